From an optimization exercise on the open Yosys and OpenROAD flow, aimed at small area, a short achievable clock period and few clock cycles per item; shortcuts taken in it are not production practice. Where RTL was checked, it was by simulation tests only, not by an equivalence proof against the original. Order is by start time. A run may have started before the one above it ended, and the first run may already hold edits. Some runs may be left out. An edit can pass the tests and still lose a function that they never use. For runs 1 to 6, 8 to 12, 14, 15, 28 and 29, only the layout was checked, not whether the RTL still works. No activity file was given, so power comes from the tool's default toggle rates.

[design/flow/run.sh]
#!/bin/bash
# synth_recipe.tcl (not shown) runs the flow's synth.tcl, then flattens the netlist and writes it again
# the make line also repeats each setting of config.mk as NAME=value (left out here)
make -C /OpenROAD-flow-scripts/flow DESIGN_CONFIG=/design/flow/config.mk WORK_HOME=/design/flow/orfs CLKGATE_MAP_FILE= SYNTH_SCRIPT=/design/flow/synth_recipe.tcl finish
[design/flow/config.mk]
export PLATFORM = sky130hd
export DESIGN_NAME = mat_engine_top
export DESIGN_NICKNAME = mat_engine_top
export VERILOG_FILES = /design/flow/design.v
export SDC_FILE = /design/flow/constraint.sdc
export NUM_CORES = 4
export LEC_CHECK = 0
export CAP_MARGIN = 20
export CORE_MARGIN = 2
export CORE_UTILIZATION = 35
export PLACE_DENSITY = 0.55
export SETUP_SLACK_MARGIN = 4.0
export SLEW_MARGIN = 20
[design/flow/design.v]
`timescale 1ns/1ps
package mat_cfg_pkg;
    localparam int MAT_N  = 4;
    localparam int IDX_W  = 2;
    localparam int ADDR_W = 4;
    localparam int OPND_W = 8;
    localparam int ACC_W  = 20;
    typedef logic signed [OPND_W-1:0] operand_t;
    typedef logic signed [ACC_W-1:0]  acc_t;
    typedef logic [MAT_N*OPND_W-1:0] opnd_row_t;
    typedef logic [MAT_N*ACC_W-1:0] acc_row_t;
endpackage
`timescale 1ns/1ps
package mat_ctrl_pkg;
    typedef enum logic [1:0] {
        OP_NOP    = 2'd0,
        OP_LOAD_A = 2'd1,
        OP_LOAD_B = 2'd2,
        OP_START  = 2'd3
    } host_op_e;
    typedef enum logic [1:0] {
        EX_IDLE,
        EX_MAC,
        EX_STORE
    } exec_state_e;
endpackage
`timescale 1ns/1ps
import mat_ctrl_pkg::*;
module host_cmd_decode (
    input  logic                           clk,
    input  logic                           rst_n,
    input  logic                           cmd_valid,
    input  logic [1:0]                     cmd_op,
    input  logic [mat_cfg_pkg::ADDR_W-1:0] cmd_addr,
    input  mat_cfg_pkg::operand_t          cmd_data,
    input  logic                           busy_next,
    output logic                           wr_a,
    output logic                           wr_b,
    output logic [mat_cfg_pkg::ADDR_W-1:0] wr_addr,
    output mat_cfg_pkg::operand_t          wr_data,
    output logic                           start
);
    logic cmd_ok;
    assign cmd_ok  = cmd_valid && !busy_next;
    assign wr_a    = cmd_ok && (cmd_op == OP_LOAD_A);
    assign wr_b    = cmd_ok && (cmd_op == OP_LOAD_B);
    assign wr_addr = cmd_addr;
    assign wr_data = cmd_data;
    always_ff @(posedge clk or negedge rst_n) begin
        if (!rst_n) begin
            start <= 1'b0;
        end else begin
            start <= cmd_ok && (cmd_op == OP_START);
        end
    end
endmodule
`timescale 1ns/1ps
import mat_cfg_pkg::*;
module operand_bank (
    input  logic                                 clk,
    input  logic                                 rst_n,
    input  logic                                 wr_a,
    input  logic                                 wr_b,
    input  logic [mat_cfg_pkg::ADDR_W-1:0]       wr_addr,
    input  mat_cfg_pkg::operand_t                wr_data,
    output logic [MAT_N*MAT_N*OPND_W-1:0]        a_all,
    output logic [MAT_N*MAT_N*OPND_W-1:0]        b_all
);
    logic [MAT_N*MAT_N*OPND_W-1:0] mat_a;
    logic [MAT_N*MAT_N*OPND_W-1:0] mat_b;
    always_ff @(posedge clk or negedge rst_n) begin
        if (!rst_n) begin
            mat_a <= '0;
            mat_b <= '0;
        end else begin
            for (int i = 0; i < MAT_N*MAT_N; i++) begin
                if (wr_a && wr_addr == ADDR_W'(i)) mat_a[i*OPND_W +: OPND_W] <= wr_data;
                if (wr_b && wr_addr == ADDR_W'(i)) mat_b[i*OPND_W +: OPND_W] <= wr_data;
            end
        end
    end
    assign a_all = mat_a;
    assign b_all = mat_b;
endmodule
`timescale 1ns/1ps
import mat_cfg_pkg::*;
module matmul_execute (
    input  logic                            clk,
    input  logic                            rst_n,
    input  logic                            start,
    input  logic [MAT_N*MAT_N*OPND_W-1:0]   a_all,
    input  logic [MAT_N*MAT_N*OPND_W-1:0]   b_all,
    output logic                            busy,
    output logic                            busy_next,
    output logic                            done,
    output logic                            res_we,
    output logic [ADDR_W-1:0]               res_idx,
    output logic [ACC_W-1:0]                res_data
);
    localparam int PW = 2*OPND_W;
    logic              run;
    logic [ADDR_W-1:0] step;
    logic [ADDR_W-1:0] midx;
    logic [ADDR_W-1:0] pidx;
    logic              fin;
    logic [IDX_W-1:0]  r;
    logic [IDX_W-1:0]  c;
    logic signed [PW-1:0] prod   [MAT_N];
    logic signed [PW-1:0] prod_q [MAT_N];
    assign midx = {step[ADDR_W-1:1], step[0] | start};
    assign r    = midx[ADDR_W-1:IDX_W];
    assign c    = midx[IDX_W-1:0];
    assign fin  = run && (pidx == ADDR_W'(MAT_N*MAT_N - 1));
    assign busy_next = start || (busy && !fin);
    always_ff @(posedge clk or negedge rst_n) begin
        if (!rst_n) begin
            run  <= 1'b0;
            step <= '0;
            busy <= 1'b0;
            done <= 1'b0;
        end else begin
            step <= (midx == '0) ? '0 : midx + 1'b1;
            busy <= busy_next;
            if (start) begin
                run  <= 1'b1;
                done <= 1'b0;
            end else if (fin) begin
                run  <= 1'b0;
                done <= 1'b1;
            end
        end
    end
    always_comb begin
        for (int k = 0; k < MAT_N; k++) begin
            prod[k] = $signed(a_all[(r*MAT_N + k)*OPND_W +: OPND_W])
                    * $signed(b_all[(k*MAT_N + c)*OPND_W +: OPND_W]);
        end
    end
    always_ff @(posedge clk) begin
        pidx <= midx;
        for (int k = 0; k < MAT_N; k++) prod_q[k] <= prod[k];
    end
    assign res_data = ACC_W'(prod_q[0]) + ACC_W'(prod_q[1])
                    + ACC_W'(prod_q[2]) + ACC_W'(prod_q[3]);
    assign res_we   = start || run;
    assign res_idx  = pidx;
endmodule
`timescale 1ns/1ps
import mat_cfg_pkg::*;
module result_store (
    input  logic                           clk,
    input  logic                           res_we,
    input  logic [ADDR_W-1:0]              res_idx,
    input  mat_cfg_pkg::acc_t              res_data,
    input  logic [ADDR_W-1:0]              rd_addr,
    output mat_cfg_pkg::acc_t              rd_data
);
    logic [ACC_W-1:0] res [MAT_N*MAT_N];
    always_ff @(posedge clk) begin
        for (int i = 0; i < MAT_N*MAT_N; i++) begin
            if (res_we && res_idx == ADDR_W'(i)) res[i] <= res_data;
        end
    end
    assign rd_data = res[rd_addr];
endmodule
`timescale 1ns/1ps
import mat_cfg_pkg::*;
module mat_engine_top (
    input  logic                           clk,
    input  logic                           rst_n,
    input  logic                           cmd_valid,
    input  logic [1:0]                     cmd_op,
    input  logic [mat_cfg_pkg::ADDR_W-1:0] cmd_addr,
    input  logic [mat_cfg_pkg::OPND_W-1:0] cmd_data,
    input  logic [mat_cfg_pkg::ADDR_W-1:0] rd_addr,
    output logic [mat_cfg_pkg::ACC_W-1:0]  rd_data,
    output logic                           busy,
    output logic                           done
);
    logic                          wr_a;
    logic                          wr_b;
    logic [ADDR_W-1:0]             wr_addr;
    mat_cfg_pkg::operand_t         wr_data;
    logic                          start;
    logic                          busy_next;
    logic [MAT_N*MAT_N*OPND_W-1:0] a_all;
    logic [MAT_N*MAT_N*OPND_W-1:0] b_all;
    logic                          res_we;
    logic [ADDR_W-1:0]             res_idx;
    logic [ACC_W-1:0]              res_data;
    host_cmd_decode u_decode (
        .clk       (clk),
        .rst_n     (rst_n),
        .cmd_valid (cmd_valid),
        .cmd_op    (cmd_op),
        .cmd_addr  (cmd_addr),
        .cmd_data  (cmd_data),
        .busy_next (busy_next),
        .wr_a      (wr_a),
        .wr_b      (wr_b),
        .wr_addr   (wr_addr),
        .wr_data   (wr_data),
        .start     (start)
    );
    operand_bank u_bank (
        .clk     (clk),
        .rst_n   (rst_n),
        .wr_a    (wr_a),
        .wr_b    (wr_b),
        .wr_addr (wr_addr),
        .wr_data (wr_data),
        .a_all   (a_all),
        .b_all   (b_all)
    );
    matmul_execute u_exec (
        .clk      (clk),
        .rst_n    (rst_n),
        .start    (start),
        .a_all    (a_all),
        .b_all    (b_all),
        .busy     (busy),
        .busy_next(busy_next),
        .done     (done),
        .res_we   (res_we),
        .res_idx  (res_idx),
        .res_data (res_data)
    );
    result_store u_result (
        .clk      (clk),
        .res_we   (res_we),
        .res_idx  (res_idx),
        .res_data (res_data),
        .rd_addr  (rd_addr),
        .rd_data  (rd_data)
    );
endmodule
[design/flow/constraint.sdc]
create_clock -name core_clock -period 8.5 [get_ports {clk}]
set_input_delay 1.7000 -clock core_clock [delete_from_list [all_inputs] [get_ports {clk}]]
set_output_delay 1.7000 -clock core_clock [all_outputs]
set_load 0.01 [all_outputs]
==> key figures, run 1 <==
Worst setup path
  – CP delay by family, top: adder cells
  – Critical path class: reg -> reg
  – CP cell instances: or2_4, buf_12, buf_12, mux4_2, and2_4, fa_1, inv_2, fa_1, inv_2, fa_1, inv_1, fa_1, inv_2, ha_4, or3_4, a311oi_4, o21ai_2, a31o_2, a21oi_4, xnor2_2
  – CP endpoint kind: register
  – Setup crit start: u_decode.start
  – Critical Path RT: 9.03 ns
  – Crit path arrival time: 6.00 ns
  – R2R Path Start: u_decode.start
  – Critical path's largest stage delay: 0.55 ns
  – CP bufs+invs: 6
  – Crit-path most repeated cell: fa_1
  – Slowest cell on crit path: fa_1
  – Startpoint types: register
  – Crit Path Max Fanout: 5
  – R2R cell count: 20
  – Crit Reg-Reg Endpoint: u_exec.prod_q[2][15]
  – R2r setup slk: 3.03 ns

Layout
  – Filler instances: 9,523
  – Most common cell after layout, fill and taps aside: edfxtp_1
  – Area Overhead vs Synth: 23.02%
  – Register area: 17,580 µm²
  – Nets: 3,522
  – Most frequent cells in the layout: 320 x edfxtp_1, 319 x inv_1, 261 x dfrtp_1, 260 x mux2_2, 223 x fa_1
  – Multi-input gate area: 19,080 µm²
  – Share of layout cells above drive strength 1: 32.93%

GRT
  – First-pass GRT wire length: 144,100 µm
  – Vias in the first global route: 23,694
  – Overall routing resource usage: 17.57%
  – Largest net degree at the start of global routing: 151
  – GRT overflow: 0
  – Initial antenna violation count: 0

Run status
  – Outcome: complete, no violations

Logic synthesis
  – Sequential fraction of the synthesis area: 47.99%
  – Share of the synthesized area in the top cell type: 26.23%
  – Syn avg cell area: 12.96 µm²
  – Leading area contributor after synthesis: edfxtp_1
  – Post-Syn Nets: 3,238
  – Post-synthesis cell count: 2,827
  – Register bit total from synthesis: 652
  – Top_reg_cell synth: edfxtp_1
  – Warnings, synthesis: 7
  – Synthesized area: 36,630 µm²
  – Ys async rst share: 40.49%
  – Yosys cell types: 83
  – Synth area leaders: edfxtp_1 26%, dfrtp_1 18%, fa_1 13%
  – EDFF count, synth: 320

Floorplanning
  – Top Ports: 43
  – # rows: 118
  – Die extent in x: 327.5 µm
  – Die area: 107,300 µm²
  – Core Box Area: 103,600 µm²
  – Initial core utilization: 35.34%
  – Die Y: 327.5 µm

Power
  – Switch share: 38.03%
  – Pwr/cell area: 377.2 nW/µm²
  – Logic pwr share: 46.9%
  – Leakage power: 0.01924 µW
  – IR drop worst, VDD: 0.7207 mV
  – Reg power frac: 34.9%
  – P_int: 10,530 µW
  – PnR Total Power: 17,000 µW
  – Part of the power in the clock network: 18.2%
  – NetSw: 6465 µW

Drt
  – Avg WL per Cell: 20.95 µm
  – DR vias: 23,024
  – Vias per cell: 5.062
  – Antenna-violating nets left: 0
  – Post-route DRC: 0
  – Initial drt markers: 1,642
  – Final wirelength: 95,280 µm
  – DR pass1 iterations: 6

Clocking
  – H-tree depth: 3
  – CTS Hold Bufs: 0
  – Sink Count: 652
  – Clock latency on the worst-skew pair: 0.63 ns
  – Clock Pin Slew Worst Setup and Hold Paths: 0.06 ns
  – CTS tree: built
  – CTS Buf Count: 72
  – Clk root buf: clkbuf_16
  – CTS Buffer Depth: 3

STA
  – RSZ-0062 raised after global routing: yes
  – Setup tns final: 0 ns
  – Slew Limit Fails: 0
  – Worst-margin pin slew: 1.143 ns
  – Hold Vio Cnt, Final: 0
  – Clock skew: 0.03580 ns
  – Slew HR: 23.41%
  – F_max: 0.1827 GHz
  – Setup violators final: 0
  – Minimum clock period: 5.473 ns
  – Part of the cycle the worst path needs: 64.39%

Worst hold path
  – Hold path cells: 1
  – Hold Path Class: reg -> reg
  – Worst hold endpoint: u_bank.mat_b[51]
  – Min-delay src: u_bank.mat_b[51]

Run
  – Number of max-cap violations: 0

Placement
  – Placer Congestion: 0.8062
  – PortBufs: 42
  – DP Wirelength: 62,420 µm
-- routing by layer --
layer	wire [µm]	global-route usage (%)	up-vias
met5	0	0	-
met4	2737	4.906	0
met3	4512	2.428	158
met2	45080	28.90	603
met1	42950	24.31	11795
li1	-	-	10468
-- worst max path at each step --
stage | slack [ns] | to | depth (start not counted)
2_1_floorplan | 3.24 | u_exec.prod_q[3][15] | 20
3_3_place_gp | 1.59 | rd_data[1] | 9
3_5_place_dp | 1.51 | rd_data[14] | 8
4_1_cts | 3.00 | u_exec.prod_q[1][15] | 21
5_1_grt | 2.88 | u_exec.prod_q[1][15] | 22
6_report | 3.03 | u_exec.prod_q[2][15] | 20
-- cell families after synthesis --
| group | Yosys count | share of synthesized area, % |
|---|---|---|
| DFF | 652 | 47.99 |
| adders and majority gates | 390 | 18.20 |
| xor gates and xnor gates | 88 | 2.104 |
| AOI/OAI and AO/OA | 333 | 6.518 |
| muxes | 327 | 11.88 |
| buffers and inverters | 426 | 4.437 |
| and+or+nand+nor | 611 | 8.871 |
-- power groups by stage --
stage	sequential (µW)	combinational (µW)	clock, µW
after global placement	6020	6290	0
after CTS	5930	6930	3180
after detailed placement	6010	6360	0
final	5930	7970	3100
after floorplan	5850	4000	0
after global routing	5990	8690	3290
-- stage by stage --
stage	setup slack [ns]	hold WS (ns)	cell area (µm²)	utilization [%]	instances
6_report	3.027	0.4998	45060	43.48	4548
4_1_cts	3.002	0.5029	43750	42.22	4468
5_1_grt	2.876	0.5094	45050	43.47	4544
2_1_floorplan	3.238	0.3454	37250	-	2827
3_3_place_gp	1.586	0.4826	39370	37.98	4220
3_5_place_dp	1.514	0.4893	39370	37.98	4220
-- cell type report --
| type | count | area share, % |
|---|---|---|
| Multi-Input combinational cell | 1751 | 42.34 |
| Sequential cell | 652 | 39.02 |
| Timing Repair Buffer | 289 | 6.695 |
| Clock buffer | 102 | 4.382 |
| Tap cell | 1380 | 3.832 |
| Inverter | 345 | 2.910 |
| Clock inverter | 25 | 0.7997 |
| Antenna cell | 4 | 0.02221 |
-- worst reg2reg max path: cells and delay by family, from the launching register on --
family | cells | cell delay (ns)
mux | 1 | 0.51
simple gates | 3 | 0.79
fa+ha+maj | 5 | 2.24
xor+xnor | 1 | 0.15
compound gates | 4 | 0.82
buf+inv | 6 | 0.48
flops | 1 | 0.43
-- synthesized netlist by cell type (9+ instances only) --
| cell | number |
|---|---|
| inv_1 | 343 |
| edfxtp_1 | 320 |
| dfrtp_1 | 264 |
| mux2_2 | 262 |
| fa_1 | 238 |
| and2_1 | 165 |
| ha_1 | 152 |
| nand2_1 | 144 |
| nor2_1 | 109 |
| a22oi_1 | 78 |
| dfxtp_1 | 68 |
| xnor2_1 | 67 |
| mux4_2 | 60 |
| a21oi_1 | 56 |
| clkbuf_1 | 53 |
| nand3_1 | 38 |
| o21ai_0 | 37 |
| nor3_1 | 27 |
| nand4_1 | 22 |
| xor2_1 | 21 |
| buf_2 | 17 |
| a21o_1 | 16 |
| a222oi_1 | 16 |
| a31oi_1 | 16 |
| nand2b_1 | 15 |
| nor2b_1 | 15 |
| nand2_2 | 12 |
| nor2_2 | 12 |
| or2_2 | 11 |
| a211oi_1 | 10 |
| a221oi_1 | 10 |
| o21a_1 | 10 |
| a22o_1 | 9 |
| buf_1 | 9 |
| o21bai_1 | 9 |
| o22a_1 | 9 |
-- sequential cells by signal (all words and copies together), names as in the netlist, 4 cells and up --
register       cells
u_exec.pidx        4
u_result.res     320
u_bank.mat_a     128
u_bank.mat_b     128
u_exec.step        4
u_exec.prod_q     64
-- repair_timing --
action	CTS	global route
pin swaps	148	154
setup endpoints to repair	129	190
gates cloned	3	4
endpoints found under the hold margin	0	0
gates resized for setup	302	173
setup buffers	118	71
==> run 2: changes to the inputs <==
==> design/flow/design.v (replaced) <==
`timescale 1ns/1ps
package mat_cfg_pkg;
    localparam int MAT_N  = 4;
    localparam int IDX_W  = 2;
    localparam int ADDR_W = 4;
    localparam int OPND_W = 8;
    localparam int ACC_W  = 20;
    typedef logic signed [OPND_W-1:0] operand_t;
    typedef logic signed [ACC_W-1:0]  acc_t;
    typedef logic [MAT_N*OPND_W-1:0] opnd_row_t;
    typedef logic [MAT_N*ACC_W-1:0] acc_row_t;
endpackage
`timescale 1ns/1ps
package mat_ctrl_pkg;
    typedef enum logic [1:0] {
        OP_NOP    = 2'd0,
        OP_LOAD_A = 2'd1,
        OP_LOAD_B = 2'd2,
        OP_START  = 2'd3
    } host_op_e;
    typedef enum logic [1:0] {
        EX_IDLE,
        EX_MAC,
        EX_STORE
    } exec_state_e;
endpackage
`timescale 1ns/1ps
import mat_ctrl_pkg::*;
module host_cmd_decode (
    input  logic                           clk,
    input  logic                           rst_n,
    input  logic                           cmd_valid,
    input  logic [1:0]                     cmd_op,
    input  logic                           busy_next,
    output logic                           wr_a,
    output logic                           wr_b,
    output logic                           start
);
    logic cmd_ok;
    assign cmd_ok = cmd_valid && !busy_next;
    assign wr_a   = cmd_ok && (cmd_op == OP_LOAD_A);
    assign wr_b   = cmd_ok && (cmd_op == OP_LOAD_B);
    always_ff @(posedge clk or negedge rst_n) begin
        if (!rst_n) begin
            start <= 1'b0;
        end else begin
            start <= cmd_ok && (cmd_op == OP_START);
        end
    end
endmodule
`timescale 1ns/1ps
import mat_cfg_pkg::*;
module operand_bank (
    input  logic                                 clk,
    input  logic                                 rst_n,
    input  logic                                 wr_a,
    input  logic                                 wr_b,
    input  logic                                 sel_a,
    input  logic [mat_cfg_pkg::ADDR_W-1:0]       addr,
    input  mat_cfg_pkg::operand_t                data,
    output logic [OPND_W-1:0]                    old_val,
    output logic [MAT_N*OPND_W-1:0]              x_row
);
    logic [MAT_N*MAT_N*OPND_W-1:0] mat_a;
    logic [MAT_N*MAT_N*OPND_W-1:0] mat_b;
    logic [IDX_W-1:0]              ai;
    logic [IDX_W-1:0]              aj;
    logic [MAT_N*OPND_W-1:0]       a_col;
    logic [MAT_N*OPND_W-1:0]       b_row;
    assign ai = addr[ADDR_W-1:IDX_W];
    assign aj = addr[IDX_W-1:0];
    always_ff @(posedge clk or negedge rst_n) begin
        if (!rst_n) begin
            mat_a <= '0;
            mat_b <= '0;
        end else begin
            for (int e = 0; e < MAT_N*MAT_N; e++) begin
                if (wr_a && addr == ADDR_W'(e)) mat_a[e*OPND_W +: OPND_W] <= data;
                if (wr_b && addr == ADDR_W'(e)) mat_b[e*OPND_W +: OPND_W] <= data;
            end
        end
    end
    always_comb begin
        for (int n = 0; n < MAT_N; n++) begin
            a_col[n*OPND_W +: OPND_W] = mat_a[(n*MAT_N + ai)*OPND_W +: OPND_W];
            b_row[n*OPND_W +: OPND_W] = mat_b[(aj*MAT_N + n)*OPND_W +: OPND_W];
        end
        for (int m = 0; m < MAT_N; m++) begin
            logic [IDX_W-1:0] ra;
            logic [IDX_W-1:0] rb;
            ra = IDX_W'(m) - ai;
            rb = IDX_W'(m) - aj;
            x_row[m*OPND_W +: OPND_W] = sel_a ? b_row[ra*OPND_W +: OPND_W]
                                              : a_col[rb*OPND_W +: OPND_W];
        end
        old_val = sel_a ? mat_a[addr*OPND_W +: OPND_W] : mat_b[addr*OPND_W +: OPND_W];
    end
endmodule
`timescale 1ns/1ps
import mat_cfg_pkg::*;
module matmul_execute (
    input  logic                            clk,
    input  logic                            rst_n,
    input  logic                            start,
    input  logic                            load,
    input  logic                            sel_a,
    input  logic [ADDR_W-1:0]               addr,
    input  mat_cfg_pkg::operand_t           data,
    input  logic [OPND_W-1:0]               old_val,
    input  logic [MAT_N*OPND_W-1:0]         x_row,
    output logic                            busy,
    output logic                            busy_next,
    output logic                            done,
    output logic [MAT_N*MAT_N*ACC_W-1:0]    c_live
);
    localparam int DW = OPND_W + 1;
    localparam int PW = DW + OPND_W;
    logic                        s1_vld;
    logic signed [DW-1:0]        s1_d;
    logic signed [OPND_W-1:0]    s1_x   [MAT_N];
    logic [IDX_W-1:0]            s1_sel [MAT_N];
    logic                        s2_vld;
    logic signed [PW-1:0]        s2_p   [MAT_N];
    logic [IDX_W-1:0]            s2_sel [MAT_N];
    logic [ACC_W-1:0]            c_old  [MAT_N];
    logic [ACC_W-1:0]            c_new  [MAT_N];
    assign busy_next = start;
    always_ff @(posedge clk or negedge rst_n) begin
        if (!rst_n) begin
            busy <= 1'b0;
            done <= 1'b0;
        end else begin
            busy <= busy_next;
            if (start) begin
                done <= 1'b0;
            end else if (busy) begin
                done <= 1'b1;
            end
        end
    end
    always_ff @(posedge clk or negedge rst_n) begin
        if (!rst_n) begin
            s1_vld <= 1'b0;
            s2_vld <= 1'b0;
        end else begin
            s1_vld <= load;
            s2_vld <= s1_vld;
        end
    end
    always_ff @(posedge clk) begin
        s1_d <= DW'($signed(data)) - DW'($signed(old_val));
        for (int m = 0; m < MAT_N; m++) begin
            s1_x[m] <= x_row[m*OPND_W +: OPND_W];
            s1_sel[m] <= sel_a ? addr[ADDR_W-1:IDX_W] : IDX_W'(m) - addr[IDX_W-1:0];
        end
    end
    always_ff @(posedge clk) begin
        for (int m = 0; m < MAT_N; m++) begin
            s2_p[m]   <= s1_d * s1_x[m];
            s2_sel[m] <= s1_sel[m];
        end
    end
    always_comb begin
        for (int m = 0; m < MAT_N; m++) begin
            c_old[m] = '0;
            for (int r = 0; r < MAT_N; r++) begin
                if (s2_sel[m] == IDX_W'(r)) begin
                    c_old[m] = c_live[(r*MAT_N + ((m - r) & (MAT_N - 1)))*ACC_W +: ACC_W];
                end
            end
            c_new[m] = c_old[m] + ACC_W'(s2_p[m]);
        end
    end
    always_ff @(posedge clk or negedge rst_n) begin
        if (!rst_n) begin
            c_live <= '0;
        end else begin
            for (int r = 0; r < MAT_N; r++) begin
                for (int c = 0; c < MAT_N; c++) begin
                    if (s2_vld && s2_sel[(r + c) % MAT_N] == IDX_W'(r)) begin
                        c_live[(r*MAT_N + c)*ACC_W +: ACC_W] <= c_new[(r + c) % MAT_N];
                    end
                end
            end
        end
    end
endmodule
`timescale 1ns/1ps
import mat_cfg_pkg::*;
module result_store (
    input  logic                           clk,
    input  logic                           copy,
    input  logic [MAT_N*MAT_N*ACC_W-1:0]   c_live,
    input  logic [ADDR_W-1:0]              rd_addr,
    output mat_cfg_pkg::acc_t              rd_data
);
    logic [MAT_N*MAT_N*ACC_W-1:0] res;
    always_ff @(posedge clk) begin
        if (copy) res <= c_live;
    end
    assign rd_data = res[rd_addr*ACC_W +: ACC_W];
endmodule
`timescale 1ns/1ps
import mat_cfg_pkg::*;
module mat_engine_top (
    input  logic                           clk,
    input  logic                           rst_n,
    input  logic                           cmd_valid,
    input  logic [1:0]                     cmd_op,
    input  logic [mat_cfg_pkg::ADDR_W-1:0] cmd_addr,
    input  logic [mat_cfg_pkg::OPND_W-1:0] cmd_data,
    input  logic [mat_cfg_pkg::ADDR_W-1:0] rd_addr,
    output logic [mat_cfg_pkg::ACC_W-1:0]  rd_data,
    output logic                           busy,
    output logic                           done
);
    logic                          wr_a;
    logic                          wr_b;
    logic                          start;
    logic                          busy_next;
    logic                          sel_a;
    logic [OPND_W-1:0]             old_val;
    logic [MAT_N*OPND_W-1:0]       x_row;
    logic [MAT_N*MAT_N*ACC_W-1:0]  c_live;
    assign sel_a = (cmd_op == mat_ctrl_pkg::OP_LOAD_A);
    host_cmd_decode u_decode (
        .clk       (clk),
        .rst_n     (rst_n),
        .cmd_valid (cmd_valid),
        .cmd_op    (cmd_op),
        .busy_next (busy_next),
        .wr_a      (wr_a),
        .wr_b      (wr_b),
        .start     (start)
    );
    operand_bank u_bank (
        .clk     (clk),
        .rst_n   (rst_n),
        .wr_a    (wr_a),
        .wr_b    (wr_b),
        .sel_a   (sel_a),
        .addr    (cmd_addr),
        .data    (cmd_data),
        .old_val (old_val),
        .x_row   (x_row)
    );
    matmul_execute u_exec (
        .clk       (clk),
        .rst_n     (rst_n),
        .start     (start),
        .load      (wr_a || wr_b),
        .sel_a     (sel_a),
        .addr      (cmd_addr),
        .data      (cmd_data),
        .old_val   (old_val),
        .x_row     (x_row),
        .busy      (busy),
        .busy_next (busy_next),
        .done      (done),
        .c_live    (c_live)
    );
    result_store u_result (
        .clk      (clk),
        .copy     (busy),
        .c_live   (c_live),
        .rd_addr  (rd_addr),
        .rd_data  (rd_data)
    );
endmodule
==> key figures, run 2 <==
Run status
  – Outcome: complete, no violations

Logic synthesis
  – XOR/XNOR Fraction of Synth Area: 2.075%
  – Post-synthesis mux area share: 19.34%
  – Synth cell count leaders: 684 x nand2_1, 581 x dfrtp_1, 388 x mux4_2
  – Sequential fraction of the synthesis area: 45.95%
  – Main combinational cell family by area after synthesis: multiplexers
  – Warnings, synthesis: 10
  – EDFF count, synth: 320
  – Top_reg_cell synth: dfrtp_1
  – Top-count cell post-synth: nand2_1
  – Syn avg cell area: 12.56 µm²
  – Ys async rst share: 56.85%
  – Simple logic cell fraction of the synthesized area: 8.581%
  – Synthesized area: 57,830 µm²
  – Post-Syn Nets: 5,092
  – Synth area leaders: dfrtp_1 25%, edfxtp_1 17%, mux4_2 15%
  – Register bit total from synthesis: 1,022
  – Post-synthesis cell count: 4,606
  – Yosys cell types: 67
  – Post-synthesis compound-gate area fraction: 6.666%
  – Leading area contributor after synthesis: dfrtp_1
  – Adder-cell share of the synthesized area: 13.29%
  – Share of the synthesized area in the top cell type: 25.14%

Floorplanning
  – Die Y: 410.5 µm
  – Initial core utilization: 35.13%
  – Die area: 168,500 µm²
  – Die extent in x: 410.5 µm
  – # rows: 149
  – Core Box Area: 164,600 µm²
  – Top Ports: 43

Drt
  – DR vias: 37,539
  – DR pass1 iterations: 5
  – Antenna-violating nets left: 0
  – Vias per cell: 5.391
  – Avg WL per Cell: 25.54 µm
  – Initial drt markers: 3,531
  – Final wirelength: 177,900 µm
  – Post-route DRC: 0

Worst setup path
  – Slowest cell on crit path: mux4_2
  – CP delay by family, top: multiplexers
  – CP endpoint kind: primary output
  – Startpoint types: input pin
  – Crit path arrival time: 3.29 ns
  – Crit Path Max Fanout: 7
  – CP cell instances: buf_16, buf_6, mux4_2, mux4_2, buf_6
  – Critical path class: in -> out
  – R2r setup slk: 4.05 ns
  – Critical path's largest stage delay: 0.62 ns
  – Critical Path RT: 6.80 ns
  – CP bufs+invs: 3

Power
  – PnR Total Power: 21,120 µW
  – Leakage power: 0.02843 µW
  – Pwr/cell area: 318.8 nW/µm²
  – IR drop worst, VDD: 0.1752 mV

Layout
  – Most common cell after layout, fill and taps aside: nand2_1
  – Most frequent cells in the layout: 680 x nand2_1, 580 x dfrtp_1, 388 x mux4_2, 363 x o21ai_0, 351 x inv_1
  – Area Overhead vs Synth: 14.55%
  – Share of layout cells above drive strength 1: 22.91%
  – Fin util: 40.24%
  – Nets: 5,158
  – Top flop regs: u_exec.c_live x320, u_result.res x320

Clocking
  – Clock Pin Slew Worst Setup and Hold Paths: 0.06 ns
  – CTS Buffer Depth: 3
  – H-tree depth: 3
  – CTS Buf Count: 111
  – CTS tree: built
  – CTS Hold Bufs: 0
  – Clk root buf: clkbuf_16
  – Sink Count: 1,022
  – Clock latency on the worst-skew pair: 0.76 ns

Placement
  – DP Wirelength: 117,000 µm
  – PortBufs: 42
  – Placer Congestion: 0.8882

STA
  – Hold Vio Cnt, Final: 0
  – Slew HR: 23.37%
  – Setup tns final: 0 ns
  – Clock skew: 0.1114 ns
  – Minimum clock period: 4.985 ns
  – Worst-margin pin slew: 1.147 ns
  – F_max: 0.2006 GHz
  – Setup violators final: 0
  – Part of the cycle the worst path needs: 58.65%
  – Slew Limit Fails: 0
  – RSZ-0062 raised after global routing: yes

GRT
  – First-pass GRT wire length: 261,800 µm
  – Largest net degree at the start of global routing: 167
  – GRT overflow: 0
  – Vias in the first global route: 38,102
  – Overall routing resource usage: 21.08%
  – Initial antenna violation count: 8

Worst hold path
  – Hold Path Class: reg -> reg

Run
  – Number of max-cap violations: 0
## run 2: what timing repair did
action	in CTS	in global routing
setup buffers	42	38
pin swaps	1	33
cloned	13	5
endpoints found under the setup margin	110	78
gates resized for setup	157	106
endpoints found under the hold margin	0	0
## run 2: kinds of logic after synthesis
logic type               after synthesis
AO/OA/AOI/OAI                        660
AND/OR/NAND/NOR                     1109
buffers and inverters                607
XOR/XNOR                             137
multiplexers                         606
adder cells (fa/ha/maj)              465
flip-flops                          1022
## run 2: final timing paths
path                                           from                   to  depth (start not counted)
max in group asynchronous                     rst_n     u_bank.mat_b[70]                          2
worst min-delay path            u_exec.s1_sel[1][0]  u_exec.s2_sel[1][0]                          0
worst max-delay path                     rd_addr[0]           rd_data[0]                          5
worst min register to register  u_exec.s1_sel[1][0]  u_exec.s2_sel[1][0]                          0
min in group asynchronous                     rst_n    u_exec.c_live[73]                          1
worst max register to register       u_exec.s1_d[3]   u_exec.s2_p[0][16]                         18
## run 2: cell type report
cell class                      count  area (µm²)
Timing Repair Buffer              198        2471
Clock buffer                      163        3246
Sequential cell                  1022       26650
Inverter                          362        1371
Fill cell                       15307       98370
Clock inverter                     49       508.0
Antenna cell                        3       7.507
Multi-Input combinational cell   2977       29250
Tap cell                         2189        2739
## run 2: per-layer routing
| metal | global-route usage (%) | up-vias | routed length, µm |
|---|---|---|---|
| li1 | - | 16484 | - |
| met1 | 29.06 | 19413 | 76230 |
| met2 | 33.33 | 1334 | 82170 |
| met3 | 3.785 | 304 | 12350 |
| met4 | 7.594 | 4 | 7084 |
| met5 | 0 | - | 27 |
## run 2: through the flow
stage / area (µm²) / hold slack (ns) / worst slack, ns / std cells
2_1_floorplan: 58030 / 0.3096 / 3.723 / 4606
3_3_place_gp: 60510 / 0.3106 / 2.261 / 6650
3_5_place_dp: 60510 / 0.3131 / 2.233 / 6650
4_1_cts: 65440 / 0.3252 / 3.531 / 6917
5_1_grt: 66240 / 0.3269 / 3.513 / 6961
6_report: 66240 / 0.3237 / 3.515 / 6963
## run 2: where the power goes
| group | switching [µW] | total (µW) | internal (µW) |
|---|---|---|---|
| logic | 5060 | 8650 | 3590 |
| registers | 1100 | 7550 | 6450 |
| clock network | 2100 | 4920 | 2810 |
| total | 8260 | 21100 | 12900 |
==> run 3: changes to the inputs <==
--- a/design/flow/config.mk
+++ b/design/flow/config.mk
@@ -9,5 +9,5 @@
 export CORE_MARGIN = 2
-export CORE_UTILIZATION = 35
-export PLACE_DENSITY = 0.55
-export SETUP_SLACK_MARGIN = 4.0
+export CORE_UTILIZATION = 55
+export PLACE_DENSITY = 0.7
+export SETUP_SLACK_MARGIN = 4.5
 export SLEW_MARGIN = 20
==> key figures, run 3 <==
Power
  – Logic pwr share: 44.3%
  – Switch share: 39.13%
  – Reg power frac: 34.0%
  – Pwr/cell area: 330.5 nW/µm²
  – Leakage power: 0.02887 µW
  – P_int: 13,420 µW
  – NetSw: 8624 µW
  – IR drop worst, VDD: 0.2203 mV
  – Part of the power in the clock network: 21.8%

STA
  – Setup tns final: 0 ns
  – Worst-margin pin slew: 1.180 ns
  – Final WS setup: 3.521 ns
  – Slew Limit Fails: 0
  – Minimum clock period: 4.979 ns
  – Slew HR: 21.35%
  – F_max: 0.2008 GHz
  – Clock skew: 0.07043 ns
  – Part of the cycle the worst path needs: 58.58%
  – Setup violators final: 0
  – RSZ-0062 raised after global routing: yes
  – Hold Vio Cnt, Final: 0

Worst setup path
  – R2r setup slk: 4.12 ns
  – Startpoint types: input pin
  – CP endpoint kind: primary output
  – CP bufs+invs: 4
  – CP cell instances: buf_16, buf_16, buf_12, mux4_2, mux4_2, buf_6
  – Critical path's largest stage delay: 0.50 ns
  – Critical Path RT: 6.80 ns
  – Crit path arrival time: 3.28 ns
  – Crit Path Max Fanout: 7
  – CP delay by family, top: multiplexers
  – Critical path class: in -> out
  – Slowest cell on crit path: mux4_2

Drt
  – DR vias: 39,273
  – Final wirelength: 172,300 µm
  – DR pass1 iterations: 8
  – Vias per cell: 6.354
  – Antenna-violating nets left: 0
  – Initial drt markers: 4,491
  – Post-route DRC: 0
  – Avg WL per Cell: 27.88 µm

Logic synthesis
  – Leading area contributor after synthesis: dfrtp_1
  – Synth cell count leaders: 684 x nand2_1, 581 x dfrtp_1, 388 x mux4_2
  – Share of the synthesized area in the top cell type: 25.14%
  – Post-Syn Nets: 5,092
  – Synth area leaders: dfrtp_1 25%, edfxtp_1 17%, mux4_2 15%
  – Warnings, synthesis: 10
  – Yosys cell types: 67
  – Top-count cell post-synth: nand2_1
  – EDFF count, synth: 320
  – Top_reg_cell synth: dfrtp_1
  – Ys async rst share: 56.85%
  – Sequential fraction of the synthesis area: 45.95%
  – Syn avg cell area: 12.56 µm²
  – Register bit total from synthesis: 1,022
  – Post-synthesis cell count: 4,606
  – Synthesized area: 57,830 µm²

Clocking
  – Sink Count: 1,022
  – Clock Pin Slew Worst Setup and Hold Paths: 0.07 ns
  – CTS Hold Bufs: 0
  – CTS Buffer Depth: 3
  – Clk root buf: clkbuf_16
  – Clock latency on the worst-skew pair: 0.73 ns
  – H-tree depth: 3
  – CTS tree: built
  – CTS Buf Count: 103

Layout
  – Most frequent cells in the layout: 659 x nand2_1, 580 x dfrtp_1, 388 x mux4_2, 356 x o21ai_0, 326 x inv_1
  – Top flop regs: u_exec.c_live x320, u_result.res x320
  – Most common cell after layout, fill and taps aside: nand2_1
  – Area Overhead vs Synth: 15.34%
  – Antenna cell count: 0
  – Fin cells: 6,181
  – Nets: 5,198
  – Share of layout cells above drive strength 1: 26.91%

Floorplanning
  – Die extent in x: 328.3 µm
  – Die Y: 328.3 µm
  – # rows: 118
  – Die area: 107,800 µm²
  – Core Box Area: 103,900 µm²
  – Top Ports: 43
  – Initial core utilization: 55.64%

Placement
  – Placed Instances: 5,838
  – Setup WS pre-CTS: 2.368 ns
  – PortBufs: 42
  – DP Wirelength: 109,200 µm
  – Placer Congestion: 0.9613

Worst hold path
  – Hold Path Class: reg -> reg

GRT
  – Overall routing resource usage: 32.32%
  – Vias in the first global route: 39,523
  – GRT overflow: 0
  – Largest net degree at the start of global routing: 146
  – Initial antenna violation count: 1
  – First-pass GRT wire length: 255,900 µm

Run status
  – Outcome: complete, no violations

Run
  – Number of max-cap violations: 0
run 3: cell counts after synthesis:
No cell type changed its count.
run 3: cells by family (layout without fill, tap and decap cells):
group / Yosys count / in the layout / share of synthesized area (%)
and+or+nand+nor: 1109 / 1109 / 8.581
DFF: 1022 / 1022 / 45.95
AOI/OAI and AO/OA: 660 / 660 / 6.666
buffers and inverters: 607 / 802 / 4.102
muxes: 606 / 606 / 19.34
adders and majority gates: 465 / 465 / 13.29
xor gates and xnor gates: 137 / 137 / 2.075
run 3: repair_timing:
action | CTS | global route
pin swaps | 100 | 89
gates resized for setup | 355 | 151
cloned | 19 | 5
setup buffers | 91 | 33
endpoints found under the setup margin | 323 | 273
run 3: final cells by class:
type / count / area [µm²]
repair buffers: 246 / 3268
flip-flops and latches: 1022 / 26640
multi-input cells: 2977 / 30130
clock buffers: 135 / 2859
fillers: 7576 / 37240
inverters: 362 / 1379
clock inverters: 59 / 698.2
well taps: 1380 / 1727
run 3: metal layers:
metal	track usage, %	share of wire [%]	up-vias
li1	-	-	16530
met1	43.02	38	20132
met2	50.35	47	2125
met3	7.767	10	484
met5	0.2218	0.0075	-
met4	15.63	5.6	2
run 3: power by group through the flow:
stage / sequential [µW] / clock, µW / combinational (µW)
after global routing: 7590 / 5010 / 10600
after floorplan: 7020 / 0 / 5790
final: 7490 / 4800 / 9750
after CTS: 7440 / 4820 / 9160
after global placement: 7540 / 0 / 7770
after detailed placement: 7590 / 0 / 7940
run 3: final timing paths:
kind / from / endpoint / cells past startpoint
worst max-delay path: rd_addr[0] / rd_data[6] / 6
worst min-delay path: u_exec.s1_sel[3][1] / u_exec.s2_sel[3][1] / 0
worst max register to register: u_exec.s1_d[7] / u_exec.s2_p[1][15] / 20
worst min register to register: u_exec.s1_sel[3][1] / u_exec.s2_sel[3][1] / 0
max in group asynchronous: rst_n / u_bank.mat_b[94] / 2
min in group asynchronous: rst_n / u_exec.busy / 1
run 3: through the flow:
stage / utilization [%] / hold WS [ns] / instance area [µm²] / total power [µW]
after global routing: 64.17 / 0.3255 / 66700 / 23190
after global placement: 57.33 / 0.3118 / 59590 / 15310
after detailed placement: 57.33 / 0.3127 / 59590 / 15530
final: 64.17 / 0.3211 / 66700 / 22040
after floorplan: - / 0.3096 / 58230 / 12810
after CTS: 63.19 / 0.3228 / 65680 / 21420
==> run 4: changes to the inputs <==
--- a/design/flow/design.v
+++ b/design/flow/design.v
@@ -67,6 +67,11 @@
     logic [IDX_W-1:0]              aj;
+    logic [IDX_W-1:0]              n_sel;
+    logic [IDX_W-1:0]              rot;
     logic [MAT_N*OPND_W-1:0]       a_col;
     logic [MAT_N*OPND_W-1:0]       b_row;
-    assign ai = addr[ADDR_W-1:IDX_W];
-    assign aj = addr[IDX_W-1:0];
+    logic [MAT_N*OPND_W-1:0]       vec;
+    assign ai    = addr[ADDR_W-1:IDX_W];
+    assign aj    = addr[IDX_W-1:0];
+    assign n_sel = sel_a ? aj : ai;
+    assign rot   = sel_a ? ai : aj;
     always_ff @(posedge clk or negedge rst_n) begin
@@ -84,14 +89,12 @@
         for (int n = 0; n < MAT_N; n++) begin
-            a_col[n*OPND_W +: OPND_W] = mat_a[(n*MAT_N + ai)*OPND_W +: OPND_W];
-            b_row[n*OPND_W +: OPND_W] = mat_b[(aj*MAT_N + n)*OPND_W +: OPND_W];
-        end
+            a_col[n*OPND_W +: OPND_W] = mat_a[(n*MAT_N + n_sel)*OPND_W +: OPND_W];
+            b_row[n*OPND_W +: OPND_W] = mat_b[(n_sel*MAT_N + n)*OPND_W +: OPND_W];
+        end
+        vec = sel_a ? b_row : a_col;
         for (int m = 0; m < MAT_N; m++) begin
-            logic [IDX_W-1:0] ra;
-            logic [IDX_W-1:0] rb;
-            ra = IDX_W'(m) - ai;
-            rb = IDX_W'(m) - aj;
-            x_row[m*OPND_W +: OPND_W] = sel_a ? b_row[ra*OPND_W +: OPND_W]
-                                              : a_col[rb*OPND_W +: OPND_W];
-        end
-        old_val = sel_a ? mat_a[addr*OPND_W +: OPND_W] : mat_b[addr*OPND_W +: OPND_W];
+            logic [IDX_W-1:0] q;
+            q = IDX_W'(m) - rot;
+            x_row[m*OPND_W +: OPND_W] = vec[q*OPND_W +: OPND_W];
+        end
+        old_val = sel_a ? a_col[ai*OPND_W +: OPND_W] : b_row[aj*OPND_W +: OPND_W];
     end
@@ -116,3 +119,2 @@
     localparam int DW = OPND_W + 1;
-    localparam int PW = DW + OPND_W;
     logic                        s1_vld;
@@ -121,7 +123,4 @@
     logic [IDX_W-1:0]            s1_sel [MAT_N];
-    logic                        s2_vld;
-    logic signed [PW-1:0]        s2_p   [MAT_N];
-    logic [IDX_W-1:0]            s2_sel [MAT_N];
-    logic [ACC_W-1:0]            c_old  [MAT_N];
-    logic [ACC_W-1:0]            c_new  [MAT_N];
+    logic signed [ACC_W-1:0]     c_old  [MAT_N];
+    logic signed [ACC_W-1:0]     c_new  [MAT_N];
     assign busy_next = start;
@@ -143,6 +142,4 @@
             s1_vld <= 1'b0;
-            s2_vld <= 1'b0;
         end else begin
             s1_vld <= load;
-            s2_vld <= s1_vld;
         end
@@ -156,8 +153,2 @@
     end
-    always_ff @(posedge clk) begin
-        for (int m = 0; m < MAT_N; m++) begin
-            s2_p[m]   <= s1_d * s1_x[m];
-            s2_sel[m] <= s1_sel[m];
-        end
-    end
     always_comb begin
@@ -166,3 +157,3 @@
             for (int r = 0; r < MAT_N; r++) begin
-                if (s2_sel[m] == IDX_W'(r)) begin
+                if (s1_sel[m] == IDX_W'(r)) begin
                     c_old[m] = c_live[(r*MAT_N + ((m - r) & (MAT_N - 1)))*ACC_W +: ACC_W];
@@ -170,3 +161,3 @@
             end
-            c_new[m] = c_old[m] + ACC_W'(s2_p[m]);
+            c_new[m] = c_old[m] + s1_d * s1_x[m];
         end
@@ -179,3 +170,3 @@
                 for (int c = 0; c < MAT_N; c++) begin
-                    if (s2_vld && s2_sel[(r + c) % MAT_N] == IDX_W'(r)) begin
+                    if (s1_vld && s1_sel[(r + c) % MAT_N] == IDX_W'(r)) begin
                         c_live[(r*MAT_N + c)*ACC_W +: ACC_W] <= c_new[(r + c) % MAT_N];
--- a/design/flow/config.mk
+++ b/design/flow/config.mk
@@ -9,5 +9,5 @@
 export CORE_MARGIN = 2
-export CORE_UTILIZATION = 55
-export PLACE_DENSITY = 0.7
-export SETUP_SLACK_MARGIN = 4.5
+export CORE_UTILIZATION = 40
+export PLACE_DENSITY = 0.6
+export SETUP_SLACK_MARGIN = 3.5
 export SLEW_MARGIN = 20
==> key figures, run 4 <==
Run status
  – Outcome: complete, no violations

GRT
  – Largest net degree at the start of global routing: 157
  – Vias in the first global route: 36,715
  – First-pass GRT wire length: 237,800 µm
  – Initial antenna violation count: 0
  – Overall routing resource usage: 23.20%
  – GRT overflow: 0

STA
  – Part of the cycle the worst path needs: 72.41%
  – Minimum clock period: 6.155 ns
  – Slew HR: 24.90%
  – RSZ-0062 raised after global routing: yes
  – Worst-margin pin slew: 1.124 ns
  – Setup tns final: 0 ns
  – Hold Vio Cnt, Final: 0
  – F_max: 0.1625 GHz
  – Setup violators final: 0
  – Slew Limit Fails: 0
  – Clock skew: 0.06307 ns

Logic synthesis
  – Synth cell count leaders: 580 x dfrtp_1, 580 x nand2_1, 401 x inv_1
  – Synthesized area: 53,890 µm²
  – Syn avg cell area: 12.21 µm²
  – Warnings, synthesis: 8
  – EDFF count, synth: 320
  – Ys async rst share: 61.25%
  – Register bit total from synthesis: 947
  – Share of the synthesized area in the top cell type: 26.93%
  – Synth area leaders: dfrtp_1 27%, edfxtp_1 18%, mux4_2 11%
  – Leading area contributor after synthesis: dfrtp_1
  – Post-Syn Nets: 4,896
  – Post-synthesis cell count: 4,414
  – Top_reg_cell synth: dfrtp_1
  – Yosys cell types: 78
  – Sequential fraction of the synthesis area: 46.51%

Clocking
  – Clk root buf: clkbuf_16
  – CTS tree: built
  – H-tree depth: 3
  – Clock Pin Slew Worst Setup and Hold Paths: 0.06 ns
  – Clock latency on the worst-skew pair: 0.75 ns
  – Sink Count: 947
  – CTS Buf Count: 103
  – CTS Buffer Depth: 3

Layout
  – Nets: 5,140
  – Share of layout cells above drive strength 1: 32.53%
  – Register area: 25,150 µm²
  – Antenna cell count: 0
  – Most frequent cells in the layout: 579 x dfrtp_1, 549 x nand2_1, 359 x inv_1, 320 x edfxtp_1, 256 x mux4_2
  – Top flop regs: u_exec.c_live x320, u_result.res x320
  – Multi-input gate area: 29,910 µm²
  – Filler instances: 11,385
  – Most common cell after layout, fill and taps aside: dfrtp_1
  – Area Overhead vs Synth: 23.28%

Drt
  – Post-route DRC: 0
  – Final wirelength: 159,100 µm
  – DR vias: 35,766
  – Avg WL per Cell: 24.41 µm
  – Vias per cell: 5.488
  – Initial drt markers: 2,844
  – DR pass1 iterations: 5
  – Antenna-violating nets left: 0

Floorplanning
  – Die Y: 371.1 µm
  – # rows: 134
  – Core Box Area: 133,600 µm²
  – Top Ports: 43
  – Die extent in x: 371.1 µm
  – Die area: 137,700 µm²
  – Initial core utilization: 40.33%

Worst setup path
  – Critical Path RT: 9.11 ns
  – Slowest cell on crit path: fa_1
  – Crit Path Max Fanout: 7
  – R2R cell count: 26
  – Crit path arrival time: 6.77 ns
  – CP endpoint kind: register
  – Critical path's largest stage delay: 0.53 ns
  – Crit-path most repeated cell: fa_1
  – Critical path class: reg -> reg
  – Startpoint types: register

Placement
  – PortBufs: 42
  – Placer Congestion: 0.8838
  – DP Wirelength: 106,100 µm

Worst hold path
  – Hold Path Class: reg -> reg
  – Hold path cells: 0

Run
  – Number of max-cap violations: 0
## run 4: cell types whose count changed after synthesis, sizes merged, moves of 11 or more
cell	change
a21o	-15
a21oi	-11
buf	-16
clkbuf	-15
dfxtp	-74
inv	+47
mux2	+11
mux2i	+68
mux4	-132
nand2	-104
nor3	+11
o21ai	+20
xnor2	+11
## run 4: cell type report
cell class / instances / share of cell area [%]
clock buffer: 135 / 4.288
clock inverter: 61 / 1.281
inverter: 411 / 2.375
multi-input combinational: 2842 / 45.02
sequential: 947 / 37.86
tap: 1768 / 3.330
timing repair buffer: 353 / 5.850
## run 4: worst max-delay path, delay by kind of cell, from the launching register on
kind | cells | cell delay [ns]
adder cells (fa/ha/maj) | 6 | 2.59
AO/OA/AOI/OAI | 9 | 1.77
buffers and inverters | 6 | 0.48
XOR/XNOR | 2 | 0.42
AND/OR/NAND/NOR | 3 | 0.40
flip-flops | 1 | 0.37
## run 4: cell families (layout without fill, tap and decap cells)
kind of cell             Yosys count  count (layout)  synth area share (%)
multiplexers                     553             553                 16.74
flip-flops                       947             947                 46.51
adder cells (fa/ha/maj)          461             461                 14.17
XOR/XNOR                         153             153                 2.561
AO/OA/AOI/OAI                    637             637                 6.800
AND/OR/NAND/NOR                 1038            1038                 8.823
buffers and inverters            625             960                 4.400
## run 4: repair_timing
action	CTS	global route
pin swaps	250	155
hold buffers	0	0
endpoints found under the setup margin	228	206
setup buffers	181	47
resized for setup	610	233
gates cloned	17	3
## run 4: path summary, 6_finish.rpt
| path | slack (ns) | startpoint | to |
|---|---|---|---|
| hold / removal | 0.41 | u_decode.start | u_exec.busy |
| hold reg to reg | 0.41 | u_decode.start | u_exec.busy |
| max in group asynchronous | 5.98 | rst_n | u_bank.mat_b[109] |
| setup reg to reg | 2.35 | u_exec.s1_d[6] | u_exec.c_live[239] |
| min in group asynchronous | 1.02 | rst_n | u_exec.c_live[119] |
| setup / recovery | 2.35 | u_exec.s1_d[6] | u_exec.c_live[239] |
## run 4: per-stage QoR
stage | utilization, % | hold slack [ns] | area, µm² | instances | worst slack, ns
3_3_place_gp | 42.65 | 0.4078 | 56990 | 6073 | 1.746
5_1_grt | 49.72 | 0.4442 | 66440 | 6517 | 2.202
3_5_place_dp | 42.65 | 0.4044 | 56990 | 6073 | 1.689
4_1_cts | 48.70 | 0.4162 | 65080 | 6467 | 2.424
2_1_floorplan | - | 0.3749 | 54840 | 4414 | 2.894
6_report | 49.72 | 0.4080 | 66440 | 6517 | 2.346
## run 4: per-layer routing
| metal | global-route usage (%) | vias up | routed length [µm] |
|---|---|---|---|
| li1 | - | 15838 | - |
| met1 | 31.01 | 18626 | 67670 |
| met2 | 38.72 | 1009 | 77370 |
| met3 | 3.141 | 293 | 7524 |
| met4 | 8.331 | 0 | 6494 |
| met5 | 0 | - | 0 |
Power of run 4 is not shown: the default activity estimate is doubtful for this run.
==> run 5: changes to the inputs <==
--- a/design/flow/config.mk
+++ b/design/flow/config.mk
@@ -11,3 +11,3 @@
 export PLACE_DENSITY = 0.6
-export SETUP_SLACK_MARGIN = 3.5
+export SETUP_SLACK_MARGIN = 4.0
 export SLEW_MARGIN = 20
==> key figures, run 5 <==
Worst hold path
  – Min-delay src: u_exec.c_live[162]
  – Worst hold endpoint: u_result.res[162]
  – Hold Path Class: reg -> reg
  – Hold path cells: 0

Worst setup path
  – Startpoint types: register
  – Slowest cell on crit path: fa_1
  – R2R cell count: 29
  – R2R Path Start: u_exec.s1_d[5]
  – Critical path's largest stage delay: 0.56 ns
  – CP endpoint kind: register
  – Crit Reg-Reg Endpoint: u_exec.c_live[218]
  – Critical path class: reg -> reg
  – R2r setup slk: 2.35 ns
  – Crit path arrival time: 6.77 ns
  – Crit Path Max Fanout: 7
  – Critical Path RT: 9.13 ns

Layout
  – Most frequent cells in the layout: 579 x dfrtp_1, 539 x nand2_1, 358 x inv_1, 320 x edfxtp_1, 256 x mux4_2
  – Antenna cell count: 0
  – Filler instances: 11,343
  – Most common cell after layout, fill and taps aside: dfrtp_1
  – Top flop regs: u_exec.c_live x320, u_result.res x320
  – Area Overhead vs Synth: 24.45%
  – Share of layout cells above drive strength 1: 33.24%
  – Nets: 5,190

Logic synthesis
  – Register bit total from synthesis: 947
  – Warnings, synthesis: 8
  – Syn avg cell area: 12.21 µm²
  – Synth area leaders: dfrtp_1 27%, edfxtp_1 18%, mux4_2 11%
  – Share of the synthesized area in the top cell type: 26.93%
  – Top_reg_cell synth: dfrtp_1
  – Synthesized area: 53,890 µm²
  – Synth cell count leaders: 580 x dfrtp_1, 580 x nand2_1, 401 x inv_1
  – EDFF count, synth: 320
  – Ys async rst share: 61.25%
  – Leading area contributor after synthesis: dfrtp_1
  – Sequential fraction of the synthesis area: 46.51%
  – Post-Syn Nets: 4,896
  – Yosys cell types: 78
  – Post-synthesis cell count: 4,414

Drt
  – Initial drt markers: 3,001
  – Avg WL per Cell: 24.69 µm
  – DR vias: 36,209
  – Highest Signal Layer: met4
  – Post-route met1 wirelength: 67,620 µm
  – Antenna-violating nets left: 0
  – DR pass1 iterations: 7
  – Final wirelength: 162,000 µm
  – Vias per cell: 5.517
  – Met3 Wirelength: 9231 µm
  – Post-route DRC: 0
  – Metal2 WL: 77,650 µm

GRT
  – Initial antenna violation count: 2
  – GRT overflow: 0
  – Vias in the first global route: 36,442
  – Largest net degree at the start of global routing: 150
  – Overall routing resource usage: 23.43%
  – First-pass GRT wire length: 238,200 µm

Floorplanning
  – Initial core utilization: 40.33%
  – Die extent in x: 371.1 µm
  – Core Box Area: 133,600 µm²
  – Die Y: 371.1 µm
  – # rows: 134
  – Die area: 137,700 µm²
  – Top Ports: 43

STA
  – Minimum clock period: 6.145 ns
  – Part of the cycle the worst path needs: 72.30%
  – Clock skew: 0.07060 ns
  – Worst-margin pin slew: 1.246 ns
  – Slew HR: 16.93%
  – Setup tns final: 0 ns
  – RSZ-0062 raised after global routing: yes
  – Setup violators final: 0
  – F_max: 0.1627 GHz
  – Slew Limit Fails: 0
  – Hold Vio Cnt, Final: 0

Run status
  – Outcome: complete, no violations

Clocking
  – Clk root buf: clkbuf_16
  – H-tree depth: 3
  – CTS Hold Bufs: 0
  – Clock Pin Slew Worst Setup and Hold Paths: 0.07 ns
  – Sink Count: 947
  – Clock latency on the worst-skew pair: 0.76 ns
  – CTS Buf Count: 100
  – CTS tree: built
  – CTS Buffer Depth: 3

Placement
  – Placer Congestion: 0.8919
  – PortBufs: 42
  – DP Wirelength: 103,400 µm

Run
  – Number of max-cap violations: 0
## run 5: cell count changes in the layout (fill, tap and decap cells not counted), sizes merged, moves of 2 or more
cell         before  now
clkinv           41   31
nand2b           30   32
bufinv           16    9
buf             316  383
bufbuf            8    6
dlygate4sd2       5    0
inv             408  412
## run 5: worst max-delay path, delay by kind of cell (launching register included)
family	cells	cell delay, ns
AND/OR/NAND/NOR	3	0.27
AO/OA/AOI/OAI	11	1.93
XOR/XNOR	1	0.15
flip-flops	1	0.41
buffers and inverters	8	0.87
adder cells (fa/ha/maj)	6	2.44
## run 5: how the worst max path moves through the flow
stage,from,slack (ns),endpoint
2_1_floorplan,u_exec.s1_d[6],2.89,u_exec.c_live[18]
3_3_place_gp,u_exec.s1_d[0],1.71,u_exec.c_live[197]
3_5_place_dp,u_exec.s1_d[0],1.60,u_exec.c_live[199]
4_1_cts,u_exec.s1_d[6],2.48,u_exec.c_live[279]
5_1_grt,u_exec.s1_d[5],2.17,u_exec.c_live[199]
6_report,u_exec.s1_d[5],2.35,u_exec.c_live[218]
## run 5: kinds of logic (layout without fill, tap and decap cells)
| group | Yosys count | after routing | synth area share (%) |
|---|---|---|---|
| adders and majority gates | 461 | 461 | 14.17 |
| DFF | 947 | 947 | 46.51 |
| and+or+nand+nor | 1038 | 1040 | 8.823 |
| muxes | 553 | 553 | 16.74 |
| buffers and inverters | 625 | 1004 | 4.400 |
| AOI/OAI and AO/OA | 637 | 637 | 6.800 |
| xor gates and xnor gates | 153 | 153 | 2.561 |
## run 5: what timing repair did
action | CTS | global route
cloned | 21 | 3
setup buffers | 189 | 93
gates resized for setup | 665 | 287
pin swaps | 188 | 188
endpoints found under the setup margin | 268 | 237
## run 5: metal layers
metal | vias to the layer above | GRT usage, %
met5 | - | 0
met2 | 1204 | 38.37
met4 | 0 | 9.070
li1 | 15942 | -
met3 | 305 | 3.250
met1 | 18758 | 31.63
## run 5: stage by stage
stage	instance area, µm²	util [%]	worst slack [ns]	hold WS, ns	std cells
3_3_place_gp	56980	42.64	1.706	0.4354	6068
6_report	67070	50.19	2.355	0.4406	6563
3_5_place_dp	56980	42.64	1.602	0.4520	6068
5_1_grt	67070	50.19	2.173	0.4488	6563
2_1_floorplan	54860	-	2.894	0.3749	4414
4_1_cts	65060	48.69	2.481	0.4425	6467
## run 5: cell type report
type	count	area, µm²	share of cell area (%)
Clock inverter	47	620.6	0.9253
Timing Repair Buffer	404	4643	6.923
Inverter	411	1567	2.336
Sequential cell	947	25140	37.49
Tap cell	1768	2212	3.298
Clock buffer	142	2904	4.330
Multi-Input combinational cell	2844	29980	44.70
Power of run 5 is not shown: the default activity estimate is doubtful for this run.
==> run 6: changes to the inputs <==
--- a/design/flow/design.v
+++ b/design/flow/design.v
@@ -36,3 +36,4 @@
     output logic                           wr_b,
-    output logic                           start
+    output logic                           start,
+    output logic                           clr
 );
@@ -49,2 +50,9 @@
     end
+    always_ff @(posedge clk or negedge rst_n) begin
+        if (!rst_n) begin
+            clr <= 1'b1;
+        end else begin
+            clr <= 1'b0;
+        end
+    end
 endmodule
@@ -54,3 +62,3 @@
     input  logic                                 clk,
-    input  logic                                 rst_n,
+    input  logic                                 clr,
     input  logic                                 wr_a,
@@ -76,11 +84,6 @@
     assign rot   = sel_a ? ai : aj;
-    always_ff @(posedge clk or negedge rst_n) begin
-        if (!rst_n) begin
-            mat_a <= '0;
-            mat_b <= '0;
-        end else begin
-            for (int e = 0; e < MAT_N*MAT_N; e++) begin
-                if (wr_a && addr == ADDR_W'(e)) mat_a[e*OPND_W +: OPND_W] <= data;
-                if (wr_b && addr == ADDR_W'(e)) mat_b[e*OPND_W +: OPND_W] <= data;
-            end
+    always_ff @(posedge clk) begin
+        for (int e = 0; e < MAT_N*MAT_N; e++) begin
+            if (clr || (wr_a && addr == ADDR_W'(e))) mat_a[e*OPND_W +: OPND_W] <= clr ? '0 : data;
+            if (clr || (wr_b && addr == ADDR_W'(e))) mat_b[e*OPND_W +: OPND_W] <= clr ? '0 : data;
         end
@@ -106,2 +109,3 @@
     input  logic                            rst_n,
+    input  logic                            clr,
     input  logic                            start,
@@ -161,14 +165,17 @@
             end
-            c_new[m] = c_old[m] + s1_d * s1_x[m];
         end
     end
-    always_ff @(posedge clk or negedge rst_n) begin
-        if (!rst_n) begin
-            c_live <= '0;
-        end else begin
-            for (int r = 0; r < MAT_N; r++) begin
-                for (int c = 0; c < MAT_N; c++) begin
-                    if (s1_vld && s1_sel[(r + c) % MAT_N] == IDX_W'(r)) begin
-                        c_live[(r*MAT_N + c)*ACC_W +: ACC_W] <= c_new[(r + c) % MAT_N];
-                    end
+    for (genvar m = 0; m < MAT_N; m++) begin : g_lane
+        mac_lane u_mac (
+            .d (s1_d),
+            .x (s1_x[m]),
+            .c (c_old[m]),
+            .y (c_new[m])
+        );
+    end
+    always_ff @(posedge clk) begin
+        for (int r = 0; r < MAT_N; r++) begin
+            for (int c = 0; c < MAT_N; c++) begin
+                if (clr || (s1_vld && s1_sel[(r + c) % MAT_N] == IDX_W'(r))) begin
+                    c_live[(r*MAT_N + c)*ACC_W +: ACC_W] <= clr ? '0 : c_new[(r + c) % MAT_N];
                 end
@@ -178,2 +185,225 @@
 endmodule
+module mac_lane (
+    input  logic [8:0]  d,
+    input  logic [7:0]  x,
+    input  logic [19:0] c,
+    output logic [19:0] y
+);
+    logic pp_0_0, pp_1_0, pp_2_0, pp_3_0, pp_4_0, pp_5_0, pp_6_0, pp_7_0, pp_8_0, pp_0_1, pp_1_1, pp_2_1, pp_3_1, pp_4_1, pp_5_1, pp_6_1, pp_7_1, pp_8_1, pp_0_2, pp_1_2, pp_2_2, pp_3_2, pp_4_2, pp_5_2, pp_6_2, pp_7_2, pp_8_2, pp_0_3, pp_1_3, pp_2_3, pp_3_3, pp_4_3, pp_5_3, pp_6_3, pp_7_3, pp_8_3, pp_0_4, pp_1_4, pp_2_4, pp_3_4, pp_4_4, pp_5_4, pp_6_4, pp_7_4, pp_8_4, pp_0_5, pp_1_5, pp_2_5, pp_3_5, pp_4_5, pp_5_5, pp_6_5, pp_7_5, pp_8_5, pp_0_6, pp_1_6, pp_2_6, pp_3_6, pp_4_6, pp_5_6, pp_6_6, pp_7_6, pp_8_6, pp_0_7, pp_1_7, pp_2_7, pp_3_7, pp_4_7, pp_5_7, pp_6_7, pp_7_7, pp_8_7, s0, k0, s1, k1, s2, k2, s3, k3, s4, k4, s5, k5, s6, k6, s7, k7, s8, k8, s9, k9, s10, k10, s11, k11, s12, k12, s13, k13, s14, k14, s15, k15, s16, k16, s17, k17, s18, k18, s19, k19, s20, k20, s21, k21, s22, k22, s23, k23, s24, k24, s25, k25, s26, k26, s27, k27, s28, k28, s29, k29, s30, k30, s31, k31, s32, k32, s33, k33, s34, k34, s35, k35, s36, k36, s37, k37, s38, k38, s39, k39, s40, k40, s41, k41, s42, k42, s43, k43, s44, k44, s45, k45, s46, k46, s47, k47, s48, k48, s49, k49, s50, k50, s51, k51, s52, k52, s53, k53, s54, k54, s55, k55, s56, k56, s57, k57, s58, k58, s59, k59, s60, k60, s61, k61, s62, k62, s63, k63, s64, k64, s65, k65, s66, k66, s67, k67, s68, k68;
+    logic [19:0] r0;
+    logic [19:0] r1;
+    assign pp_0_0 = d[0] & x[0];
+    assign pp_1_0 = d[1] & x[0];
+    assign pp_2_0 = d[2] & x[0];
+    assign pp_3_0 = d[3] & x[0];
+    assign pp_4_0 = d[4] & x[0];
+    assign pp_5_0 = d[5] & x[0];
+    assign pp_6_0 = d[6] & x[0];
+    assign pp_7_0 = d[7] & x[0];
+    assign pp_8_0 = ~(d[8] & x[0]);
+    assign pp_0_1 = d[0] & x[1];
+    assign pp_1_1 = d[1] & x[1];
+    assign pp_2_1 = d[2] & x[1];
+    assign pp_3_1 = d[3] & x[1];
+    assign pp_4_1 = d[4] & x[1];
+    assign pp_5_1 = d[5] & x[1];
+    assign pp_6_1 = d[6] & x[1];
+    assign pp_7_1 = d[7] & x[1];
+    assign pp_8_1 = ~(d[8] & x[1]);
+    assign pp_0_2 = d[0] & x[2];
+    assign pp_1_2 = d[1] & x[2];
+    assign pp_2_2 = d[2] & x[2];
+    assign pp_3_2 = d[3] & x[2];
+    assign pp_4_2 = d[4] & x[2];
+    assign pp_5_2 = d[5] & x[2];
+    assign pp_6_2 = d[6] & x[2];
+    assign pp_7_2 = d[7] & x[2];
+    assign pp_8_2 = ~(d[8] & x[2]);
+    assign pp_0_3 = d[0] & x[3];
+    assign pp_1_3 = d[1] & x[3];
+    assign pp_2_3 = d[2] & x[3];
+    assign pp_3_3 = d[3] & x[3];
+    assign pp_4_3 = d[4] & x[3];
+    assign pp_5_3 = d[5] & x[3];
+    assign pp_6_3 = d[6] & x[3];
+    assign pp_7_3 = d[7] & x[3];
+    assign pp_8_3 = ~(d[8] & x[3]);
+    assign pp_0_4 = d[0] & x[4];
+    assign pp_1_4 = d[1] & x[4];
+    assign pp_2_4 = d[2] & x[4];
+    assign pp_3_4 = d[3] & x[4];
+    assign pp_4_4 = d[4] & x[4];
+    assign pp_5_4 = d[5] & x[4];
+    assign pp_6_4 = d[6] & x[4];
+    assign pp_7_4 = d[7] & x[4];
+    assign pp_8_4 = ~(d[8] & x[4]);
+    assign pp_0_5 = d[0] & x[5];
+    assign pp_1_5 = d[1] & x[5];
+    assign pp_2_5 = d[2] & x[5];
+    assign pp_3_5 = d[3] & x[5];
+    assign pp_4_5 = d[4] & x[5];
+    assign pp_5_5 = d[5] & x[5];
+    assign pp_6_5 = d[6] & x[5];
+    assign pp_7_5 = d[7] & x[5];
+    assign pp_8_5 = ~(d[8] & x[5]);
+    assign pp_0_6 = d[0] & x[6];
+    assign pp_1_6 = d[1] & x[6];
+    assign pp_2_6 = d[2] & x[6];
+    assign pp_3_6 = d[3] & x[6];
+    assign pp_4_6 = d[4] & x[6];
+    assign pp_5_6 = d[5] & x[6];
+    assign pp_6_6 = d[6] & x[6];
+    assign pp_7_6 = d[7] & x[6];
+    assign pp_8_6 = ~(d[8] & x[6]);
+    assign pp_0_7 = ~(d[0] & x[7]);
+    assign pp_1_7 = ~(d[1] & x[7]);
+    assign pp_2_7 = ~(d[2] & x[7]);
+    assign pp_3_7 = ~(d[3] & x[7]);
+    assign pp_4_7 = ~(d[4] & x[7]);
+    assign pp_5_7 = ~(d[5] & x[7]);
+    assign pp_6_7 = ~(d[6] & x[7]);
+    assign pp_7_7 = ~(d[7] & x[7]);
+    assign pp_8_7 = d[8] & x[7];
+    assign s0 = pp_7_0 ^ pp_6_1;
+    assign k0 = pp_7_0 & pp_6_1;
+    assign s1 = pp_8_0 ^ pp_7_1 ^ pp_6_2;
+    assign k1 = (pp_8_0 & pp_7_1) | (pp_8_0 & pp_6_2) | (pp_7_1 & pp_6_2);
+    assign s2 = pp_5_0 ^ pp_4_1;
+    assign k2 = pp_5_0 & pp_4_1;
+    assign s3 = pp_6_0 ^ pp_5_1 ^ pp_4_2;
+    assign k3 = (pp_6_0 & pp_5_1) | (pp_6_0 & pp_4_2) | (pp_5_1 & pp_4_2);
+    assign s4 = pp_3_3 ^ pp_2_4;
+    assign k4 = pp_3_3 & pp_2_4;
+    assign s5 = pp_5_2 ^ pp_4_3 ^ pp_3_4;
+    assign k5 = (pp_5_2 & pp_4_3) | (pp_5_2 & pp_3_4) | (pp_4_3 & pp_3_4);
+    assign s6 = pp_2_5 ^ pp_1_6 ^ pp_0_7;
+    assign k6 = (pp_2_5 & pp_1_6) | (pp_2_5 & pp_0_7) | (pp_1_6 & pp_0_7);
+    assign s7 = c[7] ^ 1'b1;
+    assign k7 = c[7] & 1'b1;
+    assign s8 = pp_5_3 ^ pp_4_4 ^ pp_3_5;
+    assign k8 = (pp_5_3 & pp_4_4) | (pp_5_3 & pp_3_5) | (pp_4_4 & pp_3_5);
+    assign s9 = pp_2_6 ^ pp_1_7 ^ c[8];
+    assign k9 = (pp_2_6 & pp_1_7) | (pp_2_6 & c[8]) | (pp_1_7 & c[8]);
+    assign s10 = 1'b1 ^ k0 ^ s1;
+    assign k10 = (1'b1 & k0) | (1'b1 & s1) | (k0 & s1);
+    assign s11 = pp_8_1 ^ pp_7_2 ^ pp_6_3;
+    assign k11 = (pp_8_1 & pp_7_2) | (pp_8_1 & pp_6_3) | (pp_7_2 & pp_6_3);
+    assign s12 = pp_5_4 ^ pp_4_5 ^ pp_3_6;
+    assign k12 = (pp_5_4 & pp_4_5) | (pp_5_4 & pp_3_6) | (pp_4_5 & pp_3_6);
+    assign s13 = pp_2_7 ^ c[9] ^ k1;
+    assign k13 = (pp_2_7 & c[9]) | (pp_2_7 & k1) | (c[9] & k1);
+    assign s14 = pp_8_2 ^ pp_7_3 ^ pp_6_4;
+    assign k14 = (pp_8_2 & pp_7_3) | (pp_8_2 & pp_6_4) | (pp_7_3 & pp_6_4);
+    assign s15 = pp_5_5 ^ pp_4_6 ^ pp_3_7;
+    assign k15 = (pp_5_5 & pp_4_6) | (pp_5_5 & pp_3_7) | (pp_4_6 & pp_3_7);
+    assign s16 = pp_8_3 ^ pp_7_4 ^ pp_6_5;
+    assign k16 = (pp_8_3 & pp_7_4) | (pp_8_3 & pp_6_5) | (pp_7_4 & pp_6_5);
+    assign s17 = pp_3_0 ^ pp_2_1;
+    assign k17 = pp_3_0 & pp_2_1;
+    assign s18 = pp_4_0 ^ pp_3_1 ^ pp_2_2;
+    assign k18 = (pp_4_0 & pp_3_1) | (pp_4_0 & pp_2_2) | (pp_3_1 & pp_2_2);
+    assign s19 = pp_1_3 ^ pp_0_4;
+    assign k19 = pp_1_3 & pp_0_4;
+    assign s20 = pp_3_2 ^ pp_2_3 ^ pp_1_4;
+    assign k20 = (pp_3_2 & pp_2_3) | (pp_3_2 & pp_1_4) | (pp_2_3 & pp_1_4);
+    assign s21 = pp_0_5 ^ c[5] ^ s2;
+    assign k21 = (pp_0_5 & c[5]) | (pp_0_5 & s2) | (c[5] & s2);
+    assign s22 = pp_1_5 ^ pp_0_6 ^ c[6];
+    assign k22 = (pp_1_5 & pp_0_6) | (pp_1_5 & c[6]) | (pp_0_6 & c[6]);
+    assign s23 = k2 ^ s3 ^ s4;
+    assign k23 = (k2 & s3) | (k2 & s4) | (s3 & s4);
+    assign s24 = s0 ^ k3 ^ k4;
+    assign k24 = (s0 & k3) | (s0 & k4) | (k3 & k4);
+    assign s25 = s5 ^ s6 ^ s7;
+    assign k25 = (s5 & s6) | (s5 & s7) | (s6 & s7);
+    assign s26 = k5 ^ k6 ^ k7;
+    assign k26 = (k5 & k6) | (k5 & k7) | (k6 & k7);
+    assign s27 = s8 ^ s9 ^ s10;
+    assign k27 = (s8 & s9) | (s8 & s10) | (s9 & s10);
+    assign s28 = k8 ^ k9 ^ k10;
+    assign k28 = (k8 & k9) | (k8 & k10) | (k9 & k10);
+    assign s29 = s11 ^ s12 ^ s13;
+    assign k29 = (s11 & s12) | (s11 & s13) | (s12 & s13);
+    assign s30 = c[10] ^ k11 ^ k12;
+    assign k30 = (c[10] & k11) | (c[10] & k12) | (k11 & k12);
+    assign s31 = k13 ^ s14 ^ s15;
+    assign k31 = (k13 & s14) | (k13 & s15) | (s14 & s15);
+    assign s32 = pp_5_6 ^ pp_4_7 ^ c[11];
+    assign k32 = (pp_5_6 & pp_4_7) | (pp_5_6 & c[11]) | (pp_4_7 & c[11]);
+    assign s33 = k14 ^ k15 ^ s16;
+    assign k33 = (k14 & k15) | (k14 & s16) | (k15 & s16);
+    assign s34 = pp_8_4 ^ pp_7_5 ^ pp_6_6;
+    assign k34 = (pp_8_4 & pp_7_5) | (pp_8_4 & pp_6_6) | (pp_7_5 & pp_6_6);
+    assign s35 = pp_5_7 ^ c[12] ^ k16;
+    assign k35 = (pp_5_7 & c[12]) | (pp_5_7 & k16) | (c[12] & k16);
+    assign s36 = pp_8_5 ^ pp_7_6 ^ pp_6_7;
+    assign k36 = (pp_8_5 & pp_7_6) | (pp_8_5 & pp_6_7) | (pp_7_6 & pp_6_7);
+    assign s37 = pp_2_0 ^ pp_1_1;
+    assign k37 = pp_2_0 & pp_1_1;
+    assign s38 = pp_1_2 ^ pp_0_3 ^ c[3];
+    assign k38 = (pp_1_2 & pp_0_3) | (pp_1_2 & c[3]) | (pp_0_3 & c[3]);
+    assign s39 = c[4] ^ k17 ^ s18;
+    assign k39 = (c[4] & k17) | (c[4] & s18) | (k17 & s18);
+    assign s40 = k18 ^ k19 ^ s20;
+    assign k40 = (k18 & k19) | (k18 & s20) | (k19 & s20);
+    assign s41 = k20 ^ k21 ^ s22;
+    assign k41 = (k20 & k21) | (k20 & s22) | (k21 & s22);
+    assign s42 = k22 ^ k23 ^ s24;
+    assign k42 = (k22 & k23) | (k22 & s24) | (k23 & s24);
+    assign s43 = k24 ^ k25 ^ s26;
+    assign k43 = (k24 & k25) | (k24 & s26) | (k25 & s26);
+    assign s44 = k26 ^ k27 ^ s28;
+    assign k44 = (k26 & k27) | (k26 & s28) | (k27 & s28);
+    assign s45 = k28 ^ k29 ^ s30;
+    assign k45 = (k28 & k29) | (k28 & s30) | (k29 & s30);
+    assign s46 = k30 ^ k31 ^ s32;
+    assign k46 = (k30 & k31) | (k30 & s32) | (k31 & s32);
+    assign s47 = k32 ^ k33 ^ s34;
+    assign k47 = (k32 & k33) | (k32 & s34) | (k33 & s34);
+    assign s48 = c[13] ^ k34 ^ k35;
+    assign k48 = (c[13] & k34) | (c[13] & k35) | (k34 & k35);
+    assign s49 = pp_8_6 ^ pp_7_7 ^ c[14];
+    assign k49 = (pp_8_6 & pp_7_7) | (pp_8_6 & c[14]) | (pp_7_7 & c[14]);
+    assign s50 = pp_1_0 ^ pp_0_1;
+    assign k50 = pp_1_0 & pp_0_1;
+    assign s51 = pp_0_2 ^ c[2] ^ s37;
+    assign k51 = (pp_0_2 & c[2]) | (pp_0_2 & s37) | (c[2] & s37);
+    assign s52 = s17 ^ k37 ^ s38;
+    assign k52 = (s17 & k37) | (s17 & s38) | (k37 & s38);
+    assign s53 = s19 ^ k38 ^ s39;
+    assign k53 = (s19 & k38) | (s19 & s39) | (k38 & s39);
+    assign s54 = s21 ^ k39 ^ s40;
+    assign k54 = (s21 & k39) | (s21 & s40) | (k39 & s40);
+    assign s55 = s23 ^ k40 ^ s41;
+    assign k55 = (s23 & k40) | (s23 & s41) | (k40 & s41);
+    assign s56 = s25 ^ k41 ^ s42;
+    assign k56 = (s25 & k41) | (s25 & s42) | (k41 & s42);
+    assign s57 = s27 ^ k42 ^ s43;
+    assign k57 = (s27 & k42) | (s27 & s43) | (k42 & s43);
+    assign s58 = s29 ^ k43 ^ s44;
+    assign k58 = (s29 & k43) | (s29 & s44) | (k43 & s44);
+    assign s59 = s31 ^ k44 ^ s45;
+    assign k59 = (s31 & k44) | (s31 & s45) | (k44 & s45);
+    assign s60 = s33 ^ k45 ^ s46;
+    assign k60 = (s33 & k45) | (s33 & s46) | (k45 & s46);
+    assign s61 = s35 ^ k46 ^ s47;
+    assign k61 = (s35 & k46) | (s35 & s47) | (k46 & s47);
+    assign s62 = s36 ^ k47 ^ s48;
+    assign k62 = (s36 & k47) | (s36 & s48) | (k47 & s48);
+    assign s63 = k36 ^ k48 ^ s49;
+    assign k63 = (k36 & k48) | (k36 & s49) | (k48 & s49);
+    assign s64 = pp_8_7 ^ c[15] ^ k49;
+    assign k64 = (pp_8_7 & c[15]) | (pp_8_7 & k49) | (c[15] & k49);
+    assign s65 = c[16] ^ 1'b1;
+    assign k65 = c[16] & 1'b1;
+    assign s66 = c[17] ^ 1'b1;
+    assign k66 = c[17] & 1'b1;
+    assign s67 = c[18] ^ 1'b1;
+    assign k67 = c[18] & 1'b1;
+    assign s68 = c[19] ^ 1'b1;
+    assign k68 = c[19] & 1'b1;
+    assign r0 = {k67, k66, k65, k64, k63, k62, k61, k60, k59, k58, k57, k56, k55, k54, k53, k52, k51, k50, c[1], pp_0_0};
+    assign r1 = {s68, s67, s66, s65, s64, s63, s62, s61, s60, s59, s58, s57, s56, s55, s54, s53, s52, s51, s50, c[0]};
+    assign y  = r0 + r1;
+endmodule
 `timescale 1ns/1ps
@@ -210,2 +440,3 @@
     logic                          start;
+    logic                          clr;
     logic                          busy_next;
@@ -224,3 +455,4 @@
         .wr_b      (wr_b),
-        .start     (start)
+        .start     (start),
+        .clr       (clr)
     );
@@ -228,3 +460,3 @@
         .clk     (clk),
-        .rst_n   (rst_n),
+        .clr     (clr),
         .wr_a    (wr_a),
@@ -240,2 +472,3 @@
         .rst_n     (rst_n),
+        .clr       (clr),
         .start     (start),
--- a/design/flow/config.mk
+++ b/design/flow/config.mk
@@ -11,3 +11,3 @@
 export PLACE_DENSITY = 0.6
-export SETUP_SLACK_MARGIN = 4.0
+export SETUP_SLACK_MARGIN = 3.5
 export SLEW_MARGIN = 20
==> key figures, run 6 <==
Run status
  – Outcome: complete, no violations

Floorplanning
  – Die extent in x: 354.8 µm
  – Top Ports: 43
  – # rows: 128
  – Die Y: 354.8 µm
  – Core Box Area: 122,000 µm²
  – Die area: 125,900 µm²
  – Initial core utilization: 40.35%

Placement
  – PortBufs: 42
  – Placer Congestion: 0.9432
  – DP Wirelength: 101,200 µm
  – Setup WS pre-CTS: 1.851 ns

Clocking
  – CTS Buf Count: 98
  – H-tree depth: 3
  – CTS Buffer Depth: 3
  – Clock latency on the worst-skew pair: 0.73 ns
  – CTS Hold Bufs: 0
  – CTS tree: built
  – Clk root buf: clkbuf_16
  – Clock Pin Slew Worst Setup and Hold Paths: 0.07 ns
  – Sink Count: 948

Worst setup path
  – Critical path's largest stage delay: 0.56 ns
  – Crit path arrival time: 5.47 ns
  – Startpoint types: register
  – Critical Path RT: 8.90 ns
  – Crit Path Max Fanout: 4
  – Slowest cell on crit path: fa_2
  – CP endpoint kind: register
  – CP cell instances: buf_12, mux4_2, fa_2, inv_2, fa_2, fa_1, fa_1, inv_2, ha_4, a21oi_4, nand2_1, o211ai_1, a21boi_2, o2111ai_2, mux2i_1, nand3_2
  – Critical path class: reg -> reg

STA
  – Hold Vio Cnt, Final: 0
  – Final WS setup: 3.431 ns
  – Setup violators final: 0
  – Setup tns final: 0 ns
  – Slew Limit Fails: 0
  – Minimum clock period: 5.069 ns
  – Worst-margin pin slew: 1.121 ns
  – Clock skew: 0.05445 ns
  – RSZ-0062 raised after global routing: yes
  – Slew HR: 25.09%
  – Part of the cycle the worst path needs: 59.63%
  – F_max: 0.1973 GHz

GRT
  – GRT overflow: 0
  – First-pass GRT wire length: 214,900 µm
  – Layer with the highest usage: met2
  – Initial antenna violation count: 2
  – Global routing usage on met3: 4.497%
  – Met1 usage in global routing: 32.85%
  – Overall routing resource usage: 23.74%
  – Vias in the first global route: 30,178
  – Largest net degree at the start of global routing: 80
  – GR Util met2: 37.53%

Layout
  – Multi-input gate area: 20,230 µm²
  – Antenna cell count: 0
  – Share of layout cells above drive strength 1: 22.20%
  – Top flop regs: u_exec.c_live x320, u_result.res x320
  – Fin util: 47.06%
  – Area Overhead vs Synth: 16.64%
  – Most common cell after layout, fill and taps aside: edfxtp_1
  – Filler instances: 10,556
  – Register area: 28,020 µm²
  – Nets: 3,923
  – Most frequent cells in the layout: 896 x edfxtp_1, 360 x inv_1, 240 x nand2_1, 213 x fa_1, 203 x mux4_2

Logic synthesis
  – EDFF count, synth: 896
  – Ys async rst share: 0.5274%
  – Post-synthesis compound-gate area fraction: 7.067%
  – Sequential fraction of the synthesis area: 56.81%
  – Synth area leaders: edfxtp_1 55%, fa_1 9.3%, mux4_2 9.3%
  – Top_reg_cell synth: edfxtp_1
  – XOR/XNOR Fraction of Synth Area: 1.352%
  – Main combinational cell family by area after synthesis: adder cells
  – Simple logic cell fraction of the synthesized area: 6.437%
  – Syn avg cell area: 14.46 µm²
  – Adder-cell share of the synthesized area: 12.36%
  – Synthesized area: 49,240 µm²
  – Register bit total from synthesis: 948
  – Post-Syn Nets: 3,776
  – Post-synthesis mux area share: 11.52%
  – Post-synthesis cell count: 3,406
  – Synth cell count leaders: 896 x edfxtp_1, 388 x inv_1, 243 x nand2_1
  – Warnings, synthesis: 11
  – Leading area contributor after synthesis: edfxtp_1
  – Share of the synthesized area in the top cell type: 54.65%
  – Yosys cell types: 76
  – Top-count cell post-synth: edfxtp_1

Drt
  – Avg WL per Cell: 28.54 µm
  – DR pass1 iterations: 6
  – DR vias: 30,524
  – Antenna-violating nets left: 0
  – Initial drt markers: 3,786
  – Vias per cell: 5.799
  – Final wirelength: 150,200 µm
  – Post-route DRC: 0

Worst hold path
  – Hold Path Class: reg -> reg

Run
  – Number of max-cap violations: 0
## run 6: cell count changes after synthesis, moves of 71 or more
cell	change
edfxtp_1	+576
dfrtp_1	-576
o21ai_0	-316
mux2_2	-200
a22oi_1	+71
nand2_1	-337
ha_1	-92
## run 6: metrics by stage
stage,hold WS (ns),std cells,cell area [µm²]
after floorplan,0.3750,3406,49330
after global placement,0.4240,4973,51680
after detailed placement,0.4274,4974,51710
after CTS,0.4115,5230,56650
after global routing,0.4275,5264,57430
final,0.4056,5264,57430
## run 6: worst paths after layout
check,startpoint,to,slack (ns),cells after the start
max reg2reg,u_exec.s1_sel[1][0],u_exec.c_live[138],3.43,16
max,u_exec.s1_sel[1][0],u_exec.c_live[138],3.43,16
min in group asynchronous,rst_n,u_exec.s1_vld,1.26,1
min,u_exec.c_live[300],u_result.res[300],0.41,0
max in group asynchronous,rst_n,u_decode.clr,6.96,1
min reg2reg,u_exec.c_live[300],u_result.res[300],0.41,0
## run 6: per-layer routing
layer  wire length (µm)  vias to the layer above
li1                   -                    12793
met1              61760                    15937
met2              70020                     1528
met3              12730                      266
met4               5737                        0
met5                  0                        -
## run 6: timing repair
action	CTS	global route
cloned	11	2
pin swaps	45	64
setup buffers	59	31
setup endpoints to repair	208	163
resized for setup	255	144
## run 6: logic make-up after synthesis
kind of cell    after synthesis
flops                       948
fa+ha+maj                   349
other cells                   1
simple gates                661
xor+xnor                     76
buf+inv                     564
compound gates              498
mux                         309
## run 6: critical path, delay by kind of cell (launching register included)
| family | cells | cell delay (ns) |
|---|---|---|
| fa+ha+maj | 5 | 2.20 |
| buf+inv | 3 | 0.21 |
| simple gates | 2 | 0.26 |
| flops | 1 | 0.38 |
| mux | 2 | 0.81 |
| compound gates | 4 | 0.87 |
## run 6: cell type report
class | count | share of cell area (%)
sequential | 948 | 48.80
tap | 1625 | 3.540
timing repair buffer | 220 | 4.246
clock buffer | 112 | 4.399
clock inverter | 74 | 1.214
multi-input combinational | 1894 | 35.23
inverter | 391 | 2.575
Power of run 6 is not shown: default switching activity piles up to over one toggle a cycle in this logic, so the estimate is an artifact.
==> run 7: changes to the inputs <==
==> design/flow/design.v (replaced) <==
`timescale 1ns/1ps
package mat_cfg_pkg;
    localparam int MAT_N  = 4;
    localparam int IDX_W  = 2;
    localparam int ADDR_W = 4;
    localparam int OPND_W = 8;
    localparam int ACC_W  = 20;
    typedef logic signed [OPND_W-1:0] operand_t;
    typedef logic signed [ACC_W-1:0]  acc_t;
    typedef logic [MAT_N*OPND_W-1:0] opnd_row_t;
    typedef logic [MAT_N*ACC_W-1:0] acc_row_t;
endpackage
`timescale 1ns/1ps
package mat_ctrl_pkg;
    typedef enum logic [1:0] {
        OP_NOP    = 2'd0,
        OP_LOAD_A = 2'd1,
        OP_LOAD_B = 2'd2,
        OP_START  = 2'd3
    } host_op_e;
    typedef enum logic [1:0] {
        EX_IDLE,
        EX_MAC,
        EX_STORE
    } exec_state_e;
endpackage
`timescale 1ns/1ps
import mat_ctrl_pkg::*;
module host_cmd_decode (
    input  logic                           clk,
    input  logic                           rst_n,
    input  logic                           cmd_valid,
    input  logic [1:0]                     cmd_op,
    input  logic                           busy_next,
    output logic                           wr_a,
    output logic                           wr_b,
    output logic                           start,
    output logic                           clr
);
    logic cmd_ok;
    assign cmd_ok = cmd_valid && !busy_next;
    assign wr_a   = cmd_ok && (cmd_op == OP_LOAD_A);
    assign wr_b   = cmd_ok && (cmd_op == OP_LOAD_B);
    always_ff @(posedge clk or negedge rst_n) begin
        if (!rst_n) begin
            start <= 1'b0;
        end else begin
            start <= cmd_ok && (cmd_op == OP_START);
        end
    end
    always_ff @(posedge clk or negedge rst_n) begin
        if (!rst_n) begin
            clr <= 1'b1;
        end else begin
            clr <= 1'b0;
        end
    end
endmodule
`timescale 1ns/1ps
import mat_cfg_pkg::*;
module operand_bank (
    input  logic                                 clk,
    input  logic                                 clr,
    input  logic                                 wr_a,
    input  logic                                 wr_b,
    input  logic                                 sel_a,
    input  logic [mat_cfg_pkg::ADDR_W-1:0]       addr,
    input  mat_cfg_pkg::operand_t                data,
    output logic [OPND_W-1:0]                    old_val,
    output logic [MAT_N*OPND_W-1:0]              x_row
);
    logic [MAT_N*MAT_N*OPND_W-1:0] mat_a;
    logic [MAT_N*MAT_N*OPND_W-1:0] mat_b;
    logic [IDX_W-1:0]              ai;
    logic [IDX_W-1:0]              aj;
    logic [IDX_W-1:0]              n_sel;
    logic [IDX_W-1:0]              rot;
    logic [MAT_N*OPND_W-1:0]       a_col;
    logic [MAT_N*OPND_W-1:0]       b_row;
    logic [MAT_N*OPND_W-1:0]       vec;
    assign ai    = addr[ADDR_W-1:IDX_W];
    assign aj    = addr[IDX_W-1:0];
    assign n_sel = sel_a ? aj : ai;
    assign rot   = sel_a ? ai : aj;
    always_ff @(posedge clk) begin
        for (int e = 0; e < MAT_N*MAT_N; e++) begin
            if (clr || (wr_a && addr == ADDR_W'(e))) mat_a[e*OPND_W +: OPND_W] <= clr ? '0 : data;
            if (clr || (wr_b && addr == ADDR_W'(e))) mat_b[e*OPND_W +: OPND_W] <= clr ? '0 : data;
        end
    end
    always_comb begin
        for (int n = 0; n < MAT_N; n++) begin
            a_col[n*OPND_W +: OPND_W] = mat_a[(n*MAT_N + n_sel)*OPND_W +: OPND_W];
            b_row[n*OPND_W +: OPND_W] = mat_b[(n_sel*MAT_N + n)*OPND_W +: OPND_W];
        end
        vec = sel_a ? b_row : a_col;
        for (int m = 0; m < MAT_N; m++) begin
            logic [IDX_W-1:0] q;
            q = IDX_W'(m) - rot;
            x_row[m*OPND_W +: OPND_W] = vec[q*OPND_W +: OPND_W];
        end
        old_val = sel_a ? a_col[ai*OPND_W +: OPND_W] : b_row[aj*OPND_W +: OPND_W];
    end
endmodule
`timescale 1ns/1ps
import mat_cfg_pkg::*;
module matmul_execute (
    input  logic                            clk,
    input  logic                            rst_n,
    input  logic                            clr,
    input  logic                            start,
    input  logic                            load,
    input  logic                            sel_a,
    input  logic [ADDR_W-1:0]               addr,
    input  mat_cfg_pkg::operand_t           data,
    input  logic [OPND_W-1:0]               old_val,
    input  logic [MAT_N*OPND_W-1:0]         x_row,
    output logic                            busy,
    output logic                            busy_next,
    output logic                            done,
    output logic [MAT_N*MAT_N*ACC_W-1:0]    c_live
);
    localparam int DW = OPND_W + 1;
    logic                        s1_vld;
    logic signed [DW-1:0]        s1_d;
    logic [3:0]                  s1_bn  [MAT_N];
    logic [3:0]                  s1_bo  [MAT_N];
    logic [3:0]                  s1_bt  [MAT_N];
    logic [IDX_W-1:0]            s1_sel [MAT_N];
    logic signed [ACC_W-1:0]     c_old  [MAT_N];
    logic signed [ACC_W-1:0]     c_new  [MAT_N];
    assign busy_next = start;
    always_ff @(posedge clk or negedge rst_n) begin
        if (!rst_n) begin
            busy <= 1'b0;
            done <= 1'b0;
        end else begin
            busy <= busy_next;
            if (start) begin
                done <= 1'b0;
            end else if (busy) begin
                done <= 1'b1;
            end
        end
    end
    always_ff @(posedge clk or negedge rst_n) begin
        if (!rst_n) begin
            s1_vld <= 1'b0;
        end else begin
            s1_vld <= load;
        end
    end
    always_ff @(posedge clk) begin
        s1_d <= DW'($signed(data)) - DW'($signed(old_val));
        for (int m = 0; m < MAT_N; m++) begin
            for (int k = 0; k < 4; k++) begin
                logic [2:0] t;
                t = {x_row[m*OPND_W + 2*k + 1], x_row[m*OPND_W + 2*k],
                     (k == 0) ? 1'b0 : x_row[m*OPND_W + 2*k - 1]};
                s1_bn[m][k] <= t[2];
                s1_bo[m][k] <= t[1] ^ t[0];
                s1_bt[m][k] <= (t == 3'b011) || (t == 3'b100);
            end
            s1_sel[m] <= sel_a ? addr[ADDR_W-1:IDX_W] : IDX_W'(m) - addr[IDX_W-1:0];
        end
    end
    always_comb begin
        for (int m = 0; m < MAT_N; m++) begin
            c_old[m] = '0;
            for (int r = 0; r < MAT_N; r++) begin
                if (s1_sel[m] == IDX_W'(r)) begin
                    c_old[m] = c_live[(r*MAT_N + ((m - r) & (MAT_N - 1)))*ACC_W +: ACC_W];
                end
            end
        end
    end
    for (genvar m = 0; m < MAT_N; m++) begin : g_lane
        mac_lane u_mac (
            .d (s1_d),
            .bn(s1_bn[m]),
            .bo(s1_bo[m]),
            .bt(s1_bt[m]),
            .c (c_old[m]),
            .y (c_new[m])
        );
    end
    always_ff @(posedge clk) begin
        for (int r = 0; r < MAT_N; r++) begin
            for (int c = 0; c < MAT_N; c++) begin
                if (clr || (s1_vld && s1_sel[(r + c) % MAT_N] == IDX_W'(r))) begin
                    c_live[(r*MAT_N + c)*ACC_W +: ACC_W] <= clr ? '0 : c_new[(r + c) % MAT_N];
                end
            end
        end
    end
endmodule
module mac_lane (
    input  logic [8:0]  d,
    input  logic [3:0]  bn,
    input  logic [3:0]  bo,
    input  logic [3:0]  bt,
    input  logic [19:0] c,
    output logic [19:0] y
);
    logic p0_0, p0_1, p0_2, p0_3, p0_4, p0_5, p0_6, p0_7, p0_8, p0_9, p1_0, p1_1, p1_2, p1_3, p1_4, p1_5, p1_6, p1_7, p1_8, p1_9, p2_0, p2_1, p2_2, p2_3, p2_4, p2_5, p2_6, p2_7, p2_8, p2_9, p3_0, p3_1, p3_2, p3_3, p3_4, p3_5, p3_6, p3_7, p3_8, p3_9, s0, k0, s1, k1, s2, k2, s3, k3, s4, k4, s5, k5, s6, k6, s7, k7, s8, k8, s9, k9, s10, k10, s11, k11, s12, k12, s13, k13, s14, k14, s15, k15, s16, k16, s17, k17, s18, k18, s19, k19, s20, k20, s21, k21, s22, k22, s23, k23, s24, k24, s25, k25, s26, k26, s27, k27, s28, k28, s29, k29, s30, k30, s31, k31, s32, k32, s33, k33, s34, k34, s35, k35, s36, k36, s37, k37, s38, k38, s39, k39, s40, k40, s41, k41, s42, k42, s43, k43, s44, k44, s45, k45, s46, k46;
    logic [19:0] r0;
    logic [19:0] r1;
    assign p0_0 = ((bo[0] & d[0]) | (bt[0] & 1'b0)) ^ bn[0];
    assign p0_1 = ((bo[0] & d[1]) | (bt[0] & d[0])) ^ bn[0];
    assign p0_2 = ((bo[0] & d[2]) | (bt[0] & d[1])) ^ bn[0];
    assign p0_3 = ((bo[0] & d[3]) | (bt[0] & d[2])) ^ bn[0];
    assign p0_4 = ((bo[0] & d[4]) | (bt[0] & d[3])) ^ bn[0];
    assign p0_5 = ((bo[0] & d[5]) | (bt[0] & d[4])) ^ bn[0];
    assign p0_6 = ((bo[0] & d[6]) | (bt[0] & d[5])) ^ bn[0];
    assign p0_7 = ((bo[0] & d[7]) | (bt[0] & d[6])) ^ bn[0];
    assign p0_8 = ((bo[0] & d[8]) | (bt[0] & d[7])) ^ bn[0];
    assign p0_9 = ((bo[0] & d[8]) | (bt[0] & d[8])) ^ bn[0];
    assign p1_0 = ((bo[1] & d[0]) | (bt[1] & 1'b0)) ^ bn[1];
    assign p1_1 = ((bo[1] & d[1]) | (bt[1] & d[0])) ^ bn[1];
    assign p1_2 = ((bo[1] & d[2]) | (bt[1] & d[1])) ^ bn[1];
    assign p1_3 = ((bo[1] & d[3]) | (bt[1] & d[2])) ^ bn[1];
    assign p1_4 = ((bo[1] & d[4]) | (bt[1] & d[3])) ^ bn[1];
    assign p1_5 = ((bo[1] & d[5]) | (bt[1] & d[4])) ^ bn[1];
    assign p1_6 = ((bo[1] & d[6]) | (bt[1] & d[5])) ^ bn[1];
    assign p1_7 = ((bo[1] & d[7]) | (bt[1] & d[6])) ^ bn[1];
    assign p1_8 = ((bo[1] & d[8]) | (bt[1] & d[7])) ^ bn[1];
    assign p1_9 = ((bo[1] & d[8]) | (bt[1] & d[8])) ^ bn[1];
    assign p2_0 = ((bo[2] & d[0]) | (bt[2] & 1'b0)) ^ bn[2];
    assign p2_1 = ((bo[2] & d[1]) | (bt[2] & d[0])) ^ bn[2];
    assign p2_2 = ((bo[2] & d[2]) | (bt[2] & d[1])) ^ bn[2];
    assign p2_3 = ((bo[2] & d[3]) | (bt[2] & d[2])) ^ bn[2];
    assign p2_4 = ((bo[2] & d[4]) | (bt[2] & d[3])) ^ bn[2];
    assign p2_5 = ((bo[2] & d[5]) | (bt[2] & d[4])) ^ bn[2];
    assign p2_6 = ((bo[2] & d[6]) | (bt[2] & d[5])) ^ bn[2];
    assign p2_7 = ((bo[2] & d[7]) | (bt[2] & d[6])) ^ bn[2];
    assign p2_8 = ((bo[2] & d[8]) | (bt[2] & d[7])) ^ bn[2];
    assign p2_9 = ((bo[2] & d[8]) | (bt[2] & d[8])) ^ bn[2];
    assign p3_0 = ((bo[3] & d[0]) | (bt[3] & 1'b0)) ^ bn[3];
    assign p3_1 = ((bo[3] & d[1]) | (bt[3] & d[0])) ^ bn[3];
    assign p3_2 = ((bo[3] & d[2]) | (bt[3] & d[1])) ^ bn[3];
    assign p3_3 = ((bo[3] & d[3]) | (bt[3] & d[2])) ^ bn[3];
    assign p3_4 = ((bo[3] & d[4]) | (bt[3] & d[3])) ^ bn[3];
    assign p3_5 = ((bo[3] & d[5]) | (bt[3] & d[4])) ^ bn[3];
    assign p3_6 = ((bo[3] & d[6]) | (bt[3] & d[5])) ^ bn[3];
    assign p3_7 = ((bo[3] & d[7]) | (bt[3] & d[6])) ^ bn[3];
    assign p3_8 = ((bo[3] & d[8]) | (bt[3] & d[7])) ^ bn[3];
    assign p3_9 = ((bo[3] & d[8]) | (bt[3] & d[8])) ^ bn[3];
    assign s0 = p0_4 ^ p1_2;
    assign k0 = p0_4 & p1_2;
    assign s1 = p0_5 ^ p1_3;
    assign k1 = p0_5 & p1_3;
    assign s2 = p0_6 ^ p1_4 ^ p2_2;
    assign k2 = (p0_6 & p1_4) | (p0_6 & p2_2) | (p1_4 & p2_2);
    assign s3 = p3_0 ^ bn[3];
    assign k3 = p3_0 & bn[3];
    assign s4 = p0_7 ^ p1_5 ^ p2_3;
    assign k4 = (p0_7 & p1_5) | (p0_7 & p2_3) | (p1_5 & p2_3);
    assign s5 = p3_1 ^ c[7];
    assign k5 = p3_1 & c[7];
    assign s6 = p0_8 ^ p1_6 ^ p2_4;
    assign k6 = (p0_8 & p1_6) | (p0_8 & p2_4) | (p1_6 & p2_4);
    assign s7 = p3_2 ^ c[8];
    assign k7 = p3_2 & c[8];
    assign s8 = ~p0_9 ^ p1_7 ^ p2_5;
    assign k8 = (~p0_9 & p1_7) | (~p0_9 & p2_5) | (p1_7 & p2_5);
    assign s9 = p3_3 ^ c[9] ^ 1'b1;
    assign k9 = (p3_3 & c[9]) | (p3_3 & 1'b1) | (c[9] & 1'b1);
    assign s10 = p1_8 ^ p2_6 ^ p3_4;
    assign k10 = (p1_8 & p2_6) | (p1_8 & p3_4) | (p2_6 & p3_4);
    assign s11 = c[10] ^ 1'b1;
    assign k11 = c[10] & 1'b1;
    assign s12 = ~p1_9 ^ p2_7 ^ p3_5;
    assign k12 = (~p1_9 & p2_7) | (~p1_9 & p3_5) | (p2_7 & p3_5);
    assign s13 = p2_8 ^ p3_6;
    assign k13 = p2_8 & p3_6;
    assign s14 = p0_2 ^ p1_0;
    assign k14 = p0_2 & p1_0;
    assign s15 = p0_3 ^ p1_1;
    assign k15 = p0_3 & p1_1;
    assign s16 = p2_0 ^ bn[2] ^ c[4];
    assign k16 = (p2_0 & bn[2]) | (p2_0 & c[4]) | (bn[2] & c[4]);
    assign s17 = p2_1 ^ c[5] ^ k0;
    assign k17 = (p2_1 & c[5]) | (p2_1 & k0) | (c[5] & k0);
    assign s18 = c[6] ^ k1 ^ s2;
    assign k18 = (c[6] & k1) | (c[6] & s2) | (k1 & s2);
    assign s19 = k2 ^ k3 ^ s4;
    assign k19 = (k2 & k3) | (k2 & s4) | (k3 & s4);
    assign s20 = k4 ^ k5 ^ s6;
    assign k20 = (k4 & k5) | (k4 & s6) | (k5 & s6);
    assign s21 = k6 ^ k7 ^ s8;
    assign k21 = (k6 & k7) | (k6 & s8) | (k7 & s8);
    assign s22 = k8 ^ k9 ^ s10;
    assign k22 = (k8 & k9) | (k8 & s10) | (k9 & s10);
    assign s23 = c[11] ^ k10 ^ k11;
    assign k23 = (c[11] & k10) | (c[11] & k11) | (k10 & k11);
    assign s24 = c[12] ^ 1'b1 ^ k12;
    assign k24 = (c[12] & 1'b1) | (c[12] & k12) | (1'b1 & k12);
    assign s25 = ~p2_9 ^ p3_7 ^ c[13];
    assign k25 = (~p2_9 & p3_7) | (~p2_9 & c[13]) | (p3_7 & c[13]);
    assign s26 = p3_8 ^ c[14];
    assign k26 = p3_8 & c[14];
    assign s27 = p0_0 ^ bn[0];
    assign k27 = p0_0 & bn[0];
    assign s28 = p0_1 ^ c[1];
    assign k28 = p0_1 & c[1];
    assign s29 = bn[1] ^ c[2] ^ s14;
    assign k29 = (bn[1] & c[2]) | (bn[1] & s14) | (c[2] & s14);
    assign s30 = c[3] ^ k14 ^ s15;
    assign k30 = (c[3] & k14) | (c[3] & s15) | (k14 & s15);
    assign s31 = s0 ^ k15 ^ s16;
    assign k31 = (s0 & k15) | (s0 & s16) | (k15 & s16);
    assign s32 = s1 ^ k16 ^ s17;
    assign k32 = (s1 & k16) | (s1 & s17) | (k16 & s17);
    assign s33 = s3 ^ k17 ^ s18;
    assign k33 = (s3 & k17) | (s3 & s18) | (k17 & s18);
    assign s34 = s5 ^ k18 ^ s19;
    assign k34 = (s5 & k18) | (s5 & s19) | (k18 & s19);
    assign s35 = s7 ^ k19 ^ s20;
    assign k35 = (s7 & k19) | (s7 & s20) | (k19 & s20);
    assign s36 = s9 ^ k20 ^ s21;
    assign k36 = (s9 & k20) | (s9 & s21) | (k20 & s21);
    assign s37 = s11 ^ k21 ^ s22;
    assign k37 = (s11 & k21) | (s11 & s22) | (k21 & s22);
    assign s38 = s12 ^ k22 ^ s23;
    assign k38 = (s12 & k22) | (s12 & s23) | (k22 & s23);
    assign s39 = s13 ^ k23 ^ s24;
    assign k39 = (s13 & k23) | (s13 & s24) | (k23 & s24);
    assign s40 = k13 ^ k24 ^ s25;
    assign k40 = (k13 & k24) | (k13 & s25) | (k24 & s25);
    assign s41 = 1'b1 ^ k25 ^ s26;
    assign k41 = (1'b1 & k25) | (1'b1 & s26) | (k25 & s26);
    assign s42 = ~p3_9 ^ c[15] ^ k26;
    assign k42 = (~p3_9 & c[15]) | (~p3_9 & k26) | (c[15] & k26);
    assign s43 = c[16] ^ 1'b1;
    assign k43 = c[16] & 1'b1;
    assign s44 = c[17] ^ 1'b1;
    assign k44 = c[17] & 1'b1;
    assign s45 = c[18] ^ 1'b1;
    assign k45 = c[18] & 1'b1;
    assign s46 = c[19] ^ 1'b1;
    assign k46 = c[19] & 1'b1;
    assign r0 = {k45, k44, k43, k42, k41, k40, k39, k38, k37, k36, k35, k34, k33, k32, k31, k30, k29, k28, k27, c[0]};
    assign r1 = {s46, s45, s44, s43, s42, s41, s40, s39, s38, s37, s36, s35, s34, s33, s32, s31, s30, s29, s28, s27};
    assign y  = r0 + r1;
endmodule
`timescale 1ns/1ps
import mat_cfg_pkg::*;
module result_store (
    input  logic                           clk,
    input  logic                           copy,
    input  logic [MAT_N*MAT_N*ACC_W-1:0]   c_live,
    input  logic [ADDR_W-1:0]              rd_addr,
    output mat_cfg_pkg::acc_t              rd_data
);
    logic [MAT_N*MAT_N*ACC_W-1:0] res;
    always_ff @(posedge clk) begin
        if (copy) res <= c_live;
    end
    assign rd_data = res[rd_addr*ACC_W +: ACC_W];
endmodule
`timescale 1ns/1ps
import mat_cfg_pkg::*;
module mat_engine_top (
    input  logic                           clk,
    input  logic                           rst_n,
    input  logic                           cmd_valid,
    input  logic [1:0]                     cmd_op,
    input  logic [mat_cfg_pkg::ADDR_W-1:0] cmd_addr,
    input  logic [mat_cfg_pkg::OPND_W-1:0] cmd_data,
    input  logic [mat_cfg_pkg::ADDR_W-1:0] rd_addr,
    output logic [mat_cfg_pkg::ACC_W-1:0]  rd_data,
    output logic                           busy,
    output logic                           done
);
    logic                          wr_a;
    logic                          wr_b;
    logic                          start;
    logic                          clr;
    logic                          busy_next;
    logic                          sel_a;
    logic [OPND_W-1:0]             old_val;
    logic [MAT_N*OPND_W-1:0]       x_row;
    logic [MAT_N*MAT_N*ACC_W-1:0]  c_live;
    assign sel_a = (cmd_op == mat_ctrl_pkg::OP_LOAD_A);
    host_cmd_decode u_decode (
        .clk       (clk),
        .rst_n     (rst_n),
        .cmd_valid (cmd_valid),
        .cmd_op    (cmd_op),
        .busy_next (busy_next),
        .wr_a      (wr_a),
        .wr_b      (wr_b),
        .start     (start),
        .clr       (clr)
    );
    operand_bank u_bank (
        .clk     (clk),
        .clr     (clr),
        .wr_a    (wr_a),
        .wr_b    (wr_b),
        .sel_a   (sel_a),
        .addr    (cmd_addr),
        .data    (cmd_data),
        .old_val (old_val),
        .x_row   (x_row)
    );
    matmul_execute u_exec (
        .clk       (clk),
        .rst_n     (rst_n),
        .clr       (clr),
        .start     (start),
        .load      (wr_a || wr_b),
        .sel_a     (sel_a),
        .addr      (cmd_addr),
        .data      (cmd_data),
        .old_val   (old_val),
        .x_row     (x_row),
        .busy      (busy),
        .busy_next (busy_next),
        .done      (done),
        .c_live    (c_live)
    );
    result_store u_result (
        .clk      (clk),
        .copy     (busy),
        .c_live   (c_live),
        .rd_addr  (rd_addr),
        .rd_data  (rd_data)
    );
endmodule
==> key figures, run 7 <==
Placement
  – Placer Congestion: 0.9451
  – Dpl cell area: 51,150 µm²
  – Placed Instances: 4,922
  – PortBufs: 42
  – DP Wirelength: 96,750 µm

Floorplanning
  – Die Y: 353.6 µm
  – Die area: 125,100 µm²
  – Die extent in x: 353.6 µm
  – # rows: 128
  – Core Box Area: 121,600 µm²
  – Top Ports: 43
  – Initial core utilization: 40.22%

Logic synthesis
  – Top_reg_cell synth: edfxtp_1
  – Post-Syn Nets: 3,684
  – Register bit total from synthesis: 964
  – Leading area contributor after synthesis: edfxtp_1
  – Ys async rst share: 0.5187%
  – Warnings, synthesis: 15
  – Post-synthesis cell count: 3,390
  – Synth cell count leaders: 896 x edfxtp_1, 248 x inv_1, 226 x nand2_1
  – Share of the synthesized area in the top cell type: 55.03%
  – Yosys cell types: 84
  – Synthesized area: 48,900 µm²
  – Synth area leaders: edfxtp_1 55%, mux4_2 9.4%, fa_1 4.6%
  – Syn avg cell area: 14.42 µm²
  – Top-count cell post-synth: edfxtp_1
  – EDFF count, synth: 896
  – Sequential fraction of the synthesis area: 57.86%

Clocking
  – Sink Count: 964
  – CTS tree: built
  – CTS Buf Count: 99
  – CTS Hold Bufs: 0
  – Clock latency on the worst-skew pair: 0.72 ns
  – Clk root buf: clkbuf_16
  – Clock Pin Slew Worst Setup and Hold Paths: 0.06 ns
  – CTS Buffer Depth: 3
  – H-tree depth: 3

Worst setup path
  – Critical Path RT: 6.80 ns
  – R2r setup slk: 3.60 ns
  – R2R Path Start: u_exec.s1_sel[1][1]
  – Startpoint types: input pin
  – CP endpoint kind: primary output
  – Crit Reg-Reg Endpoint: u_exec.c_live[99]
  – Crit Path Max Fanout: 5
  – R2R cell count: 16
  – Critical path class: in -> out
  – Crit path arrival time: 3.30 ns

GRT
  – Initial antenna violation count: 3
  – Overall routing resource usage: 22.61%
  – Largest net degree at the start of global routing: 80
  – Vias in the first global route: 29,217
  – First-pass GRT wire length: 205,300 µm
  – GRT overflow: 0

STA
  – Worst-margin pin slew: 1.122 ns
  – Hold Vio Cnt, Final: 0
  – Clock skew: 0.05550 ns
  – Part of the cycle the worst path needs: 58.84%
  – Setup violators final: 0
  – Minimum clock period: 5.001 ns
  – Slew Limit Fails: 0
  – RSZ-0062 raised after global routing: yes
  – Setup tns final: 0 ns
  – F_max: 0.2000 GHz
  – Slew HR: 24.61%

Drt
  – Vias per cell: 5.814
  – Final wirelength: 144,200 µm
  – DR pass1 iterations: 6
  – Antenna-violating nets left: 0
  – DR vias: 30,046
  – Avg WL per Cell: 27.91 µm
  – Initial drt markers: 3,347
  – Post-route DRC: 0

Layout
  – Most frequent cells in the layout: 896 x edfxtp_1, 246 x inv_1, 226 x nand2_1, 203 x mux4_2, 159 x ha_1
  – Filler instances: 10,569
  – Nets: 3,760
  – Most common cell after layout, fill and taps aside: edfxtp_1
  – Top flop regs: u_exec.c_live x320, u_result.res x320
  – Design area: 55,930 µm²
  – Area Overhead vs Synth: 14.39%
  – Antenna cell count: 0
  – Share of layout cells above drive strength 1: 18.57%
  – Fin cells: 5,168

Run
  – Number of max-cap violations: 0

Worst hold path
  – Worst hold endpoint: u_result.res[79]
  – Min-delay src: u_exec.c_live[79]
  – Hold path cells: 0
  – Hold Path Class: reg -> reg

Run status
  – Outcome: complete, no violations
-- run 7: cell families after synthesis --
logic type                 share of synthesized area (%)
other                                           0.007669
AOI/OAI and AO/OA                                  8.580
DFF                                                57.86
adders and majority gates                          8.721
xor gates and xnor gates                           3.994
buffers and inverters                              3.774
muxes                                              12.27
and+or+nand+nor                                    4.788
-- run 7: layer usage --
metal / global-route usage, % / up-vias / routed length (µm)
met5: 0 / - / 18
met3: 3.052 / 214 / 10730
met4: 6.111 / 2 / 4037
met2: 37.26 / 1351 / 69250
li1: - / 12925 / -
met1: 31.54 / 15554 / 60210
-- run 7: area by class of cell --
class,instances,area [µm²],share of cell area [%]
Tap cell,1625,2033,3.635
Sequential cell,964,28360,50.70
Multi-Input combinational cell,1968,19270,34.46
Clock inverter,52,536.8,0.9597
Inverter,256,969.7,1.734
Clock buffer,126,2621,4.686
Timing Repair Buffer,177,2137,3.821
-- run 7: worst max-delay path by stage --
stage / startpoint / endpoint / slack (ns) / depth (start not counted)
after CTS: rd_addr[0] / rd_data[4] / 3.49 / 6
after floorplan: cmd_op[0] / u_exec.s1_d[7] / 3.52 / 17
after global routing: rd_addr[0] / rd_data[4] / 3.47 / 6
after global placement: cmd_op[0] / u_exec.s1_d[8] / 1.89 / 20
final: rd_addr[0] / rd_data[4] / 3.50 / 6
after detailed placement: cmd_op[0] / u_exec.s1_d[8] / 1.81 / 20
-- run 7: worst max-delay path, stage by stage --
cell    delay, ns
buf_16       0.14
buf_16       0.14
buf_12       0.12
mux4_2       0.50
mux4_2       0.54
buf_6        0.15
-- run 7: per-stage QoR --
stage                     utilization, %  setup slack (ns)  hold slack [ns]
final                              46.01             3.499           0.4008
after CTS                          45.49             3.491           0.4081
after detailed placement           42.08             1.811           0.4274
after global placement             42.05             1.890           0.4257
after floorplan                        -             3.518           0.3750
after global routing               46.01             3.471           0.4174
-- run 7: timing repair --
action                                 in CTS  in global routing
cloned                                     11                  5
pin swaps                                   5                 10
gates resized for setup                   170                 78
setup endpoints to repair                 201                102
endpoints found under the hold margin       0                  0
setup buffers                              33                 18
Testbench counts for the RTL of run 7, summed over its fixed seeds: cycles 12,816, items 480.
Power of run 7 is left out for the same reason.
==> run 8: changes to the inputs <==
--- a/design/flow/design.v
+++ b/design/flow/design.v
@@ -7,2 +7,3 @@
     localparam int ACC_W  = 20;
+    localparam int C_W    = 18;
     typedef logic signed [OPND_W-1:0] operand_t;
@@ -120,3 +121,3 @@
     output logic                            done,
-    output logic [MAT_N*MAT_N*ACC_W-1:0]    c_live
+    output logic [MAT_N*MAT_N*C_W-1:0]    c_live
 );
@@ -129,4 +130,4 @@
     logic [IDX_W-1:0]            s1_sel [MAT_N];
-    logic signed [ACC_W-1:0]     c_old  [MAT_N];
-    logic signed [ACC_W-1:0]     c_new  [MAT_N];
+    logic signed [C_W-1:0]       c_old  [MAT_N];
+    logic signed [C_W-1:0]       c_new  [MAT_N];
     assign busy_next = start;
@@ -171,3 +172,3 @@
                 if (s1_sel[m] == IDX_W'(r)) begin
-                    c_old[m] = c_live[(r*MAT_N + ((m - r) & (MAT_N - 1)))*ACC_W +: ACC_W];
+                    c_old[m] = c_live[(r*MAT_N + ((m - r) & (MAT_N - 1)))*C_W +: C_W];
                 end
@@ -190,3 +191,3 @@
                 if (clr || (s1_vld && s1_sel[(r + c) % MAT_N] == IDX_W'(r))) begin
-                    c_live[(r*MAT_N + c)*ACC_W +: ACC_W] <= clr ? '0 : c_new[(r + c) % MAT_N];
+                    c_live[(r*MAT_N + c)*C_W +: C_W] <= clr ? '0 : c_new[(r + c) % MAT_N];
                 end
@@ -201,8 +202,8 @@
     input  logic [3:0]  bt,
-    input  logic [19:0] c,
-    output logic [19:0] y
+    input  logic [17:0] c,
+    output logic [17:0] y
 );
-    logic p0_0, p0_1, p0_2, p0_3, p0_4, p0_5, p0_6, p0_7, p0_8, p0_9, p1_0, p1_1, p1_2, p1_3, p1_4, p1_5, p1_6, p1_7, p1_8, p1_9, p2_0, p2_1, p2_2, p2_3, p2_4, p2_5, p2_6, p2_7, p2_8, p2_9, p3_0, p3_1, p3_2, p3_3, p3_4, p3_5, p3_6, p3_7, p3_8, p3_9, s0, k0, s1, k1, s2, k2, s3, k3, s4, k4, s5, k5, s6, k6, s7, k7, s8, k8, s9, k9, s10, k10, s11, k11, s12, k12, s13, k13, s14, k14, s15, k15, s16, k16, s17, k17, s18, k18, s19, k19, s20, k20, s21, k21, s22, k22, s23, k23, s24, k24, s25, k25, s26, k26, s27, k27, s28, k28, s29, k29, s30, k30, s31, k31, s32, k32, s33, k33, s34, k34, s35, k35, s36, k36, s37, k37, s38, k38, s39, k39, s40, k40, s41, k41, s42, k42, s43, k43, s44, k44, s45, k45, s46, k46;
-    logic [19:0] r0;
-    logic [19:0] r1;
+    logic p0_0, p0_1, p0_2, p0_3, p0_4, p0_5, p0_6, p0_7, p0_8, p0_9, p1_0, p1_1, p1_2, p1_3, p1_4, p1_5, p1_6, p1_7, p1_8, p1_9, p2_0, p2_1, p2_2, p2_3, p2_4, p2_5, p2_6, p2_7, p2_8, p2_9, p3_0, p3_1, p3_2, p3_3, p3_4, p3_5, p3_6, p3_7, p3_8, p3_9, s0, k0, s1, k1, s2, k2, s3, k3, s4, k4, s5, k5, s6, k6, s7, k7, s8, k8, s9, k9, s10, k10, s11, k11, s12, k12, s13, k13, s14, k14, s15, k15, s16, k16, s17, k17, s18, k18, s19, k19, s20, k20, s21, k21, s22, k22, s23, k23, s24, k24, s25, k25, s26, k26, s27, k27, s28, k28, s29, k29, s30, k30, s31, k31, s32, k32, s33, k33, s34, k34, s35, k35, s36, k36, s37, k37, s38, k38, s39, k39, s40, k40, s41, k41, s42, k42, s43, k43, s44, k44;
+    logic [17:0] r0;
+    logic [17:0] r1;
     assign p0_0 = ((bo[0] & d[0]) | (bt[0] & 1'b0)) ^ bn[0];
@@ -337,8 +338,4 @@
     assign k44 = c[17] & 1'b1;
-    assign s45 = c[18] ^ 1'b1;
-    assign k45 = c[18] & 1'b1;
-    assign s46 = c[19] ^ 1'b1;
-    assign k46 = c[19] & 1'b1;
-    assign r0 = {k45, k44, k43, k42, k41, k40, k39, k38, k37, k36, k35, k34, k33, k32, k31, k30, k29, k28, k27, c[0]};
-    assign r1 = {s46, s45, s44, s43, s42, s41, s40, s39, s38, s37, s36, s35, s34, s33, s32, s31, s30, s29, s28, s27};
+    assign r0 = {k43, k42, k41, k40, k39, k38, k37, k36, k35, k34, k33, k32, k31, k30, k29, k28, k27, c[0]};
+    assign r1 = {s44, s43, s42, s41, s40, s39, s38, s37, s36, s35, s34, s33, s32, s31, s30, s29, s28, s27};
     assign y  = r0 + r1;
@@ -350,3 +347,3 @@
     input  logic                           copy,
-    input  logic [MAT_N*MAT_N*ACC_W-1:0]   c_live,
+    input  logic [MAT_N*MAT_N*C_W-1:0]   c_live,
     input  logic [ADDR_W-1:0]              rd_addr,
@@ -354,3 +351,3 @@
 );
-    logic [MAT_N*MAT_N*ACC_W-1:0] res;
+    logic [MAT_N*MAT_N*C_W-1:0] res;
     always_ff @(posedge clk) begin
@@ -358,3 +355,3 @@
     end
-    assign rd_data = res[rd_addr*ACC_W +: ACC_W];
+    assign rd_data = ACC_W'($signed(res[rd_addr*C_W +: C_W]));
 endmodule
@@ -382,3 +379,3 @@
     logic [MAT_N*OPND_W-1:0]       x_row;
-    logic [MAT_N*MAT_N*ACC_W-1:0]  c_live;
+    logic [MAT_N*MAT_N*C_W-1:0]  c_live;
     assign sel_a = (cmd_op == mat_ctrl_pkg::OP_LOAD_A);
==> key figures, run 8 <==
Logic synthesis
  – Post-Syn Nets: 3,346
  – EDFF count, synth: 832
  – Sequential fraction of the synthesis area: 57.49%
  – Synth area leaders: edfxtp_1 54%, mux4_2 11%, fa_1 4.9%
  – Register bit total from synthesis: 900
  – Share of the synthesized area in the top cell type: 54.47%
  – Syn avg cell area: 14.99 µm²
  – Yosys cell types: 70
  – Warnings, synthesis: 15
  – Top-count cell post-synth: edfxtp_1
  – Synthesized area: 45,870 µm²
  – Ys async rst share: 0.5556%
  – Synth cell count leaders: 832 x edfxtp_1, 231 x inv_1, 217 x mux4_2
  – Top_reg_cell synth: edfxtp_1
  – Leading area contributor after synthesis: edfxtp_1
  – Post-synthesis cell count: 3,060

Drt
  – DR pass1 iterations: 6
  – Final wirelength: 131,800 µm
  – Metal2 WL: 64,310 µm
  – Highest Signal Layer: met5
  – Met3 Wirelength: 9462 µm
  – Antenna-violating nets left: 0
  – DR vias: 27,437
  – Vias per cell: 5.782
  – Post-route DRC: 0
  – Avg WL per Cell: 27.77 µm
  – Post-route met1 wirelength: 54,420 µm
  – Initial drt markers: 3,055

GRT
  – GRT overflow: 0
  – Initial antenna violation count: 4
  – Overall routing resource usage: 22.43%
  – Largest net degree at the start of global routing: 81
  – First-pass GRT wire length: 190,000 µm
  – Vias in the first global route: 27,211

Clocking
  – Sink Count: 900
  – CTS tree: built
  – CTS Buf Count: 92
  – CTS Buffer Depth: 3
  – Clock latency on the worst-skew pair: 0.70 ns
  – CTS Hold Bufs: 0
  – H-tree depth: 3
  – Clock Pin Slew Worst Setup and Hold Paths: 0.06 ns
  – Clk root buf: clkbuf_16

Layout
  – Nets: 3,439
  – Top flop regs: u_exec.c_live x288, u_result.res x288
  – Fin util: 45.94%
  – Most common cell after layout, fill and taps aside: edfxtp_1
  – Share of layout cells above drive strength 1: 19.40%
  – Filler instances: 10,029
  – Area Overhead vs Synth: 14.20%
  – Most frequent cells in the layout: 832 x edfxtp_1, 229 x inv_1, 217 x mux4_2, 161 x a22oi_1, 152 x ha_1

Worst setup path
  – Startpoint types: input pin
  – CP endpoint kind: primary output
  – Critical Path RT: 6.80 ns
  – Critical path's largest stage delay: 0.51 ns
  – Critical path class: in -> out
  – R2r setup slk: 3.65 ns
  – Crit Path Max Fanout: 6
  – CP cell instances: buf_16, buf_12, buf_16, buf_12, buf_6, mux4_2, mux4_2, buf_6
  – Crit path arrival time: 3.43 ns
  – Slowest cell on crit path: mux4_2

Floorplanning
  – Die Y: 342.6 µm
  – Top Ports: 43
  – Core Box Area: 114,000 µm²
  – Initial core utilization: 40.22%
  – Die area: 117,400 µm²
  – Die extent in x: 342.6 µm
  – # rows: 124

STA
  – Part of the cycle the worst path needs: 60.37%
  – Hold Vio Cnt, Final: 0
  – Setup tns final: 0 ns
  – F_max: 0.1949 GHz
  – Worst-margin pin slew: 1.090 ns
  – RSZ-0062 raised after global routing: yes
  – Slew HR: 27.17%
  – Setup violators final: 0
  – Minimum clock period: 5.132 ns
  – Clock skew: 0.06411 ns
  – Slew Limit Fails: 0

Worst hold path
  – Hold Path Class: reg -> reg

Placement
  – DP Wirelength: 88,860 µm
  – PortBufs: 42
  – Placer Congestion: 0.9513

Run
  – Number of max-cap violations: 0

Run status
  – Outcome: complete, no violations
## run 8: cell families after synthesis
family	after synthesis	share of synthesized area, %
other	1	0.008175
XOR/XNOR	216	4.124
flip-flops	900	57.49
buffers and inverters	421	3.751
AO/OA/AOI/OAI	527	8.208
AND/OR/NAND/NOR	388	3.865
multiplexers	342	13.47
adder cells (fa/ha/maj)	265	9.078
## run 8: layer usage
layer  up-vias  track usage (%)
met2      1191            37.51
met1     14218            30.92
li1      11832                -
met4         2            6.140
met5         -                0
met3       194            2.854
## run 8: worst paths after layout
kind | depth (start not counted) | startpoint | endpoint
max in group asynchronous | 1 | rst_n | u_decode.clr
min in group asynchronous | 1 | rst_n | u_decode.start
max | 8 | rd_addr[0] | rd_data[7]
min | 0 | u_exec.c_live[110] | u_result.res[110]
min reg2reg | 0 | u_exec.c_live[110] | u_result.res[110]
max reg2reg | 15 | u_exec.s1_d[6] | u_exec.c_live[123]
## run 8: what timing repair did
action,CTS,global route
setup buffers,34,20
setup endpoints to repair,177,89
pin swaps,1,4
resized for setup,121,79
cloned,9,2
endpoints found under the hold margin,0,0
## run 8: stage by stage
step           setup WS [ns]  hold WS, ns  cell area, µm²  cells
5_1_grt                3.348       0.4374           52380   4744
4_1_cts                3.313       0.4271           51960   4721
3_3_place_gp           2.221       0.4247           48000   4503
3_5_place_dp           2.190       0.4294           48030   4505
2_1_floorplan          3.500       0.3750           45930   3060
6_report               3.368       0.4207           52380   4745
## run 8: final cells by class
class	instances	area, µm²	area share [%]
antenna	1	2.502	0.004777
clock buffer	108	2405	4.591
clock inverter	65	660.6	1.261
inverter	237	894.6	1.708
multi-input combinational	1740	18010	34.38
sequential	900	26410	50.42
tap	1512	1892	3.611
timing repair buffer	182	2111	4.029
## run 8: critical path: cells and delay by family
kind,cells,cell delay [ns]
buffers and inverters,6,0.72
muxes,2,0.99
Power of run 8 is left out for the same reason.
==> run 9: changes to the inputs <==
--- a/design/flow/config.mk
+++ b/design/flow/config.mk
@@ -11,3 +11,3 @@
 export PLACE_DENSITY = 0.6
-export SETUP_SLACK_MARGIN = 3.5
+export SETUP_SLACK_MARGIN = 4.0
 export SLEW_MARGIN = 20
==> key figures, run 9 <==
STA
  – Slew Limit Fails: 0
  – RSZ-0062 raised after global routing: yes
  – Setup tns final: 0 ns
  – Minimum clock period: 4.969 ns
  – Hold Vio Cnt, Final: 0
  – F_max: 0.2012 GHz
  – Part of the cycle the worst path needs: 58.46%
  – Worst-margin pin slew: 1.247 ns
  – Clock skew: 0.03158 ns
  – Slew HR: 16.87%
  – Setup violators final: 0

Drt
  – Highest Signal Layer: met5
  – Metal2 WL: 67,700 µm
  – DR pass1 iterations: 8
  – Avg WL per Cell: 29.00 µm
  – Met3 Wirelength: 9384 µm
  – Post-route met1 wirelength: 57,120 µm
  – Post-route DRC: 0
  – DR vias: 28,197
  – Vias per cell: 5.822
  – Antenna-violating nets left: 0
  – Final wirelength: 140,400 µm
  – Initial drt markers: 3,213

Logic synthesis
  – Register bit total from synthesis: 900
  – EDFF count, synth: 832
  – Warnings, synthesis: 15
  – Syn avg cell area: 14.99 µm²
  – Top-count cell post-synth: edfxtp_1
  – Leading area contributor after synthesis: edfxtp_1
  – Yosys cell types: 70
  – Top_reg_cell synth: edfxtp_1
  – Share of the synthesized area in the top cell type: 54.47%
  – Post-Syn Nets: 3,346
  – Synth cell count leaders: 832 x edfxtp_1, 231 x inv_1, 217 x mux4_2
  – Ys async rst share: 0.5556%
  – Post-synthesis cell count: 3,060
  – Sequential fraction of the synthesis area: 57.49%
  – Synth area leaders: edfxtp_1 54%, mux4_2 11%, fa_1 4.9%
  – Synthesized area: 45,870 µm²

Layout
  – Share of layout cells above drive strength 1: 29.27%
  – Most common cell after layout, fill and taps aside: edfxtp_1
  – Top flop regs: u_exec.c_live x288, u_result.res x288
  – Multi-input gate area: 19,510 µm²
  – Most frequent cells in the layout: 832 x edfxtp_1, 218 x inv_1, 217 x mux4_2, 127 x a22oi_1
  – Register area: 26,460 µm²
  – Filler instances: 9,630
  – Area Overhead vs Synth: 20.72%
  – Antenna cell count: 0
  – Nets: 3,540

Floorplanning
  – Top Ports: 43
  – # rows: 124
  – Die area: 117,400 µm²
  – Core Box Area: 114,000 µm²
  – Initial core utilization: 40.22%
  – Die Y: 342.6 µm
  – Die extent in x: 342.6 µm

Placement
  – Placer Congestion: 0.9297
  – PortBufs: 42
  – DP Wirelength: 91,180 µm

Clocking
  – Clock latency on the worst-skew pair: 0.70 ns
  – Sink Count: 900
  – CTS Buffer Depth: 3
  – CTS Buf Count: 93
  – CTS tree: built
  – H-tree depth: 3
  – Clk root buf: clkbuf_16
  – Clock Pin Slew Worst Setup and Hold Paths: 0.06 ns

Worst setup path
  – R2R Path Start: u_exec.s1_d[4]
  – Setup crit start: rd_addr[0]
  – Startpoint types: input pin
  – Crit Path Max Fanout: 8
  – Crit path arrival time: 3.27 ns
  – CP endpoint kind: primary output
  – Critical Path RT: 6.80 ns
  – R2R cell count: 16
  – Critical path class: in -> out

GRT
  – GRT overflow: 0
  – First-pass GRT wire length: 199,100 µm
  – Vias in the first global route: 27,430
  – Overall routing resource usage: 23.69%
  – Largest net degree at the start of global routing: 182
  – Initial antenna violation count: 1

Worst hold path
  – Hold Path Class: reg -> reg
  – Min-delay src: u_decode.start
  – Hold path cells: 0

Run status
  – Outcome: complete, no violations

Run
  – Number of max-cap violations: 0
==> run 9: cells by family (layout without fill, tap and decap cells) <==
logic type / after synthesis / after routing / share of synthesized area [%]
AOI/OAI and AO/OA: 527 / 530 / 8.208
xor gates and xnor gates: 216 / 216 / 4.124
adders and majority gates: 265 / 265 / 9.078
buffers and inverters: 421 / 689 / 3.751
DFF: 900 / 900 / 57.49
muxes: 342 / 342 / 13.47
other: 1 / 1 / 0.008175
and+or+nand+nor: 388 / 388 / 3.865
==> run 9: path summary, 6_finish.rpt <==
path / slack [ns] / end
hold reg to reg: 0.40 / u_exec.busy
min in group asynchronous: 1.23 / u_decode.start
max in group asynchronous: 7.02 / u_decode.clr
setup / recovery: 3.53 / rd_data[7]
setup reg to reg: 3.78 / u_exec.c_live[267]
hold / removal: 0.40 / u_exec.busy
==> run 9: layout make-up <==
type	instances	area share, %
tap	1512	3.416
sequential	900	47.79
clock inverter	60	1.184
multi-input combinational	1742	35.23
timing repair buffer	280	6.352
clock buffer	112	4.408
inverter	237	1.625
==> run 9: routing by layer <==
layer,GRT usage (%),vias to the layer above
met5,0,-
li1,-,12016
met3,3.269,248
met1,32.13,14630
met2,38.74,1301
met4,9.265,2
==> run 9: what timing repair did <==
item,4_1_cts,5_1_grt
setup endpoints to repair,269,172
hold buffers,0,0
setup buffers,93,50
pin swaps,55,104
resized for setup,378,233
gates cloned,25,2
==> run 9: critical path, cell delays in order <==
cell and delay [ns]:
buf_16 0.13, buf_12 0.12, buf_16 0.13, mux4_2 0.50, mux4_2 0.52, buf_6 0.15
==> run 9: per-stage QoR <==
stage	hold WS, ns	utilization, %	cell area (µm²)	instances	setup WS [ns]
after floorplan	0.3750	-	46130	3060	3.542
after global placement	0.3872	42.09	47990	4498	2.072
after detailed placement	0.3865	42.10	48010	4498	1.996
after CTS	0.3987	47.17	53800	4788	3.519
after global routing	0.4139	48.56	55370	4843	3.501
final	0.4040	48.56	55370	4843	3.531
Power of run 9 is left out for the same reason.
==> run 10: changes to the inputs <==
--- a/design/flow/config.mk
+++ b/design/flow/config.mk
@@ -7,2 +7,3 @@
 export LEC_CHECK = 0
+export ABC_CLOCK_PERIOD_IN_PS = 3500
 export CAP_MARGIN = 20
@@ -11,3 +12,3 @@
 export PLACE_DENSITY = 0.6
-export SETUP_SLACK_MARGIN = 4.0
+export SETUP_SLACK_MARGIN = 3.5
 export SLEW_MARGIN = 20
==> key figures, run 10 <==
Layout
  – Nets: 3,439
  – Share of layout cells above drive strength 1: 19.40%
  – Area Overhead vs Synth: 14.20%
  – Most common cell after layout, fill and taps aside: edfxtp_1
  – Top flop regs: u_exec.c_live x288, u_result.res x288
  – Most frequent cells in the layout: 832 x edfxtp_1, 229 x inv_1, 217 x mux4_2, 161 x a22oi_1, 152 x ha_1

Worst setup path
  – Slowest cell on crit path: mux4_2
  – CP endpoint kind: primary output
  – Critical path's largest stage delay: 0.51 ns
  – R2R cell count: 15
  – Startpoint types: input pin
  – R2r setup slk: 3.65 ns
  – CP cell instances: buf_16, buf_12, buf_16, buf_12, buf_6, mux4_2, mux4_2, buf_6
  – Critical path class: in -> out
  – R2R Path Start: u_exec.s1_d[6]
  – Crit Reg-Reg Endpoint: u_exec.c_live[123]
  – Crit path arrival time: 3.43 ns
  – Critical Path RT: 6.80 ns
  – Crit Path Max Fanout: 6

Drt
  – Avg WL per Cell: 27.77 µm
  – Vias per cell: 5.782
  – Antenna-violating nets left: 0
  – DR pass1 iterations: 6
  – DR vias: 27,437
  – Initial drt markers: 3,055
  – Final wirelength: 131,800 µm
  – Post-route DRC: 0

Clocking
  – CTS Hold Bufs: 0
  – CTS tree: built
  – Clock Pin Slew Worst Setup and Hold Paths: 0.06 ns
  – Sink Count: 900
  – CTS Buf Count: 92
  – Clock latency on the worst-skew pair: 0.70 ns
  – CTS Buffer Depth: 3
  – Clk root buf: clkbuf_16
  – H-tree depth: 3

STA
  – Part of the cycle the worst path needs: 60.37%
  – Hold Vio Cnt, Final: 0
  – Setup violators final: 0
  – Slew Limit Fails: 0
  – F_max: 0.1949 GHz
  – RSZ-0062 raised after global routing: yes
  – Worst-margin pin slew: 1.090 ns
  – Setup tns final: 0 ns
  – Minimum clock period: 5.132 ns
  – Slew HR: 27.17%
  – Clock skew: 0.06411 ns

Worst hold path
  – Min-delay src: u_exec.c_live[110]
  – Hold Path Class: reg -> reg
  – Worst hold endpoint: u_result.res[110]
  – Hold path cells: 0

Logic synthesis
  – Share of the synthesized area in the top cell type: 54.47%
  – Sequential fraction of the synthesis area: 57.49%
  – XOR/XNOR Fraction of Synth Area: 4.124%
  – Top-count cell post-synth: edfxtp_1
  – Synth area leaders: edfxtp_1 54%, mux4_2 11%, fa_1 4.9%
  – Ys async rst share: 0.5556%
  – Leading area contributor after synthesis: edfxtp_1
  – Synthesized area: 45,870 µm²
  – Post-synthesis compound-gate area fraction: 8.208%
  – EDFF count, synth: 832
  – Post-synthesis cell count: 3,060
  – Top_reg_cell synth: edfxtp_1
  – Warnings, synthesis: 15
  – Adder-cell share of the synthesized area: 9.078%
  – Post-synthesis mux area share: 13.47%
  – Main combinational cell family by area after synthesis: multiplexers
  – Synth cell count leaders: 832 x edfxtp_1, 231 x inv_1, 217 x mux4_2
  – Post-Syn Nets: 3,346
  – Yosys cell types: 70
  – Register bit total from synthesis: 900
  – Simple logic cell fraction of the synthesized area: 3.865%
  – Syn avg cell area: 14.99 µm²

GRT
  – Vias in the first global route: 27,211
  – First-pass GRT wire length: 190,000 µm
  – GRT overflow: 0
  – Initial antenna violation count: 4
  – Overall routing resource usage: 22.43%
  – Largest net degree at the start of global routing: 81

Run
  – Number of max-cap violations: 0

Placement
  – DP Wirelength: 88,860 µm
  – PortBufs: 42
  – Placer Congestion: 0.9513

Floorplanning
  – Top Ports: 43
  – Die Y: 342.6 µm
  – Core Box Area: 114,000 µm²
  – # rows: 124
  – Die area: 117,400 µm²
  – Die extent in x: 342.6 µm
  – Initial core utilization: 40.22%

Run status
  – Outcome: complete, no violations
run 10: cell counts after synthesis:
Identical to the previous run, type by type.
run 10: logic make-up after synthesis:
family | count (synthesis)
buffers and inverters | 421
AO/OA/AOI/OAI | 527
multiplexers | 342
AND/OR/NAND/NOR | 388
adder cells (fa/ha/maj) | 265
flip-flops | 900
other | 1
XOR/XNOR | 216
run 10: critical path, delay by kind of cell:
| family | cells | cell delay [ns] |
|---|---|---|
| mux | 2 | 0.99 |
| buf+inv | 6 | 0.72 |
run 10: area by class of cell:
cell class,count,area (µm²)
fillers,10029,61650
flip-flops and latches,900,26410
multi-input cells,1740,18010
clock buffers,108,2405
repair buffers,182,2111
well taps,1512,1892
inverters,237,894.6
clock inverters,65,660.6
diodes,1,2.502
run 10: what timing repair did:
item / in CTS / in global routing
endpoints found under the hold margin: 0 / 0
pin swaps: 1 / 4
gates resized for setup: 121 / 79
gates cloned: 9 / 2
setup buffers: 34 / 20
endpoints found under the setup margin: 177 / 89
run 10: worst max-delay path by stage:
stage                from  cells past startpoint             end
4_1_cts        rd_addr[0]                      7      rd_data[3]
6_report       rd_addr[0]                      8      rd_data[7]
3_5_place_dp    cmd_op[0]                     15  u_exec.s1_d[8]
2_1_floorplan   cmd_op[0]                     15  u_exec.s1_d[7]
5_1_grt        rd_addr[0]                      8      rd_data[7]
3_3_place_gp    cmd_op[0]                     15  u_exec.s1_d[8]
run 10: per-stage QoR:
step,std cells,util (%),cell area (µm²),hold WS (ns),worst slack [ns]
floorplan,3060,-,45930,0.3750,3.500
global placement,4503,42.09,48000,0.4247,2.221
detailed placement,4505,42.12,48030,0.4294,2.190
CTS,4721,45.56,51960,0.4271,3.313
global route,4744,45.93,52380,0.4374,3.348
finish,4745,45.94,52380,0.4207,3.368
run 10: layer usage:
metal	share of wire (%)	global-route usage [%]	up-vias
li1	-	-	11832
met1	41	30.92	14218
met2	49	37.51	1191
met3	7.2	2.854	194
met4	2.7	6.140	2
met5	0.0091	0	-
Power of run 10 is left out for the same reason.
==> run 11: changes to the inputs <==
--- a/design/flow/config.mk
+++ b/design/flow/config.mk
@@ -7,3 +7,2 @@
 export LEC_CHECK = 0
-export ABC_CLOCK_PERIOD_IN_PS = 3500
 export CAP_MARGIN = 20
@@ -12,3 +11,3 @@
 export PLACE_DENSITY = 0.6
-export SETUP_SLACK_MARGIN = 3.5
+export SETUP_SLACK_MARGIN = 3.0
 export SLEW_MARGIN = 20
==> key figures, run 11 <==
Run status
  – Outcome: complete, no violations

Drt
  – DR vias: 26,809
  – Final wirelength: 129,600 µm
  – DR pass1 iterations: 6
  – Antenna-violating nets left: 0
  – Vias per cell: 5.724
  – Initial drt markers: 2,662
  – Avg WL per Cell: 27.68 µm
  – Post-route DRC: 0

STA
  – Setup violators final: 0
  – Worst-margin pin slew: 1.052 ns
  – Slew Limit Fails: 0
  – RSZ-0062 raised after global routing: yes
  – Clock skew: 0.05686 ns
  – Setup tns final: 0 ns
  – Minimum clock period: 5.483 ns
  – Hold Vio Cnt, Final: 0
  – F_max: 0.1824 GHz
  – Slew HR: 29.86%
  – Part of the cycle the worst path needs: 64.50%

Logic synthesis
  – Synth cell count leaders: 832 x edfxtp_1, 231 x inv_1, 217 x mux4_2
  – EDFF count, synth: 832
  – Share of the synthesized area in the top cell type: 54.47%
  – Post-synthesis compound-gate area fraction: 8.208%
  – Synth area leaders: edfxtp_1 54%, mux4_2 11%, fa_1 4.9%
  – Top-count cell post-synth: edfxtp_1
  – Main combinational cell family by area after synthesis: multiplexers
  – Top_reg_cell synth: edfxtp_1
  – Post-synthesis cell count: 3,060
  – Register bit total from synthesis: 900
  – Ys async rst share: 0.5556%
  – Post-synthesis mux area share: 13.47%
  – Sequential fraction of the synthesis area: 57.49%
  – Yosys cell types: 70
  – Adder-cell share of the synthesized area: 9.078%
  – Synthesized area: 45,870 µm²
  – XOR/XNOR Fraction of Synth Area: 4.124%
  – Syn avg cell area: 14.99 µm²
  – Post-Syn Nets: 3,346
  – Simple logic cell fraction of the synthesized area: 3.865%
  – Warnings, synthesis: 15
  – Leading area contributor after synthesis: edfxtp_1

Floorplanning
  – Initial core utilization: 40.22%
  – Core Box Area: 114,000 µm²
  – # rows: 124
  – Top Ports: 43
  – Die extent in x: 342.6 µm
  – Die area: 117,400 µm²
  – Die Y: 342.6 µm

Run
  – Number of max-cap violations: 0

GRT
  – Overall routing resource usage: 22.27%
  – GRT overflow: 0
  – Vias in the first global route: 27,102
  – Initial antenna violation count: 3
  – Largest net degree at the start of global routing: 78
  – First-pass GRT wire length: 188,800 µm

Layout
  – Most common cell after layout, fill and taps aside: edfxtp_1
  – Top flop regs: u_exec.c_live x288, u_result.res x288
  – Share of layout cells above drive strength 1: 16.40%
  – Register area: 26,400 µm²
  – Multi-input gate area: 17,900 µm²
  – Area Overhead vs Synth: 12.23%
  – Most frequent cells in the layout: 832 x edfxtp_1, 231 x inv_1, 217 x mux4_2, 163 x a22oi_1, 152 x ha_1
  – Nets: 3,375
  – Filler instances: 10,089

Worst setup path
  – Critical path class: in -> out
  – Crit-path most repeated cell: mux4_2
  – CP delay by family, top: multiplexers
  – Critical path's largest stage delay: 0.54 ns
  – Crit path arrival time: 3.78 ns
  – CP cell instances: buf_12, buf_16, mux4_2, mux4_2, clkdlybuf4s50_1
  – Critical Path RT: 6.80 ns
  – Crit Path Max Fanout: 19
  – R2R Path Start: u_exec.s1_sel[2][1]
  – CP endpoint kind: primary output
  – CP bufs+invs: 3
  – Slowest cell on crit path: mux4_2
  – Startpoint types: input pin
  – Setup crit start: rd_addr[0]

Worst hold path
  – Hold Path Class: reg -> reg
  – Min-delay src: u_exec.c_live[104]

Clocking
  – H-tree depth: 3
  – Sink Count: 900
  – CTS Hold Bufs: 0
  – CTS tree: built
  – CTS Buffer Depth: 3
  – CTS Buf Count: 95
  – Clk root buf: clkbuf_16
  – Clock latency on the worst-skew pair: 0.72 ns
  – Clock Pin Slew Worst Setup and Hold Paths: 0.06 ns

Placement
  – DP Wirelength: 88,930 µm
  – PortBufs: 42
  – Placer Congestion: 0.9213
## run 11: changes by cell type in the layout (fill, tap and decap cells not counted), sizes merged, moves of 2 or more
| cell | change |
|---|---|
| inv | -3 |
| clkinv | -2 |
| dlymetal6s2s | +2 |
| buf | -77 |
| clkdlybuf4s50 | +19 |
| dlygate4sd2 | -4 |
| clkbuf | +6 |
## run 11: final cells by class
type | instances | area share [%]
Antenna cell | 2 | 0.009722
Clock buffer | 119 | 4.793
Clock inverter | 59 | 1.359
Inverter | 237 | 1.735
Multi-Input combinational cell | 1740 | 34.77
Sequential cell | 900 | 51.28
Tap cell | 1512 | 3.675
Timing Repair Buffer | 115 | 2.375
## run 11: logic make-up after synthesis
| group | after synthesis |
|---|---|
| adders and majority gates | 265 |
| xor gates and xnor gates | 216 |
| AOI/OAI and AO/OA | 527 |
| DFF | 900 |
| other | 1 |
| muxes | 342 |
| buffers and inverters | 421 |
| and+or+nand+nor | 388 |
## run 11: metrics by stage
| stage | hold WS, ns | utilization, % | instances | setup WS (ns) | area, µm² |
|---|---|---|---|---|---|
| floorplan | 0.3749 | - | 3060 | 3.010 | 45870 |
| global placement | 0.4267 | 42.03 | 4492 | 1.717 | 47930 |
| detailed placement | 0.4274 | 42.03 | 4492 | 1.718 | 47930 |
| CTS | 0.4187 | 45.01 | 4678 | 2.923 | 51320 |
| global route | 0.4279 | 45.14 | 4682 | 2.945 | 51480 |
| finish | 0.4155 | 45.14 | 4684 | 3.017 | 51480 |
## run 11: worst paths after layout
kind | endpoint | slack [ns] | cells after the start
setup / recovery | rd_data[17] | 3.02 | 5
hold / removal | u_result.res[104] | 0.42 | 0
setup reg to reg | u_exec.c_live[285] | 3.27 | 16
hold reg to reg | u_result.res[104] | 0.42 | 0
max in group asynchronous | u_exec.busy | 6.88 | 1
min in group asynchronous | u_decode.start | 1.31 | 1
## run 11: layer usage
metal | wire [µm] | part of all wire, % | vias to the layer above | global-route usage, %
met1 | 53790 | 41 | 13878 | 30.19
met3 | 8271 | 6.4 | 226 | 3.047
met5 | 0 | 0 | - | 0
met2 | 62940 | 49 | 1027 | 36.94
li1 | - | - | 11678 | -
met4 | 4634 | 3.6 | 0 | 7.584
## run 11: worst register-to-register path, delay by kind of cell (launching register included)
family | cells | cell delay [ns]
AOI/OAI and AO/OA | 5 | 1.04
muxes | 2 | 0.81
buffers and inverters | 5 | 0.81
adders and majority gates | 4 | 1.46
DFF | 1 | 0.85
## run 11: timing repair
| item | CTS | global route |
|---|---|---|
| resized for setup | 21 | 20 |
| cloned | 6 | 3 |
| setup buffers | 2 | 1 |
| pin swaps | 0 | 0 |
| setup endpoints to repair | 106 | 71 |
Power of run 11 is left out for the same reason.
==> run 12: changes to the inputs <==
--- a/design/flow/config.mk
+++ b/design/flow/config.mk
@@ -9,5 +9,5 @@
 export CORE_MARGIN = 2
-export CORE_UTILIZATION = 40
-export PLACE_DENSITY = 0.6
-export SETUP_SLACK_MARGIN = 3.0
+export CORE_UTILIZATION = 55
+export PLACE_DENSITY = 0.7
+export SETUP_SLACK_MARGIN = 3.5
 export SLEW_MARGIN = 20
==> key figures, run 12 <==
Logic synthesis
  – Top_reg_cell synth: edfxtp_1
  – Leading area contributor after synthesis: edfxtp_1
  – EDFF count, synth: 832
  – Register bit total from synthesis: 900
  – Ys async rst share: 0.5556%
  – Syn avg cell area: 14.99 µm²
  – Share of the synthesized area in the top cell type: 54.47%
  – Top-count cell post-synth: edfxtp_1
  – Post-synthesis cell count: 3,060
  – Warnings, synthesis: 15
  – Sequential fraction of the synthesis area: 57.49%
  – Post-Syn Nets: 3,346
  – Synth area leaders: edfxtp_1 54%, mux4_2 11%, fa_1 4.9%
  – Synth cell count leaders: 832 x edfxtp_1, 231 x inv_1, 217 x mux4_2
  – Synthesized area: 45,870 µm²
  – Yosys cell types: 70

Floorplanning
  – Initial core utilization: 55.68%
  – Core Box Area: 82,370 µm²
  – Die extent in x: 292.8 µm
  – Top Ports: 43
  – # rows: 105
  – Die area: 85,720 µm²
  – Die Y: 292.8 µm

Drt
  – DR vias: 27,958
  – Initial drt markers: 3,252
  – Antenna-violating nets left: 0
  – Vias per cell: 6.503
  – Avg WL per Cell: 31.57 µm
  – Post-route DRC: 0
  – DR pass1 iterations: 6
  – Final wirelength: 135,700 µm

Worst setup path
  – CP cell instances: buf_16, buf_12, buf_16, buf_12, mux4_2, mux4_2, buf_6
  – Critical Path RT: 6.80 ns
  – Crit path arrival time: 3.34 ns
  – Startpoint types: input pin
  – Crit Path Max Fanout: 5
  – CP delay by family, top: multiplexers
  – CP bufs+invs: 5
  – Critical path's largest stage delay: 0.48 ns
  – CP endpoint kind: primary output
  – R2r setup slk: 3.58 ns
  – Critical path class: in -> out
  – Slowest cell on crit path: mux4_2

STA
  – Slew HR: 21.82%
  – Min Hold Slack: 0.3787 ns
  – Part of the cycle the worst path needs: 59.33%
  – Final WS setup: 3.457 ns
  – RSZ-0062 raised after global routing: yes
  – Slew Limit Fails: 0
  – Setup violators final: 0
  – Clock skew: 0.1022 ns
  – F_max: 0.1983 GHz
  – Worst-margin pin slew: 1.170 ns
  – Setup tns final: 0 ns
  – Minimum clock period: 5.043 ns
  – Hold Vio Cnt, Final: 0

GRT
  – Vias in the first global route: 27,851
  – Initial antenna violation count: 1
  – First-pass GRT wire length: 195,300 µm
  – Overall routing resource usage: 31.97%
  – Largest net degree at the start of global routing: 188
  – GRT overflow: 0

Clocking
  – Clk root buf: clkbuf_16
  – CTS Buffer Depth: 3
  – Clock Pin Slew Worst Setup and Hold Paths: 0.06 ns
  – CTS Buf Count: 91
  – CTS Hold Bufs: 0
  – Sink Count: 900
  – CTS tree: built
  – H-tree depth: 3
  – Clock latency on the worst-skew pair: 0.70 ns

Placement
  – DP Wirelength: 91,070 µm
  – Setup WS pre-CTS: 2.118 ns
  – Placer Congestion: 0.9641
  – PortBufs: 42

Run status
  – Outcome: complete, no violations

Layout
  – Most frequent cells in the layout: 832 x edfxtp_1, 231 x inv_1, 217 x mux4_2, 162 x a22oi_1, 152 x ha_1
  – Share of layout cells above drive strength 1: 19.98%
  – Most common cell after layout, fill and taps aside: edfxtp_1
  – Area Overhead vs Synth: 13.41%
  – Nets: 3,440
  – Antenna cell count: 0
  – Top flop regs: u_exec.c_live x288, u_result.res x288

Worst hold path
  – Hold Path Class: reg -> reg

Run
  – Number of max-cap violations: 0
## run 12: cell counts after synthesis
No cell type changed its count.
## run 12: per-layer routing
layer  part of all wire (%)  GRT usage [%]  vias up
met1                     38          40.80    14310
met4                    5.5          14.91        2
li1                       -              -    11808
met5                 0.0088              0        -
met3                    8.1          5.888      327
met2                     49          53.39     1511
## run 12: final cells by class
cell class | count | area, µm²
clock buffers | 109 | 2366
clock inverters | 59 | 681.9
fillers | 5837 | 30350
inverters | 237 | 890.9
multi-input cells | 1740 | 18150
flip-flops and latches | 900 | 26410
well taps | 1070 | 1339
repair buffers | 184 | 2177
## run 12: worst reg2reg max path: stages, from the launching register on
cell	delay, ns
dfxtp_1	0.62
a22oi_1	0.21
xor2_1	0.23
fa_1	0.47
fa_1	0.49
inv_1	0.05
fa_1	0.43
ha_1	0.36
a21o_1	0.19
a21o_1	0.18
a221o_1	0.36
a31oi_2	0.27
o21ai_1	0.20
a31oi_1	0.22
mux2_2	0.40
## run 12: path summary, 6_finish.rpt
path | start | depth (start not counted) | end
setup / recovery | rd_addr[0] | 7 | rd_data[13]
setup reg to reg | u_exec.s1_bo[1][2] | 14 | u_exec.c_live[87]
hold / removal | u_exec.c_live[7] | 0 | u_result.res[7]
hold reg to reg | u_exec.c_live[7] | 0 | u_result.res[7]
min in group asynchronous | rst_n | 1 | u_decode.start
max in group asynchronous | rst_n | 1 | u_decode.clr
## run 12: cells by family (layout without fill, tap and decap cells)
| group | Yosys count | count (layout) | synth area share [%] |
|---|---|---|---|
| flops | 900 | 900 | 57.49 |
| simple gates | 388 | 388 | 3.865 |
| xor+xnor | 216 | 216 | 4.124 |
| mux | 342 | 342 | 13.47 |
| fa+ha+maj | 265 | 265 | 9.078 |
| buf+inv | 421 | 589 | 3.751 |
| other cells | 1 | 1 | 0.008175 |
| compound gates | 527 | 528 | 8.208 |
## run 12: through the flow
| stage | instance area, µm² | utilization, % | cells |
|---|---|---|---|
| 2_1_floorplan | 45930 | - | 3060 |
| 3_5_place_dp | 47430 | 57.58 | 4053 |
| 5_1_grt | 52020 | 63.15 | 4299 |
| 4_1_cts | 51550 | 62.59 | 4276 |
| 3_3_place_gp | 47400 | 57.55 | 4052 |
| 6_report | 52020 | 63.15 | 4299 |
## run 12: what timing repair did
item / in CTS / in global routing
resized for setup: 166 / 55
cloned: 15 / 1
pin swaps: 3 / 3
setup buffers: 40 / 21
setup endpoints to repair: 194 / 90
Power of run 12 is left out for the same reason.
==> run 13: changes to the inputs <==
--- a/design/flow/design.v
+++ b/design/flow/design.v
@@ -34,5 +34,10 @@
     input  logic [1:0]                     cmd_op,
-    input  logic                           busy_next,
+    input  logic [mat_cfg_pkg::ADDR_W-1:0] cmd_addr,
+    input  mat_cfg_pkg::operand_t          cmd_data,
+    input  logic                           busy,
     output logic                           wr_a,
     output logic                           wr_b,
+    output logic                           sel_a,
+    output logic [mat_cfg_pkg::ADDR_W-1:0] wr_addr,
+    output mat_cfg_pkg::operand_t          wr_data,
     output logic                           start,
@@ -40,20 +45,25 @@
 );
-    logic cmd_ok;
-    assign cmd_ok = cmd_valid && !busy_next;
-    assign wr_a   = cmd_ok && (cmd_op == OP_LOAD_A);
-    assign wr_b   = cmd_ok && (cmd_op == OP_LOAD_B);
+    logic       cmd_vld_q;
+    logic [1:0] cmd_op_q;
+    logic       cmd_ok;
     always_ff @(posedge clk or negedge rst_n) begin
         if (!rst_n) begin
-            start <= 1'b0;
+            cmd_vld_q <= 1'b0;
+            cmd_op_q  <= OP_NOP;
+            clr       <= 1'b1;
         end else begin
-            start <= cmd_ok && (cmd_op == OP_START);
+            cmd_vld_q <= cmd_valid;
+            cmd_op_q  <= cmd_op;
+            clr       <= 1'b0;
         end
     end
-    always_ff @(posedge clk or negedge rst_n) begin
-        if (!rst_n) begin
-            clr <= 1'b1;
-        end else begin
-            clr <= 1'b0;
-        end
+    always_ff @(posedge clk) begin
+        wr_addr <= cmd_addr;
+        wr_data <= cmd_data;
     end
+    assign cmd_ok = cmd_vld_q && !busy;
+    assign wr_a   = cmd_ok && (cmd_op_q == OP_LOAD_A);
+    assign wr_b   = cmd_ok && (cmd_op_q == OP_LOAD_B);
+    assign start  = cmd_ok && (cmd_op_q == OP_START);
+    assign sel_a  = (cmd_op_q == OP_LOAD_A);
 endmodule
@@ -119,3 +129,2 @@
     output logic                            busy,
-    output logic                            busy_next,
     output logic                            done,
@@ -132,3 +141,2 @@
     logic signed [C_W-1:0]       c_new  [MAT_N];
-    assign busy_next = start;
     always_ff @(posedge clk or negedge rst_n) begin
@@ -138,3 +146,3 @@
         end else begin
-            busy <= busy_next;
+            busy <= start;
             if (start) begin
@@ -375,3 +383,4 @@
     logic                          clr;
-    logic                          busy_next;
+    logic [ADDR_W-1:0]             wr_addr;
+    mat_cfg_pkg::operand_t         wr_data;
     logic                          sel_a;
@@ -380,3 +389,2 @@
     logic [MAT_N*MAT_N*C_W-1:0]  c_live;
-    assign sel_a = (cmd_op == mat_ctrl_pkg::OP_LOAD_A);
     host_cmd_decode u_decode (
@@ -386,5 +394,10 @@
         .cmd_op    (cmd_op),
-        .busy_next (busy_next),
+        .cmd_addr  (cmd_addr),
+        .cmd_data  (cmd_data),
+        .busy      (busy),
         .wr_a      (wr_a),
         .wr_b      (wr_b),
+        .sel_a     (sel_a),
+        .wr_addr   (wr_addr),
+        .wr_data   (wr_data),
         .start     (start),
@@ -398,4 +411,4 @@
         .sel_a   (sel_a),
-        .addr    (cmd_addr),
-        .data    (cmd_data),
+        .addr    (wr_addr),
+        .data    (wr_data),
         .old_val (old_val),
@@ -410,4 +423,4 @@
         .sel_a     (sel_a),
-        .addr      (cmd_addr),
-        .data      (cmd_data),
+        .addr      (wr_addr),
+        .data      (wr_data),
         .old_val   (old_val),
@@ -415,3 +428,2 @@
         .busy      (busy),
-        .busy_next (busy_next),
         .done      (done),
--- a/design/flow/config.mk
+++ b/design/flow/config.mk
@@ -11,3 +11,3 @@
 export PLACE_DENSITY = 0.7
-export SETUP_SLACK_MARGIN = 3.5
+export SETUP_SLACK_MARGIN = 4.0
 export SLEW_MARGIN = 20
==> key figures, run 13 <==
Clocking
  – Clock Pin Slew Worst Setup and Hold Paths: 0.06 ns
  – CTS Buf Count: 92
  – Clk root buf: clkbuf_16
  – CTS Hold Bufs: 0
  – Clock latency on the worst-skew pair: 0.67 ns
  – H-tree depth: 3
  – CTS Buffer Depth: 3
  – CTS tree: built
  – Sink Count: 914

Worst setup path
  – CP delay by family, top: multiplexers
  – Critical path's largest stage delay: 0.52 ns
  – Crit path arrival time: 3.34 ns
  – CP bufs+invs: 5
  – Startpoint types: input pin
  – Slowest cell on crit path: mux4_2
  – CP cell instances: buf_16, buf_12, buf_12, buf_16, mux4_2, mux4_2, buf_6
  – Crit Path Max Fanout: 6
  – CP endpoint kind: primary output
  – Critical path class: in -> out
  – Critical Path RT: 6.80 ns

STA
  – Worst-margin pin slew: 1.325 ns
  – Setup violators final: 0
  – RSZ-0062 raised after global routing: yes
  – Hold Vio Cnt, Final: 0
  – Final WS setup: 3.465 ns
  – Minimum clock period: 5.035 ns
  – Slew Limit Fails: 0
  – Slew HR: 11.65%
  – Part of the cycle the worst path needs: 59.24%
  – F_max: 0.1986 GHz
  – Setup tns final: 0 ns
  – Clock skew: 0.02740 ns

Drt
  – Vias per cell: 6.453
  – DR pass1 iterations: 8
  – DR vias: 28,600
  – Avg WL per Cell: 30.55 µm
  – Initial drt markers: 3,208
  – Final wirelength: 135,400 µm
  – Post-route DRC: 0
  – Antenna-violating nets left: 0

Logic synthesis
  – Top-count cell post-synth: edfxtp_1
  – EDFF count, synth: 832
  – Sequential fraction of the synthesis area: 57.24%
  – Yosys cell types: 79
  – Synthesized area: 46,580 µm²
  – Warnings, synthesis: 15
  – Synth cell count leaders: 832 x edfxtp_1, 238 x inv_1, 217 x mux4_2
  – Post-Syn Nets: 3,404
  – Top_reg_cell synth: edfxtp_1
  – Synth area leaders: edfxtp_1 54%, mux4_2 10%, fa_1 4.9%
  – Register bit total from synthesis: 914
  – Leading area contributor after synthesis: edfxtp_1
  – Share of the synthesized area in the top cell type: 53.63%
  – Syn avg cell area: 14.94 µm²
  – Post-synthesis cell count: 3,118
  – Ys async rst share: 0.7659%

Layout
  – Design area: 53,800 µm²
  – Most frequent cells in the layout: 832 x edfxtp_1, 230 x inv_1, 217 x mux4_2, 125 x ha_1, 116 x nand2_1
  – Top flop regs: u_exec.c_live x288, u_result.res x288
  – Share of layout cells above drive strength 1: 25.51%
  – Filler instances: 5,927
  – Most common cell after layout, fill and taps aside: edfxtp_1
  – Area Overhead vs Synth: 15.49%
  – Nets: 3,507

Run status
  – Outcome: complete, no violations

GRT
  – Vias in the first global route: 28,572
  – Largest net degree at the start of global routing: 183
  – First-pass GRT wire length: 193,000 µm
  – Overall routing resource usage: 31.06%
  – GRT overflow: 0
  – Initial antenna violation count: 3

Floorplanning
  – Top Ports: 43
  – # rows: 106
  – Die extent in x: 295.0 µm
  – Initial core utilization: 55.57%
  – Die Y: 295.0 µm
  – Die area: 87,040 µm²
  – Core Box Area: 83,820 µm²

Placement
  – Setup WS pre-CTS: 2.437 ns
  – PortBufs: 42
  – DP Wirelength: 87,920 µm
  – Dpl cell area: 48,010 µm²
  – Placer Congestion: 0.9763

Run
  – Number of max-cap violations: 0

Worst hold path
  – Hold Path Class: reg -> reg
==> run 13: changes by cell type in the layout (fill, tap and decap cells not counted), moves of 9 or more <==
cell / change
dfxtp_1: -28
nor3_1: +9
xor2_2: +12
a22oi_1: -51
ha_4: +19
a22oi_2: +32
dfxtp_2: +37
nor2_2: +19
a31oi_1: -12
ha_1: -27
nor2_1: -22
==> run 13: area by class of cell <==
class / instances / area [µm²] / share of cell area [%]
Multi-Input combinational cell: 1768 / 19220 / 35.73
Inverter: 242 / 908.4 / 1.689
Sequential cell: 914 / 26760 / 49.74
Timing Repair Buffer: 203 / 2596 / 4.826
Clock inverter: 46 / 371.6 / 0.6908
Clock buffer: 124 / 2521 / 4.686
Tap cell: 1134 / 1419 / 2.637
Antenna cell: 1 / 2.502 / 0.004652
==> run 13: worst reg2reg max path, stage by stage (launching register included) <==
cell and delay, ns:
dfxtp_4 0.35, buf_12 0.14, buf_4 0.19, buf_4 0.15
a22oi_2 0.15, xor2_1 0.10, fa_1 0.52, inv_1 0.06
fa_2 0.57, fa_1 0.46, ha_4 0.31, and4_4 0.24
a21oi_2 0.07, o21ai_1 0.15, a31oi_4 0.06, buf_12 0.18
buf_4 0.14, o21ai_1 0.18, xnor2_1 0.16, nor2_2 0.09
==> run 13: cell families (layout without fill, tap and decap cells) <==
family | count (synthesis) | in the layout | synth area share (%)
flops | 914 | 914 | 57.24
compound gates | 540 | 542 | 8.345
buf+inv | 438 | 615 | 3.905
simple gates | 390 | 390 | 3.897
mux | 350 | 350 | 13.53
fa+ha+maj | 265 | 265 | 8.939
xor+xnor | 220 | 220 | 4.136
other cells | 1 | 2 | 0.008050
==> run 13: timing repair <==
action | in CTS | in global routing
endpoints found under the setup margin | 235 | 172
setup buffers | 32 | 50
pin swaps | 18 | 80
cloned | 23 | 5
gates resized for setup | 232 | 208
==> run 13: final timing paths <==
path / start / endpoint / slack, ns / cells after the start
setup / recovery: rd_addr[0] / rd_data[12] / 3.46 / 7
hold / removal: u_exec.c_live[179] / u_result.res[179] / 0.43 / 0
setup reg to reg: u_exec.s1_d[6] / u_exec.c_live[195] / 3.91 / 19
hold reg to reg: u_exec.c_live[179] / u_result.res[179] / 0.43 / 0
max in group asynchronous: rst_n / u_decode.clr / 6.90 / 1
min in group asynchronous: rst_n / u_exec.s1_vld / 1.31 / 1
==> run 13: metal layers <==
metal	routed length (µm)	track usage [%]
met1	51530	41.05
met2	65640	51.24
met3	11720	5.217
met4	6473	13.38
met5	11	0
==> run 13: per-stage QoR <==
step | instances | hold slack, ns | utilization, %
floorplan | 3118 | 0.4207 | -
global placement | 4151 | 0.4238 | 57.26
detailed placement | 4151 | 0.4280 | 57.28
CTS | 4376 | 0.4367 | 62.59
global route | 4431 | 0.4413 | 64.18
finish | 4432 | 0.4343 | 64.18
Testbench counts for the RTL of run 13, summed over its fixed seeds: cycles 12,816, items 480.
Power of run 13 is left out for the same reason.
==> run 14: changes to the inputs <==
--- a/design/flow/design.v
+++ b/design/flow/design.v
@@ -363,3 +363,14 @@
     end
-    assign rd_data = ACC_W'($signed(res[rd_addr*C_W +: C_W]));
+    logic [MAT_N*MAT_N-1:0] rd_sel;
+    logic [C_W-1:0]         rd_val;
+    always_comb begin
+        for (int e = 0; e < MAT_N*MAT_N; e++) begin
+            rd_sel[e] = (rd_addr == ADDR_W'(e));
+        end
+        rd_val = '0;
+        for (int e = 0; e < MAT_N*MAT_N; e++) begin
+            rd_val = rd_val | ({C_W{rd_sel[e]}} & res[e*C_W +: C_W]);
+        end
+    end
+    assign rd_data = ACC_W'($signed(rd_val));
 endmodule
--- a/design/flow/config.mk
+++ b/design/flow/config.mk
@@ -11,3 +11,3 @@
 export PLACE_DENSITY = 0.7
-export SETUP_SLACK_MARGIN = 4.0
+export SETUP_SLACK_MARGIN = 3.5
 export SLEW_MARGIN = 20
==> key figures, run 14 <==
Layout
  – Top flop regs: u_exec.c_live x288, u_result.res x288
  – Most frequent cells in the layout: 832 x edfxtp_1, 221 x inv_1, 206 x a22oi_1, 152 x ha_1, 147 x mux4_2
  – Share of layout cells above drive strength 1: 16.90%
  – Filler instances: 6,185
  – Area Overhead vs Synth: 12.76%
  – Most common cell after layout, fill and taps aside: edfxtp_1
  – Antenna cell count: 0
  – Nets: 3,620

Logic synthesis
  – Warnings, synthesis: 15
  – Share of the synthesized area in the top cell type: 53.91%
  – Synth cell count leaders: 832 x edfxtp_1, 222 x inv_1, 210 x a22oi_1
  – Synth area leaders: edfxtp_1 54%, mux4_2 7.1%, fa_1 4.9%
  – Sequential fraction of the synthesis area: 57.53%
  – Leading area contributor after synthesis: edfxtp_1
  – Post-synthesis cell count: 3,266
  – Register bit total from synthesis: 914
  – Synthesized area: 46,340 µm²
  – EDFF count, synth: 832
  – Top_reg_cell synth: edfxtp_1
  – Post-Syn Nets: 3,552
  – Ys async rst share: 0.7659%
  – Syn avg cell area: 14.19 µm²
  – Top-count cell post-synth: edfxtp_1
  – Yosys cell types: 88

Drt
  – DR pass1 iterations: 6
  – Vias per cell: 6.587
  – Antenna-violating nets left: 0
  – Initial drt markers: 3,428
  – Final wirelength: 143,600 µm
  – Avg WL per Cell: 31.99 µm
  – DR vias: 29,562
  – Post-route DRC: 0

Floorplanning
  – # rows: 106
  – Initial core utilization: 55.47%
  – Top Ports: 43
  – Core Box Area: 83,560 µm²
  – Die area: 86,600 µm²
  – Die Y: 294.3 µm
  – Die extent in x: 294.3 µm

Placement
  – DP Wirelength: 105,100 µm
  – PortBufs: 42
  – Placer Congestion: 1.006

GRT
  – First-pass GRT wire length: 203,100 µm
  – Layer with the highest usage: met2
  – Met1 usage in global routing: 43.43%
  – Largest net degree at the start of global routing: 185
  – GRT overflow: 0
  – Overall routing resource usage: 33.11%
  – Initial antenna violation count: 4
  – GR Util met2: 54.72%
  – Vias in the first global route: 28,691
  – Global routing usage on met3: 3.884%

STA
  – Setup violators final: 0
  – Part of the cycle the worst path needs: 60.32%
  – F_max: 0.1950 GHz
  – Hold Vio Cnt, Final: 0
  – Setup tns final: 0 ns
  – Slew HR: 25.02%
  – Worst-margin pin slew: 1.125 ns
  – Slew Limit Fails: 0
  – RSZ-0062 raised after global routing: yes
  – Minimum clock period: 5.127 ns
  – Clock skew: 0.02340 ns

Run status
  – Outcome: complete, no violations

Worst setup path
  – Crit path arrival time: 3.43 ns
  – Startpoint types: input pin
  – CP endpoint kind: primary output
  – R2R Path Start: u_exec.s1_sel[2][0]
  – Critical Path RT: 6.80 ns
  – Setup crit start: rd_addr[2]
  – R2r setup slk: 3.66 ns
  – Crit Path Max Fanout: 7
  – Critical path class: in -> out

Clocking
  – Sink Count: 914
  – CTS Buffer Depth: 3
  – Clock latency on the worst-skew pair: 0.65 ns
  – CTS tree: built
  – Clk root buf: clkbuf_16
  – Clock Pin Slew Worst Setup and Hold Paths: 0.06 ns
  – CTS Buf Count: 92
  – CTS Hold Bufs: 0
  – H-tree depth: 3

Run
  – Number of max-cap violations: 0

Worst hold path
  – Hold Path Class: reg -> reg
  – Min-delay src: u_exec.c_live[209]
-- run 14: layer usage --
| layer | up-vias | share of wire, % |
|---|---|---|
| met1 | 14995 | 38 |
| met3 | 336 | 7.3 |
| met5 | - | 0 |
| li1 | 12637 | - |
| met4 | 0 | 6.2 |
| met2 | 1594 | 48 |
-- run 14: worst paths after layout --
| kind | cells past startpoint | end |
|---|---|---|
| min | 0 | u_result.res[209] |
| max reg2reg | 18 | u_exec.c_live[107] |
| min reg2reg | 0 | u_result.res[209] |
| min in group asynchronous | 1 | u_decode.cmd_op_q[1] |
| max | 10 | rd_data[2] |
| max in group asynchronous | 1 | u_decode.clr |
-- run 14: stage by stage --
stage	setup WS, ns	hold slack, ns	instances	area, µm²	utilization (%)
after floorplan	3.509	0.4207	3266	46370	-
after global placement	1.520	0.4237	4246	47830	57.24
after detailed placement	1.523	0.4285	4247	47870	57.30
after CTS	3.253	0.4404	4453	51740	61.93
after global routing	3.296	0.4475	4488	52260	62.54
final	3.373	0.4405	4488	52260	62.54
-- run 14: final cells by class --
type | instances | area (µm²) | area share [%]
Multi-Input combinational cell | 1926 | 18470 | 35.34
Inverter | 226 | 848.3 | 1.623
Sequential cell | 914 | 26690 | 51.08
Clock buffer | 115 | 2472 | 4.731
Clock inverter | 53 | 679.4 | 1.300
Timing Repair Buffer | 174 | 1745 | 3.340
Tap cell | 1080 | 1351 | 2.586
-- run 14: logic make-up after synthesis --
| logic type | synth area share (%) |
|---|---|
| flops | 57.53 |
| compound gates | 11.07 |
| xor+xnor | 3.666 |
| buf+inv | 3.680 |
| simple gates | 5.049 |
| fa+ha+maj | 8.985 |
| other cells | 0.008092 |
| mux | 10.01 |
-- run 14: repair_timing --
item | in CTS | in global routing
resized for setup | 156 | 85
gates cloned | 3 | 5
endpoints found under the setup margin | 152 | 75
pin swaps | 20 | 24
setup buffers | 35 | 30
-- run 14: worst max-delay path: stages --
cell and delay (ns):
buf_16 0.11, nand2b_4 0.14, buf_6 0.10, nor2_4 0.04, buf_4 0.13, a222oi_1 0.40
nand3_1 0.22, nor2_1 0.19, o21ai_2 0.09, dlygate4sd2_1 0.29
Power of run 14 is left out for the same reason.
==> run 15: changes to the inputs <==
--- a/design/flow/config.mk
+++ b/design/flow/config.mk
@@ -11,3 +11,3 @@
 export PLACE_DENSITY = 0.7
-export SETUP_SLACK_MARGIN = 3.5
+export SETUP_SLACK_MARGIN = 4.0
 export SLEW_MARGIN = 20
==> key figures, run 15 <==
STA
  – Part of the cycle the worst path needs: 59.00%
  – Setup tns final: 0 ns
  – RSZ-0062 raised after global routing: yes
  – Min Hold Slack: 0.4237 ns
  – Slew HR: 22.22%
  – Clock skew: 0.04246 ns
  – F_max: 0.1994 GHz
  – Final WS setup: 3.485 ns
  – Hold Vio Cnt, Final: 0
  – Worst-margin pin slew: 1.164 ns
  – Slew Limit Fails: 0
  – Minimum clock period: 5.015 ns
  – Setup violators final: 0

Drt
  – Initial drt markers: 3,470
  – DR pass1 iterations: 6
  – Final wirelength: 153,600 µm
  – Antenna-violating nets left: 0
  – Vias per cell: 6.577
  – Post-route DRC: 0
  – Avg WL per Cell: 33.60 µm
  – DR vias: 30,071

Logic synthesis
  – Register bit total from synthesis: 914
  – Share of the synthesized area in the top cell type: 53.91%
  – Sequential fraction of the synthesis area: 57.53%
  – Top-count cell post-synth: edfxtp_1
  – Yosys cell types: 88
  – Post-synthesis cell count: 3,266
  – Synthesized area: 46,340 µm²
  – Synth cell count leaders: 832 x edfxtp_1, 222 x inv_1, 210 x a22oi_1
  – Top_reg_cell synth: edfxtp_1
  – Post-Syn Nets: 3,552
  – EDFF count, synth: 832
  – Leading area contributor after synthesis: edfxtp_1
  – Warnings, synthesis: 15
  – Ys async rst share: 0.7659%
  – Syn avg cell area: 14.19 µm²
  – Synth area leaders: edfxtp_1 54%, mux4_2 7.1%, fa_1 4.9%

Worst setup path
  – CP bufs+invs: 5
  – R2r setup slk: 3.95 ns
  – CP cell instances: buf_12, buf_12, nand2b_4, nor3_4, buf_6, buf_6, a22oi_2, nand2_1, or4_4, buf_6
  – Startpoint types: input pin
  – Critical path class: in -> out
  – Crit path arrival time: 3.31 ns
  – R2R Path Start: u_exec.s1_d[7]
  – Crit Reg-Reg Endpoint: u_exec.c_live[251]
  – CP delay by family, top: simple AND/OR/NAND/NOR gates
  – Crit Path Max Fanout: 4
  – R2R cell count: 16
  – Slowest cell on crit path: or4_4
  – Crit-path most repeated cell: buf_6
  – Critical Path RT: 6.80 ns
  – Critical path's largest stage delay: 0.58 ns
  – CP endpoint kind: primary output

Clocking
  – CTS tree: built
  – CTS Buffer Depth: 3
  – Clock Pin Slew Worst Setup and Hold Paths: 0.06 ns
  – H-tree depth: 3
  – Clk root buf: clkbuf_16
  – Sink Count: 914
  – CTS Buf Count: 93
  – CTS Hold Bufs: 0
  – Clock latency on the worst-skew pair: 0.68 ns

GRT
  – First-pass GRT wire length: 214,400 µm
  – GRT overflow: 0
  – Largest net degree at the start of global routing: 84
  – Initial antenna violation count: 2
  – Vias in the first global route: 29,414
  – Overall routing resource usage: 35.45%

Placement
  – Placer Congestion: 0.9663
  – DP Wirelength: 109,100 µm
  – PortBufs: 42
  – Setup WS pre-CTS: 1.739 ns

Floorplanning
  – Initial core utilization: 55.47%
  – Top Ports: 43
  – Core Box Area: 83,560 µm²
  – Die Y: 294.3 µm
  – Die extent in x: 294.3 µm
  – # rows: 106
  – Die area: 86,600 µm²

Layout
  – Share of layout cells above drive strength 1: 23.83%
  – Nets: 3,706
  – Top flop regs: u_exec.c_live x288, u_result.res x288
  – Most frequent cells in the layout: 832 x edfxtp_1, 213 x inv_1, 176 x a22oi_1, 147 x mux4_2, 133 x buf_4
  – Area Overhead vs Synth: 16.81%
  – Most common cell after layout, fill and taps aside: edfxtp_1

Worst hold path
  – Hold Path Class: reg -> reg
  – Min-delay src: u_exec.c_live[117]
  – Worst hold endpoint: u_result.res[117]
  – Hold path cells: 0

Run
  – Number of max-cap violations: 0

Run status
  – Outcome: complete, no violations
run 15: worst max-delay path by stage:
stage	start	end	depth (start not counted)
finish	rd_addr[2]	rd_data[4]	10
floorplan	rd_addr[1]	rd_data[18]	7
global route	rd_addr[0]	rd_data[0]	11
global placement	rd_addr[1]	rd_data[8]	8
detailed placement	rd_addr[1]	rd_data[7]	7
CTS	rd_addr[0]	rd_data[4]	10
run 15: logic make-up (layout without fill, tap and decap cells):
logic type	count (synthesis)	in the layout	synth area share, %
flops	914	914	57.53
fa+ha+maj	265	265	8.985
other cells	1	2	0.008092
buf+inv	428	651	3.680
compound gates	713	713	11.07
xor+xnor	194	194	3.666
mux	274	274	10.01
simple gates	477	479	5.049
run 15: repair_timing:
item                       in CTS  in global routing
gates resized for setup       305                204
hold endpoints to repair        0                  0
setup endpoints to repair     197                150
cloned                         14                  4
pin swaps                      60                101
setup buffers                  73                 63
run 15: layout make-up:
class	instances	area, µm²
Inverter	226	848.3
Clock inverter	49	400.4
Sequential cell	914	26730
Antenna cell	1	2.502
Timing Repair Buffer	259	2927
Multi-Input combinational cell	1926	19390
Tap cell	1080	1351
Clock buffer	117	2489
Fill cell	5910	29420
run 15: worst register-to-register path, delay by kind of cell (launching register included):
kind                       cells  cell delay [ns]
adders and majority gates      4             1.79
buffers and inverters          3             0.34
xor gates and xnor gates       2             0.32
and+or+nand+nor                1             0.07
DFF                            1             0.42
AOI/OAI and AO/OA              6             1.29
run 15: layer usage:
metal  vias to the layer above  global-route usage (%)  part of all wire, %
met5                         -                       0                    0
met4                         0                   20.84                  7.2
met3                       375                   4.396                  6.6
met2                      1489                   59.62                   49
met1                     15395                   44.42                   37
li1                      12812                       -                    -
run 15: metrics by stage:
stage	utilization, %	cell area (µm²)	std cells
final	64.79	54130	4572
after global routing	64.79	54130	4571
after CTS	63.04	52680	4504
after detailed placement	57.41	47970	4251
after global placement	57.37	47940	4251
after floorplan	-	46660	3266
Power of run 15 is left out for the same reason.
==> run 16: changes to the inputs <==
--- a/design/flow/design.v
+++ b/design/flow/design.v
@@ -363,14 +363,3 @@
     end
-    logic [MAT_N*MAT_N-1:0] rd_sel;
-    logic [C_W-1:0]         rd_val;
-    always_comb begin
-        for (int e = 0; e < MAT_N*MAT_N; e++) begin
-            rd_sel[e] = (rd_addr == ADDR_W'(e));
-        end
-        rd_val = '0;
-        for (int e = 0; e < MAT_N*MAT_N; e++) begin
-            rd_val = rd_val | ({C_W{rd_sel[e]}} & res[e*C_W +: C_W]);
-        end
-    end
-    assign rd_data = ACC_W'($signed(rd_val));
+    assign rd_data = ACC_W'($signed(res[rd_addr*C_W +: C_W]));
 endmodule
--- a/design/flow/config.mk
+++ b/design/flow/config.mk
@@ -11,3 +11,3 @@
 export PLACE_DENSITY = 0.7
-export SETUP_SLACK_MARGIN = 4.0
+export SETUP_SLACK_MARGIN = 3.5
 export SLEW_MARGIN = 20
==> key figures, run 16 <==
Clocking
  – CTS Hold Bufs: 0
  – Clock latency on the worst-skew pair: 0.66 ns
  – Clock Pin Slew Worst Setup and Hold Paths: 0.06 ns
  – Sink Count: 914
  – H-tree depth: 3
  – Clk root buf: clkbuf_16
  – CTS tree: built
  – CTS Buffer Depth: 3
  – CTS Buf Count: 93

STA
  – F_max: 0.1996 GHz
  – Clock skew: 0.02406 ns
  – RSZ-0062 raised after global routing: yes
  – Slew Limit Fails: 0
  – Worst-margin pin slew: 1.086 ns
  – Min Hold Slack: 0.4286 ns
  – Hold Vio Cnt, Final: 0
  – Slew HR: 27.46%
  – Minimum clock period: 5.009 ns
  – Setup violators final: 0
  – Setup tns final: 0 ns
  – Part of the cycle the worst path needs: 58.93%

Logic synthesis
  – Warnings, synthesis: 15
  – Top_reg_cell synth: edfxtp_1
  – Synthesized area: 46,580 µm²
  – Syn avg cell area: 14.94 µm²
  – Ys async rst share: 0.7659%
  – EDFF count, synth: 832
  – Post-synthesis cell count: 3,118
  – Top-count cell post-synth: edfxtp_1
  – Synth cell count leaders: 832 x edfxtp_1, 238 x inv_1, 217 x mux4_2
  – Leading area contributor after synthesis: edfxtp_1
  – Share of the synthesized area in the top cell type: 53.63%
  – Synth area leaders: edfxtp_1 54%, mux4_2 10%, fa_1 4.9%
  – Post-Syn Nets: 3,404
  – Yosys cell types: 79
  – Register bit total from synthesis: 914
  – Sequential fraction of the synthesis area: 57.24%

GRT
  – Overall routing resource usage: 29.34%
  – First-pass GRT wire length: 184,800 µm
  – Vias in the first global route: 28,122
  – Largest net degree at the start of global routing: 93
  – GRT overflow: 0
  – Initial antenna violation count: 0

Floorplanning
  – Die area: 87,040 µm²
  – Core Box Area: 83,820 µm²
  – Die Y: 295.0 µm
  – Initial core utilization: 55.57%
  – Die extent in x: 295.0 µm
  – Top Ports: 43
  – # rows: 106

Worst setup path
  – Worst Setup EP: rd_data[4]
  – CP cell instances: buf_16, buf_12, buf_12, mux4_2, mux4_2, buf_6
  – Crit path arrival time: 3.31 ns
  – R2R cell count: 13
  – CP endpoint kind: primary output
  – R2R Path Start: u_exec.s1_sel[3][1]
  – Critical path's largest stage delay: 0.51 ns
  – Crit Path Max Fanout: 6
  – Critical path class: in -> out
  – Startpoint types: input pin
  – Worst path depth: 6
  – CP delay by family, top: multiplexers
  – Critical Path RT: 6.80 ns
  – Setup crit start: rd_addr[0]
  – Crit Reg-Reg Endpoint: u_exec.c_live[232]
  – CP bufs+invs: 4
  – R2r setup slk: 3.62 ns
  – Slowest cell on crit path: mux4_2

Layout
  – Most frequent cells in the layout: 832 x edfxtp_1, 238 x inv_1, 217 x mux4_2, 152 x ha_1, 143 x a22oi_1
  – Antenna cell count: 0
  – Area Overhead vs Synth: 10.71%
  – Design area: 51,570 µm²
  – Multi-input gate area: 18,260 µm²
  – Register area: 26,680 µm²
  – Fin cells: 4,344
  – Nets: 3,421
  – Top flop regs: u_exec.c_live x288, u_result.res x288
  – Most common cell after layout, fill and taps aside: edfxtp_1
  – Filler instances: 6,182
  – Share of layout cells above drive strength 1: 16.60%

Worst hold path
  – Hold path cells: 0
  – Hold Path Class: reg -> reg

Run
  – Number of max-cap violations: 0

Placement
  – Placer Congestion: 0.9287
  – Dpl cell area: 48,000 µm²
  – DP Wirelength: 86,260 µm
  – Placed Instances: 4,152
  – PortBufs: 42

Drt
  – Antenna-violating nets left: 0
  – Initial drt markers: 3,142
  – Final wirelength: 126,100 µm
  – Vias per cell: 6.457
  – DR vias: 28,048
  – DR pass1 iterations: 6
  – Post-route DRC: 0
  – Avg WL per Cell: 29.03 µm

Run status
  – Outcome: complete, no violations
run 16: cell types whose count changed in the layout (fill, tap and decap cells not counted), moves of 17 or more:
| cell | before | now |
|---|---|---|
| xor2_1 | 89 | 107 |
| buf_4 | 133 | 45 |
| nor2b_1 | 41 | 19 |
| buf_12 | 34 | 8 |
| dfxtp_2 | 20 | 2 |
| a22oi_1 | 176 | 143 |
| a22oi_2 | 34 | 1 |
| inv_1 | 213 | 238 |
| mux4_2 | 147 | 217 |
| ha_1 | 131 | 152 |
| o21bai_1 | 17 | 38 |
| nor2_1 | 103 | 123 |
| a22o_1 | 29 | 12 |
| dfxtp_1 | 46 | 71 |
run 16: repair_timing:
item | in CTS | in global routing
resized for setup | 68 | 35
setup endpoints to repair | 110 | 110
gates cloned | 5 | 1
pin swaps | 0 | 2
setup buffers | 9 | 6
run 16: stage by stage:
step                      setup slack, ns  util (%)
after CTS                           3.331     61.29
after global routing                3.468     61.53
final                               3.491     61.53
after floorplan                     3.518         -
after detailed placement            2.179     57.26
after global placement              2.245     57.26
run 16: cell type report:
cell class / instances / area share (%)
sequential: 914 / 51.73
multi-input combinational: 1767 / 35.40
clock buffer: 123 / 4.828
tap: 1134 / 2.751
timing repair buffer: 117 / 2.586
inverter: 242 / 1.761
clock inverter: 47 / 0.9414
run 16: metal layers:
| layer | vias up | GRT usage [%] | share of wire, % |
|---|---|---|---|
| li1 | 11863 | - | - |
| met1 | 14485 | 38.36 | 38 |
| met2 | 1415 | 49.64 | 50 |
| met3 | 285 | 4.541 | 7.9 |
| met4 | 0 | 11.58 | 4.6 |
| met5 | - | 0 | 0 |
run 16: how the worst min path moves through the flow:
stage                                  start                end  slack [ns]
after floorplan           u_exec.c_live[144]  u_result.res[144]        0.42
after global placement    u_exec.c_live[121]  u_result.res[121]        0.42
after detailed placement  u_exec.c_live[211]  u_result.res[211]        0.43
after CTS                  u_exec.c_live[26]   u_result.res[26]        0.43
after global routing       u_exec.c_live[33]   u_result.res[33]        0.43
final                      u_exec.c_live[33]   u_result.res[33]        0.43
run 16: kinds of logic after synthesis:
| kind of cell | share of synthesized area (%) |
|---|---|
| muxes | 13.53 |
| adders and majority gates | 8.939 |
| and+or+nand+nor | 3.897 |
| xor gates and xnor gates | 4.136 |
| other | 0.008050 |
| AOI/OAI and AO/OA | 8.345 |
| buffers and inverters | 3.905 |
| DFF | 57.24 |
Testbench counts for the RTL of run 16, summed over its fixed seeds: cycles 12,816, items 480.
Power of run 16 is left out for the same reason.
==> run 17: changes to the inputs <==
--- a/design/flow/config.mk
+++ b/design/flow/config.mk
@@ -9,4 +9,4 @@
 export CORE_MARGIN = 2
-export CORE_UTILIZATION = 55
-export PLACE_DENSITY = 0.7
+export CORE_UTILIZATION = 65
+export PLACE_DENSITY = 0.75
 export SETUP_SLACK_MARGIN = 3.5
==> key figures, run 17 <==
Logic synthesis
  – Synthesized area: 46,580 µm²
  – Warnings, synthesis: 15
  – Ys async rst share: 0.7659%
  – Leading area contributor after synthesis: edfxtp_1
  – Syn avg cell area: 14.94 µm²
  – Post-Syn Nets: 3,404
  – Register bit total from synthesis: 914
  – Top-count cell post-synth: edfxtp_1
  – Post-synthesis cell count: 3,118
  – Sequential fraction of the synthesis area: 57.24%
  – Top_reg_cell synth: edfxtp_1
  – Share of the synthesized area in the top cell type: 53.63%
  – EDFF count, synth: 832
  – Yosys cell types: 79
  – Synth cell count leaders: 832 x edfxtp_1, 238 x inv_1, 217 x mux4_2
  – Synth area leaders: edfxtp_1 54%, mux4_2 10%, fa_1 4.9%

Floorplanning
  – Initial core utilization: 65.39%
  – Core Box Area: 71,240 µm²
  – # rows: 98
  – Die extent in x: 271.7 µm
  – Die Y: 271.7 µm
  – Die area: 73,820 µm²
  – Top Ports: 43

STA
  – F_max: 0.1982 GHz
  – Hold Vio Cnt, Final: 0
  – Part of the cycle the worst path needs: 59.35%
  – Worst-margin pin slew: 1.190 ns
  – Minimum clock period: 5.044 ns
  – Setup tns final: 0 ns
  – RSZ-0062 raised after global routing: yes
  – Final WS setup: 3.456 ns
  – Slew HR: 20.67%
  – Slew Limit Fails: 0
  – Setup violators final: 0
  – Clock skew: 0.04751 ns

Clocking
  – H-tree depth: 3
  – Clock latency on the worst-skew pair: 0.68 ns
  – Clk root buf: clkbuf_16
  – Sink Count: 914
  – CTS tree: built
  – CTS Buf Count: 93
  – CTS Buffer Depth: 3
  – Clock Pin Slew Worst Setup and Hold Paths: 0.06 ns

Worst setup path
  – R2R Path Start: u_exec.s1_d[3]
  – CP cell instances: buf_16, buf_12, buf_12, buf_16, mux4_2, mux4_2, buf_2
  – CP endpoint kind: primary output
  – Slowest cell on crit path: mux4_2
  – Critical Path RT: 6.80 ns
  – Critical path class: in -> out
  – Crit path arrival time: 3.34 ns
  – Setup crit start: rd_addr[0]
  – Crit Path Max Fanout: 6
  – Critical path's largest stage delay: 0.51 ns
  – Startpoint types: input pin

Layout
  – Share of layout cells above drive strength 1: 17.93%
  – Register area: 26,680 µm²
  – Most frequent cells in the layout: 832 x edfxtp_1, 238 x inv_1, 217 x mux4_2, 152 x ha_1, 143 x a22oi_1
  – Filler instances: 4,298
  – Top flop regs: u_exec.c_live x288, u_result.res x288
  – Area Overhead vs Synth: 11.17%
  – Most common cell after layout, fill and taps aside: edfxtp_1
  – Multi-input gate area: 18,220 µm²
  – Nets: 3,456

Drt
  – Post-route DRC: 0
  – Initial drt markers: 3,796
  – DR pass1 iterations: 6
  – Avg WL per Cell: 31.86 µm
  – Antenna-violating nets left: 0
  – DR vias: 28,599
  – Vias per cell: 6.814
  – Final wirelength: 133,700 µm

Run status
  – Outcome: complete, no violations

GRT
  – Largest net degree at the start of global routing: 192
  – Vias in the first global route: 28,672
  – GRT overflow: 0
  – Overall routing resource usage: 36.61%
  – First-pass GRT wire length: 193,200 µm
  – Initial antenna violation count: 1

Worst hold path
  – Hold Path Class: reg -> reg
  – Min-delay src: u_exec.c_live[160]

Placement
  – PortBufs: 42
  – DP Wirelength: 86,340 µm
  – Placer Congestion: 0.9615
  – Setup WS pre-CTS: 2.649 ns

Run
  – Number of max-cap violations: 0
-- run 17: path summary, 6_finish.rpt --
| check | to | slack (ns) | cells after the start |
|---|---|---|---|
| worst min register to register | u_result.res[160] | 0.43 | 0 |
| worst min-delay path | u_result.res[160] | 0.43 | 0 |
| worst max-delay path | rd_data[6] | 3.46 | 7 |
| max in group asynchronous | u_decode.clr | 6.86 | 1 |
| worst max register to register | u_exec.c_live[70] | 3.65 | 15 |
| min in group asynchronous | u_decode.cmd_op_q[0] | 1.32 | 1 |
-- run 17: layout make-up --
cell class / instances / share of cell area [%]
Sequential cell: 914 / 51.52
Multi-Input combinational cell: 1767 / 35.18
Clock buffer: 109 / 4.651
Timing Repair Buffer: 152 / 3.327
Tap cell: 950 / 2.295
Inverter: 242 / 1.754
Clock inverter: 62 / 1.271
Antenna cell: 1 / 0.004832
-- run 17: cell families (layout without fill, tap and decap cells) --
| kind of cell | after synthesis | count (layout) | synth area share [%] |
|---|---|---|---|
| flops | 914 | 914 | 57.24 |
| compound gates | 540 | 541 | 8.345 |
| buf+inv | 438 | 565 | 3.905 |
| simple gates | 390 | 390 | 3.897 |
| mux | 350 | 350 | 13.53 |
| fa+ha+maj | 265 | 265 | 8.939 |
| xor+xnor | 220 | 220 | 4.136 |
| other cells | 1 | 2 | 0.008050 |
-- run 17: per-layer routing --
layer	vias up	wire [µm]	part of all wire (%)	GRT usage (%)
met3	365	12680	9.5	6.546
li1	11929	-	-	-
met5	-	13	0.0097	0
met1	14508	46450	35	46.20
met4	2	8046	6.0	18.52
met2	1795	66510	50	61.48
-- run 17: what timing repair did --
action	4_1_cts	5_1_grt
hold buffers	0	0
gates cloned	14	0
setup buffers	23	20
endpoints found under the setup margin	150	113
gates resized for setup	101	38
pin swaps	1	1
-- run 17: worst max-delay path, delay by kind of cell --
family | cells | cell delay (ns)
multiplexers | 2 | 0.98
buffers and inverters | 5 | 0.66
-- run 17: metrics by stage --
stage	hold slack (ns)	util [%]	cell area, µm²	cells
after detailed placement	0.4293	67.07	47780	3968
final	0.4262	72.69	51790	4197
after CTS	0.4363	72.35	51540	4176
after global routing	0.4485	72.69	51780	4196
after floorplan	0.4207	-	46620	3118
after global placement	0.4228	67.07	47780	3968
Power of run 17 is left out for the same reason.
==> run 18: changes to the inputs <==
--- a/design/flow/config.mk
+++ b/design/flow/config.mk
@@ -9,4 +9,5 @@
 export CORE_MARGIN = 2
-export CORE_UTILIZATION = 65
-export PLACE_DENSITY = 0.75
+export CORE_UTILIZATION = 55
+export CTS_BUF_LIST = sky130_fd_sc_hd__clkbuf_4 sky130_fd_sc_hd__clkbuf_8
+export PLACE_DENSITY = 0.7
 export SETUP_SLACK_MARGIN = 3.5
==> key figures, run 18 <==
Logic synthesis
  – Top_reg_cell synth: edfxtp_1
  – Top-count cell post-synth: edfxtp_1
  – Post-synthesis cell count: 3,118
  – Synthesized area: 46,580 µm²
  – Synth cell count leaders: 832 x edfxtp_1, 238 x inv_1, 217 x mux4_2
  – Synth area leaders: edfxtp_1 54%, mux4_2 10%, fa_1 4.9%
  – Share of the synthesized area in the top cell type: 53.63%
  – Sequential fraction of the synthesis area: 57.24%
  – Register bit total from synthesis: 914
  – EDFF count, synth: 832
  – Syn avg cell area: 14.94 µm²
  – Leading area contributor after synthesis: edfxtp_1
  – Ys async rst share: 0.7659%
  – Warnings, synthesis: 15
  – Post-Syn Nets: 3,404
  – Yosys cell types: 79

Drt
  – Vias per cell: 6.368
  – Final wirelength: 126,500 µm
  – DR pass1 iterations: 6
  – Initial drt markers: 3,189
  – Antenna-violating nets left: 0
  – Post-route DRC: 0
  – Avg WL per Cell: 28.59 µm
  – DR vias: 28,170

Worst setup path
  – Startpoint types: input pin
  – Critical Path RT: 6.80 ns
  – Crit path arrival time: 3.29 ns
  – Critical path class: in -> out
  – Crit Path Max Fanout: 6
  – CP endpoint kind: primary output

STA
  – Worst-margin pin slew: 1.105 ns
  – Slew Limit Fails: 0
  – RSZ-0062 raised after global routing: yes
  – Hold Vio Cnt, Final: 0
  – Setup violators final: 0
  – F_max: 0.2005 GHz
  – Clock skew: 0.05654 ns
  – Final WS setup: 3.513 ns
  – Part of the cycle the worst path needs: 58.67%
  – Slew HR: 26.16%
  – Setup tns final: 0 ns
  – Minimum clock period: 4.987 ns

Clocking
  – Clock Pin Slew Worst Setup and Hold Paths: 0.06 ns
  – Clock latency on the worst-skew pair: 0.85 ns
  – Clk root buf: clkbuf_8
  – Sink Count: 914
  – CTS Buf Count: 148
  – CTS tree: built
  – H-tree depth: 4
  – CTS Buffer Depth: 3

Placement
  – Setup WS pre-CTS: 2.179 ns
  – PortBufs: 42
  – Placer Congestion: 0.9287
  – Placed Instances: 4,152
  – DP Wirelength: 86,260 µm

GRT
  – GRT overflow: 0
  – Vias in the first global route: 28,461
  – Overall routing resource usage: 29.57%
  – Initial antenna violation count: 1
  – Largest net degree at the start of global routing: 93
  – First-pass GRT wire length: 185,000 µm

Worst hold path
  – Hold Path Class: reg -> reg

Floorplanning
  – # rows: 106
  – Top Ports: 43
  – Initial core utilization: 55.57%
  – Core Box Area: 83,820 µm²
  – Die area: 87,040 µm²
  – Die extent in x: 295.0 µm
  – Die Y: 295.0 µm

Layout
  – Most common cell after layout, fill and taps aside: edfxtp_1
  – Top flop regs: u_exec.c_live x288, u_result.res x288
  – Area Overhead vs Synth: 10.39%
  – Fin cells: 4,424
  – Nets: 3,466
  – Share of layout cells above drive strength 1: 19.04%
  – Most frequent cells in the layout: 832 x edfxtp_1, 238 x inv_1, 217 x mux4_2, 157 x clkbuf_8, 152 x ha_1

Run
  – Number of max-cap violations: 0

Run status
  – Outcome: complete, no violations
[run 18: cell counts after synthesis]
Identical to the previous run, type by type.
[run 18: worst paths after layout]
check / startpoint / slack, ns / to / depth (start not counted)
max in group asynchronous: rst_n / 7.09 / u_decode.clr / 1
max reg2reg: u_exec.s1_d[4] / 3.65 / u_exec.c_live[70] / 15
max: rd_addr[0] / 3.51 / rd_data[13] / 5
min: u_exec.c_live[26] / 0.43 / u_result.res[26] / 0
min in group asynchronous: rst_n / 1.13 / u_exec.s1_vld / 1
min reg2reg: u_exec.c_live[26] / 0.43 / u_result.res[26] / 0
[run 18: critical path, stage by stage]
cell and delay (ns):
buf_16 0.14, buf_12 0.15, mux4_2 0.49, mux4_2 0.53, clkdlybuf4s15_1 0.26
[run 18: logic make-up (layout without fill, tap and decap cells)]
kind of cell / after synthesis / in the layout / share of synthesized area [%]
other: 1 / 3 / 0.008050
xor gates and xnor gates: 220 / 220 / 4.136
muxes: 350 / 350 / 13.53
buffers and inverters: 438 / 607 / 3.905
adders and majority gates: 265 / 265 / 8.939
AOI/OAI and AO/OA: 540 / 541 / 8.345
and+or+nand+nor: 390 / 390 / 3.897
DFF: 914 / 914 / 57.24
[run 18: stage by stage]
step / util (%) / hold slack, ns / area (µm²)
floorplan: - / 0.4207 / 46620
global placement: 57.26 / 0.4226 / 47990
detailed placement: 57.26 / 0.4270 / 48000
CTS: 61.19 / 0.4222 / 51290
global route: 61.34 / 0.4272 / 51420
finish: 61.35 / 0.4321 / 51420
[run 18: repair_timing]
| item | in CTS | in global routing |
|---|---|---|
| pin swaps | 0 | 2 |
| gates cloned | 5 | 1 |
| hold buffers | 0 | 0 |
| resized for setup | 75 | 32 |
| endpoints found under the setup margin | 122 | 114 |
| setup buffers | 6 | 0 |
[run 18: metal layers]
metal	GRT usage, %	part of all wire, %
met1	38.04	38
met2	49.67	49
met3	5.067	8.2
met4	13.16	4.8
met5	0	0
[run 18: area by class of cell]
cell class / instances / area [µm²]
Clock buffer: 203 / 2506
Inverter: 242 / 908.4
Fill cell: 6186 / 32400
Sequential cell: 914 / 26680
Antenna cell: 2 / 5.005
Clock inverter: 55 / 442.9
Multi-Input combinational cell: 1767 / 18270
Timing Repair Buffer: 107 / 1189
Tap cell: 1134 / 1419
Power of run 18 is left out for the same reason.
==> run 19: changes to the inputs <==
--- a/design/flow/config.mk
+++ b/design/flow/config.mk
@@ -10,5 +10,4 @@
 export CORE_UTILIZATION = 55
-export CTS_BUF_LIST = sky130_fd_sc_hd__clkbuf_4 sky130_fd_sc_hd__clkbuf_8
 export PLACE_DENSITY = 0.7
-export SETUP_SLACK_MARGIN = 3.5
+export SETUP_SLACK_MARGIN = 3.75
 export SLEW_MARGIN = 20
==> key figures, run 19 <==
Run status
  – Outcome: complete, no violations

Logic synthesis
  – Share of the synthesized area in the top cell type: 53.63%
  – Ys async rst share: 0.7659%
  – Warnings, synthesis: 15
  – Leading area contributor after synthesis: edfxtp_1
  – EDFF count, synth: 832
  – Yosys cell types: 79
  – Top-count cell post-synth: edfxtp_1
  – Syn avg cell area: 14.94 µm²
  – Top_reg_cell synth: edfxtp_1
  – Register bit total from synthesis: 914
  – Synth area leaders: edfxtp_1 54%, mux4_2 10%, fa_1 4.9%
  – Sequential fraction of the synthesis area: 57.24%
  – Synthesized area: 46,580 µm²
  – Post-synthesis cell count: 3,118
  – Synth cell count leaders: 832 x edfxtp_1, 238 x inv_1, 217 x mux4_2
  – Post-Syn Nets: 3,404

Drt
  – Post-route DRC: 0
  – DR vias: 28,038
  – Avg WL per Cell: 29.49 µm
  – DR pass1 iterations: 8
  – Initial drt markers: 3,178
  – Vias per cell: 6.393
  – Antenna-violating nets left: 0
  – Final wirelength: 129,300 µm

GRT
  – Overall routing resource usage: 29.87%
  – GRT overflow: 0
  – Vias in the first global route: 28,033
  – Largest net degree at the start of global routing: 85
  – First-pass GRT wire length: 187,400 µm
  – Initial antenna violation count: 1

Layout
  – Nets: 3,460
  – Antenna cell count: 0
  – Share of layout cells above drive strength 1: 20.97%
  – Most common cell after layout, fill and taps aside: edfxtp_1
  – Fin cells: 4,386
  – Top flop regs: u_exec.c_live x288, u_result.res x288
  – Filler instances: 6,033
  – Most frequent cells in the layout: 832 x edfxtp_1, 238 x inv_1, 217 x mux4_2, 148 x ha_1, 135 x a22oi_1
  – Area Overhead vs Synth: 12.79%

Worst setup path
  – R2R Path Start: u_exec.s1_sel[0][1]
  – CP endpoint kind: primary output
  – Crit Reg-Reg Endpoint: u_exec.c_live[194]
  – R2r setup slk: 3.82 ns
  – Critical Path RT: 6.80 ns
  – Critical path class: in -> out
  – Startpoint types: input pin
  – Worst Setup EP: rd_data[3]
  – Crit path arrival time: 3.30 ns
  – Setup crit start: rd_addr[0]
  – Crit Path Max Fanout: 7
  – R2R cell count: 13

Placement
  – Placed Instances: 4,150
  – PortBufs: 42
  – DP Wirelength: 86,050 µm
  – Placer Congestion: 0.9904

Run
  – Number of max-cap violations: 0

STA
  – RSZ-0062 raised after global routing: yes
  – Clock skew: 0.02983 ns
  – Setup tns final: 0 ns
  – Slew Limit Fails: 0
  – Hold Vio Cnt, Final: 0
  – Setup violators final: 0
  – Part of the cycle the worst path needs: 58.80%
  – Slew HR: 26.76%
  – Worst-margin pin slew: 1.095 ns
  – Minimum clock period: 4.998 ns
  – F_max: 0.2001 GHz

Clocking
  – H-tree depth: 3
  – Clk root buf: clkbuf_16
  – CTS Buf Count: 93
  – CTS Buffer Depth: 3
  – Clock Pin Slew Worst Setup and Hold Paths: 0.06 ns
  – Clock latency on the worst-skew pair: 0.67 ns
  – CTS Hold Bufs: 0
  – Sink Count: 914
  – CTS tree: built

Floorplanning
  – Die Y: 295.0 µm
  – Top Ports: 43
  – # rows: 106
  – Core Box Area: 83,820 µm²
  – Initial core utilization: 55.57%
  – Die area: 87,040 µm²
  – Die extent in x: 295.0 µm

Worst hold path
  – Hold Path Class: reg -> reg
  – Min-delay src: u_exec.c_live[146]
## run 19: cell counts after synthesis
No cell type changed its count.
## run 19: how the worst min path moves through the flow
stage	endpoint	slack (ns)	cells after the start
after floorplan	u_result.res[144]	0.42	0
after global placement	u_result.res[176]	0.42	0
after detailed placement	u_result.res[145]	0.43	0
after CTS	u_result.res[98]	0.43	0
after global routing	u_result.res[226]	0.45	0
final	u_result.res[146]	0.43	0
## run 19: worst max-delay path, stage by stage
cell    delay [ns]
buf_16        0.13
buf_12        0.12
buf_16        0.13
buf_6         0.09
mux4_2        0.48
mux4_2        0.49
buf_6         0.14
## run 19: final cells by class
class	count	area [µm²]	share of cell area [%]
well taps	1134	1419	2.701
repair buffers	156	1864	3.548
clock buffers	110	2452	4.668
multi-input cells	1767	18450	35.12
clock inverters	63	706.9	1.346
flip-flops and latches	914	26730	50.88
inverters	242	908.4	1.729
## run 19: kinds of logic (layout without fill, tap and decap cells)
logic type,after synthesis,after routing,synth area share [%]
flops,914,914,57.24
compound gates,540,541,8.345
buf+inv,438,571,3.905
simple gates,390,390,3.897
mux,350,350,13.53
fa+ha+maj,265,265,8.939
xor+xnor,220,220,4.136
other cells,1,1,0.008050
## run 19: metal layers
metal  GRT usage, %  vias up  share of wire (%)
li1               -    11955                  -
met1          39.75    14390                 38
met2          49.70     1403                 49
met3          4.097      288                7.9
met4          12.84        2                5.0
met5              0        -              0.011
## run 19: through the flow
stage	utilization (%)	cell area, µm²	setup slack (ns)	hold WS, ns
after floorplan	-	46700	3.641	0.4207
after global placement	57.23	47970	2.430	0.4238
after detailed placement	57.25	47990	2.339	0.4270
after CTS	61.86	51850	3.483	0.4296
after global routing	62.68	52540	3.455	0.4514
final	62.68	52540	3.502	0.4304
## run 19: repair_timing
action | CTS | global route
endpoints found under the setup margin | 183 | 140
cloned | 10 | 3
pin swaps | 2 | 10
resized for setup | 147 | 112
setup buffers | 19 | 30
Power of run 19 is left out for the same reason.
==> run 20: changes to the inputs <==
--- a/design/flow/config.mk
+++ b/design/flow/config.mk
@@ -10,4 +10,6 @@
 export CORE_UTILIZATION = 55
+export CTS_BUF_LIST = sky130_fd_sc_hd__clkbuf_16
+export CTS_CLUSTER_SIZE = 20
 export PLACE_DENSITY = 0.7
-export SETUP_SLACK_MARGIN = 3.75
+export SETUP_SLACK_MARGIN = 3.5
 export SLEW_MARGIN = 20
==> key figures, run 20 <==
Run status
  – Outcome: complete, no violations

Logic synthesis
  – Yosys cell types: 79
  – Top_reg_cell synth: edfxtp_1
  – Leading area contributor after synthesis: edfxtp_1
  – Top-count cell post-synth: edfxtp_1
  – Syn avg cell area: 14.94 µm²
  – Ys async rst share: 0.7659%
  – Post-Syn Nets: 3,404
  – Synth area leaders: edfxtp_1 54%, mux4_2 10%, fa_1 4.9%
  – Post-synthesis cell count: 3,118
  – Share of the synthesized area in the top cell type: 53.63%
  – Warnings, synthesis: 15
  – Synth cell count leaders: 832 x edfxtp_1, 238 x inv_1, 217 x mux4_2
  – Sequential fraction of the synthesis area: 57.24%
  – Register bit total from synthesis: 914
  – EDFF count, synth: 832
  – Synthesized area: 46,580 µm²

Placement
  – PortBufs: 42
  – DP Wirelength: 86,260 µm
  – Placer Congestion: 0.9287
  – Setup WS pre-CTS: 2.179 ns
  – Placed Instances: 4,152

Worst setup path
  – Critical path class: in -> out
  – Crit Path Max Fanout: 6
  – CP delay by family, top: multiplexers
  – CP cell instances: buf_16, buf_12, buf_12, mux4_2, mux4_2, buf_6
  – Slowest cell on crit path: mux4_2
  – Crit path arrival time: 3.32 ns
  – Startpoint types: input pin
  – Critical Path RT: 6.80 ns
  – Critical path's largest stage delay: 0.52 ns
  – CP endpoint kind: primary output
  – CP bufs+invs: 4

Clocking
  – Clock Pin Slew Worst Setup and Hold Paths: 0.06 ns
  – Clk root buf: clkbuf_16
  – CTS tree: built
  – H-tree depth: 3
  – Clock latency on the worst-skew pair: 0.67 ns
  – Sink Count: 914
  – CTS Buf Count: 93
  – CTS Buffer Depth: 3

GRT
  – First-pass GRT wire length: 184,700 µm
  – Global routing usage on met3: 4.481%
  – Overall routing resource usage: 29.32%
  – GR Util met2: 49.77%
  – Met1 usage in global routing: 38.30%
  – Largest net degree at the start of global routing: 93
  – GRT overflow: 0
  – Layer with the highest usage: met2
  – Initial antenna violation count: 0
  – Vias in the first global route: 28,109

Layout
  – Antenna cell count: 0
  – Most common cell after layout, fill and taps aside: edfxtp_1
  – Nets: 3,421
  – Register area: 26,680 µm²
  – Multi-input gate area: 18,260 µm²
  – Most frequent cells in the layout: 832 x edfxtp_1, 263 x inv_1, 217 x mux4_2, 152 x ha_1, 143 x a22oi_1
  – Top flop regs: u_exec.c_live x288, u_result.res x288
  – Fin cells: 4,344
  – Area Overhead vs Synth: 10.60%
  – Filler instances: 6,189
  – Fin util: 61.47%
  – Share of layout cells above drive strength 1: 16.45%

Floorplanning
  – # rows: 106
  – Die extent in x: 295.0 µm
  – Initial core utilization: 55.57%
  – Core Box Area: 83,820 µm²
  – Die area: 87,040 µm²
  – Die Y: 295.0 µm
  – Top Ports: 43

STA
  – Minimum clock period: 5.015 ns
  – Slew Limit Fails: 0
  – Clock skew: 0.02602 ns
  – Setup violators final: 0
  – Slew HR: 26.55%
  – Hold Vio Cnt, Final: 0
  – F_max: 0.1994 GHz
  – Setup tns final: 0 ns
  – Worst-margin pin slew: 1.100 ns
  – Final WS setup: 3.485 ns
  – Part of the cycle the worst path needs: 59.00%
  – RSZ-0062 raised after global routing: yes

Run
  – Number of max-cap violations: 0

Drt
  – Post-route DRC: 0
  – DR vias: 27,874
  – Initial drt markers: 3,093
  – Avg WL per Cell: 29.00 µm
  – Vias per cell: 6.417
  – DR pass1 iterations: 8
  – Antenna-violating nets left: 0
  – Final wirelength: 126,000 µm

Worst hold path
  – Hold Path Class: reg -> reg
run 20: cell count changes in the layout (fill, tap and decap cells not counted), sizes merged:
cell           delta
bufbuf            +1
buf              -50
clkbuf           -20
clkdlybuf4s15     +6
clkinvlp          -4
inv              +26
dlygate4sd2       +7
clkinv            -4
bufinv            -4
run 20: cell families (layout without fill, tap and decap cells):
kind of cell,count (synthesis),after routing,share of synthesized area (%)
buffers and inverters,438,529,3.905
other,1,1,0.008050
AOI/OAI and AO/OA,540,541,8.345
and+or+nand+nor,390,390,3.897
adders and majority gates,265,265,8.939
xor gates and xnor gates,220,220,4.136
muxes,350,350,13.53
DFF,914,914,57.24
run 20: final timing paths:
check / cells after the start / slack, ns / end / from
min: 0 / 0.43 / u_result.res[33] / u_exec.c_live[33]
max reg2reg: 13 / 3.63 / u_exec.c_live[232] / u_exec.s1_sel[3][1]
min reg2reg: 0 / 0.43 / u_result.res[33] / u_exec.c_live[33]
max: 6 / 3.48 / rd_data[4] / rd_addr[0]
min in group asynchronous: 1 / 1.29 / u_decode.cmd_op_q[0] / rst_n
max in group asynchronous: 1 / 6.93 / u_decode.clr / rst_n
run 20: layout make-up:
| cell class | count | area share (%) |
|---|---|---|
| inverter | 242 | 1.763 |
| multi-input combinational | 1767 | 35.43 |
| clock buffer | 93 | 4.517 |
| tap | 1134 | 2.754 |
| sequential | 914 | 51.78 |
| clock inverter | 77 | 1.161 |
| timing repair buffer | 117 | 2.589 |
run 20: layer usage:
| metal | routed length, µm | vias to the layer above |
|---|---|---|
| met4 | 5804 | 0 |
| met5 | 0 | - |
| met1 | 47930 | 14376 |
| li1 | - | 11858 |
| met2 | 62610 | 1363 |
| met3 | 9628 | 277 |
run 20: per-stage QoR:
step | hold WS (ns) | cell area, µm²
6_report | 0.4279 | 51520
3_5_place_dp | 0.4270 | 48000
2_1_floorplan | 0.4207 | 46620
5_1_grt | 0.4319 | 51520
3_3_place_gp | 0.4226 | 47990
4_1_cts | 0.4309 | 51320
run 20: worst register-to-register path: stages, from the launching register on:
cell and delay [ns]:
dfxtp_2 0.53, buf_4 0.46, mux4_2 0.47, ha_1 0.24, fa_1 0.53, fa_1 0.43, ha_1 0.37, a21o_1 0.20
a21o_1 0.17, a21oi_1 0.32, o21ai_0 0.16, a41oi_1 0.27, xor2_1 0.27, nor2_1 0.13
run 20: timing repair:
| action | 4_1_cts | 5_1_grt |
|---|---|---|
| resized for setup | 68 | 35 |
| pin swaps | 0 | 2 |
| hold buffers | 0 | 0 |
| setup buffers | 9 | 6 |
| gates cloned | 5 | 1 |
| endpoints found under the setup margin | 110 | 110 |
Power of run 20 is left out for the same reason.
==> run 21: changes to the inputs <==
--- a/design/flow/config.mk
+++ b/design/flow/config.mk
@@ -10,4 +10,4 @@
 export CORE_UTILIZATION = 55
-export CTS_BUF_LIST = sky130_fd_sc_hd__clkbuf_16
-export CTS_CLUSTER_SIZE = 20
+export CTS_BUF_LIST = sky130_fd_sc_hd__clkbuf_8
+export CTS_CLUSTER_SIZE = 14
 export PLACE_DENSITY = 0.7
==> key figures, run 21 <==
Run status
  – Outcome: complete, no violations

Floorplanning
  – Core Box Area: 83,820 µm²
  – Initial core utilization: 55.57%
  – # rows: 106
  – Die Y: 295.0 µm
  – Die extent in x: 295.0 µm
  – Top Ports: 43
  – Die area: 87,040 µm²

Placement
  – Placer Congestion: 0.9287
  – DP Wirelength: 86,260 µm
  – PortBufs: 42

STA
  – Setup tns final: 0 ns
  – Worst-margin pin slew: 1.080 ns
  – Setup violators final: 0
  – Clock skew: 0.05406 ns
  – F_max: 0.1997 GHz
  – Slew Limit Fails: 0
  – RSZ-0062 raised after global routing: yes
  – Part of the cycle the worst path needs: 58.92%
  – Slew HR: 27.85%
  – Hold Vio Cnt, Final: 0
  – Minimum clock period: 5.008 ns

Logic synthesis
  – Yosys cell types: 79
  – Top_reg_cell synth: edfxtp_1
  – Sequential fraction of the synthesis area: 57.24%
  – Leading area contributor after synthesis: edfxtp_1
  – Post-synthesis cell count: 3,118
  – EDFF count, synth: 832
  – Register bit total from synthesis: 914
  – Synth area leaders: edfxtp_1 54%, mux4_2 10%, fa_1 4.9%
  – Synth cell count leaders: 832 x edfxtp_1, 238 x inv_1, 217 x mux4_2
  – Warnings, synthesis: 15
  – Top-count cell post-synth: edfxtp_1
  – Synthesized area: 46,580 µm²
  – Ys async rst share: 0.7659%
  – Post-Syn Nets: 3,404
  – Syn avg cell area: 14.94 µm²
  – Share of the synthesized area in the top cell type: 53.63%

Layout
  – Nets: 3,470
  – Filler instances: 6,209
  – Most frequent cells in the layout: 832 x edfxtp_1, 284 x inv_1, 217 x mux4_2, 157 x clkbuf_8, 152 x ha_1
  – Most common cell after layout, fill and taps aside: edfxtp_1
  – Top flop regs: u_exec.c_live x288, u_result.res x288
  – Area Overhead vs Synth: 10.19%
  – Share of layout cells above drive strength 1: 17.77%

Worst setup path
  – R2r setup slk: 3.64 ns
  – Critical Path RT: 6.80 ns
  – Critical path's largest stage delay: 0.51 ns
  – CP cell instances: buf_16, buf_12, buf_12, mux4_2, mux4_2, buf_6
  – Crit Path Max Fanout: 6
  – CP delay by family, top: multiplexers
  – CP bufs+invs: 4
  – Crit path arrival time: 3.31 ns
  – CP endpoint kind: primary output
  – Startpoint types: input pin
  – Critical path class: in -> out
  – Slowest cell on crit path: mux4_2

Clocking
  – CTS tree: built
  – CTS Buffer Depth: 3
  – Clock Pin Slew Worst Setup and Hold Paths: 0.06 ns
  – Clock latency on the worst-skew pair: 0.85 ns
  – Clk root buf: clkbuf_8
  – CTS Buf Count: 148
  – Sink Count: 914
  – H-tree depth: 4

Drt
  – DR pass1 iterations: 6
  – Metal2 WL: 62,680 µm
  – Post-route DRC: 0
  – Initial drt markers: 3,212
  – DR vias: 28,126
  – Vias per cell: 6.353
  – Avg WL per Cell: 28.54 µm
  – Highest Signal Layer: met5
  – Final wirelength: 126,300 µm
  – Post-route met1 wirelength: 47,860 µm
  – Met3 Wirelength: 10,010 µm
  – Antenna-violating nets left: 0

GRT
  – GRT overflow: 0
  – Vias in the first global route: 28,470
  – Largest net degree at the start of global routing: 93
  – Initial antenna violation count: 2
  – First-pass GRT wire length: 184,800 µm
  – Overall routing resource usage: 29.55%

Worst hold path
  – Hold Path Class: reg -> reg

Run
  – Number of max-cap violations: 0
## run 21: changes by cell type in the layout (fill, tap and decap cells not counted), sizes merged
cell | previous run | this run
bufinv | 7 | 3
inv | 273 | 299
clkinv | 36 | 40
diode | 0 | 1
clkbuf | 96 | 159
buf | 78 | 73
clkinvlp | 3 | 1
## run 21: cell families after synthesis
group | count (synthesis) | synth area share, %
mux | 350 | 13.53
buf+inv | 438 | 3.905
other cells | 1 | 0.008050
compound gates | 540 | 8.345
flops | 914 | 57.24
xor+xnor | 220 | 4.136
simple gates | 390 | 3.897
fa+ha+maj | 265 | 8.939
## run 21: area by class of cell
type                    instances  area, µm²  share of cell area (%)
well taps                    1134       1419                   2.764
inverters                     242      908.4                   1.770
diodes                          1      2.502                0.004875
clock buffers                 157       2161                   4.210
clock inverters               101      591.8                   1.153
flip-flops and latches        914      26680                   51.98
repair buffers                111       1292                   2.518
multi-input cells            1767      18270                   35.60
## run 21: worst reg2reg max path, delay by kind of cell, from the launching register on
family / cells / cell delay, ns
xor gates and xnor gates: 2 / 0.32
DFF: 1 / 0.48
buffers and inverters: 2 / 0.29
adders and majority gates: 4 / 1.80
AOI/OAI and AO/OA: 4 / 0.96
and+or+nand+nor: 3 / 0.78
## run 21: final timing paths
path,start,endpoint,cells past startpoint
min in group asynchronous,rst_n,u_decode.cmd_vld_q,1
worst min-delay path,u_exec.c_live[26],u_result.res[26],0
worst max-delay path,rd_addr[0],rd_data[4],6
worst min register to register,u_exec.c_live[26],u_result.res[26],0
max in group asynchronous,rst_n,u_decode.clr,1
worst max register to register,u_exec.s1_d[4],u_exec.c_live[68],15
## run 21: repair_timing
action | CTS | global route
gates resized for setup | 68 | 38
pin swaps | 0 | 2
cloned | 5 | 1
setup buffers | 9 | 1
hold buffers | 0 | 0
endpoints found under the setup margin | 122 | 115
## run 21: metal layers
metal	global-route usage (%)	up-vias
li1	-	11981
met1	37.91	14388
met2	49.68	1460
met3	5.390	295
met4	12.74	2
met5	0	-
## run 21: per-stage QoR
stage | setup WS, ns | area [µm²] | hold slack [ns] | instances | utilization, %
2_1_floorplan | 3.518 | 46620 | 0.4207 | 3118 | -
3_3_place_gp | 2.245 | 47990 | 0.4226 | 4152 | 57.26
3_5_place_dp | 2.179 | 48000 | 0.4270 | 4152 | 57.26
4_1_cts | 3.331 | 51160 | 0.4220 | 4424 | 61.03
5_1_grt | 3.473 | 51330 | 0.4271 | 4427 | 61.23
6_report | 3.492 | 51330 | 0.4314 | 4427 | 61.23
Power of run 21 is left out for the same reason.
==> run 22: changes to the inputs <==
--- a/design/flow/config.mk
+++ b/design/flow/config.mk
@@ -10,4 +10,5 @@
 export CORE_UTILIZATION = 55
-export CTS_BUF_LIST = sky130_fd_sc_hd__clkbuf_8
-export CTS_CLUSTER_SIZE = 14
+export CTS_BUF_LIST = sky130_fd_sc_hd__clkbuf_16
+export CTS_CLUSTER_DIAMETER = 100
+export CTS_CLUSTER_SIZE = 30
 export PLACE_DENSITY = 0.7
==> key figures, run 22 <==
STA
  – RSZ-0062 raised after global routing: yes
  – Setup tns final: 0 ns
  – Clock skew: 0.03177 ns
  – Worst-margin pin slew: 1.161 ns
  – Minimum clock period: 5.017 ns
  – Slew Limit Fails: 0
  – Slew HR: 22.45%
  – F_max: 0.1993 GHz
  – Part of the cycle the worst path needs: 59.02%
  – Hold Vio Cnt, Final: 0
  – Setup violators final: 0

Floorplanning
  – Top Ports: 43
  – # rows: 106
  – Initial core utilization: 55.57%
  – Die Y: 295.0 µm
  – Core Box Area: 83,820 µm²
  – Die area: 87,040 µm²
  – Die extent in x: 295.0 µm

Drt
  – Vias per cell: 6.448
  – Initial drt markers: 3,137
  – Antenna-violating nets left: 0
  – Final wirelength: 123,800 µm
  – DR vias: 27,270
  – Avg WL per Cell: 29.28 µm
  – DR pass1 iterations: 7
  – Post-route DRC: 0

Logic synthesis
  – Ys async rst share: 0.7659%
  – Warnings, synthesis: 15
  – Yosys cell types: 79
  – Leading area contributor after synthesis: edfxtp_1
  – Synth area leaders: edfxtp_1 54%, mux4_2 10%, fa_1 4.9%
  – Synthesized area: 46,580 µm²
  – Share of the synthesized area in the top cell type: 53.63%
  – Post-Syn Nets: 3,404
  – Register bit total from synthesis: 914
  – Post-synthesis cell count: 3,118
  – Top-count cell post-synth: edfxtp_1
  – Sequential fraction of the synthesis area: 57.24%
  – Synth cell count leaders: 832 x edfxtp_1, 238 x inv_1, 217 x mux4_2
  – Top_reg_cell synth: edfxtp_1
  – EDFF count, synth: 832
  – Syn avg cell area: 14.94 µm²

GRT
  – Overall routing resource usage: 28.76%
  – Largest net degree at the start of global routing: 93
  – Vias in the first global route: 27,477
  – GRT overflow: 0
  – Initial antenna violation count: 2
  – First-pass GRT wire length: 181,500 µm

Layout
  – Multi-input gate area: 18,270 µm²
  – Filler instances: 6,350
  – Most frequent cells in the layout: 832 x edfxtp_1, 247 x inv_1, 217 x mux4_2, 152 x ha_1, 143 x a22oi_1
  – Share of layout cells above drive strength 1: 14.57%
  – Nets: 3,362
  – Most common cell after layout, fill and taps aside: edfxtp_1
  – Top flop regs: u_exec.c_live x288, u_result.res x288
  – Antenna cell count: 0
  – Register area: 26,680 µm²
  – Area Overhead vs Synth: 6.836%

Clocking
  – Clock latency on the worst-skew pair: 0.63 ns
  – CTS Buf Count: 39
  – CTS Hold Bufs: 0
  – CTS tree: built
  – Clk root buf: clkbuf_16
  – Sink Count: 914
  – H-tree depth: 2
  – CTS Buffer Depth: 3
  – Clock Pin Slew Worst Setup and Hold Paths: 0.11 ns

Worst hold path
  – Hold Path Class: reg -> reg

Worst setup path
  – Critical path class: in -> out
  – Startpoint types: input pin
  – Crit path arrival time: 3.32 ns
  – Crit Path Max Fanout: 6
  – CP endpoint kind: primary output
  – Critical Path RT: 6.80 ns

Placement
  – Placer Congestion: 0.9287
  – PortBufs: 42
  – DP Wirelength: 86,260 µm

Run status
  – Outcome: complete, no violations

Run
  – Number of max-cap violations: 0
[run 22: area by class of cell]
class,count,area share [%]
clock buffer,41,2.062
clock inverter,19,0.3118
inverter,242,1.825
multi-input combinational,1767,36.72
sequential,914,53.61
tap,1134,2.851
timing repair buffer,112,2.625
[run 22: metrics by stage]
stage,util (%),setup slack [ns],hold slack [ns],instance area [µm²],std cells
2_1_floorplan,-,3.518,0.4207,46620,3118
3_3_place_gp,57.26,2.245,0.4226,47990,4152
3_5_place_dp,57.26,2.179,0.4270,48000,4152
4_1_cts,59.16,3.331,0.4521,49590,4226
5_1_grt,59.37,3.465,0.4568,49770,4229
6_report,59.37,3.483,0.4488,49770,4229
[run 22: kinds of logic after synthesis]
family                     after synthesis  synth area share [%]
AOI/OAI and AO/OA                      540                 8.345
xor gates and xnor gates               220                 4.136
adders and majority gates              265                 8.939
buffers and inverters                  438                 3.905
DFF                                    914                 57.24
muxes                                  350                 13.53
other                                    1              0.008050
and+or+nand+nor                        390                 3.897
[run 22: timing repair]
| item | in CTS | in global routing |
|---|---|---|
| gates cloned | 5 | 1 |
| setup endpoints to repair | 130 | 114 |
| setup buffers | 9 | 1 |
| pin swaps | 0 | 1 |
| resized for setup | 69 | 37 |
[run 22: routing by layer]
metal | global-route usage, % | part of all wire (%)
met1 | 37.79 | 39
met2 | 49.65 | 50
met3 | 3.488 | 7.0
met4 | 10.40 | 4.3
met5 | 0 | 0.019
[run 22: path summary, 6_finish.rpt]
path / cells past startpoint / startpoint / endpoint / slack (ns)
setup / recovery: 6 / rd_addr[0] / rd_data[4] / 3.48
hold / removal: 0 / u_exec.c_live[196] / u_result.res[196] / 0.45
setup reg to reg: 13 / u_exec.s1_sel[3][1] / u_exec.c_live[70] / 3.63
hold reg to reg: 0 / u_exec.c_live[196] / u_result.res[196] / 0.45
max in group asynchronous: 1 / rst_n / u_decode.clr / 6.90
min in group asynchronous: 1 / rst_n / u_exec.done / 1.32
[run 22: worst max-delay path, cell delays in order]
cell,delay [ns]
buf_16,0.16
buf_12,0.16
buf_12,0.13
mux4_2,0.49
mux4_2,0.51
buf_6,0.14
Power of run 22 is left out for the same reason.
==> run 23: changes to the inputs <==
--- a/design/flow/config.mk
+++ b/design/flow/config.mk
@@ -11,4 +11,4 @@
 export CTS_BUF_LIST = sky130_fd_sc_hd__clkbuf_16
-export CTS_CLUSTER_DIAMETER = 100
-export CTS_CLUSTER_SIZE = 30
+export CTS_CLUSTER_DIAMETER = 80
+export CTS_CLUSTER_SIZE = 24
 export PLACE_DENSITY = 0.7
==> key figures, run 23 <==
Layout
  – Share of layout cells above drive strength 1: 14.94%
  – Antenna cell count: 0
  – Most frequent cells in the layout: 832 x edfxtp_1, 255 x inv_1, 217 x mux4_2, 152 x ha_1, 143 x a22oi_1
  – Top flop regs: u_exec.c_live x288, u_result.res x288
  – Area Overhead vs Synth: 7.435%
  – Nets: 3,374
  – Most common cell after layout, fill and taps aside: edfxtp_1

Logic synthesis
  – EDFF count, synth: 832
  – Synth area leaders: edfxtp_1 54%, mux4_2 10%, fa_1 4.9%
  – Post-synthesis cell count: 3,118
  – Synth cell count leaders: 832 x edfxtp_1, 238 x inv_1, 217 x mux4_2
  – Top-count cell post-synth: edfxtp_1
  – Syn avg cell area: 14.94 µm²
  – Ys async rst share: 0.7659%
  – Sequential fraction of the synthesis area: 57.24%
  – Post-Syn Nets: 3,404
  – Synthesized area: 46,580 µm²
  – Leading area contributor after synthesis: edfxtp_1
  – Top_reg_cell synth: edfxtp_1
  – Register bit total from synthesis: 914
  – Yosys cell types: 79
  – Warnings, synthesis: 15
  – Share of the synthesized area in the top cell type: 53.63%

Floorplanning
  – # rows: 106
  – Die area: 87,040 µm²
  – Core Box Area: 83,820 µm²
  – Initial core utilization: 55.57%
  – Top Ports: 43
  – Die extent in x: 295.0 µm
  – Die Y: 295.0 µm

Clocking
  – H-tree depth: 2
  – Clock Pin Slew Worst Setup and Hold Paths: 0.10 ns
  – CTS Buf Count: 48
  – CTS Buffer Depth: 3
  – Clock latency on the worst-skew pair: 0.64 ns
  – Clk root buf: clkbuf_16
  – CTS tree: built
  – Sink Count: 914

Worst setup path
  – R2R cell count: 15
  – R2R Path Start: u_exec.s1_d[4]
  – CP endpoint kind: primary output
  – R2r setup slk: 3.63 ns
  – Startpoint types: input pin
  – Setup crit start: rd_addr[0]
  – Crit path arrival time: 3.32 ns
  – Crit Path Max Fanout: 6
  – Critical path class: in -> out
  – Critical Path RT: 6.80 ns
  – Crit Reg-Reg Endpoint: u_exec.c_live[122]

Drt
  – Final wirelength: 124,100 µm
  – DR vias: 27,406
  – Initial drt markers: 2,936
  – Avg WL per Cell: 29.18 µm
  – Antenna-violating nets left: 0
  – Vias per cell: 6.442
  – DR pass1 iterations: 6
  – Post-route DRC: 0

Run status
  – Outcome: complete, no violations

GRT
  – First-pass GRT wire length: 181,600 µm
  – Initial antenna violation count: 2
  – Largest net degree at the start of global routing: 93
  – Overall routing resource usage: 28.77%
  – Vias in the first global route: 27,536
  – GRT overflow: 0

STA
  – Setup violators final: 0
  – Slew Limit Fails: 0
  – Worst-margin pin slew: 1.129 ns
  – Slew HR: 24.58%
  – Clock skew: 0.03663 ns
  – Min Hold Slack: 0.4302 ns
  – Part of the cycle the worst path needs: 59.04%
  – Minimum clock period: 5.018 ns
  – RSZ-0062 raised after global routing: yes
  – F_max: 0.1993 GHz
  – Hold Vio Cnt, Final: 0
  – Setup tns final: 0 ns

Placement
  – DP Wirelength: 86,260 µm
  – Placer Congestion: 0.9287
  – PortBufs: 42

Run
  – Number of max-cap violations: 0

Worst hold path
  – Hold path cells: 0
  – Hold Path Class: reg -> reg
  – Worst hold endpoint: u_result.res[33]
  – Min-delay src: u_exec.c_live[33]
[run 23: cell counts after synthesis]
Identical to the previous run, type by type.
[run 23: layer usage]
| layer | GRT usage, % | wire length (µm) | up-vias |
|---|---|---|---|
| met3 | 4.029 | 9452 | 238 |
| met1 | 37.63 | 47240 | 14100 |
| met4 | 10.82 | 5650 | 2 |
| met2 | 49.26 | 61780 | 1337 |
| met5 | 0 | 10 | - |
| li1 | - | - | 11729 |
[run 23: per-stage QoR]
stage,utilization (%),instance area (µm²),std cells,worst slack [ns]
final,59.71,50050,4254,3.482
after global routing,59.71,50050,4254,3.470
after CTS,59.48,49860,4248,3.331
after detailed placement,57.26,48000,4152,2.179
after global placement,57.26,47990,4152,2.245
after floorplan,-,46620,3118,3.518
[run 23: cell type report]
| cell class | count | area [µm²] |
|---|---|---|
| Clock buffer | 49 | 1226 |
| Clock inverter | 33 | 219.0 |
| Fill cell | 6323 | 33770 |
| Inverter | 242 | 908.4 |
| Multi-Input combinational cell | 1767 | 18270 |
| Sequential cell | 914 | 26680 |
| Tap cell | 1134 | 1419 |
| Timing Repair Buffer | 115 | 1321 |
[run 23: how the worst max path moves through the flow]
stage / to / slack [ns] / cells after the start
2_1_floorplan: rd_data[18] / 3.52 / 5
3_3_place_gp: rd_data[15] / 2.25 / 5
3_5_place_dp: rd_data[15] / 2.18 / 5
4_1_cts: rd_data[15] / 3.33 / 6
5_1_grt: rd_data[4] / 3.47 / 6
6_report: rd_data[4] / 3.48 / 6
[run 23: critical path, stage by stage]
cell and delay (ns):
buf_16 0.16, buf_12 0.16, buf_12 0.12, mux4_2 0.49, mux4_2 0.52, buf_6 0.15
[run 23: repair_timing]
| item | CTS | global route |
|---|---|---|
| cloned | 5 | 1 |
| endpoints found under the hold margin | 0 | 0 |
| resized for setup | 70 | 35 |
| endpoints found under the setup margin | 114 | 123 |
| pin swaps | 0 | 3 |
| setup buffers | 9 | 4 |
| hold buffers | 0 | 0 |
[run 23: kinds of logic after synthesis]
group,after synthesis,share of synthesized area [%]
AO/OA/AOI/OAI,540,8.345
XOR/XNOR,220,4.136
adder cells (fa/ha/maj),265,8.939
buffers and inverters,438,3.905
flip-flops,914,57.24
multiplexers,350,13.53
other,1,0.008050
AND/OR/NAND/NOR,390,3.897
Power of run 23 is left out for the same reason.
==> run 24: changes to the inputs <==
--- a/design/flow/config.mk
+++ b/design/flow/config.mk
@@ -9,3 +9,3 @@
 export CORE_MARGIN = 2
-export CORE_UTILIZATION = 55
+export CORE_UTILIZATION = 50
 export CTS_BUF_LIST = sky130_fd_sc_hd__clkbuf_16
@@ -13,3 +13,3 @@
 export CTS_CLUSTER_SIZE = 24
-export PLACE_DENSITY = 0.7
+export PLACE_DENSITY = 0.6
 export SETUP_SLACK_MARGIN = 3.5
==> key figures, run 24 <==
Run status
  – Outcome: complete, no violations

Worst setup path
  – Startpoint types: input pin
  – Crit Path Max Fanout: 6
  – Slowest cell on crit path: mux4_2
  – Critical path's largest stage delay: 0.50 ns
  – CP endpoint kind: primary output
  – CP cell instances: bufbuf_16, buf_16, buf_12, mux4_2, mux4_2, buf_6
  – Critical path class: in -> out
  – Crit-path most repeated cell: mux4_2
  – Crit path arrival time: 3.35 ns
  – R2r setup slk: 3.63 ns
  – Critical Path RT: 6.80 ns

Layout
  – Share of layout cells above drive strength 1: 15.95%
  – Area Overhead vs Synth: 8.259%
  – Nets: 3,400
  – Top flop regs: u_exec.c_live x288, u_result.res x288
  – Fin cells: 4,377
  – Most common cell after layout, fill and taps aside: edfxtp_1
  – Antenna cell count: 0
  – Filler instances: 7,427
  – Most frequent cells in the layout: 832 x edfxtp_1, 243 x inv_1, 217 x mux4_2, 152 x ha_1, 143 x a22oi_1

STA
  – RSZ-0062 raised after global routing: yes
  – Hold Vio Cnt, Final: 0
  – Minimum clock period: 5.047 ns
  – Clock skew: 0.03814 ns
  – Setup tns final: 0 ns
  – Setup violators final: 0
  – Part of the cycle the worst path needs: 59.38%
  – Slew Limit Fails: 0
  – Worst-margin pin slew: 1.103 ns
  – Slew HR: 26.46%
  – F_max: 0.1981 GHz

Drt
  – Final wirelength: 129,700 µm
  – Initial drt markers: 2,967
  – Antenna-violating nets left: 0
  – Met3 Wirelength: 8041 µm
  – DR vias: 27,134
  – Highest Signal Layer: met4
  – Post-route met1 wirelength: 52,300 µm
  – Vias per cell: 6.199
  – Post-route DRC: 0
  – DR pass1 iterations: 6
  – Metal2 WL: 63,930 µm
  – Avg WL per Cell: 29.62 µm

Logic synthesis
  – Yosys cell types: 79
  – Post-synthesis cell count: 3,118
  – Warnings, synthesis: 15
  – Top_reg_cell synth: edfxtp_1
  – Synth cell count leaders: 832 x edfxtp_1, 238 x inv_1, 217 x mux4_2
  – Synth area leaders: edfxtp_1 54%, mux4_2 10%, fa_1 4.9%
  – EDFF count, synth: 832
  – Leading area contributor after synthesis: edfxtp_1
  – Synthesized area: 46,580 µm²
  – Post-Syn Nets: 3,404
  – Register bit total from synthesis: 914
  – Top-count cell post-synth: edfxtp_1
  – Share of the synthesized area in the top cell type: 53.63%
  – Syn avg cell area: 14.94 µm²
  – Ys async rst share: 0.7659%
  – Sequential fraction of the synthesis area: 57.24%

Clocking
  – CTS Buf Count: 49
  – CTS Buffer Depth: 3
  – Clk root buf: clkbuf_16
  – CTS tree: built
  – Sink Count: 914
  – Clock latency on the worst-skew pair: 0.66 ns
  – Clock Pin Slew Worst Setup and Hold Paths: 0.09 ns
  – H-tree depth: 2

Worst hold path
  – Hold Path Class: reg -> reg

GRT
  – GRT overflow: 0
  – Overall routing resource usage: 27.31%
  – Largest net degree at the start of global routing: 79
  – First-pass GRT wire length: 187,300 µm
  – Initial antenna violation count: 1
  – Vias in the first global route: 27,338

Floorplanning
  – Top Ports: 43
  – Die area: 95,620 µm²
  – # rows: 111
  – Die Y: 309.2 µm
  – Core Box Area: 91,940 µm²
  – Die extent in x: 309.2 µm
  – Initial core utilization: 50.67%

Run
  – Number of max-cap violations: 0

Placement
  – PortBufs: 42
  – Placed Instances: 4,265
  – Placer Congestion: 0.9421
  – DP Wirelength: 89,600 µm
run 24: worst paths after layout:
kind	depth (start not counted)	start	to
hold reg to reg	0	u_exec.c_live[64]	u_result.res[64]
setup / recovery	6	rd_addr[0]	rd_data[2]
min in group asynchronous	1	rst_n	u_decode.cmd_op_q[0]
max in group asynchronous	1	rst_n	u_decode.clr
setup reg to reg	15	u_exec.s1_bn[1][1]	u_exec.c_live[89]
hold / removal	0	u_exec.c_live[64]	u_result.res[64]
run 24: final cells by class:
class	instances	area (µm²)	share of cell area (%)
Clock inverter	21	231.5	0.4590
Timing Repair Buffer	139	1536	3.047
Multi-Input combinational cell	1768	18270	36.23
Sequential cell	914	26680	52.90
Clock buffer	50	1251	2.481
Inverter	242	908.4	1.801
Tap cell	1243	1555	3.084
run 24: timing repair:
| action | CTS | global route |
|---|---|---|
| cloned | 7 | 3 |
| endpoints found under the setup margin | 113 | 110 |
| gates resized for setup | 85 | 36 |
| setup buffers | 12 | 19 |
| pin swaps | 0 | 2 |
| hold buffers | 0 | 0 |
run 24: kinds of logic (layout without fill, tap and decap cells):
| kind of cell | Yosys count | count (layout) | share of synthesized area, % |
|---|---|---|---|
| flops | 914 | 914 | 57.24 |
| compound gates | 540 | 542 | 8.345 |
| buf+inv | 438 | 452 | 3.905 |
| simple gates | 390 | 390 | 3.897 |
| mux | 350 | 350 | 13.53 |
| fa+ha+maj | 265 | 265 | 8.939 |
| xor+xnor | 220 | 220 | 4.136 |
| other cells | 1 | 1 | 0.008050 |
run 24: critical path: cells and delay by family:
kind                   cells  cell delay, ns
buffers and inverters      4            0.64
multiplexers               2            0.97
run 24: layer usage:
metal | global-route usage (%) | up-vias
li1 | - | 11764
met1 | 36.67 | 14115
met2 | 46.38 | 1024
met3 | 2.978 | 231
met4 | 9.867 | 0
met5 | 0 | -
run 24: metrics by stage:
stage	setup WS [ns]	utilization [%]	area, µm²	hold slack [ns]
final	3.453	54.85	50430	0.4424
after detailed placement	2.483	52.40	48180	0.4280
after floorplan	3.518	-	46620	0.4207
after CTS	3.341	54.44	50050	0.4417
after global routing	3.434	54.85	50430	0.4447
after global placement	2.530	52.40	48180	0.4227
Power of run 24 is left out for the same reason.
==> run 25: changes to the inputs <==
--- a/design/flow/config.mk
+++ b/design/flow/config.mk
@@ -9,3 +9,3 @@
 export CORE_MARGIN = 2
-export CORE_UTILIZATION = 50
+export CORE_UTILIZATION = 55
 export CTS_BUF_LIST = sky130_fd_sc_hd__clkbuf_16
@@ -13,3 +13,4 @@
 export CTS_CLUSTER_SIZE = 24
-export PLACE_DENSITY = 0.6
+export GPL_TIMING_DRIVEN = 0
+export PLACE_DENSITY = 0.7
 export SETUP_SLACK_MARGIN = 3.5
==> key figures, run 25 <==
Run status
  – Outcome: complete, no violations

Drt
  – Post-route DRC: 0
  – Initial drt markers: 3,702
  – Avg WL per Cell: 32.73 µm
  – DR pass1 iterations: 5
  – Vias per cell: 6.563
  – Final wirelength: 145,200 µm
  – DR vias: 29,118
  – Antenna-violating nets left: 0

STA
  – RSZ-0062 raised after global routing: yes
  – Slew HR: 14.66%
  – Setup tns final: 0 ns
  – Setup violators final: 0
  – Hold Vio Cnt, Final: 0
  – Clock skew: 0.02074 ns
  – F_max: 0.1968 GHz
  – Worst-margin pin slew: 1.280 ns
  – Slew Limit Fails: 0
  – Minimum clock period: 5.081 ns
  – Part of the cycle the worst path needs: 59.78%

Floorplanning
  – Initial core utilization: 55.57%
  – # rows: 106
  – Top Ports: 43
  – Die Y: 295.0 µm
  – Die area: 87,040 µm²
  – Core Box Area: 83,820 µm²
  – Die extent in x: 295.0 µm

GRT
  – Initial antenna violation count: 1
  – Largest net degree at the start of global routing: 64
  – Overall routing resource usage: 33.74%
  – GR Util met2: 55.93%
  – Met1 usage in global routing: 43.55%
  – Global routing usage on met3: 4.871%
  – First-pass GRT wire length: 206,200 µm
  – GRT overflow: 0
  – Layer with the highest usage: met2
  – Vias in the first global route: 28,947

Clocking
  – Clock latency on the worst-skew pair: 0.63 ns
  – CTS Buf Count: 49
  – Sink Count: 914
  – CTS Buffer Depth: 3
  – Clock Pin Slew Worst Setup and Hold Paths: 0.09 ns
  – H-tree depth: 2
  – CTS Hold Bufs: 0
  – Clk root buf: clkbuf_16
  – CTS tree: built

Placement
  – DP Wirelength: 107,600 µm
  – PortBufs: 38
  – Placer Congestion: 0.9985

Logic synthesis
  – Share of the synthesized area in the top cell type: 53.63%
  – Leading area contributor after synthesis: edfxtp_1
  – Yosys cell types: 79
  – Synthesized area: 46,580 µm²
  – Top_reg_cell synth: edfxtp_1
  – Register bit total from synthesis: 914
  – Warnings, synthesis: 15
  – Ys async rst share: 0.7659%
  – Top-count cell post-synth: edfxtp_1
  – Synth cell count leaders: 832 x edfxtp_1, 238 x inv_1, 217 x mux4_2
  – Sequential fraction of the synthesis area: 57.24%
  – EDFF count, synth: 832
  – Post-Syn Nets: 3,404
  – Post-synthesis cell count: 3,118
  – Syn avg cell area: 14.94 µm²
  – Synth area leaders: edfxtp_1 54%, mux4_2 10%, fa_1 4.9%

Layout
  – Most common cell after layout, fill and taps aside: edfxtp_1
  – Area Overhead vs Synth: 11.46%
  – Nets: 3,565
  – Most frequent cells in the layout: 832 x edfxtp_1, 251 x inv_1, 217 x mux4_2, 151 x ha_1, 143 x a22oi_1
  – Top flop regs: u_exec.c_live x288, u_result.res x288
  – Filler instances: 6,197
  – Share of layout cells above drive strength 1: 18.96%

Worst setup path
  – Crit Path Max Fanout: 7
  – Crit path arrival time: 3.38 ns
  – Critical path class: in -> out
  – Startpoint types: input pin
  – Critical Path RT: 6.80 ns
  – CP endpoint kind: primary output

Worst hold path
  – Hold Path Class: reg -> reg

Run
  – Number of max-cap violations: 0
-- run 25: cell counts after synthesis --
Identical to the previous run, type by type.
-- run 25: cells by family after synthesis --
group,Yosys count,synth area share (%)
flip-flops,914,57.24
other,1,0.008050
XOR/XNOR,220,4.136
AO/OA/AOI/OAI,540,8.345
adder cells (fa/ha/maj),265,8.939
buffers and inverters,438,3.905
AND/OR/NAND/NOR,390,3.897
multiplexers,350,13.53
-- run 25: cell type report --
class | count | area (µm²) | share of cell area (%)
tap | 1134 | 1419 | 2.733
multi-input combinational | 1766 | 18450 | 35.54
timing repair buffer | 110 | 1513 | 2.914
sequential | 914 | 26670 | 51.37
clock buffer | 49 | 1226 | 2.362
inverter | 242 | 908.4 | 1.750
clock inverter | 25 | 214.0 | 0.4121
buffer | 196 | 1510 | 2.909
antenna | 1 | 2.502 | 0.004820
-- run 25: critical path: stages --
cell       delay [ns]
clkbuf_16        0.16
buf_16           0.14
buf_12           0.14
buf_6            0.10
mux4_2           0.48
mux4_2           0.49
buf_6            0.14
-- run 25: worst paths after layout --
check | from | end | slack (ns) | cells past startpoint
min in group asynchronous | rst_n | u_decode.cmd_vld_q | 1.35 | 1
worst min register to register | u_exec.c_live[272] | u_result.res[272] | 0.45 | 0
worst max register to register | u_exec.s1_sel[0][1] | u_exec.c_live[243] | 3.50 | 14
worst min-delay path | u_exec.c_live[272] | u_result.res[272] | 0.45 | 0
worst max-delay path | rd_addr[0] | rd_data[8] | 3.42 | 7
max in group asynchronous | rst_n | u_decode.clr | 6.84 | 1
-- run 25: timing repair --
| action | CTS | global route |
|---|---|---|
| pin swaps | 0 | 5 |
| setup buffers | 42 | 5 |
| gates cloned | 3 | 0 |
| setup endpoints to repair | 228 | 145 |
| resized for setup | 253 | 117 |
-- run 25: per-layer routing --
layer  wire length [µm]  up-vias
met5                  0        -
met4               9037        0
met3              12220      339
met2              70400     1694
met1              53580    14971
li1                   -    12114
-- run 25: metrics by stage --
step	utilization [%]	cell area [µm²]	cells	setup WS, ns	hold WS (ns)
after floorplan	-	46620	3118	3.518	0.4207
after global placement	57.77	48420	4290	1.098	0.4241
after detailed placement	58.55	49080	4312	1.664	0.4309
after CTS	61.61	51640	4431	3.412	0.4514
after global routing	61.94	51920	4436	3.390	0.4525
final	61.94	51920	4437	3.419	0.4479
Power of run 25 is left out for the same reason.
==> run 26: changes to the inputs <==
--- a/design/flow/config.mk
+++ b/design/flow/config.mk
@@ -13,3 +13,2 @@
 export CTS_CLUSTER_SIZE = 24
-export GPL_TIMING_DRIVEN = 0
 export PLACE_DENSITY = 0.7
@@ -17 +16,2 @@
 export SLEW_MARGIN = 20
+export TNS_END_PERCENT = 20
==> key figures, run 26 <==
GRT
  – GRT overflow: 0
  – Initial antenna violation count: 2
  – First-pass GRT wire length: 184,000 µm
  – Vias in the first global route: 27,843
  – Largest net degree at the start of global routing: 193
  – Overall routing resource usage: 29.20%

STA
  – F_max: 0.1963 GHz
  – Hold Vio Cnt, Final: 0
  – Part of the cycle the worst path needs: 59.92%
  – Clock skew: 0.02876 ns
  – Minimum clock period: 5.094 ns
  – Slew Limit Fails: 0
  – Slew HR: 16.88%
  – Setup tns final: 0 ns
  – Setup violators final: 0
  – RSZ-0062 raised after global routing: yes
  – Worst-margin pin slew: 1.247 ns

Floorplanning
  – Core Box Area: 83,820 µm²
  – Top Ports: 43
  – Die Y: 295.0 µm
  – Initial core utilization: 55.57%
  – Die area: 87,040 µm²
  – # rows: 106
  – Die extent in x: 295.0 µm

Worst setup path
  – R2R Path Start: u_exec.s1_d[2]
  – Critical Path RT: 6.80 ns
  – R2R cell count: 15
  – Setup crit start: rd_addr[0]
  – Critical path class: in -> out
  – Startpoint types: input pin
  – Crit path arrival time: 3.39 ns
  – Crit Reg-Reg Endpoint: u_exec.c_live[247]
  – Crit Path Max Fanout: 7
  – Worst Setup EP: rd_data[19]
  – R2r setup slk: 3.58 ns
  – CP endpoint kind: primary output

Worst hold path
  – Hold path cells: 0
  – Min-delay src: u_exec.c_live[73]
  – Hold Path Class: reg -> reg

Run
  – Number of max-cap violations: 0

Clocking
  – CTS tree: built
  – H-tree depth: 2
  – Clock Pin Slew Worst Setup and Hold Paths: 0.10 ns
  – Clk root buf: clkbuf_16
  – Clock latency on the worst-skew pair: 0.65 ns
  – CTS Buffer Depth: 3
  – CTS Buf Count: 49
  – CTS Hold Bufs: 0
  – Sink Count: 914

Logic synthesis
  – Ys async rst share: 0.7659%
  – Yosys cell types: 79
  – Sequential fraction of the synthesis area: 57.24%
  – Syn avg cell area: 14.94 µm²
  – Warnings, synthesis: 15
  – Top_reg_cell synth: edfxtp_1
  – Synth cell count leaders: 832 x edfxtp_1, 238 x inv_1, 217 x mux4_2
  – Register bit total from synthesis: 914
  – Synth area leaders: edfxtp_1 54%, mux4_2 10%, fa_1 4.9%
  – Leading area contributor after synthesis: edfxtp_1
  – EDFF count, synth: 832
  – Synthesized area: 46,580 µm²
  – Post-synthesis cell count: 3,118
  – Post-Syn Nets: 3,404
  – Share of the synthesized area in the top cell type: 53.63%
  – Top-count cell post-synth: edfxtp_1

Layout
  – Filler instances: 6,294
  – Nets: 3,370
  – Most common cell after layout, fill and taps aside: edfxtp_1
  – Most frequent cells in the layout: 832 x edfxtp_1, 250 x inv_1, 217 x mux4_2, 152 x ha_1, 143 x a22oi_1
  – Share of layout cells above drive strength 1: 14.91%
  – Top flop regs: u_exec.c_live x288, u_result.res x288
  – Area Overhead vs Synth: 7.470%
  – Antenna cell count: 0

Run status
  – Outcome: complete, no violations

Drt
  – Initial drt markers: 3,073
  – DR vias: 27,393
  – Avg WL per Cell: 29.57 µm
  – Post-route DRC: 0
  – Final wirelength: 125,500 µm
  – Antenna-violating nets left: 0
  – Vias per cell: 6.453
  – DR pass1 iterations: 6

Placement
  – DP Wirelength: 86,860 µm
  – Placer Congestion: 0.9789
  – PortBufs: 42
[run 26: cell counts after synthesis]
No cell type changed its count.
[run 26: layer usage]
metal / GRT usage, % / up-vias / part of all wire (%)
met1: 38.52 / 14095 / 38
li1: - / 11693 / -
met3: 3.992 / 246 / 8.3
met5: 0 / - / 0.018
met4: 9.645 / 4 / 3.8
met2: 50.33 / 1355 / 50
[run 26: area by class of cell]
cell class,instances,area [µm²],area share (%)
sequential,914,26680,53.29
multi-input combinational,1767,18270,36.49
tap,1134,1419,2.834
clock buffer,52,1301,2.599
timing repair buffer,110,1270,2.537
inverter,242,908.4,1.814
clock inverter,26,215.2,0.4299
[run 26: per-stage QoR]
stage | hold slack (ns) | instance area [µm²] | instances | util [%] | setup WS (ns)
5_1_grt | 0.4544 | 50060 | 4245 | 59.72 | 3.351
2_1_floorplan | 0.4207 | 46600 | 3118 | - | 3.366
4_1_cts | 0.4464 | 49890 | 4243 | 59.52 | 3.306
6_report | 0.4419 | 50060 | 4245 | 59.72 | 3.406
3_5_place_dp | 0.4274 | 48010 | 4150 | 57.28 | 2.455
3_3_place_gp | 0.4224 | 48000 | 4150 | 57.26 | 2.517
[run 26: worst min path at each step]
stage | slack (ns) | to
floorplan | 0.42 | u_result.res[144]
global placement | 0.42 | u_result.res[272]
detailed placement | 0.43 | u_result.res[211]
CTS | 0.45 | u_result.res[51]
global route | 0.45 | u_result.res[145]
finish | 0.44 | u_result.res[73]
[run 26: repair_timing]
action,4_1_cts,5_1_grt
endpoints found under the setup margin,113,124
gates cloned,8,2
resized for setup,83,30
setup buffers,7,0
pin swaps,0,1
[run 26: worst max-delay path, cell delays in order]
cell and delay, ns:
buf_16 0.14, buf_4 0.15, buf_4 0.12, mux4_2 0.49, mux4_2 0.49, buf_4 0.16, buf_2 0.14
[run 26: cell families after synthesis]
kind of cell    after synthesis  share of synthesized area, %
xor+xnor                    220                         4.136
other cells                   1                      0.008050
buf+inv                     438                         3.905
compound gates              540                         8.345
mux                         350                         13.53
fa+ha+maj                   265                         8.939
flops                       914                         57.24
simple gates                390                         3.897
Power of run 26 is left out for the same reason.
==> run 27: changes to the inputs <==
--- a/design/flow/config.mk
+++ b/design/flow/config.mk
@@ -7,3 +7,3 @@
 export LEC_CHECK = 0
-export CAP_MARGIN = 20
+export CAP_MARGIN = 5
 export CORE_MARGIN = 2
@@ -15,3 +15,2 @@
 export SETUP_SLACK_MARGIN = 3.5
-export SLEW_MARGIN = 20
-export TNS_END_PERCENT = 20
+export SLEW_MARGIN = 5
==> key figures, run 27 <==
Worst setup path
  – CP cell instances: buf_16, buf_12, buf_12, mux4_2, mux4_2, buf_6
  – CP endpoint kind: primary output
  – Critical path's largest stage delay: 0.52 ns
  – CP bufs+invs: 4
  – Slowest cell on crit path: mux4_2
  – Critical Path RT: 6.80 ns
  – Worst path depth: 6
  – Crit Path Max Fanout: 6
  – CP delay by family, top: multiplexers
  – R2R Path Start: u_exec.s1_sel[3][1]
  – Crit Reg-Reg Endpoint: u_exec.c_live[70]
  – R2R cell count: 13
  – R2r setup slk: 3.62 ns
  – Setup crit start: rd_addr[0]
  – Critical path class: in -> out
  – Startpoint types: input pin
  – Crit path arrival time: 3.32 ns
  – Worst Setup EP: rd_data[4]

Clocking
  – Clock Pin Slew Worst Setup and Hold Paths: 0.09 ns
  – Sink Count: 914
  – CTS Buf Count: 48
  – CTS Hold Bufs: 0
  – Clock latency on the worst-skew pair: 0.65 ns
  – Clk root buf: clkbuf_16
  – CTS tree: built
  – CTS Buffer Depth: 3
  – H-tree depth: 2

GRT
  – First-pass GRT wire length: 181,300 µm
  – GRT overflow: 0
  – Largest net degree at the start of global routing: 93
  – Initial antenna violation count: 2
  – Overall routing resource usage: 28.77%
  – Vias in the first global route: 27,419

Logic synthesis
  – Post-synthesis cell count: 3,118
  – Post-Syn Nets: 3,404
  – Sequential fraction of the synthesis area: 57.24%
  – Synth cell count leaders: 832 x edfxtp_1, 238 x inv_1, 217 x mux4_2
  – Ys async rst share: 0.7659%
  – Synth area leaders: edfxtp_1 54%, mux4_2 10%, fa_1 4.9%
  – Leading area contributor after synthesis: edfxtp_1
  – Syn avg cell area: 14.94 µm²
  – EDFF count, synth: 832
  – Top-count cell post-synth: edfxtp_1
  – Yosys cell types: 79
  – Warnings, synthesis: 15
  – Top_reg_cell synth: edfxtp_1
  – Share of the synthesized area in the top cell type: 53.63%
  – Register bit total from synthesis: 914
  – Synthesized area: 46,580 µm²

Run
  – Number of max-cap violations: 0

Floorplanning
  – Core Box Area: 83,820 µm²
  – Die extent in x: 295.0 µm
  – # rows: 106
  – Initial core utilization: 55.57%
  – Top Ports: 43
  – Die Y: 295.0 µm
  – Die area: 87,040 µm²

Layout
  – Top flop regs: u_exec.c_live x288, u_result.res x288
  – Share of layout cells above drive strength 1: 14.79%
  – Nets: 3,371
  – Most frequent cells in the layout: 832 x edfxtp_1, 253 x inv_1, 217 x mux4_2, 152 x ha_1, 143 x a22oi_1
  – Most common cell after layout, fill and taps aside: edfxtp_1
  – Area Overhead vs Synth: 7.448%
  – Fin cells: 4,254

STA
  – RSZ-0062 raised after global routing: yes
  – Part of the cycle the worst path needs: 59.01%
  – Slew Limit Fails: 0
  – Setup tns final: 0 ns
  – Slew HR: 19.78%
  – F_max: 0.1994 GHz
  – Setup violators final: 0
  – Hold Vio Cnt, Final: 0
  – Clock skew: 0.04048 ns
  – Minimum clock period: 5.016 ns
  – Worst-margin pin slew: 1.201 ns

Drt
  – DR pass1 iterations: 8
  – Antenna-violating nets left: 0
  – Avg WL per Cell: 29.18 µm
  – DR vias: 27,406
  – Final wirelength: 124,100 µm
  – Post-route DRC: 0
  – Initial drt markers: 2,927
  – Vias per cell: 6.442

Placement
  – DP Wirelength: 86,260 µm
  – Placer Congestion: 0.9287
  – PortBufs: 42
  – Placed Instances: 4,152

Run status
  – Outcome: complete, no violations

Worst hold path
  – Hold Path Class: reg -> reg
==> run 27: cell counts after synthesis <==
No cell type changed its count.
==> run 27: kinds of logic after synthesis <==
logic type / count (synthesis) / synth area share, %
compound gates: 540 / 8.345
xor+xnor: 220 / 4.136
fa+ha+maj: 265 / 8.939
buf+inv: 438 / 3.905
flops: 914 / 57.24
mux: 350 / 13.53
other cells: 1 / 0.008050
simple gates: 390 / 3.897
==> run 27: timing repair <==
action | in CTS | in global routing
endpoints found under the setup margin | 119 | 110
resized for setup | 69 | 36
cloned | 5 | 1
setup buffers | 9 | 2
pin swaps | 0 | 2
==> run 27: final cells by class <==
type	count	area [µm²]
well taps	1134	1419
inverters	242	908.4
repair buffers	112	1291
fillers	6303	33770
clock buffers	50	1251
clock inverters	33	244.0
diodes	2	5.005
multi-input cells	1767	18250
flip-flops and latches	914	26680
==> run 27: worst min path at each step <==
stage,from,to,slack (ns),cells past startpoint
3_3_place_gp,u_exec.c_live[121],u_result.res[121],0.42,0
2_1_floorplan,u_exec.c_live[144],u_result.res[144],0.42,0
5_1_grt,u_exec.c_live[35],u_result.res[35],0.44,0
3_5_place_dp,u_exec.c_live[211],u_result.res[211],0.43,0
4_1_cts,u_exec.c_live[33],u_result.res[33],0.42,0
6_report,u_exec.c_live[33],u_result.res[33],0.44,0
==> run 27: metal layers <==
metal | part of all wire [%] | global-route usage (%) | wire length [µm] | vias to the layer above
met5 | 0.0081 | 0 | 10 | -
met2 | 50 | 49.72 | 62280 | 1316
met4 | 3.9 | 9.731 | 4792 | 2
li1 | - | - | - | 11721
met1 | 38 | 37.90 | 47580 | 14133
met3 | 7.6 | 3.706 | 9462 | 234
==> run 27: through the flow <==
stage | cell area (µm²) | setup slack (ns) | util, % | hold WS [ns]
after floorplan | 46620 | 3.518 | - | 0.4207
after global routing | 50050 | 3.469 | 59.71 | 0.4400
after global placement | 47990 | 2.245 | 57.26 | 0.4226
final | 50050 | 3.484 | 59.71 | 0.4380
after detailed placement | 47990 | 2.180 | 57.26 | 0.4270
after CTS | 49880 | 3.331 | 59.51 | 0.4221
Power of run 27 is left out for the same reason.
==> run 28: changes to the inputs <==
--- a/design/flow/design.v
+++ b/design/flow/design.v
@@ -138,2 +138,5 @@
     logic [3:0]                  s1_bt  [MAT_N];
+    logic                        s1_a;
+    logic [IDX_W-1:0]            s1_i;
+    logic [IDX_W-1:0]            s1_j;
     logic [IDX_W-1:0]            s1_sel [MAT_N];
@@ -163,2 +166,5 @@
         s1_d <= DW'($signed(data)) - DW'($signed(old_val));
+        s1_a <= sel_a;
+        s1_i <= addr[ADDR_W-1:IDX_W];
+        s1_j <= addr[IDX_W-1:0];
         for (int m = 0; m < MAT_N; m++) begin
@@ -172,3 +178,2 @@
             end
-            s1_sel[m] <= sel_a ? addr[ADDR_W-1:IDX_W] : IDX_W'(m) - addr[IDX_W-1:0];
         end
@@ -177,2 +182,3 @@
         for (int m = 0; m < MAT_N; m++) begin
+            s1_sel[m] = s1_a ? s1_i : IDX_W'(m) - s1_j;
             c_old[m] = '0;
@@ -198,3 +204,3 @@
             for (int c = 0; c < MAT_N; c++) begin
-                if (clr || (s1_vld && s1_sel[(r + c) % MAT_N] == IDX_W'(r))) begin
+                if (clr || (s1_vld && (s1_a ? s1_i == IDX_W'(r) : s1_j == IDX_W'(c)))) begin
                     c_live[(r*MAT_N + c)*C_W +: C_W] <= clr ? '0 : c_new[(r + c) % MAT_N];
--- a/design/flow/config.mk
+++ b/design/flow/config.mk
@@ -7,3 +7,3 @@
 export LEC_CHECK = 0
-export CAP_MARGIN = 5
+export CAP_MARGIN = 20
 export CORE_MARGIN = 2
@@ -15,2 +15,2 @@
 export SETUP_SLACK_MARGIN = 3.5
-export SLEW_MARGIN = 5
+export SLEW_MARGIN = 20
==> key figures, run 28 <==
Run status
  – Outcome: complete, no violations

Layout
  – Share of layout cells above drive strength 1: 17.14%
  – Most frequent cells in the layout: 832 x edfxtp_1, 234 x nand2_1, 216 x inv_1, 183 x mux4_2, 142 x ha_1
  – Area Overhead vs Synth: 9.540%
  – Top flop regs: u_exec.c_live x288, u_result.res x288
  – Design area: 50,310 µm²
  – Register area: 26,660 µm²
  – Antenna cell count: 0
  – Most common cell after layout, fill and taps aside: edfxtp_1
  – Nets: 3,469
  – Filler instances: 6,072
  – Multi-input gate area: 18,210 µm²

STA
  – Slew HR: 17.73%
  – Part of the cycle the worst path needs: 58.55%
  – Slew Limit Fails: 0
  – Final WS setup: 3.523 ns
  – F_max: 0.2009 GHz
  – Worst-margin pin slew: 1.223 ns
  – RSZ-0062 raised after global routing: yes
  – Setup tns final: 0 ns
  – Minimum clock period: 4.977 ns
  – Setup violators final: 0
  – Clock skew: 0.02378 ns
  – Hold Vio Cnt, Final: 0

Worst hold path
  – Hold Path Class: reg -> reg
  – Min-delay src: u_exec.c_live[78]
  – Hold path cells: 0
  – Worst hold endpoint: u_result.res[78]

GRT
  – Vias in the first global route: 27,228
  – Largest net degree at the start of global routing: 106
  – Layer with the highest usage: met2
  – Global routing usage on met3: 4.251%
  – Initial antenna violation count: 1
  – Met1 usage in global routing: 38.64%
  – GR Util met2: 50.03%
  – First-pass GRT wire length: 185,600 µm
  – GRT overflow: 0
  – Overall routing resource usage: 29.92%

Drt
  – Post-route DRC: 0
  – DR pass1 iterations: 7
  – Final wirelength: 128,800 µm
  – DR vias: 27,562
  – Antenna-violating nets left: 0
  – Avg WL per Cell: 30.12 µm
  – Initial drt markers: 3,082
  – Vias per cell: 6.443

Worst setup path
  – Crit path arrival time: 5.31 ns
  – R2R cell count: 15
  – CP endpoint kind: register
  – Critical Path RT: 8.83 ns
  – Startpoint types: register
  – Critical path class: reg -> reg
  – Crit Path Max Fanout: 12
  – R2R Path Start: u_exec.s1_a
  – Crit Reg-Reg Endpoint: u_exec.c_live[116]
  – R2r setup slk: 3.52 ns

Logic synthesis
  – Top_reg_cell synth: edfxtp_1
  – Share of the synthesized area in the top cell type: 54.40%
  – Yosys cell types: 72
  – Synth cell count leaders: 832 x edfxtp_1, 238 x nand2_1, 210 x inv_1
  – Warnings, synthesis: 15
  – Register bit total from synthesis: 913
  – Leading area contributor after synthesis: edfxtp_1
  – Synth area leaders: edfxtp_1 54%, mux4_2 9.0%, fa_1 4.9%
  – Ys async rst share: 0.7667%
  – Syn avg cell area: 14.56 µm²
  – EDFF count, synth: 832
  – Sequential fraction of the synthesis area: 58.00%
  – Post-synthesis cell count: 3,155
  – Synthesized area: 45,930 µm²
  – Top-count cell post-synth: edfxtp_1
  – Post-Syn Nets: 3,441

Run
  – Number of max-cap violations: 0

Floorplanning
  – Top Ports: 43
  – # rows: 105
  – Core Box Area: 82,370 µm²
  – Die area: 85,840 µm²
  – Die Y: 293.0 µm
  – Initial core utilization: 55.76%
  – Die extent in x: 293.0 µm

Placement
  – Placer Congestion: 0.9868
  – PortBufs: 42
  – Setup WS pre-CTS: 2.293 ns
  – Dpl cell area: 47,390 µm²
  – DP Wirelength: 88,370 µm

Clocking
  – CTS Buffer Depth: 3
  – CTS tree: built
  – Clock Pin Slew Worst Setup and Hold Paths: 0.10 ns
  – Clk root buf: clkbuf_16
  – CTS Buf Count: 49
  – Sink Count: 913
  – H-tree depth: 2
  – Clock latency on the worst-skew pair: 0.64 ns
## run 28: how the worst max path moves through the flow
stage | cells after the start | from | endpoint
6_report | 15 | u_exec.s1_a | u_exec.c_live[116]
5_1_grt | 24 | u_exec.s1_j[0] | u_exec.c_live[53]
4_1_cts | 5 | rd_addr[0] | rd_data[9]
3_5_place_dp | 5 | rd_addr[1] | rd_data[9]
3_3_place_gp | 5 | rd_addr[1] | rd_data[5]
2_1_floorplan | 5 | rd_addr[0] | rd_data[18]
## run 28: critical path: stages (launching register included)
cell and delay, ns:
dfxtp_4 0.40, buf_4 0.18, o21a_4 0.24, buf_4 0.18
buf_4 0.30, mux4_2 0.60, fa_1 0.49, ha_1 0.32
nor2b_1 0.16, o21ai_0 0.16, nand2b_1 0.11, a21oi_1 0.44
o21bai_1 0.19, a31oi_1 0.25, xor2_1 0.49, nor2_1 0.17
## run 28: cell families after synthesis
logic type	Yosys count	share of synthesized area, %
DFF	913	58.00
and+or+nand+nor	514	5.067
AOI/OAI and AO/OA	495	7.461
buffers and inverters	401	3.522
muxes	344	12.64
adders and majority gates	265	9.066
xor gates and xnor gates	222	4.233
other	1	0.008165
## run 28: layer usage
metal / vias to the layer above / routed length [µm]
met2: 1384 / 62570
met5: - / 16
met1: 14084 / 48510
met4: 2 / 7868
li1: 11780 / -
met3: 312 / 9870
## run 28: layout make-up
class	count	share of cell area (%)
Multi-Input combinational cell	1844	36.20
Clock inverter	26	0.5048
Clock buffer	50	2.487
Tap cell	1070	2.661
Inverter	215	1.616
Timing Repair Buffer	160	3.534
Sequential cell	913	53.00
## run 28: metrics by stage
stage / instances / hold WS [ns] / util [%]
2_1_floorplan: 3155 / 0.3258 / -
3_3_place_gp: 4136 / 0.4233 / 57.53
3_5_place_dp: 4136 / 0.4296 / 57.53
4_1_cts: 4256 / 0.4433 / 60.44
5_1_grt: 4278 / 0.4606 / 61.08
6_report: 4278 / 0.4441 / 61.08
## run 28: timing repair
item	in CTS	in global routing
endpoints found under the setup margin	197	109
hold endpoints to repair	0	0
setup buffers	36	19
gates resized for setup	157	82
hold buffers	0	0
gates cloned	8	3
pin swaps	7	20
Power of run 28 is left out for the same reason.
==> run 29: changes to the inputs <==
--- a/design/flow/config.mk
+++ b/design/flow/config.mk
@@ -11,4 +11,4 @@
 export CTS_BUF_LIST = sky130_fd_sc_hd__clkbuf_16
-export CTS_CLUSTER_DIAMETER = 80
-export CTS_CLUSTER_SIZE = 24
+export CTS_CLUSTER_DIAMETER = 90
+export CTS_CLUSTER_SIZE = 28
 export PLACE_DENSITY = 0.7
==> key figures, run 29 <==
Clocking
  – CTS Buffer Depth: 3
  – H-tree depth: 2
  – Sink Count: 913
  – CTS Buf Count: 42
  – Clock Pin Slew Worst Setup and Hold Paths: 0.10 ns
  – CTS Hold Bufs: 0
  – Clk root buf: clkbuf_16
  – CTS tree: built
  – Clock latency on the worst-skew pair: 0.63 ns

Drt
  – Vias per cell: 6.433
  – Antenna-violating nets left: 0
  – DR vias: 27,449
  – DR pass1 iterations: 6
  – Post-route DRC: 0
  – Avg WL per Cell: 30.13 µm
  – Initial drt markers: 3,143
  – Final wirelength: 128,600 µm

Logic synthesis
  – Synth area leaders: edfxtp_1 54%, mux4_2 9.0%, fa_1 4.9%
  – Synth cell count leaders: 832 x edfxtp_1, 238 x nand2_1, 210 x inv_1
  – Top-count cell post-synth: edfxtp_1
  – Warnings, synthesis: 15
  – Register bit total from synthesis: 913
  – Synthesized area: 45,930 µm²
  – EDFF count, synth: 832
  – Yosys cell types: 72
  – Syn avg cell area: 14.56 µm²
  – Top_reg_cell synth: edfxtp_1
  – Post-Syn Nets: 3,441
  – Leading area contributor after synthesis: edfxtp_1
  – Share of the synthesized area in the top cell type: 54.40%
  – Sequential fraction of the synthesis area: 58.00%
  – Ys async rst share: 0.7667%
  – Post-synthesis cell count: 3,155

GRT
  – Largest net degree at the start of global routing: 106
  – First-pass GRT wire length: 185,500 µm
  – Vias in the first global route: 27,132
  – Initial antenna violation count: 1
  – GRT overflow: 0
  – Overall routing resource usage: 29.86%

Placement
  – Dpl cell area: 47,390 µm²
  – PortBufs: 42
  – DP Wirelength: 88,370 µm
  – Placer Congestion: 0.9868

Worst hold path
  – Hold Path Class: reg -> reg

Worst setup path
  – R2R Path Start: u_exec.s1_j[0]
  – Critical Path RT: 6.80 ns
  – Slowest cell on crit path: mux4_2
  – R2R cell count: 20
  – CP bufs+invs: 5
  – R2r setup slk: 3.56 ns
  – CP delay by family, top: multiplexers
  – Worst path depth: 7
  – CP endpoint kind: primary output
  – Crit-path most repeated cell: buf_6
  – Startpoint types: input pin
  – CP cell instances: buf_16, buf_16, buf_6, buf_6, mux4_2, mux4_2, buf_6
  – Setup crit start: rd_addr[0]
  – Critical path's largest stage delay: 0.53 ns
  – Crit Reg-Reg Endpoint: u_exec.c_live[286]
  – Critical path class: in -> out
  – Crit path arrival time: 3.34 ns
  – Worst Setup EP: rd_data[3]
  – Crit Path Max Fanout: 8

STA
  – Slew Limit Fails: 0
  – Slew HR: 16.91%
  – F_max: 0.1986 GHz
  – Hold Vio Cnt, Final: 0
  – Clock skew: 0.04024 ns
  – Part of the cycle the worst path needs: 59.24%
  – Setup tns final: 0 ns
  – RSZ-0062 raised after global routing: yes
  – Minimum clock period: 5.035 ns
  – Worst-margin pin slew: 1.235 ns
  – Setup violators final: 0

Layout
  – Nets: 3,462
  – Fin util: 60.84%
  – Most common cell after layout, fill and taps aside: edfxtp_1
  – Antenna cell count: 0
  – Most frequent cells in the layout: 832 x edfxtp_1, 235 x nand2_1, 216 x inv_1, 183 x mux4_2, 142 x ha_1
  – Area Overhead vs Synth: 9.112%
  – Design area: 50,120 µm²
  – Top flop regs: u_exec.c_live x288, u_result.res x288
  – Share of layout cells above drive strength 1: 16.67%

Run status
  – Outcome: complete, no violations

Run
  – Number of max-cap violations: 0

Floorplanning
  – # rows: 105
  – Die area: 85,840 µm²
  – Die Y: 293.0 µm
  – Initial core utilization: 55.76%
  – Core Box Area: 82,370 µm²
  – Top Ports: 43
  – Die extent in x: 293.0 µm
[run 29: cell counts after synthesis]
No cell type changed its count.
[run 29: per-stage QoR]
step,worst slack (ns),hold WS (ns),cells
6_report,3.465,0.4480,4267
5_1_grt,3.397,0.4550,4267
4_1_cts,3.361,0.4463,4244
3_5_place_dp,2.293,0.4296,4136
3_3_place_gp,2.364,0.4233,4136
2_1_floorplan,3.501,0.3258,3155
[run 29: layer usage]
layer	part of all wire, %	vias to the layer above	GRT usage (%)
met5	0.013	-	0
met4	5.8	2	14.30
met3	7.4	286	3.661
met2	49	1388	49.93
met1	38	14009	39.15
li1	-	11764	-
[run 29: cells by family after synthesis]
family / share of synthesized area [%]
compound gates: 7.461
simple gates: 5.067
xor+xnor: 4.233
other cells: 0.008165
fa+ha+maj: 9.066
flops: 58.00
buf+inv: 3.522
mux: 12.64
[run 29: worst min path at each step]
stage                        start                 to  slack, ns  cells after the start
6_report          u_exec.c_live[3]    u_result.res[3]       0.45                      0
3_5_place_dp    u_exec.c_live[198]  u_result.res[198]       0.43                      0
3_3_place_gp    u_exec.c_live[214]  u_result.res[214]       0.42                      0
5_1_grt         u_exec.c_live[220]  u_result.res[220]       0.45                      0
2_1_floorplan  u_decode.wr_addr[0]     u_exec.s1_j[0]       0.33                      0
4_1_cts         u_exec.c_live[198]  u_result.res[198]       0.45                      0
[run 29: layout make-up]
cell class	instances	area (µm²)
Clock buffer	42	1051
Clock inverter	23	256.5
Fill cell	6087	32260
Inverter	215	813.3
Multi-Input combinational cell	1844	18180
Sequential cell	913	26660
Tap cell	1070	1339
Timing Repair Buffer	160	1810
[run 29: repair_timing]
action,CTS,global route
resized for setup,138,84
endpoints found under the setup margin,197,122
setup buffers,34,20
cloned,9,2
pin swaps,7,15
Power of run 29 is left out for the same reason.

-- what the ideal ports hide --
How much do the figures lean on ideal ports? The routed layouts below were timed once more, with nothing changed but the port constraints. Step 1, drivers: a clkbuf_16 drives clk and a buf_2 each remaining input, both assumed. Step 2 adds t to the input delays and takes it off the output delays; t is the mean of the earliest and latest rising clock arrival at the registers after step 1. Input paths then give back, and output paths get back, about the clock's delay inside the block. Slacks: ideal / step 1 / step 2; pairs: ideal / step 1.
run	t (ns)	setup WS [ns]	worst setup path at the end	worst data-port slew with drivers (ns)
run 1	0.677	3.027 / 3.027 / 3.027	register to register	0.08
run 2	0.773	3.515 / 2.909 / 2.909	input to output	0.73
run 3	0.768	3.521 / 3.073 / 3.073	input to output	0.52
run 4	0.787	2.346 / 2.346 / 2.346	register to register	0.30
run 5	0.797	2.355 / 2.355 / 2.355	register to register	0.52
run 6	0.770	3.431 / 3.069 / 2.793	input to register	0.49
run 7	0.756	3.499 / 3.152 / 2.860	input to register	0.39
run 8	0.734	3.368 / 3.193 / 2.813	input to register	0.18
run 9	0.750	3.531 / 3.018 / 3.018	input to output	0.61
run 10	0.734	3.368 / 3.193 / 2.813	input to register	0.18
run 11	0.754	3.017 / 2.951 / 2.357	input to register	0.08
run 12	0.716	3.457 / 3.223 / 2.861	input to register	0.24
run 13	0.725	3.465 / 3.088 / 3.088	input to output	0.43
run 14	0.722	3.373 / 3.283 / 3.283	input to output	0.09
run 15	0.732	3.485 / 3.398 / 3.398	input to output	0.10
run 16	0.714	3.491 / 3.145 / 3.145	input to output	0.38
run 17	0.724	3.456 / 3.205 / 3.205	input to output	0.26
run 18	0.885	3.513 / 3.084 / 3.084	input to output	0.50
run 19	0.722	3.502 / 3.202 / 3.202	input to output	0.33
run 20	0.716	3.485 / 3.146 / 3.146	input to output	0.38
run 21	0.883	3.492 / 3.140 / 3.140	input to output	0.39
run 22	0.680	3.483 / 3.137 / 3.137	input to output	0.39
run 23	0.689	3.482 / 3.123 / 3.123	input to output	0.41
run 24	0.713	3.453 / 3.133 / 3.133	input to output	0.33
run 25	0.689	3.419 / 3.263 / 3.263	input to output	0.15
run 26	0.705	3.406 / 3.125 / 3.125	input to output	0.30
run 27	0.696	3.484 / 3.137 / 3.137	input to output	0.39
run 28	0.696	3.523 / 3.259 / 3.259	input to output	0.29
run 29	0.677	3.465 / 3.258 / 3.258	input to output	0.21
After both steps every run listed still meets setup and hold. The setup slack of run 11, which loses most, moves by -0.066 ns with the drivers and by -0.660 ns with both steps.
